Background: an optimization exercise with open tools, aiming at small area. Do not read the settings as production practice.
In this exercise RTL edits were held to simulation tests only and were not proved equivalent to the original.
Order is by start time. A run may have started before the one above it ended, and the first run may already hold edits.
The series may have gaps, and a smaller design here may also do less where the tests do not look.
The clock port is modelled as an ideal driver; clocking choices that lean on that would not hold on a real chip.
Power figures rest on the tool's default switching activity, not on a simulated workload.

==> design/flow/design.v <==
module cpu_state_core #(
   parameter logic [31:0] RESET_PC   = 32'h0000_0000,
   parameter logic [31:0] IR_RESET   = 32'h0000_0000,
   parameter int          DMEM_DEPTH = 64
) (
   input  logic        clock,
   input  logic        reset,
   input  logic        is_halt,
   input  logic        is_jal,
   input  logic        is_jalr,
   input  logic        branch_taken,
   input  logic [31:0] branch_target,
   input  logic [31:0] jalr_target,
   input  logic [31:0] imm_j,
   output logic [31:0] program_counter_value,
   input  logic [31:0] instruction_in,
   output logic [31:0] instruction_out,
   input  logic        memory_we,
   input  logic [31:0] address,
   input  logic [31:0] write_data,
   output logic [31:0] read_data
);
   localparam int AW = $clog2(DMEM_DEPTH);
   logic [31:0]   r_pc;
   logic [31:0]   r_ir;
   logic [31:0]   w_pc_next;
   logic [AW-1:0] w_index;
   logic          w_unused_addr;
   logic [31:0]   r_dmem [DMEM_DEPTH];
   assign w_index       = address[AW+1:2];
   assign w_unused_addr = ^{address[31:AW+2], address[1:0]};
   always_comb begin
      w_pc_next = r_pc + 32'd4;
      if (is_halt)
         w_pc_next = r_pc;
      else if (is_jal)
         w_pc_next = r_pc + imm_j;
      else if (is_jalr)
         w_pc_next = {jalr_target[31:1], 1'b0};
      else if (branch_taken)
         w_pc_next = branch_target;
   end
   always_ff @(posedge clock) begin
      if (reset) begin
         r_pc <= RESET_PC;
         r_ir <= IR_RESET;
      end else begin
         r_pc <= w_pc_next;
         r_ir <= instruction_in;
      end
   end
   always_ff @(posedge clock) begin
      if (reset) begin
         for (int i = 0; i < DMEM_DEPTH; i++)
            r_dmem[i] <= 32'h0;
      end else if (memory_we) begin
         r_dmem[w_index] <= write_data;
      end
   end
   assign program_counter_value = r_pc;
   assign instruction_out       = r_ir;
   assign read_data             = r_dmem[w_index];
endmodule
==> design/flow/run.sh <==
#!/bin/bash
# synth_recipe.tcl (not shown) runs the flow's synth.tcl, then flattens the netlist and writes it again
# the make line also repeats each setting of config.mk as NAME=value (left out here)
make -C /OpenROAD-flow-scripts/flow DESIGN_CONFIG=/design/flow/config.mk WORK_HOME=/design/flow/orfs CLKGATE_MAP_FILE= SYNTH_SCRIPT=/design/flow/synth_recipe.tcl finish
==> design/flow/config.mk <==
export PLATFORM = sky130hd
export DESIGN_NAME = cpu_state_core
export DESIGN_NICKNAME = cpu_state_core
export VERILOG_FILES = /design/flow/design.v
export SDC_FILE = /design/flow/constraint.sdc
export NUM_CORES = 4
export LEC_CHECK = 0
export CAP_MARGIN = 20
export CORE_MARGIN = 2
export CORE_UTILIZATION = 40
export SLEW_MARGIN = 20
==> design/flow/constraint.sdc <==
create_clock -name core_clock -period 15.0 [get_ports {clock}]
set_input_delay 3.0000 -clock core_clock [delete_from_list [all_inputs] [get_ports {clock}]]
set_output_delay 3.0000 -clock core_clock [all_outputs]
set_load 0.01 [all_outputs]
==> reports/results.ini, run 1 <==
[power_and_ir_drop]
ir_worst_vdd_uv = 113
switchingPower_mw = 3.39
p_comb_share_pct = 9.7
internal_power_mw = 10.0
power.share.clock_pct = 39.0
p_leak_nw = 37.8
seq_power_share_pct = 51.3
power.density_nw_per_um2 = 122
netSwitchingFraction_pct = 25.3

[sta]
rsz0062_at_grt = false
worstMarginPinSlew_ps = 1230
slew_violations = 0
fmax_ghz = 0.0871
slew_headroom_pct = 17.3
setup_tns_ps = 0
fin_crit_ps = 11480
setup_violations = 0
finalClockSkew_ps = 59.1
hold_viol_final = 0
fin_crit_sh_pct = 76.5

[floorplan]
die_w_um = 495
die_area_um2 = 245000
rows = 180
io_pins = 295
die_h_um = 495
core_area_um2 = 240000
start_util_pct = 40.2

[synth]
synth_warnings = 1
synth_cell_types = 75
syn_area_um2 = 96400
synthArstFlopShare_pct = 0
syn_inst = 7323
synth_area_per_cell_um2 = 13.2
synth_flop_cell = edfxtp_1
synth-seq-cells = 2112
ys_seq_area_share_pct = 65.1
synth-edff-count = 2048

[worst_setup_path]
cp_cell_sequence = buf_8, buf_4, nor2_4, buf_4, a221oi_1, o22ai_1, nor4_1, o221ai_1, clkdlybuf4s50_1
critPathArrivalTime_ps = 8480
r2r-start = r_pc[0]
crit_family = buffers and inverters
cp.buffers_inverters = 4
start_kind = input port
path_max_fanout = 39
cpMaxStageDelayCell = nor4_1
path_depth = 9
critPathKind = input port to primary output
reg2regPathDepth = 11
rrSetupSlack_ps = 11680
worst_setup_path_end_kind = primary output
critical-path-max-stage-delay_ps = 860
required_ps = 12000
cp_common_cell = buf_4
r2r-end = r_pc[24]

[clock_tree]
cts_root_buf = clkbuf_16
post_cts_resized = 0
h-tree-depth = 4
numCtsBuffers = 220
cts.sinks = 2112
cts_hold_buf = 0
clk_latency_ps = 890
post_cts_buffers = 0
cts_buffer_depth = 3
cts_tree = done
cts.clk_slew.worst_paths_ps = 50

[layout]
fin_cells = 10700
final_net_count = 7545
area_growth_pct = 14.1
stdcell_area_um2 = 110000
drive_gt1_share_pct = 12.6

[routing]
ant_nets = 0
route.detailed.drc = 0
drtPass1Iterations = 6
wl_per_cell_um = 33.2
drt_iter0_drc = 9988
vias = 64900
via_per_inst = 6.08
wl_mm = 355

[placed_design]
gp_congestion = 0.921
placed_area_um2 = 103000
hpwlAfterDp_mm = 198
dpl.cell_count = 10300
portBuffers = 267

[min_path]
whs_path_depth = 2
holdPathEnd = r_pc[0]
hold_path_class = flip-flop to flip-flop
holdCritStartpoint = r_pc[0]

[grt]
first_global_vias = 62800
grt_max_degree = 74
grt_pass1_wl_mm = 492
grt_antenna_before_repair = 28
track_usage_pct = 28.4
grt_remaining_overflow = 0

[status]
status = timing/DRC/antenna clean

[job]
drv_cap = 0

[metal layers]
metal | up-vias | GRT usage, % | share of wire, %
li1 | 26900 | - | -
met1 | 33200 | 37.5 | 38
met2 | 4139 | 43.6 | 45
met3 | 671 | 6.62 | 12
met4 | 8 | 14.8 | 5.8
met5 | - | 0 | 0.016
[how the worst max path moves through the flow]
| stage | start | endpoint | slack [ps] |
|---|---|---|---|
| 2_1_floorplan | address[2] | read_data[15] | 7060 |
| 3_3_place_gp | address[4] | read_data[10] | 3860 |
| 3_5_place_dp | address[4] | read_data[10] | 3870 |
| 4_1_cts | address[4] | read_data[10] | 3870 |
| 5_1_grt | address[4] | read_data[10] | 3830 |
| 6_report | address[4] | read_data[2] | 3520 |
[power by group through the flow]
| stage | Sequential [mW] | Clock, mW | Combinational, mW |
|---|---|---|---|
| finish | 6.87 | 5.22 | 1.31 |
| CTS | 6.86 | 5.26 | 1.27 |
| global placement | 6.97 | 0 | 1.26 |
| detailed placement | 6.99 | 0 | 1.27 |
| floorplan | 6.98 | 0 | 0.614 |
| global route | 6.89 | 5.49 | 1.34 |
[registers in the layout, indices dropped and copies added, names as in the netlist]
name,count
r_pc,32
r_dmem,2048
r_ir,32
[Yosys cell counts (13+ instances only)]
library cell	count	share of area [%]
and2_1	2056	13
edfxtp_1	2048	64
clkbuf_1	553	2.2
nor2_1	276	1.1
a221oi_1	266	2.4
a22oi_1	255	2.0
a21oi_1	251	1.3
o21ai_0	170	0.88
mux2i_1	164	1.7
nand2_1	141	0.55
buf_2	110	0.57
a22o_1	105	0.95
mux2_2	96	1.1
mux4_2	83	1.9
buf_1	81	0.32
dfxtp_1	64	1.3
o22ai_1	63	0.41
a31oi_1	61	0.40
nor2b_1	41	0.27
nand3_1	38	0.20
ha_1	32	0.42
nand4_1	31	0.20
xnor2_1	24	0.22
nor3_1	23	0.12
a21o_1	21	0.16
inv_1	21	0.082
a211oi_1	20	0.16
o221ai_1	18	0.16
xor2_1	18	0.16
nor4_1	16	0.10
a221o_1	13	0.13
o211ai_1	13	0.10
[cell type report]
type,instances,area (um^2)
diodes,10,25.0
clock buffers,287,5800
flip-flops and latches,2112,62800
multi-input cells,4435,31800
repair buffers,521,4600
fillers,21300,130000
clock inverters,107,942
inverters,23,96.3
well taps,3185,3990
[per-stage QoR]
stage	power, mW	hold WS, ps	setup WS (ps)	util (%)
3_5_place_dp	8.26	525	3870	43.0
6_report	13.4	534	3520	45.8
5_1_grt	13.7	589	3830	45.8
3_3_place_gp	8.23	506	3860	43.0
4_1_cts	13.4	530	3870	45.8
2_1_floorplan	7.59	531	7060	-
[logic make-up after synthesis]
group | share of synthesized area (%)
xor+xnor | 0.382
flops | 65.1
simple gates | 16.3
mux | 4.76
fa+ha+maj | 0.436
compound gates | 9.81
buf+inv | 3.20
[layout by cell type, fill, tap and decap left out, types with 31 or more instances in the layout]
| cell | count |
|---|---|
| nor2_2 | 39 |
| clkdlybuf4s50_1 | 227 |
| a31oi_1 | 60 |
| buf_4 | 236 |
| a21oi_1 | 250 |
| o22ai_1 | 62 |
| o21ai_4 | 62 |
| nor2_1 | 198 |
| ha_1 | 32 |
| nor2b_1 | 40 |
| o21ai_0 | 108 |
| a221oi_1 | 266 |
| nor2_4 | 40 |
| mux4_2 | 83 |
| a22oi_1 | 255 |
| clkinv_1 | 52 |
| clkbuf_1 | 64 |
| nand3_1 | 37 |
| a22o_1 | 105 |
| nand4_1 | 31 |
| mux2_2 | 96 |
| nand2_1 | 139 |
| and2_1 | 2056 |
| edfxtp_1 | 2048 |
| clkbuf_16 | 221 |
| dfxtp_1 | 64 |
| buf_2 | 38 |
| mux2i_1 | 164 |
[worst min-delay path: stages, from the launching register on]
cell      delay (ps)
dfxtp_1          320
nor2_1           100
a311oi_1          60
==> run 2, diff against run 1 <==
--- a/design/flow/design.v
+++ b/design/flow/design.v
@@ -27,16 +27,33 @@
    logic [AW-1:0] w_index;
    logic          w_unused_addr;
+   logic          r_phase;
    logic [31:0]   r_dmem [DMEM_DEPTH];
+   logic [31:0]   w_dmem_next [DMEM_DEPTH];
+   logic [31:0]   w_wr_n;           
+   logic [DMEM_DEPTH-1:0] w_wen;    
+   logic [DMEM_DEPTH-1:0] w_hold;   
+   logic [DMEM_DEPTH-1:0] w_rd_n;   
+   logic [31:0]   w_rd_raw;
    assign w_index       = address[AW+1:2];
    assign w_unused_addr = ^{address[31:AW+2], address[1:0]};
+   logic [31:0] w_pc_addend;
+   logic [31:0] w_pc_sum;
+   logic        w_pc_take_sum;
    always_comb begin
-      w_pc_next = r_pc + 32'd4;
       if (is_halt)
-         w_pc_next = r_pc;
+         w_pc_addend = 32'd0;
       else if (is_jal)
-         w_pc_next = r_pc + imm_j;
+         w_pc_addend = imm_j;
+      else
+         w_pc_addend = 32'd4;
+   end
+   assign w_pc_sum      = r_pc + w_pc_addend;
+   assign w_pc_take_sum = is_halt | is_jal | (~is_jalr & ~branch_taken);
+   always_comb begin
+      if (w_pc_take_sum)
+         w_pc_next = w_pc_sum;
       else if (is_jalr)
          w_pc_next = {jalr_target[31:1], 1'b0};
-      else if (branch_taken)
+      else
          w_pc_next = branch_target;
    end
@@ -50,14 +67,70 @@
       end
    end
+   always_ff @(posedge clock)
+      r_phase <= ~reset & ~r_phase;
+   assign w_wr_n = {32{~reset}} & ~(write_data ^ {32{r_phase}});
+   always_comb begin
+      for (int w = 0; w < DMEM_DEPTH; w++) begin
+         w_wen[w]  = reset | (memory_we & (w_index == AW'(w)));
+         w_hold[w] = ~reset & ~(memory_we & (w_index == AW'(w)));
+         w_rd_n[w] = w_index != AW'(w);
+      end
+   end
+   for (genvar w = 0; w < DMEM_DEPTH; w++) begin : g_word
+      cpu_state_core_word_next u_next (
+         .q(r_dmem[w]), .wen(w_wen[w]), .hold(w_hold[w]), .wr_n(w_wr_n),
+         .d(w_dmem_next[w])
+      );
+   end
    always_ff @(posedge clock) begin
-      if (reset) begin
-         for (int i = 0; i < DMEM_DEPTH; i++)
-            r_dmem[i] <= 32'h0;
-      end else if (memory_we) begin
-         r_dmem[w_index] <= write_data;
+      for (int w = 0; w < DMEM_DEPTH; w++)
+         r_dmem[w] <= w_dmem_next[w];
+   end
+   for (genvar b = 0; b < 32; b++) begin : g_rd
+      logic [DMEM_DEPTH-1:0] w_col;
+      for (genvar w = 0; w < DMEM_DEPTH; w++) begin : g_w
+         assign w_col[w] = r_dmem[w][b];
       end
+      cpu_state_core_read_bit #(.N(DMEM_DEPTH)) u_rd (
+         .q(w_col), .sel_n(w_rd_n), .d(w_rd_raw[b])
+      );
    end
    assign program_counter_value = r_pc;
    assign instruction_out       = r_ir;
-   assign read_data             = r_dmem[w_index];
+   assign read_data             = ~(w_rd_raw ^ {32{r_phase}});
 endmodule
+module cpu_state_core_word_next (
+   input  logic [31:0] q,
+   input  logic        wen,
+   input  logic        hold,
+   input  logic [31:0] wr_n,
+   output logic [31:0] d
+);
+   assign d = ~((q | {32{wen}}) & (wr_n | {32{hold}}));
+endmodule
+module cpu_state_core_read_bit #(
+   parameter int N = 64
+) (
+   input  logic [N-1:0] q,
+   input  logic [N-1:0] sel_n,
+   output logic         d
+);
+   localparam int G = (N + 7) / 8;
+   logic [8*G-1:0] w_q, w_sel_n;
+   logic [G-1:0]   w_grp;
+   assign w_q     = (8*G)'(q);
+   assign w_sel_n = {{(8*G-N){1'b1}}, sel_n};
+   for (genvar g = 0; g < G; g++) begin : g_grp
+      cpu_state_core_read_group u_grp (
+         .q(w_q[8*g +: 8]), .sel_n(w_sel_n[8*g +: 8]), .d(w_grp[g])
+      );
+   end
+   assign d = &w_grp;
+endmodule
+module cpu_state_core_read_group (
+   input  logic [7:0] q,
+   input  logic [7:0] sel_n,
+   output logic       d
+);
+   assign d = &(q | sel_n);
+endmodule
--- a/design/flow/config.mk
+++ b/design/flow/config.mk
@@ -8,4 +8,5 @@
 export CAP_MARGIN = 20
 export CORE_MARGIN = 2
-export CORE_UTILIZATION = 40
+export CORE_UTILIZATION = 60
 export SLEW_MARGIN = 20
+export SYNTH_HIERARCHICAL = 1
==> reports/results.ini, run 2 <==
[grt]
grt_max_degree = 78  ; was 74
grt_antenna_before_repair = 14  ; was 28
first_global_vias = 61800  ; was 62800
grt_remaining_overflow = 0  ; unchanged
grt_pass1_wl_mm = 393  ; was 492 mm
track_usage_pct = 41.2  ; was 28.4%

[layout]
fin_util_pct = 68.7  ; was 45.8%
final_cell_mix = o22ai_1, dfxtp_1, clkdlybuf4s50_1  ; was and2_1, edfxtp_1, a221oi_1
drive_gt1_share_pct = 12.3  ; was 12.6%
final_common_cell = o22ai_1  ; was and2_1
largest_reg_flops = 2048  ; unchanged
top_register = r_dmem  ; unchanged
area_growth_pct = 13.7  ; was 14.1%
n_fill_cell = 9421  ; was 21300
largestRegisters = r_dmem x2048, r_ir x32, r_pc x32  ; unchanged
final_net_count = 7227  ; was 7545

[synth]
syn_inst = 6727  ; was 7323
synth_area_per_cell_um2 = 10.9  ; was 13.2 um^2
synth_cell_types = 66  ; was 75
synth_most_common_cell = o22ai_1  ; was and2_1
yosys-top-cells-area = dfxtp_1, o22ai_1, nor4_2, buf_6, buf_2  ; was edfxtp_1, and2_1, a221oi_1, clkbuf_1, a22oi_1
synth_warnings = 10  ; was 1
yosys-top-cells-count = o22ai_1, dfxtp_1, nor4_2  ; was and2_1, edfxtp_1, clkbuf_1
synth_flop_cell = dfxtp_1  ; was edfxtp_1
ys_seq_area_share_pct = 57.5  ; was 65.1%
synth-edff-count = 0  ; was 2048
yosysTopAreaCellShare_pct = 57.5  ; was 63.8%
syn_area_um2 = 73500  ; was 96400 um^2
synth-seq-cells = 2113  ; was 2112
netlist.top_cell.by_area = dfxtp_1  ; was edfxtp_1
synthArstFlopShare_pct = 0  ; unchanged

[worst_setup_path]
critPathArrivalTime_ps = 8070  ; was 8480 ps
critPathKind = input port to primary output  ; unchanged
path_max_fanout = 19  ; was 39
worst_setup_path_end_kind = primary output  ; unchanged
crit_path_start = address[2]  ; was address[4]
required_ps = 12000  ; about the same
r2r-start = r_phase  ; was r_pc[0]
start_kind = input port  ; unchanged

[routing]
wl_per_cell_um = 30.7  ; was 33.2 um
wl_mm = 269  ; was 355 mm
via_per_inst = 7.32  ; was 6.08
ant_nets = 0  ; unchanged
drt_iter0_drc = 7086  ; was 9988
route.detailed.drc = 0  ; unchanged
drtPass1Iterations = 8  ; was 6
vias = 64400  ; was 64900

[placed_design]
hpwlAfterDp_mm = 153  ; was 198 mm
gp_congestion = 0.890  ; was 0.921
portBuffers = 267  ; unchanged

[power_and_ir_drop]
p_comb_share_pct = 11.3  ; was 9.7%
power.share.clock_pct = 38.9  ; was 39.0%
netSwitchingFraction_pct = 26.1  ; was 25.3%
p_leak_nw = 31.2  ; was 37.8 nW
switchingPower_mw = 3.48  ; was 3.39 mW
ir_worst_vdd_uv = 136  ; was 113 uV
power.density_nw_per_um2 = 160  ; was 122 nW/um^2
power_mw = 13.3  ; was 13.4 mW
seq_power_share_pct = 49.8  ; was 51.3%
internal_power_mw = 9.87  ; was 10.0 mW

[floorplan]
io_pins = 295  ; unchanged
start_util_pct = 60.4  ; was 40.2%
die_h_um = 354  ; was 495 um
core_area_um2 = 122000  ; was 240000 um^2
die_area_um2 = 125000  ; was 245000 um^2
rows = 128  ; was 180
die_w_um = 354  ; was 495 um

[sta]
slew_violations = 0  ; unchanged
rsz0062_at_grt = false  ; unchanged
fin_crit_ps = 11070  ; was 11480 ps
hold_viol_final = 0  ; unchanged
slew_headroom_pct = 20.9  ; was 17.3%
setup_violations = 0  ; unchanged
fin_crit_sh_pct = 73.8  ; was 76.5%
setup_tns_ps = 0  ; unchanged
fmax_ghz = 0.0903  ; was 0.0871 GHz
finalClockSkew_ps = 31.2  ; was 59.1 ps
worstMarginPinSlew_ps = 1180  ; was 1230 ps

[clock_tree]
cts_hold_buf = 0  ; unchanged
numCtsBuffers = 202  ; was 220
cts.clk_slew.worst_paths_ps = 60  ; was 50 ps
clk_latency_ps = 840  ; was 890 ps
cts.sinks = 2113  ; was 2112
h-tree-depth = 4  ; unchanged
post_cts_resized = 0  ; unchanged
cts_tree = done  ; unchanged
cts_buffer_depth = 3  ; unchanged
cts_root_buf = clkbuf_16  ; unchanged
post_cts_buffers = 0  ; unchanged

[min_path]
holdCritStartpoint = r_dmem[44][26]  ; was r_pc[0]
hold_path_class = flip-flop to flip-flop  ; unchanged

[status]
status = timing/DRC/antenna clean  ; unchanged

[job]
drv_cap = 0  ; unchanged

-- run 2: cell count changes after synthesis, moves of 105 or more --
cell,before,now
a21oi_1,251,39
a221oi_1,266,0
a22o_1,105,0
a22oi_1,255,1
and2_1,2056,35
buf_6,0,193
clkbuf_1,553,49
dfxtp_1,64,2113
edfxtp_1,2048,0
mux2i_1,164,20
nor2_1,276,113
nor4_2,1,256
o21ai_0,170,24
o22ai_1,63,3074
-- run 2: kinds of logic (layout without fill, tap and decap cells) --
family / count (synthesis) / count (layout) / share of synthesized area (%)
AO/OA/AOI/OAI: 3292 / 3292 / 28.3
flip-flops: 2113 / 2113 / 57.5
AND/OR/NAND/NOR: 666 / 666 / 7.14
buffers and inverters: 518 / 951 / 5.21
XOR/XNOR: 84 / 84 / 1.00
adder cells (fa/ha/maj): 32 / 32 / 0.555
multiplexers: 22 / 22 / 0.308
other: 0 / 5 / 0
-- run 2: final timing paths --
kind	end	slack [ps]	depth (start not counted)
setup / recovery	read_data[5]	3930	12
hold / removal	r_dmem[44][26]	440	1
setup reg to reg	r_dmem[10][16]	11940	5
hold reg to reg	r_dmem[44][26]	440	1
-- run 2: per-layer routing --
metal	global-route usage, %	vias to the layer above	part of all wire, %
li1	-	28000	-
met1	50.3	31800	38
met4	28.8	16	7.4
met5	0	-	0.041
met2	63.3	3840	44
met3	11.4	757	11
-- run 2: Yosys stat by module, one instance, submodules excluded, a selection --
module                     times used  cells inside
cpu_state_core                      1          2919
cpu_state_core_word_next           64            38
cpu_state_core_read_group         256             5
-- run 2: critical path: stages --
cell and delay (ps):
clkdlybuf4s50_1 630, nand2b_1 220, nor3_1 70, buf_4 200, nand2_1 570, buf_4 420
o22ai_1 160, nor4_2 890, nand4_1 720, nor2_1 450, xnor2_1 160, clkdlybuf4s50_1 550
-- run 2: metrics by stage --
| step | instances | instance area, um^2 | worst slack (ps) | hold WS (ps) |
|---|---|---|---|---|
| after detailed placement | 8417 | 76800 | 4250 | 438 |
| after CTS | 8785 | 83600 | 4240 | 446 |
| after global routing | 8785 | 83600 | 3970 | 452 |
| after floorplan | 6727 | 73500 | 6840 | 422 |
| final | 8790 | 83600 | 3930 | 442 |
| after global placement | 8417 | 76800 | 4290 | 430 |
-- run 2: power groups by stage --
stage          registers [mW]  logic, mW  clock network, mW
6_report                 6.64       1.50               5.20
5_1_grt                  6.71       1.56               5.45
4_1_cts                  6.63       1.44               5.21
3_5_place_dp             6.75       1.44                  0
3_3_place_gp             6.72       1.40                  0
2_1_floorplan            6.68      0.935                  0
-- run 2: final cells by class --
class | instances | area (um^2) | area share, %
Clock inverter | 57 | 718 | 0.859
Inverter | 69 | 259 | 0.310
Clock buffer | 311 | 6110 | 7.30
Multi-Input combinational cell | 4096 | 27700 | 33.1
Sequential cell | 2113 | 42300 | 50.6
Timing Repair Buffer | 514 | 4530 | 5.41
Antenna cell | 5 | 12.5 | 0.0150
Tap cell | 1625 | 2030 | 2.43
==> run 3, diff against run 2 <==
--- a/design/flow/design.v
+++ b/design/flow/design.v
@@ -30,8 +30,7 @@
    logic [31:0]   r_dmem [DMEM_DEPTH];
    logic [31:0]   w_dmem_next [DMEM_DEPTH];
-   logic [31:0]   w_wr_n;           
+   logic [31:0]   w_col_n;          
    logic [DMEM_DEPTH-1:0] w_wen;    
-   logic [DMEM_DEPTH-1:0] w_hold;   
-   logic [DMEM_DEPTH-1:0] w_rd_n;   
+   logic [DMEM_DEPTH-1:0] w_sel_n;  
    logic [31:0]   w_rd_raw;
    assign w_index       = address[AW+1:2];
@@ -68,16 +67,15 @@
    end
    always_ff @(posedge clock)
-      r_phase <= ~reset & ~r_phase;
-   assign w_wr_n = {32{~reset}} & ~(write_data ^ {32{r_phase}});
+      r_phase <= reset | ~r_phase;
+   assign w_col_n = ~(write_data ^ {32{r_phase}}) | {32{reset | ~memory_we}};
    always_comb begin
       for (int w = 0; w < DMEM_DEPTH; w++) begin
-         w_wen[w]  = reset | (memory_we & (w_index == AW'(w)));
-         w_hold[w] = ~reset & ~(memory_we & (w_index == AW'(w)));
-         w_rd_n[w] = w_index != AW'(w);
+         w_sel_n[w] = w_index != AW'(w);
+         w_wen[w]   = reset | (memory_we & (w_index == AW'(w)));
       end
    end
    for (genvar w = 0; w < DMEM_DEPTH; w++) begin : g_word
       cpu_state_core_word_next u_next (
-         .q(r_dmem[w]), .wen(w_wen[w]), .hold(w_hold[w]), .wr_n(w_wr_n),
+         .q(r_dmem[w]), .wen(w_wen[w]), .sel_n(w_sel_n[w]), .col_n(w_col_n),
          .d(w_dmem_next[w])
       );
@@ -93,5 +91,5 @@
       end
       cpu_state_core_read_bit #(.N(DMEM_DEPTH)) u_rd (
-         .q(w_col), .sel_n(w_rd_n), .d(w_rd_raw[b])
+         .q(w_col), .sel_n(w_sel_n), .d(w_rd_raw[b])
       );
    end
@@ -103,9 +101,9 @@
    input  logic [31:0] q,
    input  logic        wen,
-   input  logic        hold,
-   input  logic [31:0] wr_n,
+   input  logic        sel_n,
+   input  logic [31:0] col_n,
    output logic [31:0] d
 );
-   assign d = ~((q | {32{wen}}) & (wr_n | {32{hold}}));
+   assign d = ~((q | {32{wen}}) & (col_n | {32{sel_n}}));
 endmodule
 module cpu_state_core_read_bit #(
@@ -116,21 +114,21 @@
    output logic         d
 );
-   localparam int G = (N + 7) / 8;
-   logic [8*G-1:0] w_q, w_sel_n;
-   logic [G-1:0]   w_grp;
-   assign w_q     = (8*G)'(q);
-   assign w_sel_n = {{(8*G-N){1'b1}}, sel_n};
-   for (genvar g = 0; g < G; g++) begin : g_grp
-      cpu_state_core_read_group u_grp (
-         .q(w_q[8*g +: 8]), .sel_n(w_sel_n[8*g +: 8]), .d(w_grp[g])
+   localparam int P = (N + 1) / 2;
+   logic [2*P-1:0] w_q, w_sel_n;
+   logic [P-1:0]   w_pair_n;
+   assign w_q     = (2*P)'(q);
+   assign w_sel_n = {{(2*P-N){1'b1}}, sel_n};
+   for (genvar p = 0; p < P; p++) begin : g_pair
+      cpu_state_core_read_pair u_pair (
+         .q(w_q[2*p +: 2]), .sel_n(w_sel_n[2*p +: 2]), .d_n(w_pair_n[p])
       );
    end
-   assign d = &w_grp;
+   assign d = ~|w_pair_n;
 endmodule
-module cpu_state_core_read_group (
-   input  logic [7:0] q,
-   input  logic [7:0] sel_n,
-   output logic       d
+module cpu_state_core_read_pair (
+   input  logic [1:0] q,
+   input  logic [1:0] sel_n,
+   output logic       d_n
 );
-   assign d = &(q | sel_n);
+   assign d_n = ~((q[0] | sel_n[0]) & (q[1] | sel_n[1]));
 endmodule
--- a/design/flow/config.mk
+++ b/design/flow/config.mk
@@ -9,4 +9,6 @@
 export CORE_MARGIN = 2
 export CORE_UTILIZATION = 60
+export CTS_CLUSTER_DIAMETER = 80
+export CTS_CLUSTER_SIZE = 24
 export SLEW_MARGIN = 20
 export SYNTH_HIERARCHICAL = 1
==> reports/results.ini, run 3 <==
[grt]
met2_usage_pct = 59.1  ; was 63.3%
grt_pass1_wl_mm = 356  ; was 393 mm
grt_antenna_before_repair = 7  ; was 14
grt_max_degree = 77  ; was 78
grt_remaining_overflow = 0  ; unchanged
use_met1_pct = 48.5  ; was 50.3%
use_met3_pct = 7.10  ; was 11.4%
first_global_vias = 57000  ; was 61800
busiest_layer = met2  ; unchanged
track_usage_pct = 37.9  ; was 41.2%

[synth]
netlist.top_cell.by_area = dfxtp_1  ; unchanged
yosys-top-cells-area = dfxtp_1, o22ai_1, buf_6, nor4_1, buf_2  ; was dfxtp_1, o22ai_1, nor4_2, buf_6, buf_2
synth_most_common_cell = o22ai_1  ; unchanged
synthArstFlopShare_pct = 0  ; unchanged
yosysTopAreaCellShare_pct = 59.1  ; was 57.5%
synth_warnings = 10  ; unchanged
yosys-top-cells-count = o22ai_1, dfxtp_1, nor4_1  ; was o22ai_1, dfxtp_1, nor4_2
synth_flop_cell = dfxtp_1  ; unchanged
synth-seq-cells = 2113  ; unchanged
synth_area_per_cell_um2 = 10.8  ; was 10.9 um^2
ys_seq_area_share_pct = 59.1  ; was 57.5%
synth-edff-count = 0  ; unchanged
syn_area_um2 = 71600  ; was 73500 um^2
synth_cell_types = 57  ; was 66
syn_inst = 6611  ; was 6727

[worst_setup_path]
cp_common_cell = clkdlybuf4s50_1
cp_cell_sequence = clkdlybuf4s50_1, and2_1, nand2_2, buf_4, o22ai_1, nor4_1, nand4_1, nor2_1, xnor2_1, clkdlybuf4s50_1  ; was clkdlybuf4s50_1, nand2b_1, nor3_1, buf_4, nand2_1, buf_4, o22ai_1, nor4_2, nand4_1, nor2_1, xnor2_1, clkdlybuf4s50_1
cpMaxStageDelayCell = nor4_1  ; was nor4_2
critPathArrivalTime_ps = 8260  ; was 8070 ps
critPathKind = input port to primary output  ; unchanged
rrSetupSlack_ps = 11650  ; was 11940 ps
worst_setup_path_end_kind = primary output  ; unchanged
start_kind = input port  ; unchanged
required_ps = 12000  ; about the same
path_max_fanout = 39  ; was 19
critical-path-max-stage-delay_ps = 840  ; was 890 ps

[placed_design]
gp_congestion = 0.905  ; was 0.890
placed_area_um2 = 74500  ; was 76800 um^2
portBuffers = 267  ; unchanged
hpwlAfterDp_mm = 140  ; was 153 mm
dp_slack_ps = 3930  ; was 4250 ps

[floorplan]
io_pins = 295  ; unchanged
die_w_um = 349  ; was 354 um
die_area_um2 = 122000  ; was 125000 um^2
rows = 126  ; was 128
die_h_um = 349  ; was 354 um
core_area_um2 = 118000  ; was 122000 um^2
start_util_pct = 60.5  ; was 60.4%

[layout]
final_cell_mix = o22ai_1, dfxtp_1, clkdlybuf4s50_1  ; unchanged
top_register = r_dmem  ; unchanged
area_growth_pct = 7.90  ; was 13.7%
fin_util_pct = 65.3  ; was 68.7%
largest_reg_flops = 2048  ; unchanged
final_common_cell = o22ai_1  ; unchanged
drive_gt1_share_pct = 7.01  ; was 12.3%
multi_input_area_um2 = 26000  ; was 27700 um^2
stdcell_area_um2 = 77200  ; was 83600 um^2
largestRegisters = r_dmem x2048, r_ir x32, r_pc x32  ; unchanged
seq_area_um2 = 42300  ; unchanged
n_fill_cell = 9619  ; was 9421
final_net_count = 6971  ; was 7227

[status]
status = timing/DRC/antenna clean  ; unchanged

[sta]
hold_viol_final = 0  ; unchanged
setup_tns_ps = 0  ; unchanged
fin_crit_sh_pct = 75.1  ; was 73.8%
fin_crit_ps = 11260  ; was 11070 ps
worstMarginPinSlew_ps = 1250  ; was 1180 ps
timing.final.ws_setup_ps = 3740  ; was 3930 ps
slew_violations = 0  ; unchanged
slew_headroom_pct = 16.1  ; was 20.9%
rsz0062_at_grt = false  ; unchanged
finalClockSkew_ps = 36.7  ; was 31.2 ps
fmax_ghz = 0.0888  ; was 0.0903 GHz
setup_violations = 0  ; unchanged

[routing]
wl_mm = 240  ; was 269 mm
drtPass1Iterations = 8  ; unchanged
drt_iter0_drc = 6487  ; was 7086
route.detailed.drc = 0  ; unchanged
ant_nets = 0  ; unchanged
wl_per_cell_um = 28.9  ; was 30.7 um
vias = 60400  ; was 64400
via_per_inst = 7.28  ; was 7.32

[power_and_ir_drop]
p_leak_nw = 28.4  ; was 31.2 nW
power.density_nw_per_um2 = 135  ; was 160 nW/um^2
ir_worst_vdd_uv = 114  ; was 136 uV

[clock_tree]
cts.clk_slew.worst_paths_ps = 90  ; was 60 ps
cts_root_buf = clkbuf_16  ; unchanged
post_cts_resized = 0  ; unchanged
cts_buffer_depth = 3  ; unchanged
cts_tree = done  ; unchanged
cts.sinks = 2113  ; unchanged
post_cts_buffers = 0  ; unchanged
clk_latency_ps = 750  ; was 840 ps
cts_hold_buf = 0  ; unchanged
h-tree-depth = 3  ; was 4
numCtsBuffers = 100  ; was 202

[min_path]
hold_path_class = flip-flop to flip-flop  ; unchanged

[job]
drv_cap = 0  ; unchanged

[run 3: changes by cell type after synthesis, sizes merged, moves of 4 or more]
cell and delta:
inv -61, a21o +7, a21boi -4, buf -6, nor2 -34, nand2b -5
nand4 -5, mux2i +4, o21ai -10, or2 -4, nand3 -7, a21oi -15
nand2 +25
[run 3: report_power, final]
part	internal [mW]	total (mW)	switching (mW)	leakage (nW)
clock	1.27	3.03	1.76	1.36
sequential	6.05	6.27	0.224	17.7
combinational	0.470	1.16	0.689	9.36
[run 3: layout make-up]
type                       count  share of cell area [%]
clock buffer                 104                    3.31
antenna                        4                  0.0130
inverter                       8                  0.0389
clock inverter                16                   0.250
multi-input combinational   4047                    33.7
sequential                  2113                    54.8
timing repair buffer         470                    5.42
tap                         1536                    2.49
[run 3: routing by layer]
metal  wire length [um]  share of wire [%]  vias to the layer above
met5                 46              0.019                        -
met4              16800                7.0                        6
met3              21000                8.8                      569
met2             107000                 44                     2759
met1              95100                 40                    29900
li1                   -                  -                    27200
[run 3: logic make-up after synthesis]
kind of cell	after synthesis	synth area share [%]
buffers and inverters	451	4.94
XOR/XNOR	87	1.06
adder cells (fa/ha/maj)	32	0.570
flip-flops	2113	59.1
AO/OA/AOI/OAI	3265	28.8
multiplexers	24	0.336
AND/OR/NAND/NOR	639	5.18
[run 3: per-module statistics from Yosys (local to each module, per instance), a selection]
module / area (um^2) / cells / flops+latches
cpu_state_core: 46700 / 2803 / 2113
cpu_state_core_word_next: 251 / 38 / 0
cpu_state_core_read_pair: 6.26 / 1 / 0
[run 3: metrics by stage]
stage / hold WS, ps / total power, mW / std cells
2_1_floorplan: 422 / 7.05 / 6611
3_3_place_gp: 430 / 7.47 / 8173
3_5_place_dp: 438 / 7.52 / 8173
4_1_cts: 450 / 10.4 / 8293
5_1_grt: 457 / 10.8 / 8295
6_report: 447 / 10.5 / 8298
[run 3: worst max-delay path, delay by kind of cell]
family	cells	cell delay, ps
AOI/OAI and AO/OA	1	160
buffers and inverters	3	1560
and+or+nand+nor	5	3290
xor gates and xnor gates	1	190
[run 3: worst paths after layout]
kind                                    start       endpoint  cells after the start
worst max register to register        r_pc[0]       r_pc[28]                     11
worst min register to register  r_dmem[30][2]  r_dmem[30][2]                      1
worst min-delay path            r_dmem[30][2]  r_dmem[30][2]                      1
worst max-delay path               address[6]   read_data[3]                     10
==> run 4, diff against run 3 <==
==> design/flow/flow/run.sh (new file) <==
#!/bin/bash
# Layout flow: the standard flow (standard synthesis unchanged), with
# two changes to how the layout is made:
#  - ports are buffered with the smallest buffer, sky130_fd_sc_hd__buf_1;
#  - clock tree synthesis inserts no dummy loads.
# Each step's full output is in orfs/logs/; make's own output is in
# flow_make.log.
set -euo pipefail
export BUFFER_PORTS_ARGS="-buffer_cell sky130_fd_sc_hd__buf_1"
export CTS_ARGS="-sink_clustering_enable -repair_clock_nets -dont_use_dummy_load -sink_clustering_size 28 -sink_clustering_max_diameter 90"
bash standard.sh finish > flow_make.log 2>&1
==> design/flow/standard.sh (new file) <==
#!/bin/bash
# synth_recipe.tcl (not shown) runs the flow's synth.tcl, then flattens the netlist and writes it again
# the make line also repeats each setting of config.mk as NAME=value (left out here)
make -C /OpenROAD-flow-scripts/flow DESIGN_CONFIG=/design/flow/config.mk WORK_HOME=/design/flow/orfs CLKGATE_MAP_FILE= SYNTH_SCRIPT=/design/flow/synth_recipe.tcl "${@:-finish}"
--- a/design/flow/config.mk
+++ b/design/flow/config.mk
@@ -9,6 +9,6 @@
 export CORE_MARGIN = 2
 export CORE_UTILIZATION = 60
-export CTS_CLUSTER_DIAMETER = 80
-export CTS_CLUSTER_SIZE = 24
+export CTS_CLUSTER_DIAMETER = 90
+export CTS_CLUSTER_SIZE = 28
 export SLEW_MARGIN = 20
 export SYNTH_HIERARCHICAL = 1
removed: design/flow/run.sh
==> reports/results.ini, run 4 <==
[clock_tree]
post_cts_resized = 0  ; unchanged
numCtsBuffers = 85  ; was 100
cts_hold_buf = 0  ; unchanged
cts.sinks = 2113  ; unchanged
cts_buffer_depth = 3  ; unchanged
post_cts_buffers = 0  ; unchanged
cts.clk_slew.worst_paths_ps = 90  ; about the same
cts_root_buf = clkbuf_16  ; unchanged
clk_latency_ps = 710  ; was 750 ps
h-tree-depth = 3  ; unchanged
cts_tree = done  ; unchanged

[worst_setup_path]
worst_setup_path_end_kind = primary output  ; unchanged
critPathArrivalTime_ps = 7680  ; was 8260 ps
r2r-end = r_pc[28]  ; unchanged
r2r-start = r_pc[0]  ; unchanged
start_kind = input port  ; unchanged
rrSetupSlack_ps = 11600  ; was 11650 ps
crit_path_start = address[7]  ; was address[6]
critPathKind = input port to primary output  ; unchanged
reg2regPathDepth = 11  ; unchanged
crit_end = read_data[6]  ; was read_data[3]
path_max_fanout = 40  ; was 39
required_ps = 12000  ; about the same

[sta]
slew_violations = 0  ; unchanged
hold_viol_final = 0  ; unchanged
rsz0062_at_grt = false  ; unchanged
setup_violations = 0  ; unchanged
fin_crit_sh_pct = 71.2  ; was 75.1%
fin_crit_ps = 10680  ; was 11260 ps
worstMarginPinSlew_ps = 1260  ; was 1250 ps
setup_tns_ps = 0  ; unchanged
slew_headroom_pct = 15.0  ; was 16.1%
finalClockSkew_ps = 41.2  ; was 36.7 ps
fmax_ghz = 0.0936  ; was 0.0888 GHz

[synth]
synth_cell_types = 57  ; unchanged
ys_seq_area_share_pct = 59.1  ; unchanged
synth-edff-count = 0  ; unchanged
synth_most_common_cell = o22ai_1  ; unchanged
synth_adder_area_share_pct = 0.570  ; unchanged
synth_area_per_cell_um2 = 10.8  ; unchanged
yosys-top-cells-area = dfxtp_1, o22ai_1, buf_6, nor4_1, buf_2  ; unchanged
syn_inst = 6611  ; unchanged
synth-seq-cells = 2113  ; unchanged
synth_warnings = 10  ; unchanged
yosysTopAreaCellShare_pct = 59.1  ; unchanged
synth_xor_area_share_pct = 1.06  ; unchanged
synth_flop_cell = dfxtp_1  ; unchanged
synth_comb_area_leader = compound AO/OA/AOI/OAI gates  ; unchanged
yosys-mux-area-fraction_pct = 0.336  ; unchanged
synth-simple-area-share_pct = 5.18  ; unchanged
netlist.top_cell.by_area = dfxtp_1  ; unchanged
synthArstFlopShare_pct = 0  ; unchanged
synth_compound_area_share_pct = 28.8  ; unchanged
yosys-top-cells-count = o22ai_1, dfxtp_1, nor4_1  ; unchanged
syn_area_um2 = 71600  ; unchanged

[routing]
drtPass1Iterations = 6  ; was 8
drt_iter0_drc = 6678  ; was 6487
wl_per_cell_um = 29.0  ; was 28.9 um
ant_nets = 0  ; unchanged
route.detailed.drc = 0  ; unchanged
wl_mm = 240  ; about the same
vias = 60600  ; was 60400
via_per_inst = 7.32  ; was 7.28

[floorplan]
io_pins = 295  ; unchanged
die_h_um = 349  ; unchanged
core_area_um2 = 118000  ; unchanged
start_util_pct = 60.5  ; unchanged
die_w_um = 349  ; unchanged
rows = 126  ; unchanged
die_area_um2 = 122000  ; unchanged

[layout]
fin_cells = 8274  ; was 8298
drive_gt1_share_pct = 6.67  ; was 7.01%
final_common_cell = o22ai_1  ; unchanged
area_growth_pct = 4.84  ; was 7.90%
largest_reg_flops = 2048  ; unchanged
final_net_count = 6964  ; was 6971
largestRegisters = r_dmem x2048, r_ir x32, r_pc x32  ; unchanged
fin_util_pct = 63.5  ; was 65.3%
stdcell_area_um2 = 75000  ; was 77200 um^2
top_register = r_dmem  ; unchanged
final_cell_mix = o22ai_1, dfxtp_1, buf_1  ; was o22ai_1, dfxtp_1, clkdlybuf4s50_1

[power_and_ir_drop]
p_leak_nw = 27.5  ; was 28.4 nW
ir_worst_vdd_uv = 119  ; was 114 uV
power.density_nw_per_um2 = 134  ; was 135 nW/um^2
power_mw = 10.1  ; was 10.5 mW

[grt]
grt_max_degree = 65  ; was 77
grt_remaining_overflow = 0  ; unchanged
track_usage_pct = 37.7  ; was 37.9%
grt_pass1_wl_mm = 353  ; was 356 mm
first_global_vias = 55800  ; was 57000
grt_antenna_before_repair = 9  ; was 7

[placed_design]
placed_area_um2 = 72900  ; was 74500 um^2
gp_congestion = 0.918  ; was 0.905
portBuffers = 267  ; unchanged
hpwlAfterDp_mm = 137  ; was 140 mm
dpl.cell_count = 8182  ; was 8173

[min_path]
hold_path_class = flip-flop to flip-flop  ; unchanged

[job]
drv_cap = 0  ; unchanged

[status]
status = timing/DRC/antenna clean  ; unchanged

==> run 4: cell counts after synthesis <==
No cell type changed its count.
==> run 4: per-module statistics from Yosys (local to each module, per instance), excerpt <==
| module | cell area, um^2 | flops+latches | cells inside | times used |
|---|---|---|---|---|
| cpu_state_core_word_next | 251 | 0 | 38 | 64 |
| cpu_state_core_read_pair | 6.26 | 0 | 1 | 1024 |
| cpu_state_core | 46700 | 2113 | 2803 | 1 |
==> run 4: cell families after synthesis <==
| group | count (synthesis) |
|---|---|
| AOI/OAI and AO/OA | 3265 |
| muxes | 24 |
| adders and majority gates | 32 |
| DFF | 2113 |
| buffers and inverters | 451 |
| xor gates and xnor gates | 87 |
| and+or+nand+nor | 639 |
==> run 4: cell type report <==
type | instances | area (um^2)
Clock buffer | 85 | 2130
Antenna cell | 7 | 17.5
Tap cell | 1536 | 1920
Fill cell | 9915 | 43200
Timing Repair Buffer | 478 | 2590
Sequential cell | 2113 | 42300
Inverter | 8 | 30.0
Multi-Input combinational cell | 4047 | 26000
==> run 4: how the worst min path moves through the flow <==
stage	from	end	slack (ps)	cells after the start
floorplan	r_dmem[11][0]	r_dmem[11][0]	420	1
global placement	r_dmem[1][28]	r_dmem[1][28]	430	1
detailed placement	r_dmem[19][17]	r_dmem[19][17]	440	1
CTS	r_dmem[53][6]	r_dmem[53][6]	450	1
global route	r_dmem[29][22]	r_dmem[29][22]	460	1
finish	r_dmem[19][10]	r_dmem[19][10]	450	1
==> run 4: metrics by stage <==
step / worst slack (ps) / hold slack [ps]
after global routing: 4420 / 459
final: 4320 / 449
after floorplan: 6800 / 422
after detailed placement: 4620 / 438
after global placement: 4650 / 430
after CTS: 4590 / 452
==> run 4: routing by layer <==
layer	track usage [%]	part of all wire, %	vias to the layer above	routed length (um)
li1	-	-	27200	-
met2	60.0	45	2877	108000
met1	48.8	40	30000	95800
met3	6.61	8.6	543	20700
met5	0	0.014	-	34
met4	21.3	6.3	6	15200
==> run 4: critical path: stages <==
cell,delay [ps]
buf_1,160
and2_1,550
nand2_2,660
buf_4,550
o22ai_1,170
nor4_1,900
nand4_1,660
nor2_1,610
xnor2_1,180
buf_1,190
==> run 4: report_power, final <==
part | switching, mW | internal, mW | leakage (nW)
sequential | 0.224 | 6.05 | 17.7
clock | 1.67 | 1.02 | 1.05
combinational | 0.693 | 0.392 | 8.71
==> run 5, diff against run 4 <==
--- a/design/flow/design.v
+++ b/design/flow/design.v
@@ -36,7 +36,11 @@
    assign w_index       = address[AW+1:2];
    assign w_unused_addr = ^{address[31:AW+2], address[1:0]};
-   logic [31:0] w_pc_addend;
-   logic [31:0] w_pc_sum;
-   logic        w_pc_take_sum;
+   localparam int PC_SPLIT = 22;
+   logic [31:0]        w_pc_addend;
+   logic [31:0]        w_pc_sum;
+   logic [PC_SPLIT:0]  w_pc_carry;
+   logic [31:PC_SPLIT] w_pc_sum0, w_pc_sum1;
+   logic [32:PC_SPLIT] w_pc_carry0, w_pc_carry1;
+   logic               w_pc_take_sum;
    always_comb begin
       if (is_halt)
@@ -47,5 +51,24 @@
          w_pc_addend = 32'd4;
    end
-   assign w_pc_sum      = r_pc + w_pc_addend;
+   assign w_pc_carry[0] = 1'b0;
+   for (genvar k = 0; k < PC_SPLIT; k++) begin : g_pc_add
+      cpu_state_core_full_add u_fa (
+         .a(r_pc[k]), .b(w_pc_addend[k]), .ci(w_pc_carry[k]),
+         .s(w_pc_sum[k]), .co(w_pc_carry[k+1])
+      );
+   end
+   assign w_pc_carry0[PC_SPLIT] = 1'b0;
+   assign w_pc_carry1[PC_SPLIT] = 1'b1;
+   for (genvar k = PC_SPLIT; k < 32; k++) begin : g_pc_add_hi
+      cpu_state_core_full_add u_fa0 (
+         .a(r_pc[k]), .b(w_pc_addend[k]), .ci(w_pc_carry0[k]),
+         .s(w_pc_sum0[k]), .co(w_pc_carry0[k+1])
+      );
+      cpu_state_core_full_add u_fa1 (
+         .a(r_pc[k]), .b(w_pc_addend[k]), .ci(w_pc_carry1[k]),
+         .s(w_pc_sum1[k]), .co(w_pc_carry1[k+1])
+      );
+   end
+   assign w_pc_sum[31:PC_SPLIT] = w_pc_carry[PC_SPLIT] ? w_pc_sum1 : w_pc_sum0;
    assign w_pc_take_sum = is_halt | is_jal | (~is_jalr & ~branch_taken);
    always_comb begin
@@ -133,2 +156,11 @@
    assign d_n = ~((q[0] | sel_n[0]) & (q[1] | sel_n[1]));
 endmodule
+module cpu_state_core_full_add (
+   input  logic a,
+   input  logic b,
+   input  logic ci,
+   output logic s,
+   output logic co
+);
+   assign {co, s} = {1'b0, a} + {1'b0, b} + {1'b0, ci};
+endmodule
==> reports/results.ini, run 5 <==
[status]
status = timing/DRC/antenna clean  ; unchanged

[clock_tree]
post_cts_resized = 0  ; unchanged
post_cts_buffers = 0  ; unchanged
cts.clk_slew.worst_paths_ps = 100  ; was 90 ps
cts_buffer_depth = 3  ; unchanged
cts_tree = done  ; unchanged
clk_latency_ps = 710  ; about the same
cts_root_buf = clkbuf_16  ; unchanged
h-tree-depth = 3  ; unchanged
cts_hold_buf = 0  ; unchanged
cts.sinks = 2113  ; unchanged
numCtsBuffers = 85  ; unchanged

[synth]
ys_seq_area_share_pct = 59.5  ; was 59.1%
yosys-top-cells-area = dfxtp_1, o22ai_1, buf_6, nor4_1, fa_1  ; was dfxtp_1, o22ai_1, buf_6, nor4_1, buf_2
synth_flop_cell = dfxtp_1  ; unchanged
synth_warnings = 10  ; unchanged
yosys-top-cells-count = o22ai_1, dfxtp_1, nor4_1  ; unchanged
synth-edff-count = 0  ; unchanged
netlist.top_cell.by_area = dfxtp_1  ; unchanged
syn_area_um2 = 71100  ; was 71600 um^2
synth_cell_types = 33  ; was 57
synth_area_per_cell_um2 = 11.0  ; was 10.8 um^2
yosysTopAreaCellShare_pct = 59.5  ; was 59.1%
synth-seq-cells = 2113  ; unchanged
synthArstFlopShare_pct = 0  ; unchanged
synth_most_common_cell = o22ai_1  ; unchanged
syn_inst = 6456  ; was 6611

[job]
drv_cap = 0  ; unchanged

[worst_setup_path]
cp_common_cell = fa_1  ; was buf_1
critical-path-max-stage-delay_ps = 680  ; was 900 ps
r2r-start = r_pc[0]  ; unchanged
path_max_fanout = 20  ; was 40
worst_setup_path_end_kind = flip-flop  ; was primary output
crit_family = adder cells  ; was simple AND/OR/NAND/NOR gates
start_kind = input port  ; unchanged
crit_path_start = is_halt  ; was address[7]
required_ps = 15540  ; was 12000 ps
cpMaxStageDelayCell = fa_1  ; was nor4_1
critPathKind = input port to flip-flop  ; was input port to primary output
critPathArrivalTime_ps = 13100  ; was 7680 ps
cp.buffers_inverters = 1  ; was 3

[floorplan]
die_w_um = 348  ; was 349 um
rows = 126  ; unchanged
io_pins = 295  ; unchanged
die_h_um = 348  ; was 349 um
die_area_um2 = 121000  ; was 122000 um^2
core_area_um2 = 118000  ; about the same
start_util_pct = 60.4  ; was 60.5%

[grt]
grt_remaining_overflow = 0  ; unchanged
first_global_vias = 54200  ; was 55800
use_met3_pct = 6.11  ; was 6.61%
grt_max_degree = 67  ; was 65
busiest_layer = met2  ; unchanged
grt_antenna_before_repair = 11  ; was 9
met2_usage_pct = 56.4  ; was 60.0%
track_usage_pct = 35.5  ; was 37.7%
use_met1_pct = 45.6  ; was 48.8%
grt_pass1_wl_mm = 333  ; was 353 mm

[sta]
fin_crit_sh_pct = 83.8  ; was 71.2%
fmax_ghz = 0.0796  ; was 0.0936 GHz
setup_tns_ps = 0  ; unchanged
worstMarginPinSlew_ps = 1260  ; about the same
slew_headroom_pct = 15.6  ; was 15.0%
fin_crit_ps = 12560  ; was 10680 ps
rsz0062_at_grt = false  ; unchanged
hold_viol_final = 0  ; unchanged
finalClockSkew_ps = 26.6  ; was 41.2 ps
setup_violations = 0  ; unchanged
slew_violations = 0  ; unchanged

[min_path]
holdCritStartpoint = r_dmem[49][11]  ; was r_dmem[19][10]
hold_path_class = flip-flop to flip-flop  ; unchanged

[routing]
route.detailed.drc = 0  ; unchanged
drt_iter0_drc = 6045  ; was 6678
vias = 58500  ; was 60600
wl_per_cell_um = 27.6  ; was 29.0 um
wl_mm = 223  ; was 240 mm
ant_nets = 0  ; unchanged
drtPass1Iterations = 8  ; was 6
via_per_inst = 7.22  ; was 7.32

[layout]
top_register = r_dmem  ; unchanged
final_cell_mix = o22ai_1, dfxtp_1, buf_1  ; unchanged
fin_cells = 8098  ; was 8274
area_growth_pct = 4.56  ; was 4.84%
drive_gt1_share_pct = 6.48  ; was 6.67%
largest_reg_flops = 2048  ; unchanged
largestRegisters = r_dmem x2048, r_ir x32, r_pc x32  ; unchanged
final_common_cell = o22ai_1  ; unchanged
final_net_count = 6802  ; was 6964
stdcell_area_um2 = 74300  ; was 75000 um^2

[placed_design]
hpwlAfterDp_mm = 125  ; was 137 mm
portBuffers = 267  ; unchanged
gp_congestion = 0.970  ; was 0.918
dpl.cell_count = 8009  ; was 8182
placed_area_um2 = 72200  ; was 72900 um^2

[power_and_ir_drop]
power.share.clock_pct = 26.9  ; was 26.8%
switchingPower_mw = 2.53  ; was 2.59 mW
seq_power_share_pct = 62.8  ; was 62.4%
p_comb_share_pct = 10.3  ; was 10.8%
power.density_nw_per_um2 = 134  ; about the same
internal_power_mw = 7.46  ; about the same
ir_worst_vdd_uv = 115  ; was 119 uV
netSwitchingFraction_pct = 25.4  ; was 25.8%
p_leak_nw = 27.0  ; was 27.5 nW

[run 5: cell count changes after synthesis, sizes merged, moves of 14 or more]
cell    change
a21o       -21
buf        +18
clkbuf     -18
fa         +41
ha         -31
nand2      -16
nor2       -35
o21ai      -16
xnor2      -14
[run 5: Yosys stat by module, one instance, submodules excluded, a selection]
module / cell area (um^2) / flops+latches
cpu_state_core: 45400 / 2113
cpu_state_core_full_add: 20.0 / 0
cpu_state_core_read_pair: 6.26 / 0
cpu_state_core_word_next: 251 / 0
[run 5: per-layer routing]
metal / up-vias / wire, um
met2: 2558 / 102000
met5: - / 69
met4: 12 / 14800
met1: 28900 / 88100
li1: 26500 / -
met3: 470 / 18200
[run 5: worst register-to-register path, cell delays in order, from the launching register on]
cell	delay [ps]
dfxtp_1	340
fa_1	440
fa_1	400
fa_1	390
fa_1	380
fa_1	390
fa_1	390
fa_1	390
fa_1	400
fa_1	410
fa_1	420
fa_1	430
fa_1	430
fa_1	410
fa_1	430
fa_1	430
fa_1	400
fa_1	390
fa_1	380
fa_1	390
fa_1	390
fa_1	390
fa_1	680
a221oi_1	400
a211oi_1	80
[run 5: final cells by class]
type,instances,area [um^2]
antenna,3,7.51
clock buffer,85,2130
fill,9813,43400
inverter,1,3.75
multi-input combinational,3900,25500
sequential,2113,42300
tap,1536,1920
timing repair buffer,460,2450
[run 5: cell families after synthesis]
| logic type | count (synthesis) | share of synthesized area, % |
|---|---|---|
| xor gates and xnor gates | 64 | 0.789 |
| DFF | 2113 | 59.5 |
| adders and majority gates | 42 | 1.18 |
| buffers and inverters | 444 | 5.00 |
| muxes | 31 | 0.437 |
| AOI/OAI and AO/OA | 3201 | 28.3 |
| other | 2 | 0.0106 |
| and+or+nand+nor | 559 | 4.75 |
[run 5: final timing paths]
path	end	slack (ps)	depth (start not counted)
worst max-delay path	r_pc[30]	2440	27
worst min-delay path	r_dmem[49][11]	450	1
worst max register to register	r_pc[30]	4850	24
worst min register to register	r_dmem[49][11]	450	1
[run 5: metrics by stage]
step / power, mW / hold slack (ps) / worst slack (ps) / utilization, %
after floorplan: 7.04 / 422 / 2310 / -
final: 9.99 / 447 / 2440 / 63.1
after detailed placement: 7.40 / 438 / 1760 / 61.3
after global placement: 7.35 / 430 / 1910 / 61.3
after global routing: 10.3 / 459 / 1970 / 63.1
after CTS: 9.99 / 451 / 2450 / 63.1
[run 5: power by group through the flow]
stage / clock (mW) / sequential, mW / combinational [mW]
3_3_place_gp: 0 / 6.38 / 0.966
5_1_grt: 2.91 / 6.33 / 1.08
6_report: 2.68 / 6.28 / 1.03
4_1_cts: 2.72 / 6.27 / 0.997
2_1_floorplan: 0 / 6.36 / 0.682
3_5_place_dp: 0 / 6.40 / 0.996
==> run 6, diff against run 5 <==
--- a/design/flow/config.mk
+++ b/design/flow/config.mk
@@ -8,5 +8,5 @@
 export CAP_MARGIN = 20
 export CORE_MARGIN = 2
-export CORE_UTILIZATION = 60
+export CORE_UTILIZATION = 75
 export CTS_CLUSTER_DIAMETER = 90
 export CTS_CLUSTER_SIZE = 28
==> reports/results.ini, run 6 <==
[synth]
synth_area_per_cell_um2 = 11.0  ; unchanged
synth-edff-count = 0  ; unchanged
yosys-top-cells-area = dfxtp_1, o22ai_1, buf_6, nor4_1, fa_1  ; unchanged
yosysTopAreaCellShare_pct = 59.5  ; unchanged
synth_flop_cell = dfxtp_1  ; unchanged
synth_warnings = 10  ; unchanged
syn_inst = 6456  ; unchanged
ys_seq_area_share_pct = 59.5  ; unchanged
yosys-top-cells-count = o22ai_1, dfxtp_1, nor4_1  ; unchanged
syn_area_um2 = 71100  ; unchanged
netlist.top_cell.by_area = dfxtp_1  ; unchanged
synthArstFlopShare_pct = 0  ; unchanged
synth_cell_types = 33  ; unchanged
synth-seq-cells = 2113  ; unchanged
synth_most_common_cell = o22ai_1  ; unchanged

[worst_setup_path]
cpMaxStageDelayCell = fa_1  ; unchanged
required_ps = 15620  ; was 15540 ps
critPathArrivalTime_ps = 13220  ; was 13100 ps
critPathKind = input port to flip-flop  ; unchanged
crit_path_start = is_halt  ; unchanged
start_kind = input port  ; unchanged
critical-path-max-stage-delay_ps = 680  ; about the same
path_max_fanout = 20  ; unchanged
worst_setup_path_end_kind = flip-flop  ; unchanged
cp_common_cell = fa_1  ; unchanged
r2r-start = r_pc[0]  ; unchanged

[routing]
via_per_inst = 7.72  ; was 7.22
route.detailed.drc = 0  ; unchanged
drtPass1Iterations = 6  ; was 8
wl_per_cell_um = 27.9  ; was 27.6 um
ant_nets = 0  ; unchanged
drt_iter0_drc = 7818  ; was 6045
vias = 60300  ; was 58500
wl_mm = 218  ; was 223 mm

[floorplan]
start_util_pct = 75.9  ; was 60.4%
die_h_um = 312  ; was 348 um
die_area_um2 = 97300  ; was 121000 um^2
io_pins = 295  ; unchanged
die_w_um = 312  ; was 348 um
core_area_um2 = 93600  ; was 118000 um^2
rows = 112  ; was 126

[clock_tree]
post_cts_resized = 0  ; unchanged
h-tree-depth = 3  ; unchanged
cts_root_buf = clkbuf_16  ; unchanged
cts_hold_buf = 0  ; unchanged
cts.clk_slew.worst_paths_ps = 110  ; was 100 ps
clk_latency_ps = 730  ; was 710 ps
numCtsBuffers = 85  ; unchanged
post_cts_buffers = 0  ; unchanged
cts.sinks = 2113  ; unchanged
cts_tree = done  ; unchanged
cts_buffer_depth = 3  ; unchanged

[layout]
largestRegisters = r_dmem x2048, r_ir x32, r_pc x32  ; unchanged
largest_reg_flops = 2048  ; unchanged
area_growth_pct = 4.01  ; was 4.56%
fin_util_pct = 79.0  ; was 63.1%
stdcell_area_um2 = 73900  ; was 74300 um^2
final_cell_mix = o22ai_1, dfxtp_1, buf_1  ; unchanged
drive_gt1_share_pct = 6.39  ; was 6.48%
final_common_cell = o22ai_1  ; unchanged
final_net_count = 6795  ; was 6802
top_register = r_dmem  ; unchanged

[placed_design]
hpwlAfterDp_mm = 124  ; was 125 mm
placed_area_um2 = 71800  ; was 72200 um^2
dp_slack_ps = 1790  ; was 1760 ps
portBuffers = 267  ; unchanged
gp_congestion = 1.02  ; was 0.970

[sta]
finalClockSkew_ps = 32.0  ; was 26.6 ps
slew_violations = 0  ; unchanged
timing.final.ws_setup_ps = 2400  ; was 2440 ps
worstMarginPinSlew_ps = 1290  ; was 1260 ps
hold_viol_final = 0  ; unchanged
fin_crit_sh_pct = 84.0  ; was 83.8%
rsz0062_at_grt = false  ; unchanged
setup_violations = 0  ; unchanged
fin_crit_ps = 12600  ; was 12560 ps
fmax_ghz = 0.0794  ; was 0.0796 GHz
slew_headroom_pct = 13.4  ; was 15.6%
setup_tns_ps = 0  ; unchanged

[grt]
grt_antenna_before_repair = 8  ; was 11
grt_max_degree = 79  ; was 67
track_usage_pct = 43.0  ; was 35.5%
grt_pass1_wl_mm = 329  ; was 333 mm
grt_remaining_overflow = 0  ; unchanged
first_global_vias = 57500  ; was 54200

[status]
status = timing/DRC/antenna clean  ; unchanged

[min_path]
hold_path_class = flip-flop to flip-flop  ; unchanged
holdCritStartpoint = r_dmem[37][31]  ; was r_dmem[49][11]

[power_and_ir_drop]
power_mw = 9.98  ; was 9.99 mW
p_leak_nw = 27.0  ; about the same
ir_worst_vdd_uv = 103  ; was 115 uV
power.density_nw_per_um2 = 135  ; was 134 nW/um^2

[job]
drv_cap = 0  ; unchanged

-- run 6: kinds of logic after synthesis --
| family | count (synthesis) | share of synthesized area, % |
|---|---|---|
| compound gates | 3201 | 28.3 |
| xor+xnor | 64 | 0.789 |
| fa+ha+maj | 42 | 1.18 |
| buf+inv | 444 | 5.00 |
| flops | 2113 | 59.5 |
| mux | 31 | 0.437 |
| other cells | 2 | 0.0106 |
| simple gates | 559 | 4.75 |
-- run 6: metrics by stage --
stage | hold slack, ps | instances
after floorplan | 422 | 6457
after global placement | 430 | 7720
after detailed placement | 438 | 7720
after CTS | 447 | 7805
after global routing | 457 | 7808
final | 448 | 7810
-- run 6: final timing paths --
| check | end | slack (ps) | cells past startpoint |
|---|---|---|---|
| worst max-delay path | r_pc[29] | 2400 | 28 |
| worst min-delay path | r_dmem[37][31] | 450 | 1 |
| worst max register to register | r_pc[29] | 4790 | 25 |
| worst min register to register | r_dmem[37][31] | 450 | 1 |
-- run 6: layout make-up --
cell class	count	area (um^2)
sequential	2113	42300
tap	1254	1570
inverter	1	3.75
multi-input combinational	3900	25500
fill	6292	19700
antenna	4	10.0
timing repair buffer	453	2400
clock buffer	85	2130
-- run 6: per-layer routing --
| metal | vias to the layer above | part of all wire, % | global-route usage (%) |
|---|---|---|---|
| met5 | - | 0.024 | 0 |
| met3 | 709 | 10 | 8.61 |
| met1 | 29400 | 37 | 52.9 |
| met4 | 8 | 8.6 | 33.7 |
| li1 | 26500 | - | - |
| met2 | 3674 | 45 | 66.5 |
-- run 6: power breakdown --
| part | internal, mW | leakage (nW) | total [mW] | switching [mW] |
|---|---|---|---|---|
| Sequential | 6.05 | 17.7 | 6.29 | 0.237 |
| Clock | 1.02 | 1.05 | 2.66 | 1.64 |
| Combinational | 0.383 | 8.23 | 1.03 | 0.651 |
-- run 6: critical path: cells and delay by family --
kind	cells	cell delay, ps
fa+ha+maj	22	9180
compound gates	2	340
simple gates	3	490
buf+inv	1	210
-- run 6: Yosys stat by module, one instance, submodules excluded, a selection --
| module | flops+latches | copies in the design | cells inside |
|---|---|---|---|
| cpu_state_core | 2113 | 1 | 2606 |
| cpu_state_core_word_next | 0 | 64 | 38 |
| cpu_state_core_full_add | 0 | 42 | 1 |
| cpu_state_core_read_pair | 0 | 1024 | 1 |
==> run 7, diff against run 6 <==
==> design/flow/flow/run.sh (replaced) <==
#!/bin/bash
# Layout flow: the standard flow (standard synthesis unchanged), with
# three changes to how the layout is made:
#  - ports are buffered with the smallest buffer, sky130_fd_sc_hd__buf_1;
#  - clock tree synthesis inserts no dummy loads;
#  - after global routing, cells off the critical paths are downsized
#    (ORFS's RECOVER_POWER step, on every path with positive slack).
# Each step's full output is in orfs/logs/; make's own output is in
# flow_make.log.
set -euo pipefail
export BUFFER_PORTS_ARGS="-buffer_cell sky130_fd_sc_hd__buf_1"
export CTS_ARGS="-sink_clustering_enable -repair_clock_nets -dont_use_dummy_load -sink_clustering_size 28 -sink_clustering_max_diameter 90"
export RECOVER_POWER=100
bash standard.sh finish > flow_make.log 2>&1
--- a/design/flow/config.mk
+++ b/design/flow/config.mk
@@ -8,5 +8,5 @@
 export CAP_MARGIN = 20
 export CORE_MARGIN = 2
-export CORE_UTILIZATION = 75
+export CORE_UTILIZATION = 70
 export CTS_CLUSTER_DIAMETER = 90
 export CTS_CLUSTER_SIZE = 28
==> reports/results.ini, run 7 <==
[status]
status = failed layout checks  ; was timing/DRC/antenna clean
so_faults = max-capacitance violations, max-slew violations

[synth]
synth_cell_types = 33  ; unchanged
synth-edff-count = 0  ; unchanged
syn_area_um2 = 71100  ; unchanged
synth-seq-cells = 2113  ; unchanged
synth_most_common_cell = o22ai_1  ; unchanged
yosys-top-cells-area = dfxtp_1, o22ai_1, buf_6, nor4_1, fa_1  ; unchanged
netlist.top_cell.by_area = dfxtp_1  ; unchanged
syn_inst = 6456  ; unchanged
yosys-top-cells-count = o22ai_1, dfxtp_1, nor4_1  ; unchanged
synthArstFlopShare_pct = 0  ; unchanged
synth_flop_cell = dfxtp_1  ; unchanged
synth_warnings = 10  ; unchanged
ys_seq_area_share_pct = 59.5  ; unchanged
yosysTopAreaCellShare_pct = 59.5  ; unchanged
synth_area_per_cell_um2 = 11.0  ; unchanged

[grt]
grt_pass1_wl_mm = 328  ; was 329 mm
grt_antenna_before_repair = 9  ; was 8
grt_remaining_overflow = 0  ; unchanged
track_usage_pct = 40.6  ; was 43.0%
first_global_vias = 56200  ; was 57500
grt_max_degree = 67  ; was 79

[power_and_ir_drop]
p_leak_nw = 26.9  ; was 27.0 nW
ir_worst_vdd_uv = 110  ; was 103 uV
power_mw = 9.98  ; about the same
power.density_nw_per_um2 = 135  ; about the same

[routing]
met2RoutedLength_mm = 97.2  ; was 97.7 mm
drtPass1Iterations = 7  ; was 6
dr.max_layer_used = met5  ; unchanged
ant_nets = 0  ; unchanged
wl_mm = 219  ; was 218 mm
via_per_inst = 7.52  ; was 7.72
route.detailed.drc = 0  ; unchanged
wl_per_cell_um = 27.7  ; was 27.9 um
drt_iter0_drc = 6892  ; was 7818
vias = 59500  ; was 60300
wl_met3_mm = 19.6  ; was 21.8 mm
drt-met1-wl_mm = 83.5  ; was 79.7 mm

[layout]
drive_gt1_share_pct = 5.72  ; was 6.39%
largestRegisters = r_dmem x2048, r_ir x32, r_pc x32  ; unchanged
final_cell_mix = o22ai_1, dfxtp_1, buf_1  ; unchanged
stdcell_area_um2 = 73900  ; about the same
area_growth_pct = 3.94  ; was 4.01%
n_fill_cell = 7438  ; was 6292
final_net_count = 6794  ; was 6795
fin_util_pct = 73.6  ; was 79.0%
largest_reg_flops = 2048  ; unchanged
top_register = r_dmem  ; unchanged
final_common_cell = o22ai_1  ; unchanged
fin_cells = 7910  ; was 7810
multi_input_area_um2 = 25500  ; about the same
seq_area_um2 = 42300  ; unchanged

[floorplan]
die_area_um2 = 104000  ; was 97300 um^2
core_area_um2 = 100000  ; was 93600 um^2
die_w_um = 323  ; was 312 um
die_h_um = 323  ; was 312 um
rows = 116  ; was 112
io_pins = 295  ; unchanged
start_util_pct = 70.8  ; was 75.9%

[worst_setup_path]
cpMaxStageDelayCell = fa_1  ; unchanged
critPathArrivalTime_ps = 13110  ; was 13220 ps
r2r-start = r_pc[0]  ; unchanged
path_max_fanout = 20  ; unchanged
critical-path-max-stage-delay_ps = 690  ; was 680 ps
worst_setup_path_end_kind = flip-flop  ; unchanged
required_ps = 15420  ; was 15620 ps
start_kind = input port  ; unchanged
crit_path_start = is_jal  ; was is_halt
critPathKind = input port to flip-flop  ; unchanged
cp_common_cell = fa_1  ; unchanged

[sta]
hold_viol_final = 0  ; unchanged
fmax_ghz = 0.0788  ; was 0.0794 GHz
setup_tns_ps = 0  ; unchanged
whs_ps = 447  ; was 448 ps
finalClockSkew_ps = 38.9  ; was 32.0 ps
setup_violations = 0  ; unchanged
fin_crit_ps = 12690  ; was 12600 ps
rsz0062_at_grt = false  ; unchanged
slew_headroom_pct = -169  ; was 13.4%
slew_violations = 2186  ; was 0
timing.final.ws_setup_ps = 2310  ; was 2400 ps
worstMarginPinSlew_ps = 4030  ; was 1290 ps
fin_crit_sh_pct = 84.6  ; was 84.0%

[clock_tree]
numCtsBuffers = 85  ; unchanged
cts_root_buf = clkbuf_16  ; unchanged
cts.sinks = 2113  ; unchanged
post_cts_buffers = 0  ; unchanged
h-tree-depth = 3  ; unchanged
post_cts_resized = 0  ; unchanged
cts_hold_buf = 0  ; unchanged
cts_buffer_depth = 3  ; unchanged
clk_latency_ps = 710  ; was 730 ps
cts.clk_slew.worst_paths_ps = 110  ; about the same
cts_tree = done  ; unchanged

[placed_design]
placed_area_um2 = 71900  ; was 71800 um^2
gp_congestion = 0.969  ; was 1.02
dpl.cell_count = 7822  ; was 7720
dp_slack_ps = 1770  ; was 1790 ps
hpwlAfterDp_mm = 123  ; was 124 mm
portBuffers = 267  ; unchanged

[min_path]
holdCritStartpoint = r_dmem[3][28]  ; was r_dmem[37][31]
hold_path_class = flip-flop to flip-flop  ; unchanged

[job]
drv_cap = 37  ; was 0

-- run 7: cell count changes in the layout (fill, tap and decap cells not counted), sizes merged --
cell,previous run,this run
diode,4,2
buf,450,412
clkbuf,88,125
-- run 7: modules after synthesis (local to each module, per instance), excerpt --
module / times used / flops+latches
cpu_state_core_full_add: 42 / 0
cpu_state_core_word_next: 64 / 0
cpu_state_core_read_pair: 1024 / 0
cpu_state_core: 1 / 2113
-- run 7: final timing paths --
kind | slack (ps) | to | depth (start not counted)
hold / removal | 450 | r_dmem[3][28] | 1
setup reg to reg | 4760 | r_pc[24] | 24
setup / recovery | 2310 | r_pc[24] | 27
hold reg to reg | 450 | r_dmem[3][28] | 1
-- run 7: final cells by class --
class / instances / share of cell area [%]
Antenna cell: 2 / 0.00677
Clock buffer: 85 / 2.88
Sequential cell: 2113 / 57.3
Multi-Input combinational cell: 3900 / 34.5
Timing Repair Buffer: 452 / 3.06
Inverter: 1 / 0.00508
Tap cell: 1357 / 2.30
-- run 7: worst max-delay path, delay by kind of cell --
| kind | cells | cell delay (ps) |
|---|---|---|
| fa+ha+maj | 22 | 9110 |
| compound gates | 2 | 480 |
| simple gates | 2 | 360 |
| buf+inv | 1 | 140 |
-- run 7: where the power goes --
part	total (mW)	switching, mW	internal, mW
clock	2.66	1.64	1.02
sequential	6.29	0.236	6.05
combinational	1.02	0.639	0.385
total	9.98	2.51	7.46
-- run 7: logic make-up (layout without fill, tap and decap cells) --
family | after synthesis | in the layout | share of synthesized area, %
muxes | 31 | 31 | 0.437
xor gates and xnor gates | 64 | 64 | 0.789
and+or+nand+nor | 559 | 559 | 4.75
adders and majority gates | 42 | 42 | 1.18
other | 2 | 5 | 0.0106
DFF | 2113 | 2113 | 59.5
AOI/OAI and AO/OA | 3201 | 3201 | 28.3
buffers and inverters | 444 | 538 | 5.00
-- run 7: routing by layer --
metal  vias up  track usage, %
met1     29200            50.7
met5         -               0
li1      26500               -
met4         8            31.2
met2      3049            62.6
met3       656            7.93
==> run 8, diff against run 7 <==
--- a/design/flow/design.v
+++ b/design/flow/design.v
@@ -92,10 +92,7 @@
       r_phase <= reset | ~r_phase;
    assign w_col_n = ~(write_data ^ {32{r_phase}}) | {32{reset | ~memory_we}};
-   always_comb begin
-      for (int w = 0; w < DMEM_DEPTH; w++) begin
-         w_sel_n[w] = w_index != AW'(w);
-         w_wen[w]   = reset | (memory_we & (w_index == AW'(w)));
-      end
-   end
+   cpu_state_core_word_decode #(.AW(AW), .N(DMEM_DEPTH)) u_decode (
+      .index(w_index), .we(memory_we), .clear(reset), .sel_n(w_sel_n), .wen(w_wen)
+   );
    for (genvar w = 0; w < DMEM_DEPTH; w++) begin : g_word
       cpu_state_core_word_next u_next (
@@ -165,2 +162,31 @@
    assign {co, s} = {1'b0, a} + {1'b0, b} + {1'b0, ci};
 endmodule
+module cpu_state_core_word_decode #(
+   parameter int AW = 6,
+   parameter int N  = 64
+) (
+   input  logic [AW-1:0] index,
+   input  logic          we,
+   input  logic          clear,
+   output logic [N-1:0]  sel_n,
+   output logic [N-1:0]  wen
+);
+   localparam int LW = AW / 2;
+   localparam int HW = AW - LW;
+   logic [(1<<LW)-1:0] w_lo, w_lo_wen;
+   logic [(1<<HW)-1:0] w_hi, w_hi_wen;
+   always_comb begin
+      for (int i = 0; i < (1 << LW); i++) begin
+         w_lo[i]     = index[LW-1:0] == LW'(i);
+         w_lo_wen[i] = w_lo[i] | clear;
+      end
+      for (int i = 0; i < (1 << HW); i++) begin
+         w_hi[i]     = index[AW-1:LW] == HW'(i);
+         w_hi_wen[i] = (w_hi[i] & we) | clear;
+      end
+      for (int w = 0; w < N; w++) begin
+         sel_n[w] = ~(w_hi[w >> LW] & w_lo[w & ((1 << LW) - 1)]);
+         wen[w]   = w_hi_wen[w >> LW] & w_lo_wen[w & ((1 << LW) - 1)];
+      end
+   end
+endmodule
==> reports/results.ini, run 8 <==
[status]
status = failed layout checks  ; unchanged
so_faults = max-capacitance violations, max-slew violations  ; unchanged

[routing]
via_per_inst = 7.57  ; was 7.52
ant_nets = 0  ; unchanged
drtPass1Iterations = 6  ; was 7
route.detailed.drc = 0  ; unchanged
drt_iter0_drc = 7252  ; was 6892
wl_mm = 225  ; was 219 mm
vias = 59800  ; was 59500
wl_per_cell_um = 28.4  ; was 27.7 um

[synth]
syn_inst = 6463  ; was 6456
ys_seq_area_share_pct = 59.5  ; about the same
synth_flop_cell = dfxtp_1  ; unchanged
synth-edff-count = 0  ; unchanged
syn_area_um2 = 71100  ; about the same
synth_area_per_cell_um2 = 11.0  ; about the same
synth_most_common_cell = o22ai_1  ; unchanged
netlist.top_cell.by_area = dfxtp_1  ; unchanged
yosysTopAreaCellShare_pct = 59.5  ; about the same
synth-seq-cells = 2113  ; unchanged
synth_warnings = 11  ; was 10
synthArstFlopShare_pct = 0  ; unchanged
yosys-top-cells-count = o22ai_1, dfxtp_1, nor4_1  ; unchanged
yosys-top-cells-area = dfxtp_1, o22ai_1, buf_6, nor4_1, fa_1  ; unchanged
synth_cell_types = 44  ; was 33

[grt]
first_global_vias = 55300  ; was 56200
track_usage_pct = 41.7  ; was 40.6%
grt_remaining_overflow = 0  ; unchanged
grt_max_degree = 66  ; was 67
grt_pass1_wl_mm = 333  ; was 328 mm
grt_antenna_before_repair = 14  ; was 9

[layout]
final_cell_mix = o22ai_1, dfxtp_1, buf_1  ; unchanged
final_common_cell = o22ai_1  ; unchanged
final_net_count = 6788  ; was 6794
largest_reg_flops = 2048  ; unchanged
drive_gt1_share_pct = 5.68  ; was 5.72%
n_fill_cell = 7370  ; was 7438
top_register = r_dmem  ; unchanged
area_growth_pct = 3.98  ; was 3.94%
largestRegisters = r_dmem x2048, r_ir x32, r_pc x32  ; unchanged

[worst_setup_path]
required_ps = 15400  ; was 15420 ps
critPathKind = input port to flip-flop  ; unchanged
start_kind = input port  ; unchanged
worst_setup_path_end_kind = flip-flop  ; unchanged
cpMaxStageDelayCell = fa_1  ; unchanged
path_max_fanout = 20  ; unchanged
cp.buffers_inverters = 1  ; unchanged
crit_family = adder cells  ; unchanged
cp_common_cell = fa_1  ; unchanged
critical-path-max-stage-delay_ps = 680  ; was 690 ps
critPathArrivalTime_ps = 13010  ; was 13110 ps

[clock_tree]
post_cts_resized = 0  ; unchanged
cts_hold_buf = 0  ; unchanged
numCtsBuffers = 85  ; unchanged
cts_buffer_depth = 3  ; unchanged
post_cts_buffers = 0  ; unchanged
cts_root_buf = clkbuf_16  ; unchanged
cts_tree = done  ; unchanged
cts.clk_slew.worst_paths_ps = 100  ; was 110 ps
cts.sinks = 2113  ; unchanged
clk_latency_ps = 700  ; was 710 ps
h-tree-depth = 3  ; unchanged

[placed_design]
hpwlAfterDp_mm = 129  ; was 123 mm
dp_slack_ps = 1750  ; was 1770 ps
gp_congestion = 0.970  ; was 0.969
portBuffers = 267  ; unchanged

[sta]
timing.final.ws_setup_ps = 2390  ; was 2310 ps
whs_ps = 448  ; was 447 ps
fmax_ghz = 0.0793  ; was 0.0788 GHz
fin_crit_ps = 12610  ; was 12690 ps
finalClockSkew_ps = 36.8  ; was 38.9 ps
setup_tns_ps = 0  ; unchanged
worstMarginPinSlew_ps = 5190  ; was 4030 ps
rsz0062_at_grt = false  ; unchanged
setup_violations = 0  ; unchanged
fin_crit_sh_pct = 84.0  ; was 84.6%
hold_viol_final = 0  ; unchanged
slew_headroom_pct = -250  ; was -169%
slew_violations = 2027  ; was 2186

[power_and_ir_drop]
power_mw = 10.2  ; was 9.98 mW
ir_worst_vdd_uv = 112  ; was 110 uV
p_leak_nw = 26.3  ; was 26.9 nW
power.density_nw_per_um2 = 138  ; was 135 nW/um^2

[floorplan]
die_w_um = 323  ; about the same
start_util_pct = 70.8  ; about the same
core_area_um2 = 100000  ; unchanged
die_h_um = 323  ; about the same
rows = 116  ; unchanged
io_pins = 295  ; unchanged
die_area_um2 = 104000  ; about the same

[job]
drv_cap = 67  ; was 37

[min_path]
hold_path_class = flip-flop to flip-flop  ; unchanged

run 8: cell types whose count changed after synthesis, moves of 6 or more:
cell,change
and3b_1,+6
a21oi_1,+13
a221oi_2,+9
o21ai_0,+42
nor2_1,-8
a221oi_1,-9
a21o_1,-64
nor3b_2,+6
run 8: layout make-up:
class                           count  area [um^2]  area share (%)
Tap cell                         1357         1700            2.30
Clock buffer                       85         2130            2.88
Sequential cell                  2113        42300            57.2
Antenna cell                        8         20.0          0.0271
Multi-Input combinational cell   3902        25700            34.8
Inverter                            2         8.76          0.0118
Timing Repair Buffer              443         2100            2.83
run 8: Yosys stat by module (local to each module, per instance), excerpt:
| module | times used | cells inside | flip-flops and latches | area, um^2 |
|---|---|---|---|---|
| cpu_state_core | 1 | 2426 | 2113 | 44500 |
| cpu_state_core_word_next | 64 | 38 | 0 | 251 |
| cpu_state_core_full_add | 42 | 1 | 0 | 20.0 |
| cpu_state_core_read_pair | 1024 | 1 | 0 | 6.26 |
run 8: path summary, 6_finish.rpt:
kind                               startpoint  slack, ps  depth (start not counted)       endpoint
worst max-delay path                   is_jal       2390                         27       r_pc[30]
worst max register to register        r_pc[0]       4840                         24       r_pc[30]
worst min register to register  r_dmem[55][4]        450                          1  r_dmem[55][4]
worst min-delay path            r_dmem[55][4]        450                          1  r_dmem[55][4]
run 8: worst register-to-register path, stage by stage, from the launching register on:
cell      delay, ps
dfxtp_1         350
fa_1            440
fa_1            390
fa_1            400
fa_1            420
fa_1            410
fa_1            400
fa_1            400
fa_1            390
fa_1            390
fa_1            400
fa_1            390
fa_1            390
fa_1            400
fa_1            390
fa_1            380
fa_1            390
fa_1            420
fa_1            400
fa_1            400
fa_1            390
fa_1            390
fa_1            680
a221oi_1        390
a211oi_1         80
run 8: kinds of logic after synthesis:
group	count (synthesis)	share of synthesized area, %
buffers and inverters	449	5.04
AND/OR/NAND/NOR	560	4.88
multiplexers	31	0.436
XOR/XNOR	64	0.788
adder cells (fa/ha/maj)	42	1.18
flip-flops	2113	59.5
other	2	0.0106
AO/OA/AOI/OAI	3202	28.2
run 8: per-layer routing:
layer	wire, um	vias to the layer above	GRT usage (%)
li1	-	26600	-
met5	43	-	0
met3	22900	673	9.39
met4	18300	6	30.3
met1	84800	29300	52.3
met2	99000	3319	63.6
run 8: report_power, final:
| part | total (mW) | switching (mW) | internal [mW] | leakage, nW |
|---|---|---|---|---|
| registers | 6.42 | 0.282 | 6.14 | 17.7 |
| logic | 1.10 | 0.684 | 0.421 | 7.56 |
| clock network | 2.67 | 1.65 | 1.02 | 1.05 |
run 8: per-stage QoR:
stage | cell area (um^2) | std cells | util (%)
6_report | 74000 | 7910 | 73.6
5_1_grt | 73900 | 7902 | 73.6
4_1_cts | 74600 | 7892 | 74.2
3_5_place_dp | 72400 | 7807 | 72.1
3_3_place_gp | 72300 | 7801 | 72.0
2_1_floorplan | 71100 | 6464 | -
==> run 9, diff against run 8 <==
==> design/flow/flow/run.sh (replaced) <==
#!/bin/bash
# Layout flow: the standard flow (standard synthesis unchanged), with
# two changes to how the layout is made:
#  - ports are buffered with the smallest buffer, sky130_fd_sc_hd__buf_1;
#  - clock tree synthesis inserts no dummy loads.
# Each step's full output is in orfs/logs/; make's own output is in
# flow_make.log.
set -euo pipefail
export BUFFER_PORTS_ARGS="-buffer_cell sky130_fd_sc_hd__buf_1"
export CTS_ARGS="-sink_clustering_enable -repair_clock_nets -dont_use_dummy_load -sink_clustering_size 28 -sink_clustering_max_diameter 90"
bash standard.sh finish > flow_make.log 2>&1
==> reports/results.ini, run 9 <==
[worst_setup_path]
path_max_fanout = 20  ; unchanged
r2r-start = r_pc[0]  ; unchanged
worst_setup_path_end_kind = flip-flop  ; unchanged
cp_common_cell = fa_1  ; unchanged
reg2regPathDepth = 25  ; was 24
critical-path-max-stage-delay_ps = 750  ; was 680 ps
cpMaxStageDelayCell = fa_1  ; unchanged
r2r-end = r_pc[25]  ; was r_pc[30]
critPathArrivalTime_ps = 13210  ; was 13010 ps
critPathKind = input port to flip-flop  ; unchanged
required_ps = 15610  ; was 15400 ps
start_kind = input port  ; unchanged
rrSetupSlack_ps = 4830  ; was 4840 ps

[floorplan]
rows = 116  ; unchanged
io_pins = 295  ; unchanged
core_area_um2 = 100000  ; unchanged
die_h_um = 323  ; unchanged
start_util_pct = 70.8  ; unchanged
die_w_um = 323  ; unchanged
die_area_um2 = 104000  ; unchanged

[routing]
wl_per_cell_um = 28.4  ; about the same
vias = 59800  ; about the same
via_per_inst = 7.56  ; was 7.57
drt_iter0_drc = 7086  ; was 7252
route.detailed.drc = 0  ; unchanged
drtPass1Iterations = 9  ; was 6
ant_nets = 0  ; unchanged
wl_mm = 225  ; about the same

[synth]
syn_inst = 6463  ; unchanged
ys_seq_area_share_pct = 59.5  ; unchanged
yosysTopAreaCellShare_pct = 59.5  ; unchanged
synth-seq-cells = 2113  ; unchanged
yosys-top-cells-count = o22ai_1, dfxtp_1, nor4_1  ; unchanged
synthArstFlopShare_pct = 0  ; unchanged
yosys-top-cells-area = dfxtp_1, o22ai_1, buf_6, nor4_1, fa_1  ; unchanged
syn_area_um2 = 71100  ; unchanged
synth_area_per_cell_um2 = 11.0  ; unchanged
synth_cell_types = 44  ; unchanged
synth_flop_cell = dfxtp_1  ; unchanged
synth_warnings = 11  ; unchanged
synth_most_common_cell = o22ai_1  ; unchanged
synth-edff-count = 0  ; unchanged
netlist.top_cell.by_area = dfxtp_1  ; unchanged

[grt]
grt_max_degree = 66  ; unchanged
grt_antenna_before_repair = 14  ; unchanged
first_global_vias = 55300  ; unchanged
grt_pass1_wl_mm = 333  ; unchanged
track_usage_pct = 41.7  ; unchanged
grt_remaining_overflow = 0  ; unchanged

[power_and_ir_drop]
switchingPower_mw = 2.62  ; was 2.61 mW
internal_power_mw = 7.60  ; was 7.58 mW
power.density_nw_per_um2 = 136  ; was 138 nW/um^2
p_comb_share_pct = 11.1  ; was 10.8%
ir_worst_vdd_uv = 113  ; was 112 uV
netSwitchingFraction_pct = 25.6  ; about the same
p_leak_nw = 26.8  ; was 26.3 nW
power.share.clock_pct = 26.1  ; was 26.2%
seq_power_share_pct = 62.8  ; was 63.0%

[min_path]
whs_path_depth = 1  ; unchanged
holdCritStartpoint = r_dmem[9][13]  ; was r_dmem[55][4]
hold_path_class = flip-flop to flip-flop  ; unchanged
holdPathEnd = r_dmem[9][13]  ; was r_dmem[55][4]

[status]
status = timing/DRC/antenna clean  ; was failed layout checks

[placed_design]
gp_congestion = 0.970  ; unchanged
placed_area_um2 = 72400  ; unchanged
portBuffers = 267  ; unchanged
hpwlAfterDp_mm = 129  ; unchanged

[layout]
area_growth_pct = 5.27  ; was 3.98%
final_net_count = 6788  ; unchanged
drive_gt1_share_pct = 7.52  ; was 5.68%
largest_reg_flops = 2048  ; unchanged
final_common_cell = o22ai_1  ; unchanged
n_fill_cell = 7200  ; was 7370
top_register = r_dmem  ; unchanged
largestRegisters = r_dmem x2048, r_ir x32, r_pc x32  ; unchanged
stdcell_area_um2 = 74900  ; was 74000 um^2
final_cell_mix = o22ai_1, dfxtp_1, buf_1  ; unchanged

[clock_tree]
numCtsBuffers = 85  ; unchanged
post_cts_buffers = 0  ; unchanged
cts_root_buf = clkbuf_16  ; unchanged
h-tree-depth = 3  ; unchanged
cts.sinks = 2113  ; unchanged
clk_latency_ps = 730  ; was 700 ps
post_cts_resized = 0  ; unchanged
cts.clk_slew.worst_paths_ps = 100  ; about the same
cts_buffer_depth = 3  ; unchanged
cts_hold_buf = 0  ; unchanged
cts_tree = done  ; unchanged

[sta]
slew_headroom_pct = 12.7  ; was -250%
setup_tns_ps = 0  ; unchanged
rsz0062_at_grt = false  ; unchanged
fin_crit_ps = 12600  ; was 12610 ps
fin_crit_sh_pct = 84.0  ; about the same
fmax_ghz = 0.0794  ; was 0.0793 GHz
setup_violations = 0  ; unchanged
hold_viol_final = 0  ; unchanged
finalClockSkew_ps = 37.6  ; was 36.8 ps
slew_violations = 0  ; was 2027
worstMarginPinSlew_ps = 1300  ; was 5190 ps

[job]
drv_cap = 0  ; was 67

==> run 9: cell counts after synthesis <==
Identical to the previous run, type by type.
==> run 9: area by class of cell <==
class / count / area (um^2) / area share, %
antenna: 7 / 17.5 / 0.0234
clock buffer: 85 / 2130 / 2.84
inverter: 2 / 10.0 / 0.0134
multi-input combinational: 3902 / 26100 / 34.9
sequential: 2113 / 42300 / 56.5
tap: 1357 / 1700 / 2.27
timing repair buffer: 443 / 2600 / 3.47
==> run 9: worst max-delay path, delay by kind of cell <==
kind	cells	cell delay (ps)
adders and majority gates	22	9100
AOI/OAI and AO/OA	2	280
and+or+nand+nor	3	660
buffers and inverters	1	150
==> run 9: worst max path at each step <==
stage                      start       end  slack [ps]  cells after the start
after global placement    is_jal  r_pc[22]        1880                     28
after CTS                 is_jal  r_pc[25]        2470                     28
final                     is_jal  r_pc[25]        2400                     28
after global routing      is_jal  r_pc[30]        2070                     28
after detailed placement  is_jal  r_pc[25]        1750                     28
after floorplan           is_jal  r_pc[31]        2310                     29
==> run 9: metal layers <==
metal	global-route usage (%)	vias to the layer above	routed length (um)
li1	-	26600	-
met1	52.3	29100	84400
met2	63.6	3391	99400
met3	9.39	688	23100
met4	30.3	8	18100
met5	0	-	56
==> run 9: cells by family after synthesis <==
kind of cell | synth area share [%]
AOI/OAI and AO/OA | 28.2
xor gates and xnor gates | 0.788
adders and majority gates | 1.18
buffers and inverters | 5.04
DFF | 59.5
muxes | 0.436
other | 0.0106
and+or+nand+nor | 4.88
==> run 9: metrics by stage <==
| step | power [mW] | instances | hold slack (ps) | utilization, % | setup slack (ps) |
|---|---|---|---|---|---|
| 2_1_floorplan | 7.22 | 6464 | 422 | - | 2310 |
| 3_3_place_gp | 7.54 | 7801 | 430 | 72.0 | 1880 |
| 3_5_place_dp | 7.61 | 7807 | 438 | 72.1 | 1750 |
| 4_1_cts | 10.2 | 7892 | 447 | 74.2 | 2470 |
| 5_1_grt | 10.5 | 7902 | 458 | 74.5 | 2070 |
| 6_report | 10.2 | 7909 | 448 | 74.6 | 2400 |
==> run 9: power groups by stage <==
stage | logic, mW | registers [mW] | clock network (mW)
after global placement | 1.03 | 6.51 | 0
after detailed placement | 1.08 | 6.54 | 0
after floorplan | 0.745 | 6.48 | 0
after CTS | 1.08 | 6.41 | 2.67
final | 1.13 | 6.42 | 2.67
after global routing | 1.18 | 6.48 | 2.87
==> run 9: per-module statistics from Yosys (local to each module, per instance), a selection <==
module / cells inside / copies in the design / area (um^2) / flip-flops and latches
cpu_state_core: 2426 / 1 / 44500 / 2113
cpu_state_core_full_add: 1 / 42 / 20.0 / 0
cpu_state_core_read_pair: 1 / 1024 / 6.26 / 0
cpu_state_core_word_next: 38 / 64 / 251 / 0
==> run 10, diff against run 9 <==
--- a/design/flow/design.v
+++ b/design/flow/design.v
@@ -92,7 +92,10 @@
       r_phase <= reset | ~r_phase;
    assign w_col_n = ~(write_data ^ {32{r_phase}}) | {32{reset | ~memory_we}};
-   cpu_state_core_word_decode #(.AW(AW), .N(DMEM_DEPTH)) u_decode (
-      .index(w_index), .we(memory_we), .clear(reset), .sel_n(w_sel_n), .wen(w_wen)
-   );
+   always_comb begin
+      for (int w = 0; w < DMEM_DEPTH; w++) begin
+         w_sel_n[w] = w_index != AW'(w);
+         w_wen[w]   = reset | (memory_we & (w_index == AW'(w)));
+      end
+   end
    for (genvar w = 0; w < DMEM_DEPTH; w++) begin : g_word
       cpu_state_core_word_next u_next (
@@ -162,31 +165,2 @@
    assign {co, s} = {1'b0, a} + {1'b0, b} + {1'b0, ci};
 endmodule
-module cpu_state_core_word_decode #(
-   parameter int AW = 6,
-   parameter int N  = 64
-) (
-   input  logic [AW-1:0] index,
-   input  logic          we,
-   input  logic          clear,
-   output logic [N-1:0]  sel_n,
-   output logic [N-1:0]  wen
-);
-   localparam int LW = AW / 2;
-   localparam int HW = AW - LW;
-   logic [(1<<LW)-1:0] w_lo, w_lo_wen;
-   logic [(1<<HW)-1:0] w_hi, w_hi_wen;
-   always_comb begin
-      for (int i = 0; i < (1 << LW); i++) begin
-         w_lo[i]     = index[LW-1:0] == LW'(i);
-         w_lo_wen[i] = w_lo[i] | clear;
-      end
-      for (int i = 0; i < (1 << HW); i++) begin
-         w_hi[i]     = index[AW-1:LW] == HW'(i);
-         w_hi_wen[i] = (w_hi[i] & we) | clear;
-      end
-      for (int w = 0; w < N; w++) begin
-         sel_n[w] = ~(w_hi[w >> LW] & w_lo[w & ((1 << LW) - 1)]);
-         wen[w]   = w_hi_wen[w >> LW] & w_lo_wen[w & ((1 << LW) - 1)];
-      end
-   end
-endmodule
==> design/flow/flow/run.sh (replaced) <==
#!/bin/bash
# Layout flow: the standard flow (standard synthesis unchanged), with
# three changes to how the layout is made:
#  - after floorplan, logic gates that synthesis upsized are set back to
#    drive strength 1 (flow/downsize.tcl); placement's repair steps then
#    resize or buffer whatever needs more drive;
#  - ports are buffered with the smallest buffer, sky130_fd_sc_hd__buf_1;
#  - clock tree synthesis inserts no dummy loads.
# Each step's full output is in orfs/logs/; make's own output is in
# flow_make.log.
set -euo pipefail
here=$(pwd)
export POST_FLOORPLAN_TCL="$here/flow/downsize.tcl"
export BUFFER_PORTS_ARGS="-buffer_cell sky130_fd_sc_hd__buf_1"
export CTS_ARGS="-sink_clustering_enable -repair_clock_nets -dont_use_dummy_load -sink_clustering_size 28 -sink_clustering_max_diameter 90"
bash standard.sh finish > flow_make.log 2>&1
==> design/flow/flow/downsize.tcl (new file) <==
# Downsize synthesis' upsized logic gates to drive strength 1 (or the
# smallest strength the library has). Buffers, inverters used as buffers
# by later repair, clock cells and flip-flops are left alone. Placement's
# and global routing's repair steps then buffer or resize any net that
# needs more drive.
set n_swapped 0
set area_saved 0.0
foreach inst [[ord::get_db_block] getInsts] {
  set master [$inst getMaster]
  set name [$master getName]
  if { ![regexp {^sky130_fd_sc_hd__([a-z0-9]+)_([0-9]+)$} $name -> base drive] } { continue }
  if { $drive <= 1 } { continue }
  if { [regexp {^(buf|clkbuf|clkinv|clkdly|dly|df|edf|sdf|sedf|dl|conb|tap|fill|decap|diode|bufinv|bufbuf|lpflow)} $base] } { continue }
  set target ""
  foreach d {1 0} {
    set cand [[ord::get_db] findMaster "sky130_fd_sc_hd__${base}_$d"]
    if { $cand != "NULL" } { set target $cand; break }
  }
  if { $target == "" } { continue }
  set a_old [expr {[$master getWidth] * [$master getHeight]}]
  set a_new [expr {[$target getWidth] * [$target getHeight]}]
  if { $a_new >= $a_old } { continue }
  if { [$inst swapMaster $target] } {
    incr n_swapped
    set area_saved [expr {$area_saved + ($a_old - $a_new) / 1e6}]
  }
}
puts "downsize.tcl: swapped $n_swapped cells, $area_saved um^2 less"
--- a/design/flow/config.mk
+++ b/design/flow/config.mk
@@ -8,5 +8,5 @@
 export CAP_MARGIN = 20
 export CORE_MARGIN = 2
-export CORE_UTILIZATION = 70
+export CORE_UTILIZATION = 60
 export CTS_CLUSTER_DIAMETER = 90
 export CTS_CLUSTER_SIZE = 28
==> reports/results.ini, run 10 <==
[power_and_ir_drop]
power.share.clock_pct = 26.8  ; was 26.1%
seq_power_share_pct = 62.6  ; was 62.8%
ir_worst_vdd_uv = 106  ; was 113 uV
power.density_nw_per_um2 = 135  ; was 136 nW/um^2
netSwitchingFraction_pct = 25.7  ; was 25.6%
p_leak_nw = 27.0  ; was 26.8 nW
internal_power_mw = 7.46  ; was 7.60 mW
switchingPower_mw = 2.58  ; was 2.62 mW
p_comb_share_pct = 10.6  ; was 11.1%

[status]
status = timing/DRC/antenna clean  ; unchanged

[synth]
yosys-top-cells-area = dfxtp_1, o22ai_1, buf_6, nor4_1, fa_1  ; unchanged
synthArstFlopShare_pct = 0  ; unchanged
synth_flop_cell = dfxtp_1  ; unchanged
synth_cell_types = 33  ; was 44
synth-edff-count = 0  ; unchanged
yosys-top-cells-count = o22ai_1, dfxtp_1, nor4_1  ; unchanged
syn_area_um2 = 71100  ; about the same
synth_warnings = 10  ; was 11
yosysTopAreaCellShare_pct = 59.5  ; about the same
syn_inst = 6456  ; was 6463
synth-seq-cells = 2113  ; unchanged
ys_seq_area_share_pct = 59.5  ; about the same
netlist.top_cell.by_area = dfxtp_1  ; unchanged
synth_most_common_cell = o22ai_1  ; unchanged
synth_area_per_cell_um2 = 11.0  ; about the same

[worst_setup_path]
r2r-end = r_pc[31]  ; was r_pc[25]
critPathKind = input port to flip-flop  ; unchanged
rrSetupSlack_ps = 4920  ; was 4830 ps
worst_setup_path_end_kind = flip-flop  ; unchanged
required_ps = 15610  ; about the same
path_max_fanout = 20  ; unchanged
reg2regPathDepth = 25  ; unchanged
start_kind = input port  ; unchanged
crit_path_start = is_jal  ; unchanged
critPathArrivalTime_ps = 13090  ; was 13210 ps
r2r-start = r_pc[0]  ; unchanged

[layout]
top_register = r_dmem  ; unchanged
final_cell_mix = o22ai_1, dfxtp_1, buf_1  ; unchanged
stdcell_area_um2 = 74200  ; was 74900 um^2
largestRegisters = r_dmem x2048, r_ir x32, r_pc x32  ; unchanged
area_growth_pct = 4.44  ; was 5.27%
final_net_count = 6817  ; was 6788
final_common_cell = o22ai_1  ; unchanged
largest_reg_flops = 2048  ; unchanged
drive_gt1_share_pct = 6.28  ; was 7.52%

[clock_tree]
cts.sinks = 2113  ; unchanged
cts_buffer_depth = 3  ; unchanged
cts_hold_buf = 0  ; unchanged
numCtsBuffers = 85  ; unchanged
h-tree-depth = 3  ; unchanged
post_cts_resized = 0  ; unchanged
cts_tree = done  ; unchanged
clk_latency_ps = 720  ; was 730 ps
cts.clk_slew.worst_paths_ps = 100  ; about the same
cts_root_buf = clkbuf_16  ; unchanged
post_cts_buffers = 0  ; unchanged

[sta]
slew_violations = 0  ; unchanged
fin_crit_sh_pct = 83.2  ; was 84.0%
slew_headroom_pct = 15.8  ; was 12.7%
setup_tns_ps = 0  ; unchanged
finalClockSkew_ps = 37.6  ; about the same
fin_crit_ps = 12480  ; was 12600 ps
hold_viol_final = 0  ; unchanged
fmax_ghz = 0.0801  ; was 0.0794 GHz
setup_violations = 0  ; unchanged
rsz0062_at_grt = false  ; unchanged
worstMarginPinSlew_ps = 1250  ; was 1300 ps

[routing]
drt_iter0_drc = 6275  ; was 7086
drtPass1Iterations = 8  ; was 9
via_per_inst = 7.35  ; was 7.56
vias = 59600  ; was 59800
wl_per_cell_um = 29.2  ; was 28.4 um
wl_mm = 237  ; was 225 mm
ant_nets = 0  ; unchanged
route.detailed.drc = 0  ; unchanged

[floorplan]
die_area_um2 = 121000  ; was 104000 um^2
start_util_pct = 60.4  ; was 70.8%
io_pins = 295  ; unchanged
core_area_um2 = 118000  ; was 100000 um^2
die_w_um = 348  ; was 323 um
rows = 126  ; was 116
die_h_um = 348  ; was 323 um

[placed_design]
hpwlAfterDp_mm = 137  ; was 129 mm
gp_congestion = 0.946  ; was 0.970
placed_area_um2 = 72100  ; was 72400 um^2
portBuffers = 267  ; unchanged

[min_path]
holdPathEnd = r_dmem[24][5]  ; was r_dmem[9][13]
hold_path_class = flip-flop to flip-flop  ; unchanged
holdCritStartpoint = r_dmem[24][5]  ; was r_dmem[9][13]
whs_path_depth = 1  ; unchanged

[job]
drv_cap = 0  ; unchanged

[grt]
track_usage_pct = 37.5  ; was 41.7%
grt_max_degree = 75  ; was 66
first_global_vias = 55200  ; was 55300
grt_antenna_before_repair = 9  ; was 14
grt_pass1_wl_mm = 348  ; was 333 mm
grt_remaining_overflow = 0  ; unchanged

run 10: per-module statistics from Yosys (local to each module, per instance), excerpt:
| module | cell area (um^2) | cells |
|---|---|---|
| cpu_state_core_full_add | 20.0 | 1 |
| cpu_state_core_read_pair | 6.26 | 1 |
| cpu_state_core | 45400 | 2606 |
| cpu_state_core_word_next | 251 | 38 |
run 10: cells by family after synthesis:
| logic type | after synthesis | share of synthesized area [%] |
|---|---|---|
| other cells | 2 | 0.0106 |
| buf+inv | 444 | 5.00 |
| xor+xnor | 64 | 0.789 |
| compound gates | 3201 | 28.3 |
| mux | 31 | 0.437 |
| fa+ha+maj | 42 | 1.18 |
| flops | 2113 | 59.5 |
| simple gates | 559 | 4.75 |
run 10: critical path, cell delays in order:
cell and delay [ps]:
buf_1 140, nor2b_1 160, and2_1 190, fa_1 410
fa_1 380, fa_1 380, fa_1 380, fa_1 390
fa_1 390, fa_1 400, fa_1 390, fa_1 410
fa_1 400, fa_1 400, fa_1 400, fa_1 420
fa_1 420, fa_1 400, fa_1 410, fa_1 410
fa_1 400, fa_1 400, fa_1 400, fa_1 410
fa_1 670, nor2b_1 220, a221oi_1 70, a211oi_1 260
run 10: worst max path at each step:
stage / cells after the start / endpoint / slack [ps]
3_5_place_dp: 27 / r_pc[30] / 1910
5_1_grt: 27 / r_pc[30] / 2220
3_3_place_gp: 27 / r_pc[30] / 1910
6_report: 28 / r_pc[31] / 2520
4_1_cts: 28 / r_pc[31] / 2560
2_1_floorplan: 29 / r_pc[30] / 2310
run 10: per-layer routing:
layer / vias up / GRT usage (%) / part of all wire [%] / routed length (um)
li1: 26500 / - / - / -
met1: 29700 / 48.0 / 39 / 93700
met2: 2819 / 58.1 / 44 / 105000
met3: 564 / 9.05 / 9.7 / 23100
met4: 8 / 21.6 / 6.4 / 15300
met5: - / 0 / 0.020 / 47
run 10: cell type report:
| cell class | count | area (um^2) |
|---|---|---|
| Tap cell | 1536 | 1920 |
| Timing Repair Buffer | 475 | 2570 |
| Multi-Input combinational cell | 3900 | 25300 |
| Antenna cell | 2 | 5.00 |
| Clock buffer | 85 | 2130 |
| Fill cell | 9794 | 43500 |
| Sequential cell | 2113 | 42300 |
| Inverter | 1 | 3.75 |
run 10: metrics by stage:
| step | total power, mW | util (%) | instances | hold slack (ps) | worst slack, ps |
|---|---|---|---|---|---|
| 5_1_grt | 10.3 | 63.0 | 8110 | 458 | 2220 |
| 4_1_cts | 10.0 | 63.0 | 8110 | 451 | 2560 |
| 3_5_place_dp | 7.43 | 61.2 | 8025 | 438 | 1910 |
| 2_1_floorplan | 7.04 | - | 6457 | 422 | 2310 |
| 3_3_place_gp | 7.38 | 61.2 | 8025 | 430 | 1910 |
| 6_report | 10.0 | 63.0 | 8112 | 449 | 2520 |
run 10: power groups by stage:
stage / clock network [mW] / logic, mW / registers (mW)
2_1_floorplan: 0 / 0.682 / 6.36
3_3_place_gp: 0 / 0.996 / 6.38
3_5_place_dp: 0 / 1.02 / 6.40
4_1_cts: 2.71 / 1.03 / 6.28
5_1_grt: 2.91 / 1.11 / 6.33
6_report: 2.69 / 1.06 / 6.28
==> run 11, diff against run 10 <==
--- a/design/flow/design.v
+++ b/design/flow/design.v
@@ -42,5 +42,4 @@
    logic [31:PC_SPLIT] w_pc_sum0, w_pc_sum1;
    logic [32:PC_SPLIT] w_pc_carry0, w_pc_carry1;
-   logic               w_pc_take_sum;
    always_comb begin
       if (is_halt)
@@ -71,21 +70,18 @@
    end
    assign w_pc_sum[31:PC_SPLIT] = w_pc_carry[PC_SPLIT] ? w_pc_sum1 : w_pc_sum0;
-   assign w_pc_take_sum = is_halt | is_jal | (~is_jalr & ~branch_taken);
-   always_comb begin
-      if (w_pc_take_sum)
-         w_pc_next = w_pc_sum;
-      else if (is_jalr)
-         w_pc_next = {jalr_target[31:1], 1'b0};
+   logic w_pc_sel_sum, w_pc_sel_jalr, w_pc_sel_branch;
+   assign w_pc_sel_sum    = ~reset & (is_halt | is_jal | (~is_jalr & ~branch_taken));
+   assign w_pc_sel_jalr   = ~reset & ~is_halt & ~is_jal & is_jalr;
+   assign w_pc_sel_branch = ~reset & ~is_halt & ~is_jal & ~is_jalr & branch_taken;
+   assign w_pc_next = ({32{w_pc_sel_sum}}    & w_pc_sum) |
+                      ({32{w_pc_sel_jalr}}   & {jalr_target[31:1], 1'b0}) |
+                      ({32{w_pc_sel_branch}} & branch_target) |
+                      ({32{reset}}           & RESET_PC);
+   always_ff @(posedge clock) begin
+      r_pc <= w_pc_next;
+      if (reset)
+         r_ir <= IR_RESET;
       else
-         w_pc_next = branch_target;
-   end
-   always_ff @(posedge clock) begin
-      if (reset) begin
-         r_pc <= RESET_PC;
-         r_ir <= IR_RESET;
-      end else begin
-         r_pc <= w_pc_next;
          r_ir <= instruction_in;
-      end
    end
    always_ff @(posedge clock)
==> design/flow/flow/run.sh (replaced) <==
#!/bin/bash
# Layout flow: the standard flow (standard synthesis unchanged), with
# two changes to how the layout is made:
#  - ports are buffered with the smallest buffer, sky130_fd_sc_hd__buf_1;
#  - clock tree synthesis inserts no dummy loads.
# Each step's full output is in orfs/logs/; make's own output is in
# flow_make.log.
set -euo pipefail
export BUFFER_PORTS_ARGS="-buffer_cell sky130_fd_sc_hd__buf_1"
export CTS_ARGS="-sink_clustering_enable -repair_clock_nets -dont_use_dummy_load -sink_clustering_size 28 -sink_clustering_max_diameter 90"
bash standard.sh finish > flow_make.log 2>&1
removed: design/flow/flow/downsize.tcl
==> reports/results.ini, run 11 <==
[layout]
area_growth_pct = 4.85  ; was 4.44%
fin_util_pct = 63.2  ; was 63.0%
n_fill_cell = 9832  ; was 9794
drive_gt1_share_pct = 7.08  ; was 6.28%
largest_reg_flops = 2048  ; unchanged
largestRegisters = r_dmem x2048, r_ir x32, r_pc x32  ; unchanged
stdcell_area_um2 = 74400  ; was 74200 um^2
final_net_count = 6784  ; was 6817
final_common_cell = o22ai_1  ; unchanged
top_register = r_dmem  ; unchanged
final_cell_mix = o22ai_1, dfxtp_1, buf_1  ; unchanged

[worst_setup_path]
reg2regPathDepth = 24  ; was 25
critical-path-max-stage-delay_ps = 680  ; was 670 ps
required_ps = 15510  ; was 15610 ps
cp_common_cell = fa_1  ; unchanged
path_max_fanout = 10  ; was 20
path_depth = 27  ; was 28
cpMaxStageDelayCell = fa_1  ; unchanged
worst_setup_path_end_kind = flip-flop  ; unchanged
critPathKind = input port to flip-flop  ; unchanged
critPathArrivalTime_ps = 12820  ; was 13090 ps
crit_family = adder cells  ; unchanged
start_kind = input port  ; unchanged
cp.buffers_inverters = 1  ; unchanged

[grt]
use_met3_pct = 7.39  ; was 9.05%
grt_max_degree = 65  ; was 75
track_usage_pct = 37.7  ; was 37.5%
first_global_vias = 54500  ; was 55200
met2_usage_pct = 59.0  ; was 58.1%
busiest_layer = met2  ; unchanged
use_met1_pct = 49.0  ; was 48.0%
grt_pass1_wl_mm = 348  ; about the same
grt_antenna_before_repair = 11  ; was 9
grt_remaining_overflow = 0  ; unchanged

[sta]
finalClockSkew_ps = 45.9  ; was 37.6 ps
worstMarginPinSlew_ps = 1320  ; was 1250 ps
hold_viol_final = 0  ; unchanged
setup_tns_ps = 0  ; unchanged
rsz0062_at_grt = false  ; unchanged
timing.final.ws_setup_ps = 2700  ; was 2520 ps
slew_violations = 0  ; unchanged
setup_violations = 0  ; unchanged
fin_crit_ps = 12300  ; was 12480 ps
fin_crit_sh_pct = 82.0  ; was 83.2%
slew_headroom_pct = 11.1  ; was 15.8%
fmax_ghz = 0.0813  ; was 0.0801 GHz

[routing]
wl_mm = 237  ; about the same
drt_iter0_drc = 6774  ; was 6275
vias = 59200  ; was 59600
ant_nets = 0  ; unchanged
route.detailed.drc = 0  ; unchanged
via_per_inst = 7.32  ; was 7.35
wl_per_cell_um = 29.4  ; was 29.2 um
drtPass1Iterations = 6  ; was 8

[power_and_ir_drop]
switchingPower_mw = 2.57  ; was 2.58 mW
p_comb_share_pct = 10.5  ; was 10.6%
power.density_nw_per_um2 = 135  ; about the same
power_mw = 10.0  ; about the same
ir_worst_vdd_uv = 108  ; was 106 uV
internal_power_mw = 7.45  ; was 7.46 mW
p_leak_nw = 27.0  ; about the same
power.share.clock_pct = 26.9  ; was 26.8%
seq_power_share_pct = 62.6  ; about the same
netSwitchingFraction_pct = 25.7  ; about the same

[clock_tree]
cts_tree = done  ; unchanged
cts_hold_buf = 0  ; unchanged
h-tree-depth = 3  ; unchanged
cts.sinks = 2113  ; unchanged
cts_buffer_depth = 3  ; unchanged
cts_root_buf = clkbuf_16  ; unchanged
clk_latency_ps = 720  ; about the same
post_cts_buffers = 0  ; unchanged
numCtsBuffers = 85  ; unchanged
post_cts_resized = 0  ; unchanged
cts.clk_slew.worst_paths_ps = 110  ; was 100 ps

[synth]
synth_area_per_cell_um2 = 11.1  ; was 11.0 um^2
netlist.top_cell.by_area = dfxtp_1  ; unchanged
ys_seq_area_share_pct = 59.6  ; was 59.5%
syn_inst = 6423  ; was 6456
synth-seq-cells = 2113  ; unchanged
synth_most_common_cell = o22ai_1  ; unchanged
syn_area_um2 = 71000  ; was 71100 um^2
synth_flop_cell = dfxtp_1  ; unchanged
yosys-top-cells-area = dfxtp_1, o22ai_1, buf_6, nor4_1, fa_1  ; unchanged
yosysTopAreaCellShare_pct = 59.6  ; was 59.5%
synthArstFlopShare_pct = 0  ; unchanged
synth-edff-count = 0  ; unchanged
yosys-top-cells-count = o22ai_1, dfxtp_1, nor4_1  ; unchanged
synth_cell_types = 33  ; unchanged
synth_warnings = 10  ; unchanged

[min_path]
hold_path_class = flip-flop to flip-flop  ; unchanged
whs_path_depth = 1  ; unchanged

[floorplan]
core_area_um2 = 118000  ; unchanged
die_h_um = 348  ; about the same
rows = 126  ; unchanged
die_area_um2 = 121000  ; about the same
start_util_pct = 60.3  ; was 60.4%
io_pins = 295  ; unchanged
die_w_um = 348  ; about the same

[placed_design]
hpwlAfterDp_mm = 135  ; was 137 mm
dp_slack_ps = 2050  ; was 1910 ps
portBuffers = 267  ; unchanged
gp_congestion = 0.907  ; was 0.946
placed_area_um2 = 72300  ; was 72100 um^2

[status]
status = timing/DRC/antenna clean  ; unchanged

[job]
drv_cap = 0  ; unchanged

## run 11: cell types whose count changed after synthesis, moves of 6 or more
cell,change
a211oi_1,-31
a22oi_1,+31
a21oi_1,-22
o2bb2ai_1,+22
mux2i_1,-21
a221oi_1,-10
nor2_1,-10
o22ai_1,+10
nor2_4,+9
nor2b_1,-9
nor3_2,-6
nor3_4,+6
## run 11: Yosys stat by module, one instance, submodules excluded, a selection
module | times used | flops+latches | cell area [um^2] | cells inside
cpu_state_core | 1 | 2113 | 45300 | 2573
cpu_state_core_word_next | 64 | 0 | 251 | 38
cpu_state_core_full_add | 42 | 0 | 20.0 | 1
cpu_state_core_read_pair | 1024 | 0 | 6.26 | 1
## run 11: logic make-up after synthesis
| group | Yosys count | synth area share, % |
|---|---|---|
| compound gates | 3201 | 28.5 |
| fa+ha+maj | 42 | 1.18 |
| other cells | 2 | 0.0106 |
| flops | 2113 | 59.6 |
| simple gates | 550 | 4.87 |
| mux | 10 | 0.141 |
| buf+inv | 441 | 4.96 |
| xor+xnor | 64 | 0.790 |
## run 11: cell type report
class | instances | area, um^2 | share of cell area, %
inverter | 2 | 7.51 | 0.0101
sequential | 2113 | 42300 | 56.8
antenna | 4 | 10.0 | 0.0134
timing repair buffer | 471 | 2530 | 3.40
clock buffer | 85 | 2130 | 2.86
tap | 1536 | 1920 | 2.58
multi-input combinational | 3870 | 25500 | 34.3
## run 11: final timing paths
check	start	endpoint	slack, ps
hold / removal	r_dmem[57][6]	r_dmem[57][6]	450
setup reg to reg	r_pc[0]	r_pc[28]	5100
setup / recovery	is_jal	r_pc[28]	2700
hold reg to reg	r_dmem[57][6]	r_dmem[57][6]	450
## run 11: through the flow
stage	hold WS, ps	instances
floorplan	422	6424
finish	448	8081
CTS	452	8077
global route	460	8077
global placement	430	7990
detailed placement	438	7992
## run 11: metal layers
layer  share of wire, %  wire [um]
met5              0.021         51
met3                9.3      22100
met2                 45     106000
met4                6.4      15100
met1                 40      94400
## run 11: power by group through the flow
stage	clock [mW]	combinational [mW]	sequential, mW
3_3_place_gp	0	0.989	6.38
6_report	2.70	1.05	6.28
5_1_grt	2.91	1.10	6.33
3_5_place_dp	0	1.02	6.40
4_1_cts	2.72	1.02	6.27
2_1_floorplan	0	0.673	6.35
## run 11: worst register-to-register path: stages, from the launching register on
cell	delay (ps)
dfxtp_1	340
fa_1	430
fa_1	400
fa_1	420
fa_1	410
fa_1	410
fa_1	400
fa_1	380
fa_1	390
fa_1	400
fa_1	390
fa_1	390
fa_1	390
fa_1	390
fa_1	380
fa_1	380
fa_1	390
fa_1	390
fa_1	390
fa_1	400
fa_1	390
fa_1	400
fa_1	680
mux2i_1	260
o22ai_1	100
==> run 12, diff against run 11 <==
--- a/design/flow/design.v
+++ b/design/flow/design.v
@@ -42,4 +42,5 @@
    logic [31:PC_SPLIT] w_pc_sum0, w_pc_sum1;
    logic [32:PC_SPLIT] w_pc_carry0, w_pc_carry1;
+   logic               w_pc_take_sum;
    always_comb begin
       if (is_halt)
@@ -70,18 +71,21 @@
    end
    assign w_pc_sum[31:PC_SPLIT] = w_pc_carry[PC_SPLIT] ? w_pc_sum1 : w_pc_sum0;
-   logic w_pc_sel_sum, w_pc_sel_jalr, w_pc_sel_branch;
-   assign w_pc_sel_sum    = ~reset & (is_halt | is_jal | (~is_jalr & ~branch_taken));
-   assign w_pc_sel_jalr   = ~reset & ~is_halt & ~is_jal & is_jalr;
-   assign w_pc_sel_branch = ~reset & ~is_halt & ~is_jal & ~is_jalr & branch_taken;
-   assign w_pc_next = ({32{w_pc_sel_sum}}    & w_pc_sum) |
-                      ({32{w_pc_sel_jalr}}   & {jalr_target[31:1], 1'b0}) |
-                      ({32{w_pc_sel_branch}} & branch_target) |
-                      ({32{reset}}           & RESET_PC);
+   assign w_pc_take_sum = is_halt | is_jal | (~is_jalr & ~branch_taken);
+   always_comb begin
+      if (w_pc_take_sum)
+         w_pc_next = w_pc_sum;
+      else if (is_jalr)
+         w_pc_next = {jalr_target[31:1], 1'b0};
+      else
+         w_pc_next = branch_target;
+   end
    always_ff @(posedge clock) begin
-      r_pc <= w_pc_next;
-      if (reset)
+      if (reset) begin
+         r_pc <= RESET_PC;
          r_ir <= IR_RESET;
-      else
+      end else begin
+         r_pc <= w_pc_next;
          r_ir <= instruction_in;
+      end
    end
    always_ff @(posedge clock)
==> design/flow/flow/run.sh (replaced) <==
#!/bin/bash
# Layout flow: the standard flow (standard synthesis unchanged), with
# three changes to how the layout is made:
#  - ports are buffered with the smallest buffer, sky130_fd_sc_hd__buf_1;
#  - clock tree synthesis inserts no dummy loads;
#  - before global routing, flow/downsize.tcl gives logic gates and data
#    buffers a smaller drive strength where slew and timing clearly allow.
# Each step's full output is in orfs/logs/; make's own output is in
# flow_make.log.
set -euo pipefail
here=$(pwd)
export BUFFER_PORTS_ARGS="-buffer_cell sky130_fd_sc_hd__buf_1"
export CTS_ARGS="-sink_clustering_enable -repair_clock_nets -dont_use_dummy_load -sink_clustering_size 28 -sink_clustering_max_diameter 90"
export PRE_GLOBAL_ROUTE_TCL="$here/flow/downsize.tcl"
bash standard.sh finish > flow_make.log 2>&1
==> design/flow/flow/downsize.tcl (new file) <==
# Sourced before global routing (PRE_GLOBAL_ROUTE_TCL): gives logic gates
# and data buffers a smaller drive strength where that is clearly safe.
# Each candidate is swapped to the next smaller strength and kept only if,
# with placement parasitics, the slew at its output and at every pin of its
# output net stays under 0.75 ns (half the library's limit) and the worst
# setup slack stays above 1 ns. Clock cells and flip-flops are left alone.
# Global routing's own repair steps run afterwards as usual.
set_propagated_clock [all_clocks]
estimate_parasitics -placement

proc downsize_ok { inst } {
  foreach pin [get_pins -of_objects $inst -filter "direction==output"] {
    foreach p [get_pins -of_objects [get_nets -of_objects $pin]] {
      if { [get_property $p slew_max] > 0.75 } { return 0 }
    }
  }
  return [expr {[sta::worst_slack_cmd max] > 1e-9}]
}

set saved 0.0
set n 0
set order {16 12 8 6 4 2 1 0}
foreach inst [get_cells *] {
  set ref [get_property $inst ref_name]
  if { ![regexp {^sky130_fd_sc_hd__([a-z0-9]+)_([0-9]+)$} $ref -> base drive] } { continue }
  if { [regexp {^(clkbuf|clkinv|clkdly|dly|df|edf|sdf|sedf|dl|conb|tap|fill|decap|diode|lpflow)} $base] } { continue }
  set i [lsearch $order $drive]
  if { $i < 0 } { continue }
  foreach d [lrange $order [expr {$i + 1}] end] {
    set cand [get_lib_cells -quiet sky130_fd_sc_hd__${base}_$d]
    if { $cand == "" } { continue }
    set a_old [get_property [get_lib_cells $ref] area]
    set a_new [get_property $cand area]
    if { $a_new >= $a_old } { continue }
    replace_cell $inst $cand
    if { [downsize_ok $inst] } {
      set saved [expr {$saved + $a_old - $a_new}]
      incr n
      set ref [get_property $inst ref_name]
    } else {
      replace_cell $inst [get_lib_cells $ref]
      break
    }
  }
}
puts "downsize.tcl: $n swaps, $saved um^2 less"
==> reports/results.ini, run 12 <==
[status]
status = aborted with a tool error  ; was timing/DRC/antenna clean
haltStage = global routing
firstError = [ERROR EST-0104] inconsistent parasitics state

[synth]
synth_warnings = 10  ; unchanged
synth_most_common_cell = o22ai_1  ; unchanged
yosysTopAreaCellShare_pct = 59.5  ; was 59.6%
synthArstFlopShare_pct = 0  ; unchanged
synth_flop_cell = dfxtp_1  ; unchanged
netlist.top_cell.by_area = dfxtp_1  ; unchanged
syn_inst = 6456  ; was 6423
syn_area_um2 = 71100  ; was 71000 um^2
yosys-top-cells-count = o22ai_1, dfxtp_1, nor4_1  ; unchanged
yosys-top-cells-area = dfxtp_1, o22ai_1, buf_6, nor4_1, fa_1  ; unchanged
ys_seq_area_share_pct = 59.5  ; was 59.6%
synth-edff-count = 0  ; unchanged
synth_cell_types = 33  ; unchanged
synth_area_per_cell_um2 = 11.0  ; was 11.1 um^2
synth-seq-cells = 2113  ; unchanged

[clock_tree]
cts_buffer_depth = 3  ; unchanged
cts_hold_buf = 0  ; unchanged
cts.sinks = 2113  ; unchanged
h-tree-depth = 3  ; unchanged
post_cts_buffers = 0  ; unchanged
post_cts_resized = 0  ; unchanged
cts_root_buf = clkbuf_16  ; unchanged
numCtsBuffers = 85  ; unchanged

[placed_design]
portBuffers = 267  ; unchanged
gp_congestion = 0.970  ; was 0.907
hpwlAfterDp_mm = 125  ; was 135 mm
dpl.cell_count = 8009  ; was 7992
placed_area_um2 = 72200  ; was 72300 um^2

[floorplan]
rows = 126  ; unchanged
die_w_um = 348  ; about the same
die_h_um = 348  ; about the same
start_util_pct = 60.4  ; was 60.3%
io_pins = 295  ; unchanged

[grt]
grt_max_degree = 67

-- run 12: changes by cell type after synthesis, moves of 21 or more --
| cell | delta |
|---|---|
| a22oi_1 | -31 |
| a211oi_1 | +31 |
| a21oi_1 | +22 |
| o2bb2ai_1 | -22 |
| mux2i_1 | +21 |
-- run 12: through the flow --
step                      utilization, %  hold slack (ps)  worst slack (ps)
after floorplan                        -              422              2310
after global placement              61.3              430              1910
after detailed placement            61.3              438              1760
after CTS                           63.1              451              2450
-- run 12: how the worst min path moves through the flow --
stage,from,endpoint,slack [ps],cells after the start
3_5_place_dp,r_dmem[27][28],r_dmem[27][28],440,1
3_3_place_gp,r_dmem[22][24],r_dmem[22][24],430,1
2_1_floorplan,r_dmem[11][0],r_dmem[11][0],420,1
4_1_cts,r_dmem[8][21],r_dmem[8][21],450,1
-- run 12: cells by family after synthesis --
family                   count (synthesis)  synth area share (%)
XOR/XNOR                                64                 0.789
AND/OR/NAND/NOR                        559                  4.75
flip-flops                            2113                  59.5
adder cells (fa/ha/maj)                 42                  1.18
AO/OA/AOI/OAI                         3201                  28.3
multiplexers                            31                 0.437
buffers and inverters                  444                  5.00
other                                    2                0.0106
-- run 12: per-module statistics from Yosys, one instance, submodules excluded, excerpt --
module | cells inside | times used | cell area, um^2
cpu_state_core | 2606 | 1 | 45400
cpu_state_core_read_pair | 1 | 1024 | 6.26
cpu_state_core_full_add | 1 | 42 | 20.0
cpu_state_core_word_next | 38 | 64 | 251
-- run 12: power by group through the flow --
stage | registers [mW] | logic, mW | clock network [mW]
2_1_floorplan | 6.36 | 0.682 | 0
3_3_place_gp | 6.38 | 0.966 | 0
3_5_place_dp | 6.40 | 0.996 | 0
4_1_cts | 6.27 | 0.997 | 2.72
==> run 13, diff against run 12 <==
==> design/flow/flow/run.sh (replaced) <==
#!/bin/bash
# Layout flow: the standard flow (standard synthesis unchanged), with
# three changes to how the layout is made:
#  - ports are buffered with the smallest buffer, sky130_fd_sc_hd__buf_1;
#  - clock tree synthesis inserts no dummy loads;
#  - after clock tree synthesis, flow/downsize.tcl gives logic gates and data
#    buffers a smaller drive strength where slew and timing clearly allow.
# Each step's full output is in orfs/logs/; make's own output is in
# flow_make.log.
set -euo pipefail
here=$(pwd)
export BUFFER_PORTS_ARGS="-buffer_cell sky130_fd_sc_hd__buf_1"
export CTS_ARGS="-sink_clustering_enable -repair_clock_nets -dont_use_dummy_load -sink_clustering_size 28 -sink_clustering_max_diameter 90"
export POST_CTS_TCL="$here/flow/downsize.tcl"
bash standard.sh finish > flow_make.log 2>&1
--- a/design/flow/flow/downsize.tcl
+++ b/design/flow/flow/downsize.tcl
@@ -1,3 +1,3 @@
-# Sourced before global routing (PRE_GLOBAL_ROUTE_TCL): gives logic gates
+# Sourced at the end of clock tree synthesis (POST_CTS_TCL): gives logic gates
 # and data buffers a smaller drive strength where that is clearly safe.
 # Each candidate is swapped to the next smaller strength and kept only if,
==> reports/results.ini, run 13 <==
[power_and_ir_drop]
switchingPower_mw = 2.53
netSwitchingFraction_pct = 25.4
p_comb_share_pct = 10.2
power.share.clock_pct = 26.9
power_mw = 9.99
ir_worst_vdd_uv = 114
seq_power_share_pct = 62.9
power.density_nw_per_um2 = 135
internal_power_mw = 7.45
p_leak_nw = 26.9

[synth]
syn_inst = 6456  ; unchanged
synth_comb_area_leader = compound AO/OA/AOI/OAI gates  ; unchanged
synth_flop_cell = dfxtp_1  ; unchanged
netlist.top_cell.by_area = dfxtp_1  ; unchanged
yosys-top-cells-count = o22ai_1, dfxtp_1, nor4_1  ; unchanged
synth_area_per_cell_um2 = 11.0  ; unchanged
synth_warnings = 10  ; unchanged
yosys-top-cells-area = dfxtp_1, o22ai_1, buf_6, nor4_1, fa_1  ; unchanged
syn_area_um2 = 71100  ; unchanged
synth_compound_area_share_pct = 28.3  ; unchanged
synth_cell_types = 33  ; unchanged
ys_seq_area_share_pct = 59.5  ; unchanged
synthArstFlopShare_pct = 0  ; unchanged
synth-simple-area-share_pct = 4.75  ; unchanged
synth-edff-count = 0  ; unchanged
synth_most_common_cell = o22ai_1  ; unchanged
synth_adder_area_share_pct = 1.18  ; unchanged
yosysTopAreaCellShare_pct = 59.5  ; unchanged
yosys-mux-area-fraction_pct = 0.437  ; unchanged
synth-seq-cells = 2113  ; unchanged
synth_xor_area_share_pct = 0.789  ; unchanged

[placed_design]
portBuffers = 267  ; unchanged
gp_congestion = 0.970  ; unchanged
dp_slack_ps = 1760  ; unchanged
hpwlAfterDp_mm = 125  ; unchanged
dpl.cell_count = 8009  ; unchanged

[sta]
rsz0062_at_grt = false
finalClockSkew_ps = 22.3
hold_viol_final = 0
setup_tns_ps = 0
fin_crit_ps = 12510
slew_headroom_pct = 13.9
slew_violations = 0
whs_ps = 447
fin_crit_sh_pct = 83.4
setup_violations = 0
timing.final.ws_setup_ps = 2490
fmax_ghz = 0.0799
worstMarginPinSlew_ps = 1280

[layout]
fin_cells = 8098
seq_area_um2 = 42300
n_fill_cell = 9897
largest_reg_flops = 2048
largestRegisters = r_dmem x2048, r_ir x32, r_pc x32
top_register = r_dmem
final_cell_mix = o22ai_1, dfxtp_1, buf_1
final_common_cell = o22ai_1
final_net_count = 6803
drive_gt1_share_pct = 4.60
area_growth_pct = 4.08
multi_input_area_um2 = 25300

[routing]
ant_nets = 0
wl_mm = 224
wl_per_cell_um = 27.6
vias = 58400
route.detailed.drc = 0
drt_iter0_drc = 6330
drtPass1Iterations = 5
via_per_inst = 7.21

[job]
drv_cap = 0

[min_path]
hold_path_class = flip-flop to flip-flop
whs_path_depth = 1
holdPathEnd = r_dmem[49][11]
holdCritStartpoint = r_dmem[49][11]

[worst_setup_path]
critPathArrivalTime_ps = 13110
cpMaxStageDelayCell = fa_1
start_kind = input port
critPathKind = input port to flip-flop
cp_common_cell = fa_1
worst_setup_path_end_kind = flip-flop
critical-path-max-stage-delay_ps = 670
cp.buffers_inverters = 1
r2r-start = r_pc[0]
crit_family = adder cells
rrSetupSlack_ps = 4860
r2r-end = r_pc[26]
reg2regPathDepth = 25
path_max_fanout = 20
required_ps = 15600

[floorplan]
io_pins = 295  ; unchanged
die_h_um = 348  ; unchanged
die_area_um2 = 121000
die_w_um = 348  ; unchanged
rows = 126  ; unchanged
start_util_pct = 60.4  ; unchanged
core_area_um2 = 118000

[grt]
first_global_vias = 54300
track_usage_pct = 35.5
grt_max_degree = 67
grt_pass1_wl_mm = 333
grt_antenna_before_repair = 12
grt_remaining_overflow = 0

[status]
status = timing/DRC/antenna clean  ; was aborted with a tool error

[clock_tree]
cts.sinks = 2113  ; unchanged
cts.clk_slew.worst_paths_ps = 100
clk_latency_ps = 710
cts_tree = done

-- run 13: cell counts after synthesis --
No cell type changed its count.
-- run 13: final cells by class --
type	count	share of cell area [%]
inverters	1	0.00507
well taps	1536	2.60
repair buffers	461	3.20
clock buffers	85	2.87
multi-input cells	3900	34.1
flip-flops and latches	2113	57.2
diodes	2	0.00676
-- run 13: per-stage QoR --
step	utilization (%)	cell area (um^2)
6_report	62.8	74000
5_1_grt	62.8	74000
3_5_place_dp	61.3	72200
3_3_place_gp	61.3	72200
2_1_floorplan	-	71100
-- run 13: layer usage --
metal	vias up	track usage, %	wire [um]	share of wire, %
met5	-	0	71	0.032
met4	12	21.5	15100	6.8
met3	492	6.32	18300	8.2
met2	2555	56.2	101000	45
met1	28800	45.5	88800	40
li1	26500	-	-	-
-- run 13: cell families after synthesis --
| group | count (synthesis) |
|---|---|
| DFF | 2113 |
| muxes | 31 |
| xor gates and xnor gates | 64 |
| other | 2 |
| AOI/OAI and AO/OA | 3201 |
| buffers and inverters | 444 |
| and+or+nand+nor | 559 |
| adders and majority gates | 42 |
-- run 13: Yosys stat by module (local to each module, per instance), excerpt --
module,copies in the design,flops+latches
cpu_state_core,1,2113
cpu_state_core_word_next,64,0
cpu_state_core_full_add,42,0
cpu_state_core_read_pair,1024,0
-- run 13: worst max-delay path by stage --
stage	from	endpoint	slack, ps	cells after the start
6_report	is_jal	r_pc[26]	2490	28
5_1_grt	is_halt	r_pc[26]	2020	28
3_5_place_dp	is_halt	r_pc[30]	1760	27
3_3_place_gp	is_jal	r_pc[31]	1910	28
2_1_floorplan	is_jal	r_pc[30]	2310	29
-- run 13: power by group through the flow --
stage	clock network, mW	registers [mW]	logic [mW]
global route	2.91	6.33	1.07
finish	2.69	6.28	1.02
detailed placement	0	6.40	0.996
global placement	0	6.38	0.966
floorplan	0	6.36	0.682
==> run 14, diff against run 13 <==
==> design/flow/flow/run.sh (replaced) <==
#!/bin/bash
# Layout flow: the standard flow (standard synthesis unchanged), with
# three changes to how the layout is made:
#  - ports are buffered with the smallest buffer, sky130_fd_sc_hd__buf_1;
#  - clock tree synthesis inserts no dummy loads and routes the clock
#    with double width and spacing (non-default rule);
#  - after clock tree synthesis, flow/downsize.tcl gives logic gates and data
#    buffers a smaller drive strength where slew and timing clearly allow.
# Each step's full output is in orfs/logs/; make's own output is in
# flow_make.log.
set -euo pipefail
here=$(pwd)
export BUFFER_PORTS_ARGS="-buffer_cell sky130_fd_sc_hd__buf_1"
export CTS_ARGS="-sink_clustering_enable -repair_clock_nets -dont_use_dummy_load -sink_clustering_size 32 -sink_clustering_max_diameter 100 -apply_ndr full"
export POST_CTS_TCL="$here/flow/downsize.tcl"
bash standard.sh finish > flow_make.log 2>&1
--- a/design/flow/config.mk
+++ b/design/flow/config.mk
@@ -9,6 +9,6 @@
 export CORE_MARGIN = 2
 export CORE_UTILIZATION = 60
-export CTS_CLUSTER_DIAMETER = 90
-export CTS_CLUSTER_SIZE = 28
+export CTS_CLUSTER_DIAMETER = 100
+export CTS_CLUSTER_SIZE = 32
 export SLEW_MARGIN = 20
 export SYNTH_HIERARCHICAL = 1
==> reports/results.ini, run 14 <==
[synth]
synth_most_common_cell = o22ai_1  ; unchanged
synth_flop_cell = dfxtp_1  ; unchanged
syn_area_um2 = 71100  ; unchanged
syn_inst = 6456  ; unchanged
ys_seq_area_share_pct = 59.5  ; unchanged
yosysTopAreaCellShare_pct = 59.5  ; unchanged
synth-seq-cells = 2113  ; unchanged
synth_warnings = 10  ; unchanged
synth-edff-count = 0  ; unchanged
yosys-top-cells-area = dfxtp_1, o22ai_1, buf_6, nor4_1, fa_1  ; unchanged
synth_area_per_cell_um2 = 11.0  ; unchanged
synth_cell_types = 33  ; unchanged
netlist.top_cell.by_area = dfxtp_1  ; unchanged
yosys-top-cells-count = o22ai_1, dfxtp_1, nor4_1  ; unchanged
synthArstFlopShare_pct = 0  ; unchanged

[grt]
grt_max_degree = 67  ; unchanged
first_global_vias = 54200  ; was 54300
grt_remaining_overflow = 0  ; unchanged
grt_antenna_before_repair = 10  ; was 12
grt_pass1_wl_mm = 332  ; was 333 mm
track_usage_pct = 35.5  ; about the same

[sta]
slew_violations = 0  ; unchanged
whs_ps = 449  ; was 447 ps
worstMarginPinSlew_ps = 1240  ; was 1280 ps
finalClockSkew_ps = 33.3  ; was 22.3 ps
fmax_ghz = 0.0797  ; was 0.0799 GHz
fin_crit_ps = 12550  ; was 12510 ps
hold_viol_final = 0  ; unchanged
fin_crit_sh_pct = 83.7  ; was 83.4%
rsz0062_at_grt = false  ; unchanged
timing.final.ws_setup_ps = 2450  ; was 2490 ps
setup_tns_ps = 0  ; unchanged
slew_headroom_pct = 16.9  ; was 13.9%
setup_violations = 0  ; unchanged

[min_path]
hold_path_class = flip-flop to flip-flop  ; unchanged

[placed_design]
hpwlAfterDp_mm = 125  ; unchanged
gp_congestion = 0.970  ; unchanged
portBuffers = 267  ; unchanged
dp_slack_ps = 1760  ; unchanged
dpl.cell_count = 8009  ; unchanged
placed_area_um2 = 72200  ; unchanged

[worst_setup_path]
path_max_fanout = 20  ; unchanged
r2r-end = r_pc[26]  ; unchanged
rrSetupSlack_ps = 4880  ; was 4860 ps
crit_path_start = is_jal  ; unchanged
worst_setup_path_end_kind = flip-flop  ; unchanged
start_kind = input port  ; unchanged
crit_end = r_pc[26]  ; unchanged
critPathKind = input port to flip-flop  ; unchanged
reg2regPathDepth = 25  ; unchanged
required_ps = 15570  ; was 15600 ps
r2r-start = r_pc[0]  ; unchanged
critPathArrivalTime_ps = 13130  ; was 13110 ps

[floorplan]
core_area_um2 = 118000  ; unchanged
start_util_pct = 60.4  ; unchanged
die_area_um2 = 121000  ; unchanged
io_pins = 295  ; unchanged
rows = 126  ; unchanged
die_h_um = 348  ; unchanged
die_w_um = 348  ; unchanged

[clock_tree]
cts_tree = done  ; unchanged
cts.clk_slew.worst_paths_ps = 110  ; was 100 ps
clk_latency_ps = 700  ; was 710 ps
cts.sinks = 2113  ; unchanged

[layout]
fin_util_pct = 62.6  ; was 62.8%
top_register = r_dmem  ; unchanged
fin_cells = 8089  ; was 8098
final_cell_mix = o22ai_1, dfxtp_1, buf_1  ; unchanged
area_growth_pct = 3.76  ; was 4.08%
largestRegisters = r_dmem x2048, r_ir x32, r_pc x32  ; unchanged
drive_gt1_share_pct = 4.47  ; was 4.60%
final_net_count = 6794  ; was 6803
n_fill_cell = 9940  ; was 9897
largest_reg_flops = 2048  ; unchanged
final_common_cell = o22ai_1  ; unchanged
stdcell_area_um2 = 73800  ; was 74000 um^2

[power_and_ir_drop]
ir_worst_vdd_uv = 107  ; was 114 uV
p_leak_nw = 26.8  ; was 26.9 nW
power.density_nw_per_um2 = 134  ; was 135 nW/um^2
power_mw = 9.87  ; was 9.99 mW

[routing]
wl_per_cell_um = 27.7  ; was 27.6 um
route.detailed.drc = 0  ; unchanged
wl_met3_mm = 17.7  ; was 18.3 mm
drt-met1-wl_mm = 89.1  ; was 88.8 mm
vias = 58400  ; about the same
wl_mm = 224  ; about the same
ant_nets = 0  ; unchanged
via_per_inst = 7.22  ; was 7.21
drtPass1Iterations = 6  ; was 5
drt_iter0_drc = 6281  ; was 6330
dr.max_layer_used = met5  ; unchanged
met2RoutedLength_mm = 102  ; was 101 mm

[status]
status = timing/DRC/antenna clean  ; unchanged

[job]
drv_cap = 0  ; unchanged

[run 14: cell counts after synthesis]
No cell type changed its count.
[run 14: critical path: stages]
cell      delay [ps]
buf_1            130
nor2b_1          160
and2_1           170
fa_1             410
fa_1             400
fa_1             390
fa_1             380
fa_1             390
fa_1             390
fa_1             390
fa_1             400
fa_1             420
fa_1             420
fa_1             420
fa_1             430
fa_1             410
fa_1             430
fa_1             430
fa_1             400
fa_1             390
fa_1             380
fa_1             390
fa_1             390
fa_1             390
fa_1             680
nor2b_1          220
a221oi_1          70
a211oi_1         240
[run 14: cells by family (layout without fill, tap and decap cells)]
group / Yosys count / in the layout / synth area share [%]
xor+xnor: 64 / 64 / 0.789
flops: 2113 / 2113 / 59.5
buf+inv: 444 / 538 / 5.00
simple gates: 559 / 559 / 4.75
compound gates: 3201 / 3201 / 28.3
mux: 31 / 31 / 0.437
other cells: 2 / 5 / 0.0106
fa+ha+maj: 42 / 42 / 1.18
[run 14: final cells by class]
| cell class | instances | area [um^2] | share of cell area [%] |
|---|---|---|---|
| Timing Repair Buffer | 461 | 2370 | 3.21 |
| Tap cell | 1536 | 1920 | 2.61 |
| Antenna cell | 2 | 5.00 | 0.00679 |
| Inverter | 1 | 3.75 | 0.00509 |
| Multi-Input combinational cell | 3900 | 25300 | 34.2 |
| Sequential cell | 2113 | 42300 | 57.4 |
| Clock buffer | 76 | 1900 | 2.58 |
[run 14: power breakdown]
part,leakage (nW),switching (mW),internal [mW]
Clock,0.937,1.64,0.923
Sequential,17.7,0.228,6.05
Combinational,8.09,0.641,0.380
[run 14: modules after synthesis (local to each module, per instance), excerpt]
| module | flops+latches | cells inside | copies in the design | cell area [um^2] |
|---|---|---|---|---|
| cpu_state_core_read_pair | 0 | 1 | 1024 | 6.26 |
| cpu_state_core_full_add | 0 | 1 | 42 | 20.0 |
| cpu_state_core_word_next | 0 | 38 | 64 | 251 |
| cpu_state_core | 2113 | 2606 | 1 | 45400 |
[run 14: worst min path at each step]
stage,startpoint,endpoint,slack (ps),cells past startpoint
after detailed placement,r_dmem[27][28],r_dmem[27][28],440,1
after global routing,r_dmem[8][21],r_dmem[8][21],460,1
after floorplan,r_dmem[11][0],r_dmem[11][0],420,1
after global placement,r_dmem[22][24],r_dmem[22][24],430,1
final,r_dmem[49][11],r_dmem[49][11],450,1
[run 14: layer usage]
| metal | vias up | track usage, % |
|---|---|---|
| li1 | 26500 | - |
| met4 | 6 | 21.3 |
| met1 | 28900 | 45.5 |
| met5 | - | 0 |
| met2 | 2514 | 56.2 |
| met3 | 478 | 6.20 |
==> run 15, diff against run 14 <==
--- a/design/flow/design.v
+++ b/design/flow/design.v
@@ -42,5 +42,4 @@
    logic [31:PC_SPLIT] w_pc_sum0, w_pc_sum1;
    logic [32:PC_SPLIT] w_pc_carry0, w_pc_carry1;
-   logic               w_pc_take_sum;
    always_comb begin
       if (is_halt)
@@ -71,21 +70,18 @@
    end
    assign w_pc_sum[31:PC_SPLIT] = w_pc_carry[PC_SPLIT] ? w_pc_sum1 : w_pc_sum0;
-   assign w_pc_take_sum = is_halt | is_jal | (~is_jalr & ~branch_taken);
-   always_comb begin
-      if (w_pc_take_sum)
-         w_pc_next = w_pc_sum;
-      else if (is_jalr)
-         w_pc_next = {jalr_target[31:1], 1'b0};
+   logic w_pc_sel_sum, w_pc_sel_jalr, w_pc_sel_branch;
+   assign w_pc_sel_sum    = ~reset & (is_halt | is_jal | (~is_jalr & ~branch_taken));
+   assign w_pc_sel_jalr   = ~reset & ~is_halt & ~is_jal & is_jalr;
+   assign w_pc_sel_branch = ~reset & ~is_halt & ~is_jal & ~is_jalr & branch_taken;
+   assign w_pc_next = ({32{w_pc_sel_sum}}    & w_pc_sum) |
+                      ({32{w_pc_sel_jalr}}   & {jalr_target[31:1], 1'b0}) |
+                      ({32{w_pc_sel_branch}} & branch_target) |
+                      ({32{reset}}           & RESET_PC);
+   always_ff @(posedge clock) begin
+      r_pc <= w_pc_next;
+      if (reset)
+         r_ir <= IR_RESET;
       else
-         w_pc_next = branch_target;
-   end
-   always_ff @(posedge clock) begin
-      if (reset) begin
-         r_pc <= RESET_PC;
-         r_ir <= IR_RESET;
-      end else begin
-         r_pc <= w_pc_next;
          r_ir <= instruction_in;
-      end
    end
    always_ff @(posedge clock)
==> reports/results.ini, run 15 <==
[status]
status = timing/DRC/antenna clean  ; unchanged

[sta]
worstMarginPinSlew_ps = 1360  ; was 1240 ps
fmax_ghz = 0.0813  ; was 0.0797 GHz
setup_violations = 0  ; unchanged
fin_crit_sh_pct = 82.0  ; was 83.7%
slew_violations = 0  ; unchanged
fin_crit_ps = 12300  ; was 12550 ps
whs_ps = 443  ; was 449 ps
rsz0062_at_grt = false  ; unchanged
finalClockSkew_ps = 56.9  ; was 33.3 ps
setup_tns_ps = 0  ; unchanged
slew_headroom_pct = 8.71  ; was 16.9%
hold_viol_final = 0  ; unchanged

[layout]
drive_gt1_share_pct = 4.94  ; was 4.47%
area_growth_pct = 3.81  ; was 3.76%
largest_reg_flops = 2048  ; unchanged
largestRegisters = r_dmem x2048, r_ir x32, r_pc x32  ; unchanged
top_register = r_dmem  ; unchanged
fin_cells = 8070  ; was 8089
final_net_count = 6775  ; was 6794
stdcell_area_um2 = 73700  ; was 73800 um^2
final_cell_mix = o22ai_1, dfxtp_1, buf_1  ; unchanged
final_common_cell = o22ai_1  ; unchanged

[power_and_ir_drop]
p_leak_nw = 26.6  ; was 26.8 nW
seq_power_share_pct = 63.4  ; was 63.6%
p_comb_share_pct = 10.5  ; was 10.4%
ir_worst_vdd_uv = 109  ; was 107 uV
switchingPower_mw = 2.55  ; was 2.51 mW
internal_power_mw = 7.35  ; about the same
power.share.clock_pct = 26.1  ; was 26.0%
netSwitchingFraction_pct = 25.8  ; was 25.5%
power_mw = 9.90  ; was 9.87 mW
power.density_nw_per_um2 = 134  ; about the same

[synth]
syn_inst = 6423  ; was 6456
synth_flop_cell = dfxtp_1  ; unchanged
synth_most_common_cell = o22ai_1  ; unchanged
yosysTopAreaCellShare_pct = 59.6  ; was 59.5%
netlist.top_cell.by_area = dfxtp_1  ; unchanged
synth_area_per_cell_um2 = 11.1  ; was 11.0 um^2
ys_seq_area_share_pct = 59.6  ; was 59.5%
yosys-top-cells-area = dfxtp_1, o22ai_1, buf_6, nor4_1, fa_1  ; unchanged
yosys-top-cells-count = o22ai_1, dfxtp_1, nor4_1  ; unchanged
synth-seq-cells = 2113  ; unchanged
synth_warnings = 10  ; unchanged
synth-edff-count = 0  ; unchanged
synthArstFlopShare_pct = 0  ; unchanged
synth_cell_types = 33  ; unchanged
syn_area_um2 = 71000  ; was 71100 um^2

[placed_design]
dpl.cell_count = 7992  ; was 8009
gp_congestion = 0.907  ; was 0.970
placed_area_um2 = 72300  ; was 72200 um^2
portBuffers = 267  ; unchanged
hpwlAfterDp_mm = 135  ; was 125 mm

[grt]
track_usage_pct = 37.7  ; was 35.5%
grt_remaining_overflow = 0  ; unchanged
grt_antenna_before_repair = 9  ; was 10
grt_pass1_wl_mm = 347  ; was 332 mm
first_global_vias = 54300  ; was 54200
grt_max_degree = 65  ; was 67

[worst_setup_path]
cp_common_cell = fa_1  ; unchanged
worst_setup_path_end_kind = flip-flop  ; unchanged
critPathKind = input port to flip-flop  ; unchanged
critPathArrivalTime_ps = 12790  ; was 13130 ps
path_max_fanout = 10  ; was 20
cpMaxStageDelayCell = fa_1  ; unchanged
critical-path-max-stage-delay_ps = 680  ; about the same
required_ps = 15500  ; was 15570 ps
start_kind = input port  ; unchanged

[routing]
vias = 59000  ; was 58400
wl_per_cell_um = 29.4  ; was 27.7 um
wl_mm = 237  ; was 224 mm
route.detailed.drc = 0  ; unchanged
ant_nets = 0  ; unchanged
drt_iter0_drc = 6791  ; was 6281
drtPass1Iterations = 6  ; unchanged
via_per_inst = 7.31  ; was 7.22

[floorplan]
rows = 126  ; unchanged
die_h_um = 348  ; about the same
core_area_um2 = 118000  ; unchanged
die_area_um2 = 121000  ; about the same
die_w_um = 348  ; about the same
io_pins = 295  ; unchanged
start_util_pct = 60.3  ; was 60.4%

[min_path]
hold_path_class = flip-flop to flip-flop  ; unchanged

[clock_tree]
cts.sinks = 2113  ; unchanged
cts_tree = done  ; unchanged
cts.clk_slew.worst_paths_ps = 60  ; was 110 ps
clk_latency_ps = 720  ; was 700 ps

[job]
drv_cap = 0  ; unchanged

run 15: final cells by class:
class | instances | area, um^2
diodes | 2 | 5.00
clock buffers | 76 | 1900
fillers | 9959 | 44100
inverters | 2 | 7.51
multi-input cells | 3870 | 25200
flip-flops and latches | 2113 | 42300
well taps | 1536 | 1920
repair buffers | 471 | 2340
run 15: worst max-delay path: cells and delay by family:
kind	cells	cell delay, ps
muxes	1	260
buffers and inverters	1	130
AOI/OAI and AO/OA	1	100
and+or+nand+nor	2	330
adders and majority gates	22	8960
run 15: metal layers:
layer / up-vias / GRT usage, % / routed length [um]
met1: 29400 / 48.8 / 95000
met4: 10 / 19.9 / 14200
met2: 2690 / 59.5 / 106000
met3: 522 / 8.03 / 22000
li1: 26400 / - / -
met5: - / 0 / 62
run 15: kinds of logic (layout without fill, tap and decap cells):
logic type	count (synthesis)	after routing	share of synthesized area, %
flip-flops	2113	2113	59.6
adder cells (fa/ha/maj)	42	42	1.18
other	2	5	0.0106
multiplexers	10	10	0.141
XOR/XNOR	64	64	0.790
buffers and inverters	441	549	4.96
AO/OA/AOI/OAI	3201	3201	28.5
AND/OR/NAND/NOR	550	550	4.87
run 15: power by group through the flow:
stage / registers (mW) / logic [mW] / clock network, mW
final: 6.28 / 1.04 / 2.58
after global routing: 6.33 / 1.09 / 2.79
after detailed placement: 6.40 / 1.02 / 0
after global placement: 6.38 / 0.989 / 0
after floorplan: 6.35 / 0.673 / 0
run 15: worst paths after layout:
kind	from	endpoint	slack, ps	depth (start not counted)
min reg2reg	r_dmem[29][16]	r_dmem[29][16]	440	1
min	r_dmem[29][16]	r_dmem[29][16]	440	1
max	is_jal	r_pc[28]	2700	27
max reg2reg	r_pc[0]	r_pc[28]	5100	24
run 15: per-stage QoR:
stage	worst slack, ps	utilization, %
after floorplan	2480	-
after global placement	2070	61.3
after detailed placement	2050	61.4
after global routing	2370	62.6
final	2700	62.6
run 15: modules after synthesis (local to each module, per instance), a selection:
module,cell area [um^2],copies in the design,cells inside
cpu_state_core_read_pair,6.26,1024,1
cpu_state_core_word_next,251,64,38
cpu_state_core_full_add,20.0,42,1
cpu_state_core,45300,1,2573
==> run 16, diff against run 15 <==
--- a/design/flow/design.v
+++ b/design/flow/design.v
@@ -42,4 +42,5 @@
    logic [31:PC_SPLIT] w_pc_sum0, w_pc_sum1;
    logic [32:PC_SPLIT] w_pc_carry0, w_pc_carry1;
+   logic               w_pc_take_sum;
    always_comb begin
       if (is_halt)
@@ -70,18 +71,21 @@
    end
    assign w_pc_sum[31:PC_SPLIT] = w_pc_carry[PC_SPLIT] ? w_pc_sum1 : w_pc_sum0;
-   logic w_pc_sel_sum, w_pc_sel_jalr, w_pc_sel_branch;
-   assign w_pc_sel_sum    = ~reset & (is_halt | is_jal | (~is_jalr & ~branch_taken));
-   assign w_pc_sel_jalr   = ~reset & ~is_halt & ~is_jal & is_jalr;
-   assign w_pc_sel_branch = ~reset & ~is_halt & ~is_jal & ~is_jalr & branch_taken;
-   assign w_pc_next = ({32{w_pc_sel_sum}}    & w_pc_sum) |
-                      ({32{w_pc_sel_jalr}}   & {jalr_target[31:1], 1'b0}) |
-                      ({32{w_pc_sel_branch}} & branch_target) |
-                      ({32{reset}}           & RESET_PC);
+   assign w_pc_take_sum = is_halt | is_jal | (~is_jalr & ~branch_taken);
+   always_comb begin
+      if (w_pc_take_sum)
+         w_pc_next = w_pc_sum;
+      else if (is_jalr)
+         w_pc_next = {jalr_target[31:1], 1'b0};
+      else
+         w_pc_next = branch_target;
+   end
    always_ff @(posedge clock) begin
-      r_pc <= w_pc_next;
-      if (reset)
+      if (reset) begin
+         r_pc <= RESET_PC;
          r_ir <= IR_RESET;
-      else
+      end else begin
+         r_pc <= w_pc_next;
          r_ir <= instruction_in;
+      end
    end
    always_ff @(posedge clock)
--- a/design/flow/config.mk
+++ b/design/flow/config.mk
@@ -8,7 +8,8 @@
 export CAP_MARGIN = 20
 export CORE_MARGIN = 2
-export CORE_UTILIZATION = 60
+export CORE_UTILIZATION = 75
 export CTS_CLUSTER_DIAMETER = 100
 export CTS_CLUSTER_SIZE = 32
+export PLACE_DENSITY = 0.85
 export SLEW_MARGIN = 20
 export SYNTH_HIERARCHICAL = 1
==> reports/results.ini, run 16 <==
[floorplan]
die_w_um = 312  ; was 348 um
start_util_pct = 75.9  ; was 60.3%
io_pins = 295  ; unchanged
die_h_um = 312  ; was 348 um
rows = 112  ; was 126
die_area_um2 = 97300  ; was 121000 um^2
core_area_um2 = 93600  ; was 118000 um^2

[synth]
yosys-top-cells-area = dfxtp_1, o22ai_1, buf_6, nor4_1, fa_1  ; unchanged
yosysTopAreaCellShare_pct = 59.5  ; was 59.6%
synth_most_common_cell = o22ai_1  ; unchanged
yosys-top-cells-count = o22ai_1, dfxtp_1, nor4_1  ; unchanged
synth_cell_types = 33  ; unchanged
netlist.top_cell.by_area = dfxtp_1  ; unchanged
synth-seq-cells = 2113  ; unchanged
synth_warnings = 10  ; unchanged
synth_flop_cell = dfxtp_1  ; unchanged
synth-edff-count = 0  ; unchanged
syn_inst = 6456  ; was 6423
synth_area_per_cell_um2 = 11.0  ; was 11.1 um^2
ys_seq_area_share_pct = 59.5  ; was 59.6%
synthArstFlopShare_pct = 0  ; unchanged
syn_area_um2 = 71100  ; was 71000 um^2

[sta]
fmax_ghz = 0.0781  ; was 0.0813 GHz
fin_crit_sh_pct = 85.3  ; was 82.0%
rsz0062_at_grt = false  ; unchanged
slew_violations = 0  ; unchanged
setup_tns_ps = 0  ; unchanged
slew_headroom_pct = 5.08  ; was 8.71%
hold_viol_final = 0  ; unchanged
whs_ps = 449  ; was 443 ps
setup_violations = 0  ; unchanged
worstMarginPinSlew_ps = 1410  ; was 1360 ps
finalClockSkew_ps = 50.3  ; was 56.9 ps
fin_crit_ps = 12800  ; was 12300 ps

[layout]
n_fill_cell = 6260  ; was 9959
largestRegisters = r_dmem x2048, r_ir x32, r_pc x32  ; unchanged
largest_reg_flops = 2048  ; unchanged
final_common_cell = o22ai_1  ; unchanged
area_growth_pct = 3.15  ; was 3.81%
final_net_count = 6783  ; was 6775
fin_util_pct = 78.3  ; was 62.6%
final_cell_mix = o22ai_1, dfxtp_1, buf_1  ; unchanged
top_register = r_dmem  ; unchanged
drive_gt1_share_pct = 4.51  ; was 4.94%

[worst_setup_path]
crit_family = adder cells  ; unchanged
required_ps = 15580  ; was 15500 ps
r2r-end = r_pc[26]  ; was r_pc[28]
cpMaxStageDelayCell = fa_1  ; unchanged
path_max_fanout = 31  ; was 10
reg2regPathDepth = 24  ; unchanged
rrSetupSlack_ps = 4890  ; was 5100 ps
cp.buffers_inverters = 2  ; was 1
critPathArrivalTime_ps = 13370  ; was 12790 ps
crit_end = r_pc[26]  ; was r_pc[28]
critical-path-max-stage-delay_ps = 680  ; about the same
path_depth = 28  ; was 27
worst_setup_path_end_kind = flip-flop  ; unchanged
cp_common_cell = fa_1  ; unchanged
critPathKind = input port to flip-flop  ; unchanged
crit_path_start = is_jal  ; unchanged
start_kind = input port  ; unchanged
r2r-start = r_pc[0]  ; unchanged

[clock_tree]
cts.sinks = 2113  ; unchanged
clk_latency_ps = 700  ; was 720 ps
cts.clk_slew.worst_paths_ps = 120  ; was 60 ps
cts_tree = done  ; unchanged

[placed_design]
gp_congestion = 0.979  ; was 0.907
portBuffers = 267  ; unchanged
hpwlAfterDp_mm = 126  ; was 135 mm

[min_path]
holdCritStartpoint = r_dmem[24][6]  ; was r_dmem[29][16]
hold_path_class = flip-flop to flip-flop  ; unchanged

[grt]
grt_max_degree = 67  ; was 65
track_usage_pct = 44.2  ; was 37.7%
grt_pass1_wl_mm = 336  ; was 347 mm
grt_remaining_overflow = 0  ; unchanged
grt_antenna_before_repair = 9  ; unchanged
first_global_vias = 58500  ; was 54300

[status]
status = timing/DRC/antenna clean  ; unchanged

[routing]
wl_per_cell_um = 29.0  ; was 29.4 um
ant_nets = 0  ; unchanged
wl_mm = 226  ; was 237 mm
vias = 61600  ; was 59000
via_per_inst = 7.90  ; was 7.31
route.detailed.drc = 0  ; unchanged
drt_iter0_drc = 8311  ; was 6791
drtPass1Iterations = 9  ; was 6

[power_and_ir_drop]
ir_worst_vdd_uv = 119  ; was 109 uV
power.density_nw_per_um2 = 135  ; was 134 nW/um^2
power_mw = 9.88  ; was 9.90 mW
p_leak_nw = 26.7  ; was 26.6 nW

[job]
drv_cap = 0  ; unchanged

run 16: changes by cell type after synthesis, sizes merged, moves of 4 or more:
| cell | previous run | this run |
|---|---|---|
| o2bb2ai | 22 | 0 |
| a221oi | 0 | 10 |
| buf | 403 | 408 |
| nand2 | 102 | 98 |
| a22oi | 31 | 0 |
| o22ai | 3082 | 3072 |
| a211oi | 0 | 31 |
| nor2b | 37 | 46 |
| mux2i | 10 | 31 |
| a21oi | 1 | 23 |
run 16: worst register-to-register path, cell delays in order, from the launching register on:
cell	delay [ps]
dfxtp_1	350
fa_1	430
fa_1	380
fa_1	390
fa_1	390
fa_1	390
fa_1	390
fa_1	390
fa_1	410
fa_1	390
fa_1	410
fa_1	420
fa_1	410
fa_1	400
fa_1	410
fa_1	430
fa_1	410
fa_1	410
fa_1	400
fa_1	390
fa_1	390
fa_1	390
fa_1	680
a221oi_1	430
a211oi_1	90
run 16: per-module statistics from Yosys (local to each module, per instance), excerpt:
module	times used	area [um^2]	flip-flops and latches
cpu_state_core	1	45400	2113
cpu_state_core_word_next	64	251	0
cpu_state_core_full_add	42	20.0	0
cpu_state_core_read_pair	1024	6.26	0
run 16: cell families after synthesis:
group	Yosys count	synth area share, %
AOI/OAI and AO/OA	3201	28.3
DFF	2113	59.5
adders and majority gates	42	1.18
and+or+nand+nor	559	4.75
xor gates and xnor gates	64	0.789
buffers and inverters	444	5.00
muxes	31	0.437
other	2	0.0106
run 16: final cells by class:
cell class                      count  area (um^2)  area share (%)
Tap cell                         1254         1570            2.14
Multi-Input combinational cell   3900        25300            34.4
Clock buffer                       76         1900            2.59
Timing Repair Buffer              450         2280            3.11
Antenna cell                        6         15.0          0.0205
Sequential cell                  2113        42300            57.7
Inverter                            1         3.75         0.00512
run 16: worst min-delay path by stage:
stage	end	slack, ps	depth (start not counted)
floorplan	r_dmem[11][0]	420	1
global placement	r_dmem[41][10]	430	1
detailed placement	r_dmem[17][21]	440	1
global route	r_dmem[9][6]	460	1
finish	r_dmem[24][6]	450	1
run 16: per-stage QoR:
| stage | worst slack [ps] | cell area, um^2 | cells |
|---|---|---|---|
| detailed placement | 1600 | 71700 | 7716 |
| floorplan | 2310 | 71100 | 6457 |
| global route | 1840 | 73300 | 7796 |
| global placement | 1730 | 71700 | 7716 |
| finish | 2200 | 73300 | 7800 |
run 16: per-layer routing:
| metal | global-route usage [%] | share of wire, % |
|---|---|---|
| met4 | 36.2 | 9.0 |
| met2 | 64.7 | 43 |
| met3 | 11.6 | 12 |
| met5 | 0 | 0.016 |
| met1 | 55.2 | 36 |
run 16: report_power, final:
group          internal (mW)  switching, mW
sequential              6.05          0.244
clock                  0.922           1.62
combinational          0.378          0.664
total                   7.35           2.52
==> run 17, diff against run 16 <==
--- a/design/flow/design.v
+++ b/design/flow/design.v
@@ -36,5 +36,5 @@
    assign w_index       = address[AW+1:2];
    assign w_unused_addr = ^{address[31:AW+2], address[1:0]};
-   localparam int PC_SPLIT = 22;
+   localparam int PC_SPLIT = 24;
    logic [31:0]        w_pc_addend;
    logic [31:0]        w_pc_sum;
@@ -42,5 +42,4 @@
    logic [31:PC_SPLIT] w_pc_sum0, w_pc_sum1;
    logic [32:PC_SPLIT] w_pc_carry0, w_pc_carry1;
-   logic               w_pc_take_sum;
    always_comb begin
       if (is_halt)
@@ -71,29 +70,38 @@
    end
    assign w_pc_sum[31:PC_SPLIT] = w_pc_carry[PC_SPLIT] ? w_pc_sum1 : w_pc_sum0;
-   assign w_pc_take_sum = is_halt | is_jal | (~is_jalr & ~branch_taken);
-   always_comb begin
-      if (w_pc_take_sum)
-         w_pc_next = w_pc_sum;
-      else if (is_jalr)
-         w_pc_next = {jalr_target[31:1], 1'b0};
+   logic w_pc_sel_sum, w_pc_sel_jalr, w_pc_sel_branch;
+   assign w_pc_sel_sum    = ~reset & (is_halt | is_jal | (~is_jalr & ~branch_taken));
+   assign w_pc_sel_jalr   = ~reset & ~is_halt & ~is_jal & is_jalr;
+   assign w_pc_sel_branch = ~reset & ~is_halt & ~is_jal & ~is_jalr & branch_taken;
+   assign w_pc_next = ({32{w_pc_sel_sum}}    & w_pc_sum) |
+                      ({32{w_pc_sel_jalr}}   & {jalr_target[31:1], 1'b0}) |
+                      ({32{w_pc_sel_branch}} & branch_target) |
+                      ({32{reset}}           & RESET_PC);
+   always_ff @(posedge clock) begin
+      r_pc <= w_pc_next;
+      if (reset)
+         r_ir <= IR_RESET;
       else
-         w_pc_next = branch_target;
-   end
-   always_ff @(posedge clock) begin
-      if (reset) begin
-         r_pc <= RESET_PC;
-         r_ir <= IR_RESET;
-      end else begin
-         r_pc <= w_pc_next;
          r_ir <= instruction_in;
-      end
    end
    always_ff @(posedge clock)
       r_phase <= reset | ~r_phase;
    assign w_col_n = ~(write_data ^ {32{r_phase}}) | {32{reset | ~memory_we}};
+   localparam int LW = AW / 2;
+   localparam int HW = AW - LW;
+   logic [(1<<LW)-1:0] w_dec_lo, w_dec_lo_wen;
+   logic [(1<<HW)-1:0] w_dec_hi, w_dec_hi_wen;
    always_comb begin
+      for (int i = 0; i < (1 << LW); i++) begin
+         w_dec_lo[i]     = w_index[LW-1:0] == LW'(i);
+         w_dec_lo_wen[i] = w_dec_lo[i] | reset;
+      end
+      for (int i = 0; i < (1 << HW); i++) begin
+         w_dec_hi[i]     = w_index[AW-1:LW] == HW'(i);
+         w_dec_hi_wen[i] = (w_dec_hi[i] & memory_we) | reset;
+      end
       for (int w = 0; w < DMEM_DEPTH; w++) begin
-         w_sel_n[w] = w_index != AW'(w);
-         w_wen[w]   = reset | (memory_we & (w_index == AW'(w)));
+         w_sel_n[w] = ~(w_dec_hi[w >> LW] & w_dec_lo[w & ((1 << LW) - 1)]);
+         w_wen[w]   = w_dec_hi_wen[w >> LW] & w_dec_lo_wen[w & ((1 << LW) - 1)];
       end
    end
--- a/design/flow/config.mk
+++ b/design/flow/config.mk
@@ -8,8 +8,7 @@
 export CAP_MARGIN = 20
 export CORE_MARGIN = 2
-export CORE_UTILIZATION = 75
+export CORE_UTILIZATION = 60
 export CTS_CLUSTER_DIAMETER = 100
 export CTS_CLUSTER_SIZE = 32
-export PLACE_DENSITY = 0.85
 export SLEW_MARGIN = 20
 export SYNTH_HIERARCHICAL = 1
==> reports/results.ini, run 17 <==
[worst_setup_path]
start_kind = input port  ; unchanged
critical-path-max-stage-delay_ps = 610  ; was 680 ps
cpMaxStageDelayCell = fa_1  ; unchanged
required_ps = 15490  ; was 15580 ps
worst_setup_path_end_kind = flip-flop  ; unchanged
critPathKind = input port to flip-flop  ; unchanged
path_max_fanout = 8  ; was 31
cp_common_cell = fa_1  ; unchanged
reg2regPathDepth = 26  ; was 24
crit_family = adder cells  ; unchanged
path_depth = 29  ; was 28
critPathArrivalTime_ps = 13540  ; was 13370 ps
cp.buffers_inverters = 1  ; was 2

[floorplan]
die_area_um2 = 120000  ; was 97300 um^2
start_util_pct = 60.6  ; was 75.9%
rows = 125  ; was 112
die_h_um = 347  ; was 312 um
die_w_um = 347  ; was 312 um
core_area_um2 = 117000  ; was 93600 um^2
io_pins = 295  ; unchanged

[sta]
hold_viol_final = 0  ; unchanged
fmax_ghz = 0.0766  ; was 0.0781 GHz
fin_crit_ps = 13060  ; was 12800 ps
fin_crit_sh_pct = 87.0  ; was 85.3%
worstMarginPinSlew_ps = 1200  ; was 1410 ps
finalClockSkew_ps = 61.7  ; was 50.3 ps
whs_ps = 445  ; was 449 ps
slew_violations = 0  ; unchanged
timing.final.ws_setup_ps = 1940  ; was 2200 ps
setup_violations = 0  ; unchanged
rsz0062_at_grt = false  ; unchanged
slew_headroom_pct = 19.2  ; was 5.08%
setup_tns_ps = 0  ; unchanged

[routing]
route.detailed.drc = 0  ; unchanged
wl_mm = 226  ; about the same
wl_per_cell_um = 28.2  ; was 29.0 um
drt_iter0_drc = 6414  ; was 8311
ant_nets = 0  ; unchanged
drtPass1Iterations = 6  ; was 9
via_per_inst = 7.27  ; was 7.90
vias = 58300  ; was 61600

[synth]
synth_most_common_cell = o22ai_1  ; unchanged
syn_area_um2 = 70600  ; was 71100 um^2
yosysTopAreaCellShare_pct = 59.9  ; was 59.5%
synth_warnings = 10  ; unchanged
netlist.top_cell.by_area = dfxtp_1  ; unchanged
synth_cell_types = 35  ; was 33
synth-edff-count = 0  ; unchanged
yosys-top-cells-count = o22ai_1, dfxtp_1, nor4_1  ; unchanged
ys_seq_area_share_pct = 59.9  ; was 59.5%
synthArstFlopShare_pct = 0  ; unchanged
synth_area_per_cell_um2 = 11.0  ; about the same
syn_inst = 6418  ; was 6456
yosys-top-cells-area = dfxtp_1, o22ai_1, buf_6, nor4_1, fa_1  ; unchanged
synth_flop_cell = dfxtp_1  ; unchanged
synth-seq-cells = 2113  ; unchanged

[grt]
grt_remaining_overflow = 0  ; unchanged
grt_max_degree = 65  ; was 67
first_global_vias = 53900  ; was 58500
grt_pass1_wl_mm = 333  ; was 336 mm
grt_antenna_before_repair = 11  ; was 9
track_usage_pct = 35.8  ; was 44.2%

[layout]
fin_util_pct = 62.9  ; was 78.3%
final_common_cell = o22ai_1  ; unchanged
final_cell_mix = o22ai_1, dfxtp_1, buf_1  ; unchanged
largestRegisters = r_dmem x2048, r_ir x32, r_pc x32  ; unchanged
largest_reg_flops = 2048  ; unchanged
top_register = r_dmem  ; unchanged
n_fill_cell = 9861  ; was 6260
final_net_count = 6736  ; was 6783
fin_cells = 8023  ; was 7800
area_growth_pct = 3.81  ; was 3.15%
multi_input_area_um2 = 25100  ; was 25300 um^2
drive_gt1_share_pct = 4.76  ; was 4.51%
seq_area_um2 = 42300  ; unchanged

[status]
status = timing/DRC/antenna clean  ; unchanged

[clock_tree]
clk_latency_ps = 710  ; was 700 ps
cts.sinks = 2113  ; unchanged
cts_tree = done  ; unchanged
cts.clk_slew.worst_paths_ps = 50  ; was 120 ps

[placed_design]
hpwlAfterDp_mm = 127  ; was 126 mm
dp_slack_ps = 1340  ; was 1600 ps
gp_congestion = 0.953  ; was 0.979
dpl.cell_count = 7942  ; was 7716
portBuffers = 267  ; unchanged

[job]
drv_cap = 0  ; unchanged

[power_and_ir_drop]
p_leak_nw = 25.9  ; was 26.7 nW
power.density_nw_per_um2 = 146  ; was 135 nW/um^2
ir_worst_vdd_uv = 116  ; was 119 uV

[min_path]
whs_path_depth = 1  ; unchanged
hold_path_class = flip-flop to flip-flop  ; unchanged

==> run 17: cell families (layout without fill, tap and decap cells) <==
kind of cell,Yosys count,in the layout,share of synthesized area (%)
other,2,7,0.0106
buffers and inverters,434,510,5.01
AOI/OAI and AO/OA,3146,3146,28.0
xor gates and xnor gates,64,64,0.793
adders and majority gates,40,40,1.13
DFF,2113,2113,59.9
and+or+nand+nor,611,611,5.05
muxes,8,8,0.113
==> run 17: final cells by class <==
class | instances | area share [%]
repair buffers | 432 | 2.93
clock buffers | 76 | 2.59
flip-flops and latches | 2113 | 57.7
well taps | 1524 | 2.60
multi-input cells | 3872 | 34.2
inverters | 2 | 0.0102
diodes | 4 | 0.0136
==> run 17: metrics by stage <==
step	cell area, um^2	power, mW
6_report	73300	10.7
5_1_grt	73300	11.1
3_5_place_dp	71900	8.22
3_3_place_gp	71900	8.14
2_1_floorplan	70600	7.77
==> run 17: worst paths after layout <==
| kind | start | end | slack (ps) |
|---|---|---|---|
| worst max-delay path | is_jal | r_pc[27] | 1940 |
| worst max register to register | r_pc[0] | r_pc[27] | 4320 |
| worst min register to register | r_dmem[34][19] | r_dmem[34][19] | 450 |
| worst min-delay path | r_dmem[34][19] | r_dmem[34][19] | 450 |
==> run 17: per-module statistics from Yosys (local to each module, per instance), excerpt <==
module | cell area, um^2 | flops+latches
cpu_state_core | 45000 | 2113
cpu_state_core_word_next | 251 | 0
cpu_state_core_full_add | 20.0 | 0
cpu_state_core_read_pair | 6.26 | 0
==> run 17: metal layers <==
metal / global-route usage (%) / wire length [um] / vias up / share of wire, %
li1: - / - / 26300 / -
met1: 46.0 / 90200 / 28900 / 40
met2: 56.7 / 102000 / 2601 / 45
met3: 5.61 / 17700 / 525 / 7.8
met4: 22.6 / 16300 / 10 / 7.2
met5: 0 / 64 / - / 0.028
==> run 17: power breakdown <==
group	internal (mW)	switching (mW)	leakage, nW
Combinational	0.532	0.773	7.14
Clock	0.924	1.64	0.937
Sequential	6.42	0.410	17.8
==> run 18, diff against run 17 <==
--- a/design/flow/flow/run.sh
+++ b/design/flow/flow/run.sh
@@ -12,5 +12,5 @@
 here=$(pwd)
 export BUFFER_PORTS_ARGS="-buffer_cell sky130_fd_sc_hd__buf_1"
-export CTS_ARGS="-sink_clustering_enable -repair_clock_nets -dont_use_dummy_load -sink_clustering_size 32 -sink_clustering_max_diameter 100 -apply_ndr full"
+export CTS_ARGS="-sink_clustering_enable -repair_clock_nets -dont_use_dummy_load -sink_clustering_size 30 -sink_clustering_max_diameter 100 -apply_ndr full"
 export POST_CTS_TCL="$here/flow/downsize.tcl"
 bash standard.sh finish > flow_make.log 2>&1
--- a/design/flow/config.mk
+++ b/design/flow/config.mk
@@ -10,5 +10,5 @@
 export CORE_UTILIZATION = 60
 export CTS_CLUSTER_DIAMETER = 100
-export CTS_CLUSTER_SIZE = 32
+export CTS_CLUSTER_SIZE = 30
 export SLEW_MARGIN = 20
 export SYNTH_HIERARCHICAL = 1
==> reports/results.ini, run 18 <==
[status]
status = timing/DRC/antenna clean  ; unchanged

[worst_setup_path]
critPathKind = input port to flip-flop  ; unchanged
r2r-end = r_pc[31]  ; was r_pc[27]
path_depth = 29  ; unchanged
cp.buffers_inverters = 1  ; unchanged
crit_end = r_pc[31]  ; was r_pc[27]
crit_family = adder cells  ; unchanged
start_kind = input port  ; unchanged
cp_common_cell = fa_1  ; unchanged
reg2regPathDepth = 26  ; unchanged
cpMaxStageDelayCell = fa_1  ; unchanged
rrSetupSlack_ps = 4420  ; was 4320 ps
critPathArrivalTime_ps = 13510  ; was 13540 ps
required_ps = 15530  ; was 15490 ps
critical-path-max-stage-delay_ps = 610  ; about the same
worst_setup_path_end_kind = flip-flop  ; unchanged
path_max_fanout = 8  ; unchanged
crit_path_start = is_jal  ; unchanged
r2r-start = r_pc[0]  ; unchanged

[sta]
rsz0062_at_grt = false  ; unchanged
setup_tns_ps = 0  ; unchanged
worstMarginPinSlew_ps = 1250  ; was 1200 ps
hold_viol_final = 0  ; unchanged
fin_crit_ps = 12980  ; was 13060 ps
slew_headroom_pct = 15.6  ; was 19.2%
setup_violations = 0  ; unchanged
fmax_ghz = 0.0770  ; was 0.0766 GHz
fin_crit_sh_pct = 86.5  ; was 87.0%
timing.final.ws_setup_ps = 2020  ; was 1940 ps
finalClockSkew_ps = 40.2  ; was 61.7 ps
slew_violations = 0  ; unchanged

[layout]
top_register = r_dmem  ; unchanged
area_growth_pct = 3.96  ; was 3.81%
largestRegisters = r_dmem x2048, r_ir x32, r_pc x32  ; unchanged
final_net_count = 6740  ; was 6736
drive_gt1_share_pct = 4.80  ; was 4.76%
largest_reg_flops = 2048  ; unchanged
final_common_cell = o22ai_1  ; unchanged
n_fill_cell = 9843  ; was 9861
final_cell_mix = o22ai_1, dfxtp_1, buf_1  ; unchanged

[placed_design]
gp_congestion = 0.953  ; unchanged
portBuffers = 267  ; unchanged
dp_slack_ps = 1340  ; unchanged
hpwlAfterDp_mm = 127  ; unchanged

[synth]
synth_warnings = 10  ; unchanged
synth_cell_types = 35  ; unchanged
syn_area_um2 = 70600  ; unchanged
syn_inst = 6418  ; unchanged
synth_most_common_cell = o22ai_1  ; unchanged
netlist.top_cell.by_area = dfxtp_1  ; unchanged
synthArstFlopShare_pct = 0  ; unchanged
synth-edff-count = 0  ; unchanged
synth-seq-cells = 2113  ; unchanged
yosysTopAreaCellShare_pct = 59.9  ; unchanged
ys_seq_area_share_pct = 59.9  ; unchanged
synth_flop_cell = dfxtp_1  ; unchanged
yosys-top-cells-count = o22ai_1, dfxtp_1, nor4_1  ; unchanged
synth_area_per_cell_um2 = 11.0  ; unchanged
yosys-top-cells-area = dfxtp_1, o22ai_1, buf_6, nor4_1, fa_1  ; unchanged

[grt]
grt_remaining_overflow = 0  ; unchanged
grt_antenna_before_repair = 12  ; was 11
grt_max_degree = 65  ; unchanged
grt_pass1_wl_mm = 333  ; about the same
track_usage_pct = 35.9  ; was 35.8%
first_global_vias = 53900  ; about the same

[routing]
drt_iter0_drc = 6263  ; was 6414
wl_mm = 227  ; was 226 mm
ant_nets = 0  ; unchanged
vias = 58200  ; was 58300
wl_per_cell_um = 28.2  ; about the same
route.detailed.drc = 0  ; unchanged
via_per_inst = 7.25  ; was 7.27
drtPass1Iterations = 6  ; unchanged

[clock_tree]
cts.clk_slew.worst_paths_ps = 110  ; was 50 ps
clk_latency_ps = 720  ; was 710 ps
cts.sinks = 2113  ; unchanged
cts_tree = done  ; unchanged

[floorplan]
rows = 125  ; unchanged
die_h_um = 347  ; unchanged
io_pins = 295  ; unchanged
core_area_um2 = 117000  ; unchanged
die_area_um2 = 120000  ; unchanged
start_util_pct = 60.6  ; unchanged
die_w_um = 347  ; unchanged

[power_and_ir_drop]
ir_worst_vdd_uv = 102  ; was 116 uV
p_leak_nw = 25.9  ; about the same
power_mw = 10.8  ; was 10.7 mW
power.density_nw_per_um2 = 147  ; was 146 nW/um^2

[min_path]
hold_path_class = flip-flop to flip-flop  ; unchanged

[job]
drv_cap = 0  ; unchanged

run 18: logic make-up (layout without fill, tap and decap cells):
group / Yosys count / after routing / synth area share [%]
AO/OA/AOI/OAI: 3146 / 3146 / 28.0
flip-flops: 2113 / 2113 / 59.9
AND/OR/NAND/NOR: 611 / 611 / 5.05
buffers and inverters: 434 / 514 / 5.01
XOR/XNOR: 64 / 64 / 0.793
adder cells (fa/ha/maj): 40 / 40 / 1.13
multiplexers: 8 / 8 / 0.113
other: 2 / 8 / 0.0106
run 18: layout make-up:
type / instances / area, um^2 / area share [%]
diodes: 5 / 12.5 / 0.0170
multi-input cells: 3872 / 25100 / 34.1
well taps: 1524 / 1910 / 2.60
inverters: 2 / 7.51 / 0.0102
flip-flops and latches: 2113 / 42300 / 57.6
repair buffers: 432 / 2150 / 2.93
clock buffers: 80 / 2000 / 2.73
run 18: metrics by stage:
stage	instance area [um^2]	std cells	hold WS [ps]	util, %
after floorplan	70600	6419	422	-
after global placement	71900	7942	430	61.7
after detailed placement	71900	7942	438	61.7
after global routing	73400	8024	459	63.0
final	73400	8028	449	63.0
run 18: worst min path at each step:
stage,cells past startpoint,to,start
after global placement,1,r_dmem[54][27],r_dmem[54][27]
after floorplan,1,r_dmem[11][0],r_dmem[11][0]
after global routing,1,r_dmem[51][2],r_dmem[51][2]
after detailed placement,1,r_dmem[3][26],r_dmem[3][26]
final,1,r_dmem[38][10],r_dmem[38][10]
run 18: metal layers:
metal  wire length (um)  GRT usage (%)  vias to the layer above
met5                 89              0                        -
met4              17100           24.3                       14
met3              17700           5.60                      548
met2             101000           56.2                     2646
met1              90300           45.9                    28700
li1                   -              -                    26300
run 18: modules after synthesis, one instance, submodules excluded, excerpt:
module	flip-flops and latches	copies in the design
cpu_state_core_full_add	0	40
cpu_state_core_word_next	0	64
cpu_state_core_read_pair	0	1024
cpu_state_core	2113	1
run 18: power breakdown:
part,total (mW),internal [mW],switching [mW]
logic,1.30,0.532,0.773
clock network,2.63,0.968,1.66
registers,6.83,6.42,0.411
total,10.8,7.92,2.84

-- static timing again, ports no longer ideal --
No port has a modelled driver above. Below, the same layouts with a new extraction and two added sets of constraints.
Step 1, drivers: a clkbuf_16 drives clock and a buf_2 each remaining input, both assumed.
Step 2 moves the port delays by t, midway between the first and last clock arrival at a register: inputs arrive t later, outputs are due t later. That takes back most of the time a late clock gives input paths.
a / b / c = no drivers / after step 1 / after step 2; a / b = the first two.
run | t (ns) | slack for setup (ns) | worst setup path after step 2 | latest minus earliest clock arrival (ns)
run 1 | 0.966 | 3.520 / 3.471 / 3.471 | input to output | 0.079 / 0.079
run 2 | 0.922 | 3.930 / 3.729 / 3.729 | input to output | 0.047 / 0.048
run 3 | 0.809 | 3.741 / 3.639 / 3.639 | input to output | 0.042 / 0.042
run 4 | 0.775 | 4.320 / 4.213 / 4.213 | input to output | 0.078 / 0.078
run 5 | 0.783 | 2.436 / 2.489 / 1.706 | input to register | 0.048 / 0.048
run 6 | 0.783 | 2.399 / 2.451 / 1.668 | input to register | 0.052 / 0.052
run 7 | 0.772 | 2.308 / 2.370 / 1.598 | input to register | 0.047 / 0.047
run 8 | 0.770 | 2.394 / 2.446 / 1.677 | input to register | 0.065 / 0.065
run 9 | 0.772 | 2.401 / 2.455 / 1.683 | input to register | 0.066 / 0.067
run 10 | 0.788 | 2.515 / 2.578 / 1.789 | input to register | 0.051 / 0.051
run 11 | 0.779 | 2.697 / 2.756 / 1.977 | input to register | 0.059 / 0.058
run 13 | 0.784 | 2.488 / 2.543 / 1.759 | input to register | 0.043 / 0.044
run 14 | 0.776 | 2.446 / 2.504 / 1.728 | input to register | 0.063 / 0.063
run 15 | 0.770 | 2.703 / 2.764 / 1.994 | input to register | 0.058 / 0.058
run 16 | 0.786 | 2.204 / 2.271 / 1.485 | input to register | 0.088 / 0.088
run 17 | 0.758 | 1.945 / 1.984 / 1.227 | input to register | 0.081 / 0.081
run 18 | 0.778 | 2.020 / 2.062 / 1.284 | input to register | 0.045 / 0.045
The setup slack of run 18, which loses most, moves by +0.042 ns with the drivers and by -0.736 ns with both steps.
